This is an optimization exercise on Yosys and OpenROAD, whose aim is small area, a short achievable clock period and few clock cycles per item, not a production implementation. Where RTL was checked, it was by simulation tests only, not by an equivalence proof against the original. Runs are listed by start time; runs that overlapped did not see each other's results, and the first one shown may already differ from the original design. Some runs may be left out. An edit can pass the tests and still lose a function that they never use. Only the layout flow was run in runs 4 to 8, 11 to 13, 15 to 17 and 21; the RTL was not checked for function there.

==> design/flow/config.mk <==
export PLATFORM = sky130hd
export DESIGN_NAME = dedup_fifo_queue
export DESIGN_NICKNAME = dedup_fifo_queue
export VERILOG_FILES = /design/flow/design.v
export SDC_FILE = /design/flow/constraint.sdc
export NUM_CORES = 4
export LEC_CHECK = 0
export CAP_MARGIN = 20
export CORE_MARGIN = 2
export CORE_UTILIZATION = 50
export PLACE_DENSITY = 0.65
export SLEW_MARGIN = 40
==> design/flow/constraint.sdc <==
create_clock -name core_clock -period 6.0 [get_ports {i_clk}]
set_input_delay 1.2000 -clock core_clock [delete_from_list [all_inputs] [get_ports {i_clk}]]
set_output_delay 1.2000 -clock core_clock [all_outputs]
set_load 0.01 [all_outputs]
==> design/flow/design.v <==
package dfq_pkg;
    localparam int unsigned DATA_W  = 32;
    localparam int unsigned COUNT_W = 5;
    typedef enum logic [1:0] {
        OP_UNIQUE = 2'd0,
        OP_PLAIN  = 2'd1,
        OP_DEQ    = 2'd2,
        OP_CLEAR  = 2'd3
    } t_opcode;
    typedef enum logic [2:0] {
        ST_ENQUEUED  = 3'd0,
        ST_DUPLICATE = 3'd1,
        ST_FULL      = 3'd2,
        ST_EMPTY     = 3'd3,
        ST_DEQUEUED  = 3'd4,
        ST_CLEARED   = 3'd5
    } t_status;
    typedef enum logic [2:0] {
        S_IDLE,
        S_SCAN,
        S_DEQ,
        S_EXEC,
        S_DONE
    } t_state;
    typedef struct packed {
        t_opcode                    opcode;
        logic signed [DATA_W-1:0]   value_in;
    } t_in_req;
    typedef struct packed {
        t_status                    status;
        logic signed [DATA_W-1:0]   value_out;
        logic [COUNT_W-1:0]         count_out;
    } t_out_req;
endpackage
module dfq_ram #(
    parameter int unsigned DEPTH  = 16,
    parameter int unsigned ADDR_W = 4
) (
    input  logic                       i_clk,
    input  logic                       i_wr_en,
    input  logic [ADDR_W-1:0]          i_wr_addr,
    input  logic [dfq_pkg::DATA_W-1:0] i_wr_data,
    input  logic                       i_rd_en,
    input  logic [ADDR_W-1:0]          i_rd_addr,
    output logic [dfq_pkg::DATA_W-1:0] o_rd_data
);
    logic [dfq_pkg::DATA_W-1:0] r_mem [DEPTH];
    logic [dfq_pkg::DATA_W-1:0] r_rd_data;
    always_ff @(posedge i_clk) begin
        if (i_wr_en) begin
            r_mem[i_wr_addr] <= i_wr_data;
        end
    end
    always_ff @(posedge i_clk) begin
        if (i_rd_en) begin
            r_rd_data <= r_mem[i_rd_addr];
        end
    end
    assign o_rd_data = r_rd_data;
endmodule
module dfq_ctrl #(
    parameter int unsigned DEPTH  = 16,
    parameter int unsigned ADDR_W = 4,
    parameter int unsigned CNT_W  = 5
) (
    input  logic                       i_clk,
    input  logic                       i_rst_n,
    input  logic                       i_in_valid,
    output logic                       o_in_ready,
    input  dfq_pkg::t_in_req           i_in_req,
    output logic                       o_res_valid,
    input  logic                       i_res_ready,
    output dfq_pkg::t_out_req          o_res,
    output logic                       o_wr_en,
    output logic [ADDR_W-1:0]          o_wr_addr,
    output logic [dfq_pkg::DATA_W-1:0] o_wr_data,
    output logic                       o_rd_en,
    output logic [ADDR_W-1:0]          o_rd_addr,
    input  logic [dfq_pkg::DATA_W-1:0] i_rd_data
);
    localparam logic [ADDR_W-1:0] LAST_IDX = ADDR_W'(DEPTH - 1);
    localparam logic [CNT_W-1:0]  FULL_CNT = CNT_W'(DEPTH);
    dfq_pkg::t_state     r_state, n_state;
    logic [ADDR_W-1:0]   r_head, n_head;
    logic [ADDR_W-1:0]   r_tail, n_tail;
    logic [CNT_W-1:0]    r_count, n_count;
    dfq_pkg::t_opcode    r_op, n_op;
    logic [dfq_pkg::DATA_W-1:0] r_value, n_value;
    logic [CNT_W-1:0]    r_scan_cnt, n_scan_cnt;
    logic [ADDR_W-1:0]   r_scan_ptr, n_scan_ptr;
    dfq_pkg::t_out_req   r_res, n_res;
    function automatic logic [ADDR_W-1:0] next_idx(input logic [ADDR_W-1:0] idx);
        next_idx = (idx == LAST_IDX) ? '0 : idx + 1'b1;
    endfunction
    always_ff @(posedge i_clk) begin
        if (!i_rst_n) begin
            r_state <= dfq_pkg::S_IDLE;
            r_head  <= '0;
            r_tail  <= '0;
            r_count <= '0;
        end else begin
            r_state <= n_state;
            r_head  <= n_head;
            r_tail  <= n_tail;
            r_count <= n_count;
        end
    end
    always_ff @(posedge i_clk) begin
        r_op       <= n_op;
        r_value    <= n_value;
        r_scan_cnt <= n_scan_cnt;
        r_scan_ptr <= n_scan_ptr;
        r_res      <= n_res;
    end
    always_comb begin
        n_state    = r_state;
        n_head     = r_head;
        n_tail     = r_tail;
        n_count    = r_count;
        n_op       = r_op;
        n_value    = r_value;
        n_scan_cnt = r_scan_cnt;
        n_scan_ptr = r_scan_ptr;
        n_res      = r_res;
        o_in_ready  = 1'b0;
        o_res_valid = 1'b0;
        o_wr_en     = 1'b0;
        o_wr_addr   = r_tail;
        o_wr_data   = r_value;
        o_rd_en     = 1'b0;
        o_rd_addr   = r_head;
        case (r_state)
            dfq_pkg::S_IDLE: begin
                o_in_ready = 1'b1;
                if (i_in_valid) begin
                    n_op    = i_in_req.opcode;
                    n_value = i_in_req.value_in;
                    n_state = dfq_pkg::S_EXEC;
                    case (i_in_req.opcode)
                        dfq_pkg::OP_UNIQUE: begin
                            if (r_count != '0) begin
                                o_rd_en    = 1'b1;
                                o_rd_addr  = r_head;
                                n_scan_cnt = '0;
                                n_scan_ptr = next_idx(r_head);
                                n_state    = dfq_pkg::S_SCAN;
                            end
                        end
                        dfq_pkg::OP_DEQ: begin
                            if (r_count != '0) begin
                                o_rd_en   = 1'b1;
                                o_rd_addr = r_head;
                                n_state   = dfq_pkg::S_DEQ;
                            end
                        end
                        default: begin
                            n_state = dfq_pkg::S_EXEC;
                        end
                    endcase
                end
            end
            dfq_pkg::S_SCAN: begin
                if (i_rd_data == r_value) begin
                    n_res.status    = dfq_pkg::ST_DUPLICATE;
                    n_res.value_out = '0;
                    n_res.count_out = dfq_pkg::COUNT_W'(r_count);
                    n_state         = dfq_pkg::S_DONE;
                end else if (r_scan_cnt == r_count - 1'b1) begin
                    n_state = dfq_pkg::S_EXEC;
                end else begin
                    o_rd_en    = 1'b1;
                    o_rd_addr  = r_scan_ptr;
                    n_scan_ptr = next_idx(r_scan_ptr);
                    n_scan_cnt = r_scan_cnt + 1'b1;
                end
            end
            dfq_pkg::S_DEQ: begin
                n_head          = next_idx(r_head);
                n_count         = r_count - 1'b1;
                n_res.status    = dfq_pkg::ST_DEQUEUED;
                n_res.value_out = i_rd_data;
                n_res.count_out = dfq_pkg::COUNT_W'(r_count - 1'b1);
                n_state         = dfq_pkg::S_DONE;
            end
            dfq_pkg::S_EXEC: begin
                n_state         = dfq_pkg::S_DONE;
                n_res.value_out = '0;
                case (r_op)
                    dfq_pkg::OP_UNIQUE, dfq_pkg::OP_PLAIN: begin
                        if (r_count == FULL_CNT) begin
                            n_res.status    = dfq_pkg::ST_FULL;
                            n_res.count_out = dfq_pkg::COUNT_W'(r_count);
                        end else begin
                            o_wr_en         = 1'b1;
                            n_tail          = next_idx(r_tail);
                            n_count         = r_count + 1'b1;
                            n_res.status    = dfq_pkg::ST_ENQUEUED;
                            n_res.count_out = dfq_pkg::COUNT_W'(r_count + 1'b1);
                        end
                    end
                    dfq_pkg::OP_DEQ: begin
                        n_res.status    = dfq_pkg::ST_EMPTY;
                        n_res.count_out = dfq_pkg::COUNT_W'(r_count);
                    end
                    default: begin
                        n_head          = '0;
                        n_tail          = '0;
                        n_count         = '0;
                        n_res.status    = dfq_pkg::ST_CLEARED;
                        n_res.count_out = '0;
                    end
                endcase
            end
            dfq_pkg::S_DONE: begin
                o_res_valid = 1'b1;
                if (i_res_ready) begin
                    n_state = dfq_pkg::S_IDLE;
                end
            end
            default: begin
                n_state = dfq_pkg::S_IDLE;
            end
        endcase
    end
    assign o_res = r_res;
endmodule
module dedup_fifo_queue #(
    parameter int unsigned QUEUE_DEPTH = 16
) (
    input  logic               i_clk,
    input  logic               i_rst_n,
    input  logic               i_in_valid,
    output logic               o_in_ready,
    input  logic [1:0]         i_in_opcode,
    input  logic [31:0]        i_in_value,
    output logic               o_out_valid,
    input  logic               i_out_ready,
    output logic [2:0]         o_out_status,
    output logic [31:0]        o_out_value,
    output logic [4:0]         o_out_count
);
    localparam int unsigned ADDR_W = (QUEUE_DEPTH > 1) ? $clog2(QUEUE_DEPTH) : 1;
    localparam int unsigned CNT_W  = $clog2(QUEUE_DEPTH + 1);
    logic                       wr_en;
    logic [ADDR_W-1:0]          wr_addr;
    logic [dfq_pkg::DATA_W-1:0] wr_data;
    logic                       rd_en;
    logic [ADDR_W-1:0]          rd_addr;
    logic [dfq_pkg::DATA_W-1:0] rd_data;
    logic                       res_valid;
    logic                       res_ready;
    dfq_pkg::t_out_req          res;
    dfq_pkg::t_in_req           i_in_req;
    assign i_in_req.opcode   = dfq_pkg::t_opcode'(i_in_opcode);
    assign i_in_req.value_in = i_in_value;
    logic                       r_out_valid, n_out_valid;
    dfq_pkg::t_out_req          r_out_req, n_out_req;
    dfq_ctrl #(
        .DEPTH  (QUEUE_DEPTH),
        .ADDR_W (ADDR_W),
        .CNT_W  (CNT_W)
    ) u_ctrl (
        .i_clk       (i_clk),
        .i_rst_n     (i_rst_n),
        .i_in_valid  (i_in_valid),
        .o_in_ready  (o_in_ready),
        .i_in_req    (i_in_req),
        .o_res_valid (res_valid),
        .i_res_ready (res_ready),
        .o_res       (res),
        .o_wr_en     (wr_en),
        .o_wr_addr   (wr_addr),
        .o_wr_data   (wr_data),
        .o_rd_en     (rd_en),
        .o_rd_addr   (rd_addr),
        .i_rd_data   (rd_data)
    );
    dfq_ram #(
        .DEPTH  (QUEUE_DEPTH),
        .ADDR_W (ADDR_W)
    ) u_ram (
        .i_clk     (i_clk),
        .i_wr_en   (wr_en),
        .i_wr_addr (wr_addr),
        .i_wr_data (wr_data),
        .i_rd_en   (rd_en),
        .i_rd_addr (rd_addr),
        .o_rd_data (rd_data)
    );
    assign res_ready = !r_out_valid || i_out_ready;
    always_comb begin
        n_out_valid = r_out_valid;
        n_out_req   = r_out_req;
        if (res_valid && res_ready) begin
            n_out_valid = 1'b1;
            n_out_req   = res;
        end else if (i_out_ready) begin
            n_out_valid = 1'b0;
        end
    end
    always_ff @(posedge i_clk) begin
        if (!i_rst_n) begin
            r_out_valid <= 1'b0;
        end else begin
            r_out_valid <= n_out_valid;
        end
    end
    always_ff @(posedge i_clk) begin
        r_out_req <= n_out_req;
    end
    assign o_out_valid = r_out_valid;
    assign o_out_status = r_out_req.status;
    assign o_out_value  = r_out_req.value_out;
    assign o_out_count  = r_out_req.count_out;
endmodule
==> design/flow/run.sh <==
#!/bin/bash
# synth_recipe.tcl (not shown) runs the flow's synth.tcl, then flattens the netlist and writes it again
# the make line also repeats each setting of config.mk as NAME=value (left out here)
make -C /OpenROAD-flow-scripts/flow DESIGN_CONFIG=/design/flow/config.mk WORK_HOME=/design/flow/orfs CLKGATE_MAP_FILE= SYNTH_SCRIPT=/design/flow/synth_recipe.tcl finish
==> flow_metrics.env, run 1 <==
export IMPL_syn_area_um2=34220
export IMPL_final_common_cell="edfxtp_1"
export IMPL_drive_gt1_frac=0.06780
export IMPL_rows=95
export IMPL_synth_fp_nets=3026
export IMPL_cp_max_fo=110
export IMPL_area_growth_syn_to_layout_pct=12.30
export IMPL_fin_skew_ns=0.02166
export IMPL_layout_common_cells="edfxtp_1, nand2b_1, nand2_1"
export IMPL_start_util=0.5069
export IMPL_final_nets=2941
export IMPL_rsz0062_at_grt="false"
export IMPL_tightestPinTransition_ns=1.050
export IMPL_post_dp_hpwl_um=55830
export IMPL_clk_pin_slew_ns=0.06
export IMPL_drv_cap=0
export IMPL_maxSlewHeadroom=0.3000
export IMPL_gr_usage_all_layers=0.2972
export IMPL_endpoint_kind="register"
export IMPL_drt_initial_drc_count=3727
export IMPL_grt_antenna_before_repair=10
export IMPL_ctsRootBufferMaster="clkbuf_16"
export IMPL_yosysWarnings=3
export IMPL_status="complete, no violations"
export IMPL_ios=80
export IMPL_arrival_ns=5.16
export IMPL_die_x_um=265.6
export IMPL_tns_ns=0
export IMPL_grt_pass1_vias=25500
export IMPL_clkLatencyLatePin_ns=0.62
export IMPL_fmax_mhz=208.0
export IMPL_grt_overflow_total=0
export IMPL_cp_start_kind="register"
export IMPL_cts_buffers_inserted=74
export IMPL_clockBufferDepth=3
export IMPL_gp_congestion=0.8099
export IMPL_ant_nets=0
export IMPL_wire_per_inst_um=27.89
export IMPL_antenna_cells=0
export IMPL_drc_errors=0
export IMPL_die_y_um=265.6
export IMPL_required_ns=6.35
export IMPL_hold_ws_ns=0.4172
export IMPL_post_cts_buffers=0
export IMPL_synth_seq_cells=684
export IMPL_synth_edf_count=667
export IMPL_synth_flop_cell="edfxtp_1"
export IMPL_synth_cell_type_count=52
export IMPL_slew_violations=0
export IMPL_cts_tree="done"
export IMPL_ys_seq_area_frac=0.5952
export IMPL_synth_avg_cell_area_um2=11.49
export IMPL_hold_violations=0
export IMPL_htree_levels=3
export IMPL_routed_wl_um=106600
export IMPL_hp_class="register to register"
export IMPL_cts_sinks=684
export IMPL_nFillCells=5390
export IMPL_grt_first_pass_wirelength_um=158000
export IMPL_numPortBuffers=79
export IMPL_coreArea_um2=67510
export IMPL_vias_per_cell=6.864
export IMPL_path_class="register to register"
export IMPL_grt_start_max_net_pins=175
export IMPL_layout_min_cycle_time_ns=4.809
export IMPL_synthArstFlopShare=0
export IMPL_setup_violations=0
export IMPL_die_area_um2=70550
export IMPL_postCtsHoldBufs=0
export IMPL_drtPass1Iterations=5
export IMPL_cts_resized=0
export IMPL_min_period_over_period=0.8015
export IMPL_syn_inst=2978
export IMPL_vias=26240
[final cells by class]
| cell class | count | area, um2 | area share |
|---|---|---|---|
| Clock buffer | 105 | 2085 | 0.05424 |
| Clock inverter | 28 | 304.0 | 0.007911 |
| Inverter | 7 | 26.28 | 0.0006837 |
| Multi-Input combinational cell | 1982 | 12880 | 0.3352 |
| Sequential cell | 684 | 20370 | 0.5301 |
| Tap cell | 873 | 1092 | 0.02842 |
| Timing Repair Buffer | 144 | 1669 | 0.04343 |
[final timing paths]
kind                            depth (start not counted)  slack (ns)               start             endpoint
worst min register to register                          0        0.42    u_ctrl.r_res[20]        r_out_req[20]
worst min-delay path                                    0        0.42    u_ctrl.r_res[20]        r_out_req[20]
worst max-delay path                                   10        1.19  u_ctrl.r_value[26]  u_ram.r_rd_data[18]
worst max register to register                         10        1.19  u_ctrl.r_value[26]  u_ram.r_rd_data[18]
[synth_stat cells (2+ instances only)]
cell type,number,area share
and2_1,39,0.0071
buf_1,15,0.0016
o32ai_1,64,0.016
xnor2_1,36,0.0092
dfxtp_1,17,0.0099
buf_4,2,0.00044
nand4_1,8,0.0015
or4_1,33,0.0072
ha_1,10,0.0037
a311oi_1,256,0.066
a32oi_1,2,0.00051
o31ai_1,2,0.00044
nor2_1,38,0.0042
a22oi_1,4,0.00088
o2bb2ai_1,3,0.00077
xor2_1,7,0.0018
a32o_1,2,0.00058
or3_1,2,0.00037
nor3_1,12,0.0018
nor4_1,3,0.00055
a31oi_1,5,0.00091
a21o_1,2,0.00044
o211ai_1,3,0.00066
buf_2,35,0.0051
a21oi_1,273,0.040
a211oi_1,259,0.057
nand3_1,10,0.0015
o21ai_1,3,0.00044
nand2b_1,516,0.094
edfxtp_1,667,0.59
nor2b_1,5,0.00091
clkbuf_1,252,0.028
xnor2_2,2,0.00095
o22ai_1,65,0.012
inv_1,7,0.00077
o21ai_0,15,0.0022
nand2_1,289,0.032
[state kept, by name (all words and copies together) (netlist names)]
| name | count |
|---|---|
| u_ctrl.r_res | 40 |
| u_ctrl.r_value | 32 |
| r_out_req | 40 |
| u_ctrl.r_count | 5 |
| u_ctrl.r_scan_cnt | 5 |
| u_ctrl.r_head | 4 |
| u_ram.r_rd_data | 32 |
| u_ctrl.r_state | 3 |
| u_ctrl.r_tail | 4 |
| u_ctrl.r_scan_ptr | 4 |
| u_ctrl.r_op | 2 |
| r_out_valid | 1 |
| u_ram.r_mem | 512 |
[per-layer routing]
layer  up-vias  global-route usage  wire (um)
met3       231             0.05601      11130
li1      11360                   -          -
met5         -                   0         13
met2      1511              0.4688      48820
met1     13130              0.4156      43520
met4         2             0.09961       3143
[critical path, cell delays in order (launching register included)]
cell and delay (ns):
edfxtp_1 0.77, xnor2_1 0.19, nand4_1 0.36, nor4_2 0.82, a21o_4 0.33, buf_12 0.41, buf_16 0.48, a211oi_1 0.11
a311oi_1 0.29, o32ai_1 0.17, or4_1 0.52
[cells by family after synthesis]
logic type	Yosys count	share of synthesized area
adders and majority gates	10	0.003656
buffers and inverters	312	0.03576
xor gates and xnor gates	45	0.01196
and+or+nand+nor	961	0.1523
muxes	2	0.0006946
DFF	684	0.5952
AOI/OAI and AO/OA	964	0.2005
[per-stage QoR]
step / instance area (um2) / std cells / worst slack (ns) / utilization
after global placement: 35690 / 3678 / 1.116 / 0.5287
final: 38430 / 3823 / 1.191 / 0.5692
after detailed placement: 36010 / 3689 / 1.289 / 0.5334
after floorplan: 34220 / 2978 / 0.8334 / -
after CTS: 38400 / 3822 / 1.288 / 0.5688
after global routing: 38430 / 3823 / 1.038 / 0.5692
Testbench counts, summed over its fixed seeds: cycles 61,203, items 9,600.
Power of run 1 is not shown: the default activity estimate is doubtful for this run.
==> run 2, diff against run 1 <==
==> design/flow/design.v (replaced) <==
package dfq_pkg;
    localparam int unsigned DATA_W  = 32;
    localparam int unsigned COUNT_W = 5;
    typedef enum logic [1:0] {
        OP_UNIQUE = 2'd0,
        OP_PLAIN  = 2'd1,
        OP_DEQ    = 2'd2,
        OP_CLEAR  = 2'd3
    } t_opcode;
    typedef enum logic [2:0] {
        ST_ENQUEUED  = 3'd0,
        ST_DUPLICATE = 3'd1,
        ST_FULL      = 3'd2,
        ST_EMPTY     = 3'd3,
        ST_DEQUEUED  = 3'd4,
        ST_CLEARED   = 3'd5
    } t_status;
    typedef enum logic [2:0] {
        S_IDLE,
        S_SCAN,
        S_DEQ,
        S_EXEC,
        S_DONE
    } t_state;
    typedef struct packed {
        t_opcode                    opcode;
        logic signed [DATA_W-1:0]   value_in;
    } t_in_req;
    typedef struct packed {
        t_status                    status;
        logic signed [DATA_W-1:0]   value_out;
        logic [COUNT_W-1:0]         count_out;
    } t_out_req;
endpackage
module dedup_fifo_queue #(
    parameter int unsigned QUEUE_DEPTH = 16
) (
    input  logic               i_clk,
    input  logic               i_rst_n,
    input  logic               i_in_valid,
    output logic               o_in_ready,
    input  logic [1:0]         i_in_opcode,
    input  logic [31:0]        i_in_value,
    output logic               o_out_valid,
    input  logic               i_out_ready,
    output logic [2:0]         o_out_status,
    output logic [31:0]        o_out_value,
    output logic [4:0]         o_out_count
);
    localparam int unsigned D  = 16;
    localparam int unsigned DW = dfq_pkg::DATA_W;
    logic          r_valid;
    logic [1:0]    r_op;
    logic [DW-1:0] r_val;
    logic          p_valid;
    logic [2:0]    p_status;
    logic          o_valid;
    logic [2:0]    o_status;
    logic [DW-1:0] o_value;
    logic [4:0]    o_count;
    logic [DW-1:0] mem [D];
    logic [D-1:0]  vld;
    logic [3:0]    head, tail;
    logic [4:0]    count;
    logic          ready;
    assign ready      = !p_valid;
    assign o_in_ready = ready;
    logic full, empty, dup, enq_try, enq_ok, deq_ok, is_uniq, is_deq, is_clr;
    logic [D-1:0] match;
    always_comb begin
        for (int i = 0; i < D; i++) match[i] = vld[i] && (mem[i] == r_val);
    end
    assign full    = count[4];
    assign empty   = (count == 5'd0);
    assign dup     = |match;
    assign is_uniq = (r_op == 2'd0);
    assign is_deq  = (r_op == 2'd2);
    assign is_clr  = (r_op == 2'd3);
    assign enq_try = !r_op[1];
    assign enq_ok  = enq_try && !full && !(is_uniq && dup);
    assign deq_ok  = is_deq && !empty;
    logic [2:0] r_status;
    logic [4:0] r_count;
    always_comb begin
        if (is_clr)                r_status = 3'd5;
        else if (is_deq)           r_status = empty ? 3'd3 : 3'd4;
        else if (is_uniq && dup)   r_status = 3'd1;
        else if (full)             r_status = 3'd2;
        else                       r_status = 3'd0;
        if (is_clr)                r_count = 5'd0;
        else if (enq_ok)           r_count = count + 5'd1;
        else if (deq_ok)           r_count = count - 5'd1;
        else                       r_count = count;
    end
    logic hazard;
    assign hazard = p_valid && (p_status == 3'd4) && (count == 5'd15);
    logic o_can_load, go;
    assign o_can_load = !o_valid || i_out_ready;
    assign go = r_valid && (p_valid ? (o_can_load && !(hazard && enq_try)) : 1'b1);
    logic wr;
    assign wr = enq_try && !full && !hazard;
    always_ff @(posedge i_clk) begin
        for (int i = 0; i < D; i++) begin
            if (wr && tail == 4'(i)) mem[i] <= r_val;
        end
    end
    always_ff @(posedge i_clk) begin
        if (!i_rst_n) begin
            vld   <= '0;
            head  <= '0;
            tail  <= '0;
            count <= '0;
        end else if (go) begin
            count <= r_count;
            if (is_clr) begin
                vld  <= '0;
                head <= '0;
                tail <= '0;
            end else begin
                if (enq_ok) begin
                    vld[tail] <= 1'b1;
                    tail      <= tail + 4'd1;
                end
                if (deq_ok) begin
                    vld[head] <= 1'b0;
                    head      <= head + 4'd1;
                end
            end
        end
    end
    always_ff @(posedge i_clk) begin
        if (!i_rst_n)   r_valid <= 1'b0;
        else if (ready) r_valid <= i_in_valid;
        else if (go)    r_valid <= 1'b0;
    end
    always_ff @(posedge i_clk) begin
        if (ready) begin
            r_op  <= i_in_opcode;
            r_val <= i_in_value;
        end
    end
    always_ff @(posedge i_clk) begin
        if (!i_rst_n)     p_valid <= 1'b0;
        else if (p_valid) p_valid <= o_can_load ? go : 1'b1;
        else              p_valid <= r_valid && !o_can_load;
    end
    always_ff @(posedge i_clk) begin
        if (!p_valid || o_can_load) p_status <= r_status;
    end
    logic [3:0]    rd_idx;
    logic          rd_en;
    logic [DW-1:0] rd_val;
    assign rd_idx = p_valid ? head - 4'd1 : head;
    assign rd_en  = p_valid ? (p_status == 3'd4) : deq_ok;
    always_comb begin
        rd_val = '0;
        for (int i = 0; i < D; i++) begin
            if (rd_en && rd_idx == 4'(i)) rd_val = rd_val | mem[i];
        end
    end
    always_ff @(posedge i_clk) begin
        if (!i_rst_n)        o_valid <= 1'b0;
        else if (o_can_load) o_valid <= p_valid || r_valid;
    end
    always_ff @(posedge i_clk) begin
        if (o_can_load) begin
            o_status <= p_valid ? p_status : r_status;
            o_count  <= p_valid ? count : r_count;
            o_value  <= rd_val;
        end
    end
    assign o_out_valid  = o_valid;
    assign o_out_status = o_status;
    assign o_out_value  = o_value;
    assign o_out_count  = o_count;
endmodule
==> run 2 against run 1 <==
Compared with the run above: still clean; sequential share of layout area increased by 2.1 points; routed wire length is essentially flat; synthesized cell count decreased by 29%; setup slack better by 0.27 ns; worst hold slack improved by 0.14 ns; die area shrank 14%; non-clock buffer count up 26; cell area decreased by 13%; global-route usage up 5.4 points; first-iteration DRC count fell by 10%.
==> flow_metrics.env, run 2 <==
export IMPL_cts_tree="done"
export IMPL_cp_max_fo=27
export IMPL_slew_violations=0
export IMPL_synth_top_area_share=0.6047
export IMPL_post_place_cells=2906
export IMPL_start_util=0.5060
export IMPL_grtUsageMet2=0.5265
export IMPL_htree_levels=3
export IMPL_gp_congestion=1.039
export IMPL_fin_skew_ns=0.02066
export IMPL_endpoint_kind="register"
export IMPL_drive_gt1_frac=0.1032
export IMPL_arrival_ns=4.90
export IMPL_grt_first_pass_wirelength_um=147000
export IMPL_vias=20250
export IMPL_nFillCells=4627
export IMPL_fmax_mhz=220.2
export IMPL_post_dp_hpwl_um=74640
export IMPL_synth_fp_nets=2161
export IMPL_use_met3=0.07094
export IMPL_synthMostInstantiatedCell="edfxtp_1"
export IMPL_grt_busiest_layer="met2"
export IMPL_setup_violations=0
export IMPL_postCtsHoldBufs=0
export IMPL_reg_top3="mem x512, o_value x32, r_val x32"
export IMPL_final_nets=2267
export IMPL_min_period_over_period=0.7568
export IMPL_die_x_um=245.9
export IMPL_multi_input_area_um2=10170
export IMPL_grt_antenna_before_repair=10
export IMPL_grt_pass1_vias=19090
export IMPL_vias_per_cell=6.671
export IMPL_path_class="register to register"
export IMPL_grt_overflow_total=0
export IMPL_numPortBuffers=79
export IMPL_post_cts_buffers=0
export IMPL_regMostFlops="mem"
export IMPL_synth_cell_type_count=67
export IMPL_cp_start_kind="register"
export IMPL_required_ns=6.36
export IMPL_drt_initial_drc_count=3340
export IMPL_coreArea_um2=57810
export IMPL_syn_area_um2=29250
export IMPL_clkLatencyLatePin_ns=0.62
export IMPL_synthArstFlopShare=0
export IMPL_hp_class="register to register"
export IMPL_synth_area_leaders="edfxtp_1, xor2_1, a22oi_1"
export IMPL_yosysWarnings=2
export IMPL_grt_util_met1=0.4907
export IMPL_rows=88
export IMPL_ant_nets=0
export IMPL_ios=80
export IMPL_ctsRootBufferMaster="clkbuf_16"
export IMPL_clockBufferDepth=3
export IMPL_instances_no_fill=3035
export IMPL_synth_seq_cells=621
export IMPL_rsz0062_at_grt="false"
export IMPL_critPathMaxStageDelay_ns=0.89
export IMPL_crit_chain="buf_4 > xor2_1 > nor4_1 > nand3_1 > or3_1 > nand4_1 > nor4_4 > o21ai_4 > and2_1 > o31ai_1"
export IMPL_maxSlewHeadroom=0.3587
export IMPL_synth_flop_cell="edfxtp_1"
export IMPL_die_area_um2=60450
export IMPL_synth_edf_count=589
export IMPL_tightestPinTransition_ns=0.9620
export IMPL_synth_top_area_cell="edfxtp_1"
export IMPL_grt_start_max_net_pins=42
export IMPL_tns_ns=0
export IMPL_gr_usage_all_layers=0.3508
export IMPL_cts_buffers_inserted=69
export IMPL_yosys_top_cells_count="edfxtp_1, xor2_1, a22oi_1, nor4_1, nand3_1"
export IMPL_drtPass1Iterations=5
export IMPL_cts_sinks=621
export IMPL_layout_common_cells="edfxtp_1, xor2_1, a22oi_1"
export IMPL_die_y_um=245.9
export IMPL_syn_inst=2108
export IMPL_hold_violations=0
export IMPL_status="complete, no violations"
export IMPL_drc_errors=0
export IMPL_seq_area_um2=18330
export IMPL_layout_min_cycle_time_ns=4.541
export IMPL_drv_cap=0
export IMPL_ys_seq_area_frac=0.6266
export IMPL_synth_avg_cell_area_um2=13.88
export IMPL_final_common_cell="edfxtp_1"
export IMPL_clk_pin_slew_ns=0.06
export IMPL_area_growth_syn_to_layout_pct=13.67
export IMPL_routed_wl_um=106600
export IMPL_largest_reg_flops=512
export IMPL_slowest_stage="edfxtp_1"
export IMPL_cts_resized=0
export IMPL_wire_per_inst_um=35.12
[run 2: per-stage QoR]
step / util / area, um2 / setup WS (ns) / hold WS, ns
2_1_floorplan: - / 29250 / 1.977 / 0.4307
5_1_grt: 0.5751 / 33240 / 1.469 / 0.5527
4_1_cts: 0.5748 / 33230 / 1.646 / 0.5425
3_3_place_gp: 0.5340 / 30870 / 1.383 / 0.5249
6_report: 0.5752 / 33250 / 1.459 / 0.5552
3_5_place_dp: 0.5375 / 31070 / 1.661 / 0.5346
[run 2: path summary, 6_finish.rpt]
| path | slack (ns) | startpoint | end | cells past startpoint |
|---|---|---|---|---|
| worst max-delay path | 1.46 | r_val[5] | o_count[0] | 10 |
| worst min-delay path | 0.56 | vld[0] | vld[0] | 2 |
| worst max register to register | 1.46 | r_val[5] | o_count[0] | 10 |
| worst min register to register | 0.56 | vld[0] | vld[0] | 2 |
[run 2: cells by family after synthesis]
| family | after synthesis | synth area share |
|---|---|---|
| and+or+nand+nor | 439 | 0.08363 |
| DFF | 621 | 0.6266 |
| adders and majority gates | 15 | 0.006417 |
| muxes | 3 | 0.001155 |
| buffers and inverters | 161 | 0.03247 |
| xor gates and xnor gates | 511 | 0.1533 |
| AOI/OAI and AO/OA | 358 | 0.09646 |
[run 2: per-layer routing]
metal | up-vias | routed length [um]
li1 | 8343 | -
met2 | 1492 | 47210
met4 | 4 | 5770
met3 | 235 | 11950
met1 | 10170 | 41640
met5 | - | 23
[run 2: worst max-delay path: cells and delay by family, from the launching register on]
kind | cells | cell delay [ns]
buffers and inverters | 1 | 0.41
and+or+nand+nor | 6 | 2.13
xor gates and xnor gates | 1 | 0.17
AOI/OAI and AO/OA | 2 | 0.64
DFF | 1 | 0.89
[run 2: layout make-up]
| cell class | instances | share of cell area |
|---|---|---|
| clock inverters | 33 | 0.007790 |
| well taps | 765 | 0.02879 |
| clock buffers | 92 | 0.05709 |
| inverters | 26 | 0.003011 |
| flip-flops and latches | 621 | 0.5512 |
| multi-input cells | 1326 | 0.3058 |
| repair buffers | 170 | 0.04617 |
| diodes | 2 | 0.0001505 |
Testbench counts for the RTL of run 2, summed over its fixed seeds: cycles 9,616, items 9,600.
Power of run 2 is not shown: the default activity estimate is doubtful for this run.
==> run 3, diff against run 2 <==
--- a/design/flow/config.mk
+++ b/design/flow/config.mk
@@ -5,8 +5,10 @@
 export SDC_FILE = /design/flow/constraint.sdc
 export NUM_CORES = 4
 export LEC_CHECK = 0
+export ABC_CLOCK_PERIOD_IN_PS = 2700
 export CAP_MARGIN = 20
 export CORE_MARGIN = 2
 export CORE_UTILIZATION = 50
 export PLACE_DENSITY = 0.65
+export SETUP_SLACK_MARGIN = 3.3
 export SLEW_MARGIN = 40
==> run 3 against run 2 <==
Compared with the run above: maximum frequency grew 38%; register-to-register slack gained 1.2 ns; die area is the same.
==> flow_metrics.env, run 3 <==
export IMPL_status="complete, no violations"
export IMPL_drt_initial_drc_count=3796
export IMPL_cp_max_fo=6
export IMPL_min_period_over_period=0.5485
export IMPL_start_util=0.5060
export IMPL_post_dp_hpwl_um=75090
export IMPL_r2r_end="o_count[3]"
export IMPL_gr_usage_all_layers=0.3917
export IMPL_slew_violations=0
export IMPL_place_ws_ns=1.851
export IMPL_clkLatencyLatePin_ns=0.63
export IMPL_layout_min_cycle_time_ns=3.291
export IMPL_die_area_um2=60450
export IMPL_slowest_stage="edfxtp_1"
export IMPL_die_x_um=245.9
export IMPL_synth_edf_count=589
export IMPL_drv_cap=0
export IMPL_yosys_top_cells_count="edfxtp_1, xor2_1, a22oi_1, nor4_1, nand3_1"
export IMPL_hp_class="register to register"
export IMPL_final_common_cell="edfxtp_1"
export IMPL_cp_top_family="simple AND/OR/NAND/NOR gates"
export IMPL_path_class="register to register"
export IMPL_drtPass1Iterations=6
export IMPL_numPortBuffers=79
export IMPL_grt_pass1_vias=21050
export IMPL_arrival_ns=3.76
export IMPL_htree_levels=3
export IMPL_routed_wl_um=123900
export IMPL_layout_common_cells="edfxtp_1, xor2_1, buf_4"
export IMPL_critPathMaxStageDelay_ns=0.47
export IMPL_crit_top_cell="buf_4"
export IMPL_endpoint_kind="register"
export IMPL_tightestPinTransition_ns=0.7470
export IMPL_synth_flop_cell="edfxtp_1"
export IMPL_final_nets=2566
export IMPL_grt_overflow_total=0
export IMPL_rsz0062_at_grt="true"
export IMPL_vias=22870
export IMPL_min_path_cells=2
export IMPL_ios=80
export IMPL_synth_top_area_share=0.6047
export IMPL_post_place_cells=2918
export IMPL_synthArstFlopShare=0
export IMPL_area_growth_syn_to_layout_pct=36.06
export IMPL_ys_seq_area_frac=0.6266
export IMPL_synth_cell_type_count=67
export IMPL_vias_per_cell=6.856
export IMPL_r2r_start="r_val[11]"
export IMPL_fin_skew_ns=0.02498
export IMPL_cts_buffers_inserted=69
export IMPL_path_buf_inv=5
export IMPL_rows=88
export IMPL_synth_top_area_cell="edfxtp_1"
export IMPL_worstHoldStart="vld[12]"
export IMPL_cp_start_kind="register"
export IMPL_synth_area_leaders="edfxtp_1, xor2_1, a22oi_1"
export IMPL_synth_seq_cells=621
export IMPL_syn_inst=2108
export IMPL_clk_pin_slew_ns=0.06
export IMPL_maxSlewHeadroom=0.5013
export IMPL_setup_violations=0
export IMPL_reg_top3="mem x512, o_value x32, r_val x32"
export IMPL_fmax_mhz=303.9
export IMPL_ctsRootBufferMaster="clkbuf_16"
export IMPL_fin_ws_ns=2.709
export IMPL_postCtsHoldBufs=0
export IMPL_crit_chain="buf_6 > buf_4 > buf_4 > xor2_1 > nor3_1 > nand3_1 > or3_1 > nand4_1 > buf_4 > o41ai_4 > buf_4 > a31oi_4 > mux2_4 > o21ai_2"
export IMPL_gp_congestion=0.9962
export IMPL_wire_per_inst_um=37.14
export IMPL_hold_path_end="vld[12]"
export IMPL_critPathLaunch="r_val[11]"
export IMPL_reg2regPathDepth=14
export IMPL_grt_first_pass_wirelength_um=163200
export IMPL_die_y_um=245.9
export IMPL_clockBufferDepth=3
export IMPL_cts_sinks=621
export IMPL_grt_antenna_before_repair=6
export IMPL_synthMostInstantiatedCell="edfxtp_1"
export IMPL_hold_violations=0
export IMPL_cts_tree="done"
export IMPL_yosysWarnings=2
export IMPL_drc_errors=0
export IMPL_drive_gt1_frac=0.3380
export IMPL_synth_avg_cell_area_um2=13.88
export IMPL_instances_no_fill=3335
export IMPL_syn_area_um2=29250
export IMPL_reg2reg_slack_ns=2.71
export IMPL_grt_start_max_net_pins=42
export IMPL_required_ns=6.47
export IMPL_synth_fp_nets=2161
export IMPL_coreArea_um2=57810
export IMPL_largest_reg_flops=512
export IMPL_regMostFlops="mem"
export IMPL_tns_ns=0
export IMPL_ant_nets=0
==> run 3: cell count changes in the layout (fill, tap and decap cells not counted), moves of 46 or more <==
cell / previous run / this run
buf_4: 76 / 229
nor4_1: 113 / 50
a221oi_1: 65 / 6
xor2_1: 466 / 410
buf_12: 0 / 53
buf_6: 9 / 58
xor2_2: 1 / 47
==> run 3: worst reg2reg max path: cells and delay by family (launching register included) <==
family	cells	cell delay (ns)
xor+xnor	1	0.15
simple gates	4	1.02
buf+inv	5	0.81
mux	1	0.32
flops	1	0.47
compound gates	3	0.38
==> run 3: area by class of cell <==
cell class / instances / area, um2
Sequential cell: 621 / 18350
Fill cell: 3862 / 18010
Multi-Input combinational cell: 1331 / 13020
Timing Repair Buffer: 464 / 5239
Clock buffer: 85 / 1861
Tap cell: 765 / 957.2
Clock inverter: 41 / 256.5
Inverter: 26 / 112.6
Antenna cell: 2 / 5.005
==> run 3: metal layers <==
metal | track usage | vias to the layer above | routed length [um]
li1 | - | 8923 | -
met5 | 0 | - | 26
met3 | 0.09080 | 454 | 16240
met1 | 0.5266 | 11470 | 44340
met4 | 0.2417 | 4 | 10710
met2 | 0.5768 | 2015 | 52570
==> run 3: cell families after synthesis <==
group           synth area share
flops                     0.6266
xor+xnor                  0.1533
simple gates             0.08363
compound gates           0.09646
buf+inv                  0.03247
fa+ha+maj               0.006417
mux                     0.001155
==> run 3: repair_timing <==
item                                    in CTS  in global routing
endpoints found under the setup margin     601                349
gates cloned                                21                 10
gates resized for setup                    447                202
pin swaps                                  123                102
setup buffers                              162                 96
==> run 3: metrics by stage <==
| step | instance area [um2] | hold WS, ns | utilization |
|---|---|---|---|
| global route | 39790 | 0.5697 | 0.6884 |
| CTS | 37540 | 0.5485 | 0.6494 |
| detailed placement | 31250 | 0.5325 | 0.5406 |
| global placement | 31050 | 0.5061 | 0.5372 |
| finish | 39800 | 0.5532 | 0.6885 |
| floorplan | 29480 | 0.4351 | - |
==> run 3: how the worst max path moves through the flow <==
stage                            end  slack [ns]  depth (start not counted)
after global routing      o_count[3]        2.74                         14
after detailed placement  o_value[0]        1.85                         12
after global placement    o_value[6]        1.68                         12
final                     o_count[3]        2.71                         14
after CTS                 o_count[3]        2.79                         12
after floorplan           mem[12][0]        2.83                          6
Power of run 3 is not shown: the default activity estimate is doubtful for this run.
==> run 4, diff against run 3 <==
--- a/design/flow/design.v
+++ b/design/flow/design.v
@@ -52,6 +52,9 @@
     logic          r_valid;
     logic [1:0]    r_op;
     logic [DW-1:0] r_val;
+    logic [D-1:0]  r_match;   
+    logic          r_eqp;     
+    logic          r_lenq;    
     logic          p_valid;
     logic [2:0]    p_status;
     logic          o_valid;
@@ -66,13 +69,16 @@
     assign ready      = !p_valid;
     assign o_in_ready = ready;
     logic full, empty, dup, enq_try, enq_ok, deq_ok, is_uniq, is_deq, is_clr;
+    logic [3:0]   last_slot;
     logic [D-1:0] match;
+    assign last_slot = tail - 4'd1;
     always_comb begin
-        for (int i = 0; i < D; i++) match[i] = vld[i] && (mem[i] == r_val);
+        for (int i = 0; i < D; i++)
+            match[i] = vld[i] && r_match[i] && !(r_lenq && last_slot == 4'(i));
     end
     assign full    = count[4];
     assign empty   = (count == 5'd0);
-    assign dup     = |match;
+    assign dup     = (|match) || (r_lenq && r_eqp);
     assign is_uniq = (r_op == 2'd0);
     assign is_deq  = (r_op == 2'd2);
     assign is_clr  = (r_op == 2'd3);
@@ -133,10 +139,17 @@
         else if (ready) r_valid <= i_in_valid;
         else if (go)    r_valid <= 1'b0;
     end
+    logic [D-1:0] in_match;
+    always_comb begin
+        for (int i = 0; i < D; i++) in_match[i] = (mem[i] == i_in_value);
+    end
     always_ff @(posedge i_clk) begin
         if (ready) begin
-            r_op  <= i_in_opcode;
-            r_val <= i_in_value;
+            r_op    <= i_in_opcode;
+            r_val   <= i_in_value;
+            r_match <= in_match;
+            r_eqp   <= (i_in_value == r_val);
+            r_lenq  <= go && enq_ok;
         end
     end
     always_ff @(posedge i_clk) begin
==> run 4 against run 3 <==
Compared with the run above: die area is 2.5% higher; synthesized area rose by 2.6%; sequential cell count up 18; utilization is 5.4 points lower; register-to-register slack better by 0.40 ns.
==> flow_metrics.env, run 4 <==
export IMPL_slew_violations=0
export IMPL_reg2regPathDepth=13
export IMPL_status="complete, no violations"
export IMPL_layout_min_cycle_time_ns=2.891
export IMPL_start_util=0.5074
export IMPL_grt_antenna_before_repair=3
export IMPL_grt_pass1_vias=21260
export IMPL_syn_inst=2179
export IMPL_cp_max_fo=7
export IMPL_yosys_top_cells_count="edfxtp_1, xor2_1, nor4_1, a22oi_1, clkbuf_1"
export IMPL_synth_fp_nets=2233
export IMPL_maxSlewHeadroom=0.3829
export IMPL_syn_area_um2=30000
export IMPL_fin_skew_ns=0.02878
export IMPL_drive_gt1_frac=0.2420
export IMPL_post_place_cells=2976
export IMPL_worstHoldStart="vld[1]"
export IMPL_drtPass1Iterations=6
export IMPL_hold_path_end="vld[1]"
export IMPL_coreArea_um2=59130
export IMPL_cts_tree="done"
export IMPL_gr_usage_all_layers=0.3831
export IMPL_cp_start_kind="register"
export IMPL_path_class="register to register"
export IMPL_synth_seq_cells=639
export IMPL_htree_levels=3
export IMPL_vias=22520
export IMPL_vias_per_cell=6.956
export IMPL_min_path_cells=2
export IMPL_rsz0062_at_grt="true"
export IMPL_hold_violations=0
export IMPL_yosysWarnings=2
export IMPL_ys_seq_area_frac=0.6289
export IMPL_grt_overflow_total=0
export IMPL_post_dp_hpwl_um=76800
export IMPL_fmax_mhz=345.9
export IMPL_hp_class="register to register"
export IMPL_layout_common_cells="edfxtp_1, xor2_1, buf_4"
export IMPL_drc_errors=0
export IMPL_numPortBuffers=79
export IMPL_area_growth_syn_to_layout_pct=25.07
export IMPL_routed_wl_um=121200
export IMPL_cts_buffers_inserted=70
export IMPL_drt_initial_drc_count=3569
export IMPL_reg2reg_slack_ns=3.11
export IMPL_setup_violations=0
export IMPL_ant_nets=0
export IMPL_hold_ws_ns=0.4990
export IMPL_tightestPinTransition_ns=0.9257
export IMPL_grt_start_max_net_pins=43
export IMPL_die_x_um=249.0
export IMPL_required_ns=6.30
export IMPL_r2r_end="o_value[25]"
export IMPL_synthMostInstantiatedCell="edfxtp_1"
export IMPL_largest_reg_flops=512
export IMPL_synth_edf_count=607
export IMPL_reg_top3="mem x512, o_value x32, r_val x32"
export IMPL_clockBufferDepth=3
export IMPL_clk_pin_slew_ns=0.06
export IMPL_clkLatencyLatePin_ns=0.64
export IMPL_drv_cap=0
export IMPL_gp_congestion=1.027
export IMPL_ctsRootBufferMaster="clkbuf_16"
export IMPL_synth_top_area_cell="edfxtp_1"
export IMPL_tns_ns=0
export IMPL_ios=80
export IMPL_cts_sinks=639
export IMPL_final_common_cell="edfxtp_1"
export IMPL_min_period_over_period=0.4819
export IMPL_synth_flop_cell="edfxtp_1"
export IMPL_instances_no_fill=3238
export IMPL_endpoint_kind="register"
export IMPL_synth_area_leaders="edfxtp_1, xor2_1, a22oi_1"
export IMPL_arrival_ns=3.19
export IMPL_rows=89
export IMPL_wire_per_inst_um=37.44
export IMPL_die_y_um=249.0
export IMPL_synth_cell_type_count=68
export IMPL_grt_first_pass_wirelength_um=165800
export IMPL_synthArstFlopShare=0
export IMPL_r2r_start="count[1]"
export IMPL_final_nets=2467
export IMPL_synth_top_area_share=0.6075
export IMPL_die_area_um2=61980
export IMPL_regMostFlops="mem"
export IMPL_postCtsHoldBufs=0
export IMPL_synth_avg_cell_area_um2=13.77
-- run 4: cell count changes after synthesis, moves of 35 or more --
| cell | before | now |
|---|---|---|
| xnor2_1 | 44 | 2 |
| clkbuf_1 | 47 | 101 |
| nand3_1 | 76 | 18 |
| xor2_1 | 466 | 544 |
| buf_4 | 35 | 0 |
| nand4_1 | 28 | 73 |
-- run 4: repair_timing --
action	in CTS	in global routing
endpoints found under the setup margin	617	500
hold endpoints to repair	0	0
resized for setup	305	120
pin swaps	81	59
setup buffers	97	21
cloned	16	4
-- run 4: area by class of cell --
| cell class | count | area (um2) |
|---|---|---|
| inverter | 16 | 102.6 |
| timing repair inverter | 1 | 16.27 |
| fill | 4226 | 21610 |
| tap | 773 | 967.2 |
| clock inverter | 38 | 339.1 |
| timing repair buffer | 298 | 3312 |
| clock buffer | 84 | 1804 |
| sequential | 639 | 18900 |
| multi-input combinational | 1387 | 12080 |
| antenna | 2 | 5.005 |
-- run 4: logic make-up after synthesis --
logic type | Yosys count | synth area share
mux | 6 | 0.002168
xor+xnor | 546 | 0.1594
flops | 639 | 0.6289
simple gates | 424 | 0.07836
compound gates | 392 | 0.1019
buf+inv | 156 | 0.02260
fa+ha+maj | 16 | 0.006672
-- run 4: stage by stage --
step	util	worst slack [ns]	cell area [um2]
floorplan	-	2.836	30280
global placement	0.5438	1.796	32150
detailed placement	0.5446	2.076	32200
CTS	0.6226	3.197	36810
global route	0.6346	3.066	37520
finish	0.6346	3.109	37520
-- run 4: critical path, cell delays in order (launching register included) --
cell and delay (ns):
dfxtp_4 0.36, inv_4 0.06, ha_4 0.12, nor4b_4 0.26, nor3_4 0.07, buf_8 0.16
a31oi_4 0.19, buf_12 0.15, nor2_4 0.07, buf_12 0.18, a22o_1 0.23, a221oi_2 0.19
and3_4 0.29, nand4_1 0.22
-- run 4: metal layers --
metal	vias up	routed length, um	track usage	part of all wire
li1	8948	-	-	-
met1	11150	43590	0.5093	0.36
met2	1977	51580	0.5634	0.43
met3	446	15590	0.09049	0.13
met4	0	10460	0.2530	0.086
met5	-	0	0	0
-- run 4: worst max-delay path by stage --
stage / startpoint / endpoint / slack (ns) / cells past startpoint
after detailed placement: i_in_value[23] / r_match[12] / 2.08 / 6
after global routing: count[1] / o_value[22] / 3.07 / 13
after floorplan: count[1] / mem[12][0] / 2.84 / 6
after CTS: count[1] / o_value[23] / 3.20 / 13
after global placement: i_in_value[17] / r_match[4] / 1.80 / 5
final: count[1] / o_value[25] / 3.11 / 13
Power of run 4 is not shown: the default activity estimate is doubtful for this run.
==> run 5, diff against run 4 <==
--- a/design/flow/design.v
+++ b/design/flow/design.v
@@ -65,6 +65,8 @@
     logic [D-1:0]  vld;
     logic [3:0]    head, tail;
     logic [4:0]    count;
+    logic          empty_r;   
+    logic [3:0]    rd_ptr;    
     logic          ready;
     assign ready      = !p_valid;
     assign o_in_ready = ready;
@@ -77,7 +79,7 @@
             match[i] = vld[i] && r_match[i] && !(r_lenq && last_slot == 4'(i));
     end
     assign full    = count[4];
-    assign empty   = (count == 5'd0);
+    assign empty   = empty_r;
     assign dup     = (|match) || (r_lenq && r_eqp);
     assign is_uniq = (r_op == 2'd0);
     assign is_deq  = (r_op == 2'd2);
@@ -116,8 +118,10 @@
             head  <= '0;
             tail  <= '0;
             count <= '0;
+            empty_r <= 1'b1;
         end else if (go) begin
             count <= r_count;
+            empty_r <= (r_count == 5'd0);
             if (is_clr) begin
                 vld  <= '0;
                 head <= '0;
@@ -152,25 +156,29 @@
             r_lenq  <= go && enq_ok;
         end
     end
+    logic p_next;
     always_ff @(posedge i_clk) begin
-        if (!i_rst_n)     p_valid <= 1'b0;
-        else if (p_valid) p_valid <= o_can_load ? go : 1'b1;
-        else              p_valid <= r_valid && !o_can_load;
+        if (!i_rst_n) p_valid <= 1'b0;
+        else          p_valid <= p_next;
     end
     always_ff @(posedge i_clk) begin
         if (!p_valid || o_can_load) p_status <= r_status;
     end
-    logic [3:0]    rd_idx;
+    always_comb begin
+        if (p_valid) p_next = o_can_load ? go : 1'b1;
+        else         p_next = r_valid && !o_can_load;
+    end
+    always_ff @(posedge i_clk) begin
+        if (!i_rst_n)                rd_ptr <= '0;
+        else if (p_next)             rd_ptr <= go ? head : rd_ptr;
+        else if (go && is_clr)       rd_ptr <= '0;
+        else if (go && deq_ok)       rd_ptr <= head + 4'd1;
+        else                         rd_ptr <= head;
+    end
     logic          rd_en;
     logic [DW-1:0] rd_val;
-    assign rd_idx = p_valid ? head - 4'd1 : head;
     assign rd_en  = p_valid ? (p_status == 3'd4) : deq_ok;
-    always_comb begin
-        rd_val = '0;
-        for (int i = 0; i < D; i++) begin
-            if (rd_en && rd_idx == 4'(i)) rd_val = rd_val | mem[i];
-        end
-    end
+    assign rd_val = mem[rd_ptr] & {DW{rd_en}};
     always_ff @(posedge i_clk) begin
         if (!i_rst_n)        o_valid <= 1'b0;
         else if (o_can_load) o_valid <= p_valid || r_valid;
==> run 5 against run 4 <==
Compared with the run above: highest routed layer is now met5; maximum frequency fell by 0.97%; setup slack got worse by 0.028 ns; non-clock buffer count down 64; sequential share of layout area up 1.6 points; global-route usage grew 4.5 points; clock skew about the same; critical path depth fell by 2; cell count up 1.6%; routed wire length grew 11%.
==> flow_metrics.env, run 5 <==
export IMPL_maxSlewHeadroom=0.3075
export IMPL_vias_per_cell=7.098
export IMPL_rows=90
export IMPL_syn_area_um2=30230
export IMPL_required_ns=6.53
export IMPL_synth_seq_cells=644
export IMPL_cts_sinks=644
export IMPL_grt_pass1_vias=21630
export IMPL_synth_top_area_share=0.6029
export IMPL_vias=23360
export IMPL_largest_reg_flops=512
export IMPL_yosys_top_cells_count="edfxtp_1, xor2_1, a22oi_1, nor4_1, clkbuf_1"
export IMPL_arrival_ns=3.45
export IMPL_fmax_mhz=342.5
export IMPL_setup_violations=0
export IMPL_yosysWarnings=2
export IMPL_die_y_um=249.9
export IMPL_clkLatencyLatePin_ns=0.63
export IMPL_nFillCells=4640
export IMPL_synthArstFlopShare=0
export IMPL_synth_flop_cell="edfxtp_1"
export IMPL_final_nets=2505
export IMPL_drt_initial_drc_count=4286
export IMPL_die_area_um2=62450
export IMPL_postCtsHoldBufs=0
export IMPL_final_common_cell="edfxtp_1"
export IMPL_numPortBuffers=79
export IMPL_area_growth_syn_to_layout_pct=20.95
export IMPL_worstHoldStart="vld[6]"
export IMPL_htree_levels=3
export IMPL_drtPass1Iterations=7
export IMPL_synth_edf_count=607
export IMPL_tightestPinTransition_ns=1.029
export IMPL_clk_pin_slew_ns=0.06
export IMPL_layout_common_cells="edfxtp_1, xor2_1, a22oi_1"
export IMPL_reg2regPathDepth=11
export IMPL_layout_min_cycle_time_ns=2.920
export IMPL_hp_class="register to register"
export IMPL_grt_first_pass_wirelength_um=181800
export IMPL_slew_violations=0
export IMPL_die_x_um=249.9
export IMPL_drive_gt1_frac=0.1820
export IMPL_synth_top_area_cell="edfxtp_1"
export IMPL_synth_fp_nets=2343
export IMPL_drv_cap=0
export IMPL_r2r_start="tail[1]"
export IMPL_path_class="register to register"
export IMPL_grt_overflow_total=0
export IMPL_ios=80
export IMPL_hold_path_end="vld[6]"
export IMPL_synth_cell_type_count=69
export IMPL_regMostFlops="mem"
export IMPL_hold_violations=0
export IMPL_seq_area_um2=18980
export IMPL_gr_usage_all_layers=0.4282
export IMPL_routed_wl_um=134700
export IMPL_multi_input_area_um2=11810
export IMPL_min_path_cells=2
export IMPL_clockBufferDepth=3
export IMPL_cts_tree="done"
export IMPL_ctsRootBufferMaster="clkbuf_16"
export IMPL_drc_errors=0
export IMPL_start_util=0.5037
export IMPL_post_dp_hpwl_um=92200
export IMPL_synthMostInstantiatedCell="edfxtp_1"
export IMPL_coreArea_um2=60020
export IMPL_ys_seq_area_frac=0.6274
export IMPL_syn_inst=2290
export IMPL_status="complete, no violations"
export IMPL_ant_nets=0
export IMPL_r2r_end="empty_r"
export IMPL_fin_skew_ns=0.02886
export IMPL_min_period_over_period=0.4866
export IMPL_synth_avg_cell_area_um2=13.20
export IMPL_cts_buffers_inserted=71
export IMPL_wire_per_inst_um=40.93
export IMPL_tns_ns=0
export IMPL_synth_area_leaders="edfxtp_1, xor2_1, a22oi_1"
export IMPL_grt_start_max_net_pins=42
export IMPL_cp_max_fo=7
export IMPL_cp_start_kind="register"
export IMPL_grt_antenna_before_repair=10
export IMPL_gp_congestion=1.198
export IMPL_rsz0062_at_grt="true"
export IMPL_endpoint_kind="register"
export IMPL_reg2reg_slack_ns=3.08
export IMPL_reg_top3="mem x512, o_value x32, r_val x32"
[run 5: worst max path at each step]
stage	start	to	slack, ns	cells past startpoint
CTS	p_valid	o_in_ready	3.05	2
finish	tail[1]	empty_r	3.08	11
floorplan	count[0]	mem[0][0]	2.91	6
global placement	i_in_value[9]	r_match[0]	1.37	5
detailed placement	i_in_value[19]	r_match[1]	1.97	6
global route	tail[1]	empty_r	2.95	12
[run 5: area by class of cell]
class	count	share of cell area
Sequential cell	644	0.5192
Multi-Input combinational cell	1483	0.3230
Timing Repair Buffer	234	0.06272
Clock buffer	87	0.05225
Tap cell	782	0.02676
Clock inverter	39	0.01297
Inverter	18	0.002806
Antenna cell	4	0.0002737
[run 5: kinds of logic after synthesis]
family / Yosys count / share of synthesized area
xor+xnor: 547 / 0.1585
buf+inv: 163 / 0.02210
mux: 5 / 0.001780
compound gates: 388 / 0.09234
flops: 644 / 0.6274
simple gates: 528 / 0.09167
fa+ha+maj: 15 / 0.006208
[run 5: stage by stage]
step                instance area [um2]  worst slack (ns)  std cells  hold WS (ns)    util
finish                            36570             3.080       3291        0.4790  0.6092
detailed placement                32560             1.966       3092        0.4718  0.5425
global route                      36560             2.953       3287        0.5133  0.6091
CTS                               35930             3.049       3276        0.4814  0.5986
global placement                  32240             1.372       3082        0.4652  0.5372
floorplan                         30280             2.913       2290        0.4459       -
[run 5: timing repair]
| action | CTS | global route |
|---|---|---|
| resized for setup | 129 | 109 |
| pin swaps | 45 | 39 |
| cloned | 1 | 0 |
| hold endpoints to repair | 0 | 0 |
| setup buffers | 57 | 11 |
| endpoints found under the setup margin | 633 | 165 |
[run 5: worst max-delay path: stages (launching register included)]
cell	delay, ns
dfxtp_4	0.38
buf_4	0.17
ha_1	0.48
o21ai_0	0.19
nor3_1	0.19
and3_2	0.28
and4_4	0.28
buf_6	0.11
o2111ai_4	0.12
and3_1	0.21
o31a_1	0.26
o31ai_2	0.16
[run 5: per-layer routing]
| layer | GRT usage | wire (um) | vias up |
|---|---|---|---|
| li1 | - | - | 9045 |
| met1 | 0.5408 | 46340 | 11550 |
| met2 | 0.5895 | 55120 | 2219 |
| met3 | 0.1820 | 20870 | 538 |
| met4 | 0.3050 | 12230 | 8 |
| met5 | 0 | 140 | - |
Power of run 5 is not shown: the default activity estimate is doubtful for this run.
==> run 6, diff against run 5 <==
==> design/flow/config.mk (replaced) <==
export PLATFORM = sky130hd
export DESIGN_NAME = dedup_fifo_queue
export DESIGN_NICKNAME = dedup_fifo_queue
export VERILOG_FILES = /design/flow/design.v
export SDC_FILE = /design/flow/constraint.sdc
export NUM_CORES = 4
export LEC_CHECK = 0
export ABC_CLOCK_PERIOD_IN_PS = 2300
export CAP_MARGIN = 20
export CORE_MARGIN = 2
export CORE_UTILIZATION = 50
export PLACE_DENSITY = 0.65
export SETUP_SLACK_MARGIN = 3.7
export SLEW_MARGIN = 40
export TNS_END_PERCENT = 10
==> run 6 against run 5 <==
Compared with the run above: utilization up 2.7 points; global-route usage up 1.1 points; non-clock buffer count up 92; die area did not move; clock skew down 0.0064 ns; register-to-register slack improved by 0.06 ns; cell area is 4.4% higher; worst hold slack about the same.
==> flow_metrics.env, run 6 <==
export IMPL_status="complete, no violations"
export IMPL_cp_max_fo=6
export IMPL_synth_cell_type_count=69
export IMPL_required_ns=6.36
export IMPL_postCtsHoldBufs=0
export IMPL_tightestPinTransition_ns=1.025
export IMPL_gr_usage_all_layers=0.4395
export IMPL_hp_class="register to register"
export IMPL_grt_antenna_before_repair=3
export IMPL_fmax_mhz=349.5
export IMPL_synth_flop_cell="edfxtp_1"
export IMPL_gp_congestion=1.143
export IMPL_ios=80
export IMPL_ant_nets=0
export IMPL_ys_seq_area_frac=0.6274
export IMPL_path_class="register to register"
export IMPL_cp_top_family="simple AND/OR/NAND/NOR gates"
export IMPL_endpoint_kind="register"
export IMPL_place_ws_ns=1.876
export IMPL_reg2regPathDepth=11
export IMPL_arrival_ns=3.22
export IMPL_final_nets=2597
export IMPL_grt_pass1_vias=21900
export IMPL_final_area_um2=38170
export IMPL_die_area_um2=62450
export IMPL_post_dp_hpwl_um=95040
export IMPL_synth_top_area_share=0.6029
export IMPL_synth_area_leaders="edfxtp_1, xor2_1, a22oi_1"
export IMPL_maxSlewHeadroom=0.3145
export IMPL_final_common_cell="edfxtp_1"
export IMPL_crit_chain="inv_4 > ha_4 > o41ai_4 > buf_6 > a31oi_4 > nor4_4 > and4_4 > nor2_4 > mux2i_1 > nand2_1 > mux2_4"
export IMPL_synth_edf_count=607
export IMPL_drt_initial_drc_count=4175
export IMPL_layout_common_cells="edfxtp_1, xor2_1, a22oi_1"
export IMPL_min_period_over_period=0.4769
export IMPL_clk_pin_slew_ns=0.06
export IMPL_slowest_stage="nor4_4"
export IMPL_path_buf_inv=2
export IMPL_rows=90
export IMPL_synth_seq_cells=644
export IMPL_cp_start_kind="register"
export IMPL_synth_avg_cell_area_um2=13.20
export IMPL_hold_violations=0
export IMPL_critPathMaxStageDelay_ns=0.39
export IMPL_tns_ns=0
export IMPL_synthMostInstantiatedCell="edfxtp_1"
export IMPL_fin_ws_ns=3.139
export IMPL_reg_top3="mem x512, o_value x32, r_val x32"
export IMPL_die_y_um=249.9
export IMPL_fin_skew_ns=0.02241
export IMPL_drv_cap=0
export IMPL_ctsRootBufferMaster="clkbuf_16"
export IMPL_synthArstFlopShare=0
export IMPL_rsz0062_at_grt="true"
export IMPL_cts_sinks=644
export IMPL_yosys_top_cells_count="edfxtp_1, xor2_1, a22oi_1, nor4_1, clkbuf_1"
export IMPL_place_area_um2=32760
export IMPL_grt_start_max_net_pins=42
export IMPL_min_path_cells=2
export IMPL_grt_first_pass_wirelength_um=186200
export IMPL_area_growth_syn_to_layout_pct=26.25
export IMPL_drc_errors=0
export IMPL_regMostFlops="mem"
export IMPL_yosysWarnings=2
export IMPL_layout_min_cycle_time_ns=2.862
export IMPL_routed_wl_um=140200
export IMPL_vias_per_cell=6.974
export IMPL_die_x_um=249.9
export IMPL_clockBufferDepth=3
export IMPL_cts_buffers_inserted=71
export IMPL_cp_depth=11
export IMPL_clkLatencyLatePin_ns=0.63
export IMPL_synth_top_area_cell="edfxtp_1"
export IMPL_drtPass1Iterations=6
export IMPL_cts_tree="done"
export IMPL_syn_inst=2290
export IMPL_synth_fp_nets=2343
export IMPL_coreArea_um2=60020
export IMPL_vias=23580
export IMPL_htree_levels=3
export IMPL_slew_violations=0
export IMPL_wire_per_inst_um=41.46
export IMPL_start_util=0.5037
export IMPL_grt_overflow_total=0
export IMPL_setup_violations=0
export IMPL_drive_gt1_frac=0.2410
export IMPL_largest_reg_flops=512
export IMPL_numPortBuffers=79
export IMPL_syn_area_um2=30230
run 6: cell counts after synthesis:
Identical to the previous run, type by type.
run 6: area by class of cell:
type / instances / area, um2
fillers: 4563 / 21850
flip-flops and latches: 644 / 19000
multi-input cells: 1483 / 12390
repair buffers: 326 / 3448
clock buffers: 92 / 1898
well taps: 782 / 978.4
clock inverters: 35 / 366.6
inverters: 18 / 83.83
diodes: 1 / 2.502
run 6: metrics by stage:
stage	util	hold WS [ns]	cells
2_1_floorplan	-	0.4459	2290
3_3_place_gp	0.5372	0.4641	3083
3_5_place_dp	0.5459	0.4769	3101
4_1_cts	0.6105	0.4850	3307
5_1_grt	0.6359	0.5081	3380
6_report	0.6359	0.4788	3381
run 6: worst paths after layout:
check | start | endpoint | slack, ns
max reg2reg | tail[1] | o_count[1] | 3.14
min reg2reg | vld[15] | vld[15] | 0.48
min | vld[15] | vld[15] | 0.48
max | tail[1] | o_count[1] | 3.14
run 6: worst min-delay path, delay by kind of cell, from the launching register on:
family	cells	cell delay, ns
buf+inv	1	0.07
flops	1	0.31
compound gates	1	0.05
run 6: per-layer routing:
metal	routed length, um	global-route usage	up-vias
li1	-	-	9202
met1	49310	0.5771	11770
met2	59020	0.6325	2131
met3	20890	0.1458	471
met4	10940	0.2675	2
met5	34	0	-
run 6: timing repair:
item / in CTS / in global routing
setup buffers: 74 / 73
pin swaps: 56 / 56
endpoints found under the setup margin: 678 / 634
gates cloned: 5 / 0
resized for setup: 249 / 248
run 6: cells by family after synthesis:
family	synth area share
compound gates	0.09234
xor+xnor	0.1585
buf+inv	0.02210
fa+ha+maj	0.006208
simple gates	0.09167
mux	0.001780
flops	0.6274
Power of run 6 is not shown: the default activity estimate is doubtful for this run.
==> run 7, diff against run 6 <==
--- a/design/flow/design.v
+++ b/design/flow/design.v
@@ -71,16 +71,9 @@
     assign ready      = !p_valid;
     assign o_in_ready = ready;
     logic full, empty, dup, enq_try, enq_ok, deq_ok, is_uniq, is_deq, is_clr;
-    logic [3:0]   last_slot;
-    logic [D-1:0] match;
-    assign last_slot = tail - 4'd1;
-    always_comb begin
-        for (int i = 0; i < D; i++)
-            match[i] = vld[i] && r_match[i] && !(r_lenq && last_slot == 4'(i));
-    end
     assign full    = count[4];
     assign empty   = empty_r;
-    assign dup     = (|match) || (r_lenq && r_eqp);
+    assign dup     = (|r_match) || (r_lenq && r_eqp);
     assign is_uniq = (r_op == 2'd0);
     assign is_deq  = (r_op == 2'd2);
     assign is_clr  = (r_op == 2'd3);
@@ -143,9 +136,12 @@
         else if (ready) r_valid <= i_in_valid;
         else if (go)    r_valid <= 1'b0;
     end
-    logic [D-1:0] in_match;
+    logic [D-1:0] in_match, keep;
     always_comb begin
-        for (int i = 0; i < D; i++) in_match[i] = (mem[i] == i_in_value);
+        for (int i = 0; i < D; i++) begin
+            keep[i]     = vld[i] && !(r_valid && (is_clr || (deq_ok && head == 4'(i))));
+            in_match[i] = keep[i] && (mem[i] == i_in_value);
+        end
     end
     always_ff @(posedge i_clk) begin
         if (ready) begin
@@ -153,7 +149,7 @@
             r_val   <= i_in_value;
             r_match <= in_match;
             r_eqp   <= (i_in_value == r_val);
-            r_lenq  <= go && enq_ok;
+            r_lenq  <= r_valid && enq_ok;
         end
     end
     logic p_next;
--- a/design/flow/config.mk
+++ b/design/flow/config.mk
@@ -10,6 +10,6 @@
 export CORE_MARGIN = 2
 export CORE_UTILIZATION = 50
 export PLACE_DENSITY = 0.65
-export SETUP_SLACK_MARGIN = 3.7
+export SETUP_SLACK_MARGIN = 3.8
 export SLEW_MARGIN = 40
 export TNS_END_PERCENT = 10
==> run 7 against run 6 <==
Compared with the run above: still clean on timing, DRC and antenna; setup slack got worse by 0.21 ns; first-iteration DRC count rose by 32%; maximum frequency down 6.9%; non-clock buffer count is 34 higher; synthesized cell count rose by 2.5%; register-to-register slack better by 0.05 ns; via count rose by 10%; sequential cell count unchanged; clock-buffer cell count grew 3; global-route usage up 6.2 points.
==> flow_metrics.env, run 7 <==
export IMPL_final_common_cell="edfxtp_1"
export IMPL_coreArea_um2=61370
export IMPL_syn_area_um2=30860
export IMPL_die_x_um=252.4
export IMPL_postCtsHoldBufs=0
export IMPL_slowest_stage="nor4_4"
export IMPL_setup_violations=0
export IMPL_clk_pin_slew_ns=0.06
export IMPL_start_util=0.5029
export IMPL_grt_antenna_before_repair=19
export IMPL_post_dp_hpwl_um=109200
export IMPL_yosysWarnings=2
export IMPL_drv_cap=0
export IMPL_min_path_cells=2
export IMPL_reg2regPathDepth=5
export IMPL_ctsRootBufferMaster="clkbuf_16"
export IMPL_nFillCells=4454
export IMPL_path_buf_inv=2
export IMPL_post_place_cells=3158
export IMPL_min_period_over_period=0.5122
export IMPL_r2r_end="r_match[0]"
export IMPL_status="complete, no violations"
export IMPL_vias=26030
export IMPL_drive_gt1_frac=0.2771
export IMPL_layout_common_cells="edfxtp_1, xor2_1, xnor2_1"
export IMPL_critPathMaxStageDelay_ns=0.66
export IMPL_ys_seq_area_frac=0.6146
export IMPL_fmax_mhz=325.4
export IMPL_reg_top3="mem x512, o_value x32, r_val x32"
export IMPL_synthMostInstantiatedCell="edfxtp_1"
export IMPL_numPortBuffers=79
export IMPL_vias_per_cell=7.470
export IMPL_clkLatencyLatePin_ns=0.63
export IMPL_rsz0062_at_grt="true"
export IMPL_r2r_start="mem[0][30]"
export IMPL_arrival_ns=3.48
export IMPL_gp_congestion=1.100
export IMPL_grt_first_pass_wirelength_um=210700
export IMPL_grt_start_max_net_pins=45
export IMPL_maxSlewHeadroom=0.2841
export IMPL_synth_top_area_cell="edfxtp_1"
export IMPL_cts_tree="done"
export IMPL_cp_top_family="simple AND/OR/NAND/NOR gates"
export IMPL_tns_ns=0
export IMPL_slew_violations=0
export IMPL_cp_max_fo=2
export IMPL_synthArstFlopShare=0
export IMPL_ios=80
export IMPL_drtPass1Iterations=8
export IMPL_drc_errors=0
export IMPL_largest_reg_flops=512
export IMPL_hold_ws_ns=0.5585
export IMPL_hp_class="register to register"
export IMPL_hold_violations=0
export IMPL_synth_flop_cell="edfxtp_1"
export IMPL_routed_wl_um=166200
export IMPL_place_ws_ns=1.003
export IMPL_wire_per_inst_um=47.68
export IMPL_endpoint_kind="register"
export IMPL_tightestPinTransition_ns=1.070
export IMPL_synth_edf_count=607
export IMPL_instances_no_fill=3485
export IMPL_yosys_top_cells_count="edfxtp_1, xor2_1, xnor2_1, clkbuf_1, nor2_1"
export IMPL_layout_min_cycle_time_ns=3.073
export IMPL_cts_sinks=644
export IMPL_die_y_um=252.4
export IMPL_syn_inst=2348
export IMPL_fin_ws_ns=2.927
export IMPL_synth_seq_cells=644
export IMPL_grt_pass1_vias=23250
export IMPL_reg2reg_slack_ns=3.19
export IMPL_fin_skew_ns=0.02492
export IMPL_synth_avg_cell_area_um2=13.14
export IMPL_die_area_um2=63730
export IMPL_hold_path_end="o_status[0]"
export IMPL_grt_overflow_total=0
export IMPL_area_growth_syn_to_layout_pct=29.88
export IMPL_synth_cell_type_count=71
export IMPL_regMostFlops="mem"
export IMPL_htree_levels=3
export IMPL_clockBufferDepth=3
export IMPL_required_ns=6.41
export IMPL_final_nets=2680
export IMPL_synth_fp_nets=2400
export IMPL_ant_nets=0
export IMPL_synth_area_leaders="edfxtp_1, xor2_1, xnor2_1"
export IMPL_drt_initial_drc_count=5528
export IMPL_rows=91
export IMPL_worstHoldStart="p_status[0]"
export IMPL_cts_buffers_inserted=73
export IMPL_path_class="primary input to register"
export IMPL_crit_chain="buf_6 > buf_12 > xnor2_4 > nand4_1 > nor4_4 > nand4_1 > nor4_4"
export IMPL_gr_usage_all_layers=0.5013
export IMPL_synth_top_area_share=0.5906
export IMPL_cp_start_kind="primary input"
## run 7: repair_timing
action,CTS,global route
setup buffers,88,83
resized for setup,426,231
endpoints found under the setup margin,687,568
gates cloned,6,8
endpoints found under the hold margin,0,0
pin swaps,74,65
## run 7: cell type report
| type | count | area [um2] | area share |
|---|---|---|---|
| antenna | 10 | 25.02 | 0.0006243 |
| clock buffer | 95 | 1982 | 0.04945 |
| clock inverter | 37 | 419.2 | 0.01046 |
| inverter | 30 | 121.4 | 0.003028 |
| multi-input combinational | 1519 | 13640 | 0.3403 |
| sequential | 644 | 19000 | 0.4740 |
| tap | 790 | 988.4 | 0.02466 |
| timing repair buffer | 360 | 3905 | 0.09742 |
## run 7: routing by layer
layer / GRT usage / routed length (um)
met1: 0.6153 / 54380
met2: 0.6987 / 66440
met3: 0.2228 / 28380
met4: 0.3650 / 16690
met5: 0 / 283
## run 7: cell families (layout without fill, tap and decap cells)
kind of cell | Yosys count | in the layout | synth area share
other | 0 | 10 | 0
buffers and inverters | 189 | 522 | 0.02392
DFF | 644 | 644 | 0.6146
and+or+nand+nor | 495 | 498 | 0.08773
xor gates and xnor gates | 549 | 549 | 0.1558
muxes | 23 | 23 | 0.008027
AOI/OAI and AO/OA | 434 | 435 | 0.1042
adders and majority gates | 14 | 14 | 0.005676
## run 7: worst max path at each step
| stage | start | slack, ns | endpoint | cells after the start |
|---|---|---|---|---|
| after floorplan | i_out_ready | 3.10 | rd_ptr[2] | 6 |
| after global placement | i_in_value[29] | 0.42 | r_match[0] | 6 |
| after detailed placement | i_in_value[17] | 1.00 | r_match[0] | 7 |
| after CTS | i_in_value[17] | 3.13 | r_match[0] | 7 |
| after global routing | i_in_value[30] | 3.07 | r_match[0] | 7 |
| final | i_in_value[30] | 2.93 | r_match[0] | 7 |
## run 7: worst min-delay path: stages (launching register included)
cell	delay [ns]
edfxtp_1	0.34
nand2_1	0.05
o31ai_1	0.06
## run 7: stage by stage
| step | util | area [um2] |
|---|---|---|
| 2_1_floorplan | - | 31000 |
| 3_3_place_gp | 0.5381 | 33030 |
| 3_5_place_dp | 0.5429 | 33320 |
| 4_1_cts | 0.6254 | 38380 |
| 5_1_grt | 0.6527 | 40060 |
| 6_report | 0.6531 | 40080 |
Power of run 7 is not shown: the default activity estimate is doubtful for this run.
==> run 8, diff against run 7 <==
==> design/flow/config.mk (replaced) <==
export PLATFORM = sky130hd
export DESIGN_NAME = dedup_fifo_queue
export DESIGN_NICKNAME = dedup_fifo_queue
export VERILOG_FILES = /design/flow/design.v
export SDC_FILE = /design/flow/constraint.sdc
export NUM_CORES = 4
export LEC_CHECK = 0
export ABC_CLOCK_PERIOD_IN_PS = 2700
export CAP_MARGIN = 20
export CORE_MARGIN = 2
export CORE_UTILIZATION = 50
export PLACE_DENSITY = 0.65
export SETUP_SLACK_MARGIN = 3.3
export SLEW_MARGIN = 40
==> run 8 against run 7 <==
Compared with the run above: routed wire length decreased by 3.9%; global-route usage fell by 0.45 points; utilization shrank 3.1 points; critical endpoint is now o_value[4]; sequential cell count is the same; highest routed layer unchanged; clock-buffer cell count decreased by 6; die area unchanged; synthesized cell count unchanged; critical path depth is 1 higher; synthesized area stayed put.
==> flow_metrics.env, run 8 <==
export IMPL_cts_tree="done"
export IMPL_numPortBuffers=79
export IMPL_cts_buffers_inserted=72
export IMPL_largest_reg_flops=512
export IMPL_routed_wl_um=159700
export IMPL_area_growth_syn_to_layout_pct=23.77
export IMPL_synth_cell_type_count=71
export IMPL_gp_congestion=1.168
export IMPL_grt_first_pass_wirelength_um=208300
export IMPL_reg_top3="mem x512, o_value x32, r_val x32"
export IMPL_grt_overflow_total=0
export IMPL_fin_skew_ns=0.03328
export IMPL_yosys_area_share_simple=0.08773
export IMPL_yosysWarnings=2
export IMPL_synth_flop_cell="edfxtp_1"
export IMPL_ys_seq_area_frac=0.6146
export IMPL_synth_top_area_cell="edfxtp_1"
export IMPL_clk_pin_slew_ns=0.06
export IMPL_cp_max_fo=14
export IMPL_synthXorXnorAreaFrac=0.1558
export IMPL_maxSlewHeadroom=0.3172
export IMPL_cp_start_kind="register"
export IMPL_tightestPinTransition_ns=1.020
export IMPL_synthMostInstantiatedCell="edfxtp_1"
export IMPL_clkLatencyLatePin_ns=0.65
export IMPL_final_common_cell="edfxtp_1"
export IMPL_postCtsHoldBufs=0
export IMPL_die_area_um2=63730
export IMPL_synthArstFlopShare=0
export IMPL_ctsRootBufferMaster="clkbuf_16"
export IMPL_grt_busiest_layer="met2"
export IMPL_fmax_mhz=351.2
export IMPL_crit_chain="buf_16 > inv_1 > buf_4 > nor2_1 > a22oi_1 > nor3_1 > a2111oi_4 > nor2_1"
export IMPL_utilization=0.6224
export IMPL_setup_violations=0
export IMPL_synth_fp_nets=2400
export IMPL_die_x_um=252.4
export IMPL_htree_levels=3
export IMPL_rsz0062_at_grt="true"
export IMPL_clockBufferDepth=3
export IMPL_grt_antenna_before_repair=25
export IMPL_rows=91
export IMPL_gr_usage_all_layers=0.4969
export IMPL_post_dp_hpwl_um=110900
export IMPL_synth_edf_count=607
export IMPL_drc_errors=0
export IMPL_start_util=0.5029
export IMPL_drt_initial_drc_count=5168
export IMPL_use_met3=0.2211
export IMPL_slew_violations=0
export IMPL_synth_seq_cells=644
export IMPL_drv_cap=0
export IMPL_vias=25200
export IMPL_drive_gt1_frac=0.2032
export IMPL_syn_area_um2=30860
export IMPL_synth_area_leaders="edfxtp_1, xor2_1, xnor2_1"
export IMPL_cp_top_family="simple AND/OR/NAND/NOR gates"
export IMPL_regMostFlops="mem"
export IMPL_min_period_over_period=0.4746
export IMPL_syn_inst=2348
export IMPL_die_y_um=252.4
export IMPL_grtUsageMet2=0.6930
export IMPL_status="complete, no violations"
export IMPL_slowest_stage="nor2_1"
export IMPL_synth_avg_cell_area_um2=13.14
export IMPL_hp_class="register to register"
export IMPL_grt_start_max_net_pins=39
export IMPL_final_nets=2598
export IMPL_critPathMaxStageDelay_ns=0.81
export IMPL_synthMuxAreaShare=0.008027
export IMPL_cts_sinks=644
export IMPL_vias_per_cell=7.408
export IMPL_grt_pass1_vias=22990
export IMPL_ant_nets=0
export IMPL_layout_min_cycle_time_ns=2.848
export IMPL_synthAdderAreaFrac=0.005676
export IMPL_drtPass1Iterations=7
export IMPL_synth_comb_area_leader="XOR/XNOR gates"
export IMPL_coreArea_um2=61370
export IMPL_arrival_ns=3.33
export IMPL_hold_violations=0
export IMPL_synth_compound_area_share=0.1042
export IMPL_tns_ns=0
export IMPL_path_buf_inv=3
export IMPL_crit_top_cell="nor2_1"
export IMPL_required_ns=6.49
export IMPL_yosys_top_cells_count="edfxtp_1, xor2_1, xnor2_1, clkbuf_1, nor2_1"
export IMPL_ios=80
export IMPL_path_class="register to register"
export IMPL_endpoint_kind="register"
export IMPL_synth_top_area_share=0.5906
export IMPL_grt_util_met1=0.6123
export IMPL_wire_per_inst_um=46.95
export IMPL_layout_common_cells="edfxtp_1, xor2_1, xnor2_1"
run 8: logic make-up after synthesis:
kind of cell,count (synthesis)
AOI/OAI and AO/OA,434
xor gates and xnor gates,549
adders and majority gates,14
buffers and inverters,189
DFF,644
muxes,23
and+or+nand+nor,495
run 8: area by class of cell:
class,count,area (um2)
flip-flops and latches,644,18990
fillers,4600,23170
inverters,30,121.4
repair buffers,282,3103
clock inverters,38,412.9
well taps,790,988.4
multi-input cells,1515,12650
repair inverters,1,7.507
clock buffers,89,1897
diodes,13,32.53
run 8: metal layers:
metal,vias to the layer above,routed length (um)
met5,-,97
met4,16,14840
met3,696,26400
met2,2712,64780
met1,12370,53610
li1,9409,-
run 8: timing repair:
item	4_1_cts	5_1_grt
setup buffers	86	17
cloned	6	1
setup endpoints to repair	596	444
resized for setup	242	94
pin swaps	44	32
endpoints found under the hold margin	0	0
run 8: worst register-to-register path, stage by stage, from the launching register on:
cell and delay, ns:
dfxtp_4 0.43, buf_16 0.24, inv_1 0.09, buf_4 0.25
nor2_1 0.83, a22oi_1 0.22, nor3_1 0.38, a2111oi_4 0.12
nor2_1 0.14
run 8: final timing paths:
check	startpoint	to	slack (ns)	cells past startpoint
worst max-delay path	rd_ptr[2]	o_value[4]	3.15	8
worst min-delay path	vld[1]	vld[1]	0.56	2
worst max register to register	rd_ptr[2]	o_value[4]	3.15	8
worst min register to register	vld[1]	vld[1]	0.56	2
run 8: stage by stage:
step                      worst slack (ns)  area [um2]  hold WS (ns)  std cells
after floorplan                      2.875       30980        0.4404       2348
after global placement               1.661       32970        0.5421       3147
after detailed placement             1.712       33170        0.5384       3152
after CTS                            2.977       37470        0.5508       3371
after global routing                 3.299       38170        0.5908       3389
final                                3.152       38200        0.5576       3402
Power of run 8 is not shown: the default activity estimate is doubtful for this run.
==> run 9, diff against run 8 <==
--- a/design/flow/design.v
+++ b/design/flow/design.v
@@ -49,6 +49,9 @@
 );
     localparam int unsigned D  = 16;
     localparam int unsigned DW = dfq_pkg::DATA_W;
+    logic          i_valid;
+    logic [1:0]    i_op;
+    logic [DW-1:0] i_val;
     logic          r_valid;
     logic [1:0]    r_op;
     logic [DW-1:0] r_val;
@@ -66,7 +69,7 @@
     logic [3:0]    head, tail;
     logic [4:0]    count;
     logic          empty_r;   
-    logic [3:0]    rd_ptr;    
+    logic [D-1:0]  rd_sel;    
     logic          ready;
     assign ready      = !p_valid;
     assign o_in_ready = ready;
@@ -107,13 +110,13 @@
     end
     always_ff @(posedge i_clk) begin
         if (!i_rst_n) begin
-            vld   <= '0;
-            head  <= '0;
-            tail  <= '0;
-            count <= '0;
+            vld     <= '0;
+            head    <= '0;
+            tail    <= '0;
+            count   <= '0;
             empty_r <= 1'b1;
         end else if (go) begin
-            count <= r_count;
+            count   <= r_count;
             empty_r <= (r_count == 5'd0);
             if (is_clr) begin
                 vld  <= '0;
@@ -132,27 +135,41 @@
         end
     end
     always_ff @(posedge i_clk) begin
-        if (!i_rst_n)   r_valid <= 1'b0;
-        else if (ready) r_valid <= i_in_valid;
-        else if (go)    r_valid <= 1'b0;
+        if (!i_rst_n)   i_valid <= 1'b0;
+        else if (ready) i_valid <= i_in_valid;
+    end
+    always_ff @(posedge i_clk) begin
+        if (ready) begin
+            i_op  <= i_in_opcode;
+            i_val <= i_in_value;
+        end
     end
     logic [D-1:0] in_match, keep;
     always_comb begin
         for (int i = 0; i < D; i++) begin
             keep[i]     = vld[i] && !(r_valid && (is_clr || (deq_ok && head == 4'(i))));
-            in_match[i] = keep[i] && (mem[i] == i_in_value);
-        end
+            in_match[i] = keep[i] && (mem[i] == i_val);
+        end
+    end
+    always_ff @(posedge i_clk) begin
+        if (!i_rst_n)   r_valid <= 1'b0;
+        else if (ready) r_valid <= i_valid;
+        else if (go)    r_valid <= 1'b0;
     end
     always_ff @(posedge i_clk) begin
         if (ready) begin
-            r_op    <= i_in_opcode;
-            r_val   <= i_in_value;
+            r_op    <= i_op;
+            r_val   <= i_val;
             r_match <= in_match;
-            r_eqp   <= (i_in_value == r_val);
+            r_eqp   <= (i_val == r_val);
             r_lenq  <= r_valid && enq_ok;
         end
     end
     logic p_next;
+    always_comb begin
+        if (p_valid) p_next = o_can_load ? go : 1'b1;
+        else         p_next = r_valid && !o_can_load;
+    end
     always_ff @(posedge i_clk) begin
         if (!i_rst_n) p_valid <= 1'b0;
         else          p_valid <= p_next;
@@ -160,21 +177,28 @@
     always_ff @(posedge i_clk) begin
         if (!p_valid || o_can_load) p_status <= r_status;
     end
-    always_comb begin
-        if (p_valid) p_next = o_can_load ? go : 1'b1;
-        else         p_next = r_valid && !o_can_load;
-    end
-    always_ff @(posedge i_clk) begin
-        if (!i_rst_n)                rd_ptr <= '0;
-        else if (p_next)             rd_ptr <= go ? head : rd_ptr;
-        else if (go && is_clr)       rd_ptr <= '0;
-        else if (go && deq_ok)       rd_ptr <= head + 4'd1;
-        else                         rd_ptr <= head;
+    logic [D-1:0] head_oh, head_oh_inc;
+    always_comb begin
+        for (int i = 0; i < D; i++) begin
+            head_oh[i]     = (head == 4'(i));
+            head_oh_inc[i] = (head == 4'(i - 1));
+        end
+    end
+    always_ff @(posedge i_clk) begin
+        if (!i_rst_n)                rd_sel <= D'(1);
+        else if (p_next)             rd_sel <= go ? head_oh : rd_sel;
+        else if (go && is_clr)       rd_sel <= D'(1);
+        else if (go && deq_ok)       rd_sel <= head_oh_inc;
+        else                         rd_sel <= head_oh;
     end
     logic          rd_en;
     logic [DW-1:0] rd_val;
-    assign rd_en  = p_valid ? (p_status == 3'd4) : deq_ok;
-    assign rd_val = mem[rd_ptr] & {DW{rd_en}};
+    assign rd_en = p_valid ? (p_status == 3'd4) : deq_ok;
+    always_comb begin
+        rd_val = '0;
+        for (int i = 0; i < D; i++) rd_val = rd_val | (mem[i] & {DW{rd_sel[i]}});
+        rd_val = rd_val & {DW{rd_en}};
+    end
     always_ff @(posedge i_clk) begin
         if (!i_rst_n)        o_valid <= 1'b0;
         else if (o_can_load) o_valid <= p_valid || r_valid;
==> design/flow/config.mk (replaced) <==
export PLATFORM = sky130hd
export DESIGN_NAME = dedup_fifo_queue
export DESIGN_NICKNAME = dedup_fifo_queue
export VERILOG_FILES = /design/flow/design.v
export SDC_FILE = /design/flow/constraint.sdc
export NUM_CORES = 4
export LEC_CHECK = 0
export ABC_CLOCK_PERIOD_IN_PS = 2500
export CAP_MARGIN = 20
export CORE_MARGIN = 2
export CORE_UTILIZATION = 65
export PLACE_DENSITY = 0.75
export SETUP_SLACK_MARGIN = 3.5
export SLEW_MARGIN = 40
==> run 9 against run 8 <==
Compared with the run above: still clean; synthesized area rose by 2.7%; first-iteration DRC count fell by 1.5%; non-clock buffer count down 51; routed wire length shrank 18%; via count is 3.3% lower; cell area shrank 3.4%; worst hold slack got worse by 0.12 ns; utilization grew 15 points; die area shrank 21%; critical path type unchanged; largest cell class unchanged.
==> flow_metrics.env, run 9 <==
export IMPL_synth_top_area_share=0.6073
export IMPL_die_area_um2=50550
export IMPL_path_buf_inv=1
export IMPL_cp_max_fo=18
export IMPL_clkLatencyLatePin_ns=0.64
export IMPL_synth_cell_type_count=70
export IMPL_cts_buffers_inserted=71
export IMPL_numPortBuffers=79
export IMPL_ant_nets=0
export IMPL_drive_gt1_frac=0.1566
export IMPL_grt_antenna_before_repair=12
export IMPL_cp_top_family="simple AND/OR/NAND/NOR gates"
export IMPL_wire_per_inst_um=42.76
export IMPL_synthArstFlopShare=0
export IMPL_synthMostInstantiatedCell="edfxtp_1"
export IMPL_min_period_over_period=0.4497
export IMPL_ctsRootBufferMaster="clkbuf_16"
export IMPL_synth_fp_nets=2310
export IMPL_nFillCells=2898
export IMPL_vias=24370
export IMPL_synth_flop_cell="edfxtp_1"
export IMPL_status="complete, no violations"
export IMPL_grt_overflow_total=0
export IMPL_synth_top_area_cell="edfxtp_1"
export IMPL_setup_violations=0
export IMPL_final_nets=2460
export IMPL_rows=80
export IMPL_fmax_mhz=370.6
export IMPL_ys_seq_area_frac=0.6389
export IMPL_required_ns=6.37
export IMPL_final_common_cell="edfxtp_1"
export IMPL_grt_pass1_vias=22240
export IMPL_synth_area_leaders="edfxtp_1, xor2_1, xnor2_1"
export IMPL_drv_cap=0
export IMPL_grt_first_pass_wirelength_um=177500
export IMPL_layout_min_cycle_time_ns=2.698
export IMPL_hold_violations=0
export IMPL_yosysWarnings=2
export IMPL_area_growth_syn_to_layout_pct=16.38
export IMPL_start_util=0.6611
export IMPL_slew_violations=0
export IMPL_arrival_ns=3.07
export IMPL_postCtsHoldBufs=0
export IMPL_synth_edf_count=641
export IMPL_largest_reg_flops=512
export IMPL_layout_common_cells="edfxtp_1, xor2_1, xnor2_1"
export IMPL_syn_area_um2=31700
export IMPL_hp_class="register to register"
export IMPL_drt_initial_drc_count=5093
export IMPL_drc_errors=0
export IMPL_tns_ns=0
export IMPL_endpoint_kind="register"
export IMPL_cts_sinks=691
export IMPL_critPathMaxStageDelay_ns=0.65
export IMPL_tightestPinTransition_ns=1.149
export IMPL_vias_per_cell=7.916
export IMPL_regMostFlops="mem"
export IMPL_clockBufferDepth=3
export IMPL_post_dp_hpwl_um=86900
export IMPL_ios=80
export IMPL_gp_congestion=1.173
export IMPL_synth_avg_cell_area_um2=14.04
export IMPL_gr_usage_all_layers=0.5216
export IMPL_synth_seq_cells=691
export IMPL_rsz0062_at_grt="false"
export IMPL_path_class="register to register"
export IMPL_die_x_um=224.8
export IMPL_drtPass1Iterations=9
export IMPL_crit_chain="buf_4 > xor2_1 > nor4_2 > o211ai_1 > nor4_1"
export IMPL_cp_start_kind="register"
export IMPL_grt_start_max_net_pins=45
export IMPL_yosys_top_cells_count="edfxtp_1, xor2_1, xnor2_1, clkbuf_1, nor4_1"
export IMPL_die_y_um=224.8
export IMPL_slowest_stage="nor4_2"
export IMPL_fin_skew_ns=0.02534
export IMPL_cts_tree="done"
export IMPL_routed_wl_um=131700
export IMPL_clk_pin_slew_ns=0.06
export IMPL_syn_inst=2258
export IMPL_coreArea_um2=47950
export IMPL_maxSlewHeadroom=0.2316
export IMPL_htree_levels=3
==> run 9: changes by cell type in the layout (fill, tap and decap cells not counted), sizes merged, moves of 27 or more <==
cell,change
a21oi,-46
a221oi,+52
a22o,+51
buf,-52
edfxtp,+34
nand2,-30
nor3,-27
o21ai,-29
xnor2,-61
xor2,+61
==> run 9: logic make-up after synthesis <==
family,Yosys count,synth area share
multiplexers,5,0.001697
XOR/XNOR,549,0.1517
buffers and inverters,175,0.02116
AO/OA/AOI/OAI,435,0.1113
AND/OR/NAND/NOR,389,0.06975
adder cells (fa/ha/maj),14,0.005526
flip-flops,691,0.6389
==> run 9: cell type report <==
type,count,area [um2],share of cell area
clock inverter,23,148.9,0.004036
clock buffer,100,1971,0.05342
sequential,691,20260,0.5493
antenna,6,15.01,0.0004070
inverter,17,100.1,0.002713
tap,615,769.5,0.02086
timing repair inverter,3,26.28,0.0007123
multi-input combinational,1393,11430,0.3099
timing repair buffer,231,2162,0.05861
==> run 9: timing repair <==
action,4_1_cts,5_1_grt
pin swaps,15,11
gates resized for setup,118,58
setup buffers,54,21
endpoints found under the setup margin,629,557
gates cloned,4,1
hold endpoints to repair,0,0
==> run 9: path summary, 6_finish.rpt <==
path	start	to	slack (ns)	cells past startpoint
worst max register to register	i_val[4]	r_match[6]	3.30	5
worst min-delay path	i_op[1]	r_op[1]	0.44	0
worst min register to register	i_op[1]	r_op[1]	0.44	0
worst max-delay path	i_val[4]	r_match[6]	3.30	5
==> run 9: layer usage <==
metal | track usage | wire [um]
met1 | 0.6593 | 41420
met2 | 0.7357 | 53270
met3 | 0.2298 | 24450
met4 | 0.3305 | 12340
met5 | 0 | 175
==> run 9: worst reg2reg max path, stage by stage (launching register included) <==
cell	delay [ns]
edfxtp_1	0.32
buf_4	0.31
xor2_1	0.43
nor4_2	0.65
o211ai_1	0.22
nor4_1	0.51
==> run 9: metrics by stage <==
step | setup slack [ns] | hold slack (ns) | instance area, um2 | instances | util
2_1_floorplan | 3.292 | 0.4003 | 31850 | 2258 | -
6_report | 3.302 | 0.4361 | 36890 | 3079 | 0.7694
3_5_place_dp | 2.022 | 0.4130 | 33530 | 2869 | 0.6994
3_3_place_gp | 2.178 | 0.4073 | 33380 | 2863 | 0.6963
4_1_cts | 3.366 | 0.4318 | 36400 | 3050 | 0.7592
5_1_grt | 3.439 | 0.4458 | 36870 | 3073 | 0.7691
Testbench counts for the RTL of run 9, summed over its fixed seeds: cycles 9,624, items 9,600.
Power of run 9 is not shown: the default activity estimate is doubtful for this run.
==> run 10, diff against run 9 <==
==> design/flow/flow/run.sh (new file) <==
#!/bin/bash
# The standard layout, with two changes to how it is made: the port buffers
# are buf_4 cells instead of the delay cell buffer_ports picks by default,
# and timing repair may resize a cell to any footprint. ORFS writes each
# step's log under orfs/logs; make's own output goes to standard.log.
set -euo pipefail
bash standard.sh "BUFFER_PORTS_ARGS=-buffer_cell sky130_fd_sc_hd__buf_4" \
    MATCH_CELL_FOOTPRINT=0 finish > standard.log 2>&1
==> design/flow/standard.sh (new file) <==
#!/bin/bash
# synth_recipe.tcl (not shown) runs the flow's synth.tcl, then flattens the netlist and writes it again
# the make line also repeats each setting of config.mk as NAME=value (left out here)
make -C /OpenROAD-flow-scripts/flow DESIGN_CONFIG=/design/flow/config.mk WORK_HOME=/design/flow/orfs CLKGATE_MAP_FILE= SYNTH_SCRIPT=/design/flow/synth_recipe.tcl "${@:-finish}"
==> design/flow/config.mk (replaced) <==
export PLATFORM = sky130hd
export DESIGN_NAME = dedup_fifo_queue
export DESIGN_NICKNAME = dedup_fifo_queue
export VERILOG_FILES = /design/flow/design.v
export SDC_FILE = /design/flow/constraint.sdc
export NUM_CORES = 4
export LEC_CHECK = 0
export ABC_CLOCK_PERIOD_IN_PS = 2700
export CAP_MARGIN = 20
export CORE_MARGIN = 2
export CORE_UTILIZATION = 50
export PLACE_DENSITY = 0.65
export SETUP_SLACK_MARGIN = 3.3
export SLEW_MARGIN = 40
removed: design/flow/run.sh
==> run 10 against run 9 <==
Compared with the run above: utilization shrank 18 points; critical path depth unchanged; non-clock buffer count is 39 lower; routed wire length up 2.5%; synthesized cell count unchanged; synthesized area unchanged; cell area fell by 0.35%; cell count grew 6.7%; die area increased by 29%; critical endpoint is now r_match[13].
==> flow_metrics.env, run 10 <==
export IMPL_synth_cell_type_count=70
export IMPL_cts_sinks=691
export IMPL_drt_initial_drc_count=4081
export IMPL_slew_violations=0
export IMPL_synth_flop_cell="edfxtp_1"
export IMPL_instances_no_fill=3285
export IMPL_grt_start_max_net_pins=46
export IMPL_routed_wl_um=134900
export IMPL_reg2reg_slack_ns=3.25
export IMPL_grt_first_pass_wirelength_um=181100
export IMPL_layout_min_cycle_time_ns=2.746
export IMPL_cts_tree="done"
export IMPL_cp_start_kind="register"
export IMPL_rsz0062_at_grt="true"
export IMPL_syn_area_um2=31700
export IMPL_synth_avg_cell_area_um2=14.04
export IMPL_grt_overflow_total=0
export IMPL_regMostFlops="mem"
export IMPL_setup_violations=0
export IMPL_fin_ws_ns=3.254
export IMPL_grt_pass1_vias=21640
export IMPL_synth_area_leaders="edfxtp_1, xor2_1, xnor2_1"
export IMPL_status="complete, no violations"
export IMPL_coreArea_um2=62850
export IMPL_fin_skew_ns=0.02512
export IMPL_min_period_over_period=0.4577
export IMPL_post_dp_hpwl_um=92060
export IMPL_clkLatencyLatePin_ns=0.64
export IMPL_area_growth_syn_to_layout_pct=15.97
export IMPL_fmax_mhz=364.1
export IMPL_yosysWarnings=2
export IMPL_maxSlewHeadroom=0.3370
export IMPL_final_nets=2424
export IMPL_final_common_cell="edfxtp_1"
export IMPL_r2r_end="r_match[13]"
export IMPL_hold_path_end="r_op[0]"
export IMPL_synth_top_area_cell="edfxtp_1"
export IMPL_place_ws_ns=2.317
export IMPL_min_path_cells=0
export IMPL_gr_usage_all_layers=0.4045
export IMPL_start_util=0.5043
export IMPL_synth_edf_count=641
export IMPL_layout_common_cells="edfxtp_1, xor2_1, xnor2_1"
export IMPL_tns_ns=0
export IMPL_vias_per_cell=6.958
export IMPL_die_x_um=255.8
export IMPL_die_y_um=255.8
export IMPL_synth_seq_cells=691
export IMPL_required_ns=6.36
export IMPL_synth_top_area_share=0.6073
export IMPL_cp_max_fo=11
export IMPL_synth_fp_nets=2310
export IMPL_hp_class="register to register"
export IMPL_die_area_um2=65420
export IMPL_synthArstFlopShare=0
export IMPL_drive_gt1_frac=0.1651
export IMPL_r2r_start="i_val[14]"
export IMPL_ctsRootBufferMaster="clkbuf_16"
export IMPL_clk_pin_slew_ns=0.06
export IMPL_reg2regPathDepth=5
export IMPL_gp_congestion=1.063
export IMPL_endpoint_kind="register"
export IMPL_largest_reg_flops=512
export IMPL_ys_seq_area_frac=0.6389
export IMPL_path_class="register to register"
export IMPL_ios=80
export IMPL_yosys_top_cells_count="edfxtp_1, xor2_1, xnor2_1, clkbuf_1, nor4_1"
export IMPL_arrival_ns=3.10
export IMPL_wire_per_inst_um=41.08
export IMPL_drtPass1Iterations=9
export IMPL_postCtsHoldBufs=0
export IMPL_worstHoldStart="i_op[0]"
export IMPL_tightestPinTransition_ns=0.9945
export IMPL_clockBufferDepth=3
export IMPL_rows=92
export IMPL_post_place_cells=3102
export IMPL_grt_antenna_before_repair=8
export IMPL_cts_buffers_inserted=76
export IMPL_drc_errors=0
export IMPL_syn_inst=2258
export IMPL_hold_violations=0
export IMPL_vias=22860
export IMPL_numPortBuffers=79
export IMPL_htree_levels=3
export IMPL_synthMostInstantiatedCell="edfxtp_1"
export IMPL_drv_cap=0
export IMPL_ant_nets=0
run 10: stage by stage:
step	hold WS [ns]	cell area (um2)	util
6_report	0.4290	36760	0.5849
5_1_grt	0.4413	36750	0.5847
4_1_cts	0.4243	36490	0.5805
3_5_place_dp	0.4109	33640	0.5352
3_3_place_gp	0.4171	33480	0.5328
2_1_floorplan	0.4003	31790	-
run 10: per-layer routing:
metal | vias to the layer above | share of wire | GRT usage
met5 | - | 0.00039 | 0
met4 | 8 | 0.077 | 0.2529
met3 | 423 | 0.14 | 0.1111
met2 | 2013 | 0.44 | 0.6061
met1 | 11430 | 0.35 | 0.5232
li1 | 8989 | - | -
run 10: worst max-delay path, cell delays in order (launching register included):
cell      delay, ns
edfxtp_1       0.60
buf_6          0.26
xor2_1         0.22
nor4_2         0.61
nand4_1        0.27
nor4_1         0.51
run 10: what timing repair did:
action,CTS,global route
pin swaps,11,3
endpoints found under the setup margin,515,524
gates cloned,1,2
setup buffers,16,19
resized for setup,56,13
run 10: cell families (layout without fill, tap and decap cells):
kind of cell | count (synthesis) | count (layout) | share of synthesized area
AOI/OAI and AO/OA | 435 | 435 | 0.1113
buffers and inverters | 175 | 351 | 0.02116
muxes | 5 | 5 | 0.001697
xor gates and xnor gates | 549 | 549 | 0.1517
other | 0 | 4 | 0
DFF | 691 | 691 | 0.6389
adders and majority gates | 14 | 14 | 0.005526
and+or+nand+nor | 389 | 390 | 0.06975
run 10: cell type report:
cell class | count | area [um2]
repair inverters | 1 | 11.26
well taps | 846 | 1059
clock buffers | 101 | 2069
clock inverters | 40 | 439.2
diodes | 4 | 10.01
repair buffers | 192 | 1660
inverters | 17 | 118.9
flip-flops and latches | 691 | 20260
fillers | 4989 | 26090
multi-input cells | 1393 | 11130
run 10: worst max path at each step:
stage / from / endpoint / cells past startpoint
floorplan: count[1] / mem[4][0] / 6
global placement: i_out_ready / vld[13] / 8
detailed placement: i_out_ready / vld[3] / 8
CTS: p_valid / o_in_ready / 3
global route: count[0] / mem[1][19] / 7
finish: i_val[14] / r_match[13] / 5
Power of run 10 is not shown: the default activity estimate is doubtful for this run.
==> run 11, diff against run 10 <==
--- a/design/flow/design.v
+++ b/design/flow/design.v
@@ -66,7 +66,8 @@
     logic [4:0]    o_count;
     logic [DW-1:0] mem [D];
     logic [D-1:0]  vld;
-    logic [3:0]    head, tail;
+    logic [3:0]    head;
+    logic [D-1:0]  tail_oh;   
     logic [4:0]    count;
     logic          empty_r;   
     logic [D-1:0]  rd_sel;    
@@ -105,27 +106,27 @@
     assign wr = enq_try && !full && !hazard;
     always_ff @(posedge i_clk) begin
         for (int i = 0; i < D; i++) begin
-            if (wr && tail == 4'(i)) mem[i] <= r_val;
+            if (wr && tail_oh[i]) mem[i] <= r_val;
         end
     end
     always_ff @(posedge i_clk) begin
         if (!i_rst_n) begin
             vld     <= '0;
             head    <= '0;
-            tail    <= '0;
+            tail_oh <= D'(1);
             count   <= '0;
             empty_r <= 1'b1;
         end else if (go) begin
             count   <= r_count;
             empty_r <= (r_count == 5'd0);
             if (is_clr) begin
-                vld  <= '0;
-                head <= '0;
-                tail <= '0;
+                vld     <= '0;
+                head    <= '0;
+                tail_oh <= D'(1);
             end else begin
                 if (enq_ok) begin
-                    vld[tail] <= 1'b1;
-                    tail      <= tail + 4'd1;
+                    vld     <= vld | tail_oh;
+                    tail_oh <= {tail_oh[D-2:0], tail_oh[D-1]};
                 end
                 if (deq_ok) begin
                     vld[head] <= 1'b0;
==> design/flow/run.sh (new file) <==
#!/bin/bash
# synth_recipe.tcl (not shown) runs the flow's synth.tcl, then flattens the netlist and writes it again
# the make line also repeats each setting of config.mk as NAME=value (left out here)
make -C /OpenROAD-flow-scripts/flow DESIGN_CONFIG=/design/flow/config.mk WORK_HOME=/design/flow/orfs CLKGATE_MAP_FILE= SYNTH_SCRIPT=/design/flow/synth_recipe.tcl finish
--- a/design/flow/config.mk
+++ b/design/flow/config.mk
@@ -5,7 +5,7 @@
 export SDC_FILE = /design/flow/constraint.sdc
 export NUM_CORES = 4
 export LEC_CHECK = 0
-export ABC_CLOCK_PERIOD_IN_PS = 2700
+export ABC_CLOCK_PERIOD_IN_PS = 1500
 export CAP_MARGIN = 20
 export CORE_MARGIN = 2
 export CORE_UTILIZATION = 50
removed: design/flow/flow/run.sh
removed: design/flow/standard.sh
==> run 11 against run 10 <==
Compared with the run above: global-route usage is 1.1 points lower; still clean; utilization is 0.075 points lower; synthesized cell count up 0.97%; synthesized area up 0.24%; cell count rose by 0.46%; via count is 0.87% higher; routed wire length decreased by 3.4%.
==> flow_metrics.env, run 11 <==
export IMPL_seq_area_um2=20500
export IMPL_synth_fp_nets=2326
export IMPL_synthMostInstantiatedCell="edfxtp_1"
export IMPL_cp_start_kind="register"
export IMPL_synthXorXnorAreaFrac=0.1502
export IMPL_critPathMaxStageDelay_ns=0.84
export IMPL_die_x_um=256.1
export IMPL_synth_area_leaders="edfxtp_1, xor2_1, xnor2_1"
export IMPL_required_ns=6.37
export IMPL_yosysWarnings=2
export IMPL_post_dp_hpwl_um=85850
export IMPL_clockBufferDepth=3
export IMPL_cts_sinks=703
export IMPL_synth_flop_cell="edfxtp_1"
export IMPL_die_area_um2=65580
export IMPL_min_period_over_period=0.4670
export IMPL_final_common_cell="edfxtp_1"
export IMPL_synth_seq_cells=703
export IMPL_grt_util_met1=0.5088
export IMPL_synth_edf_count=641
export IMPL_synth_top_area_cell="edfxtp_1"
export IMPL_area_growth_syn_to_layout_pct=15.76
export IMPL_use_met3=0.1372
export IMPL_layout_common_cells="edfxtp_1, xor2_1, xnor2_1"
export IMPL_vias_per_cell=6.987
export IMPL_yosys_area_share_simple=0.07462
export IMPL_synthArstFlopShare=0
export IMPL_grt_first_pass_wirelength_um=177500
export IMPL_synth_compound_area_share=0.1034
export IMPL_place_ws_ns=1.807
export IMPL_grt_busiest_layer="met2"
export IMPL_path_buf_inv=1
export IMPL_synth_cell_type_count=61
export IMPL_endpoint_kind="register"
export IMPL_yosys_top_cells_count="edfxtp_1, xor2_1, xnor2_1, clkbuf_1"
export IMPL_tightestPinTransition_ns=0.9863
export IMPL_syn_area_um2=31770
export IMPL_rsz0062_at_grt="true"
export IMPL_wire_per_inst_um=39.52
export IMPL_clkLatencyLatePin_ns=0.66
export IMPL_synthAdderAreaFrac=0.003150
export IMPL_status="complete, no violations"
export IMPL_fin_ws_ns=3.198
export IMPL_clk_pin_slew_ns=0.06
export IMPL_htree_levels=3
export IMPL_syn_inst=2280
export IMPL_slew_violations=0
export IMPL_cts_tree="done"
export IMPL_hold_ws_ns=0.4183
export IMPL_routed_wl_um=130400
export IMPL_synth_comb_area_leader="XOR/XNOR gates"
export IMPL_fin_skew_ns=0.03538
export IMPL_layout_min_cycle_time_ns=2.802
export IMPL_grt_start_max_net_pins=60
export IMPL_start_util=0.5046
export IMPL_ys_seq_area_frac=0.6449
export IMPL_grt_pass1_vias=21470
export IMPL_grt_overflow_total=0
export IMPL_maxSlewHeadroom=0.3364
export IMPL_numPortBuffers=79
export IMPL_drv_cap=0
export IMPL_hp_class="register to register"
export IMPL_multi_input_area_um2=10980
export IMPL_die_y_um=256.1
export IMPL_gr_usage_all_layers=0.3932
export IMPL_path_class="register to register"
export IMPL_fmax_mhz=356.9
export IMPL_drc_errors=0
export IMPL_setup_violations=0
export IMPL_drt_initial_drc_count=4594
export IMPL_postCtsHoldBufs=0
export IMPL_coreArea_um2=62970
export IMPL_rows=92
export IMPL_cp_top_family="simple AND/OR/NAND/NOR gates"
export IMPL_ios=80
export IMPL_synthMuxAreaShare=0.002678
export IMPL_synth_avg_cell_area_um2=13.94
export IMPL_gp_congestion=1.097
export IMPL_crit_chain="buf_4 > xor2_1 > nor4_1 > nand4_1 > nor3_1"
export IMPL_final_nets=2432
export IMPL_slowest_stage="nor4_1"
export IMPL_regMostFlops="mem"
export IMPL_hold_violations=0
export IMPL_cts_buffers_inserted=77
export IMPL_drtPass1Iterations=6
export IMPL_tns_ns=0
export IMPL_grtUsageMet2=0.5513
export IMPL_synth_top_area_share=0.6058
export IMPL_vias=23060
export IMPL_drive_gt1_frac=0.1206
export IMPL_largest_reg_flops=512
export IMPL_ant_nets=0
export IMPL_cp_max_fo=7
export IMPL_ctsRootBufferMaster="clkbuf_16"
export IMPL_grt_antenna_before_repair=11
export IMPL_arrival_ns=3.18
export IMPL_nFillCells=5021
==> run 11: cell type report <==
type	instances	share of cell area
Antenna cell	7	0.0004763
Clock buffer	99	0.05661
Clock inverter	41	0.009866
Inverter	15	0.002347
Multi-Input combinational cell	1402	0.2987
Sequential cell	703	0.5573
Tap cell	846	0.02878
Timing Repair Buffer	185	0.04552
Timing Repair inverter	2	0.0004082
==> run 11: final timing paths <==
kind                            cells after the start  startpoint  slack [ns]    endpoint
worst max-delay path                                5    i_val[2]        3.20  r_match[3]
worst min-delay path                                0     i_op[1]        0.42     r_op[1]
worst max register to register                      5    i_val[2]        3.20  r_match[3]
worst min register to register                      0     i_op[1]        0.42     r_op[1]
==> run 11: layer usage <==
metal  routed length [um]  vias to the layer above
met2                54350                     2179
met3                19660                      440
li1                     -                     9036
met4                10670                       10
met5                   81                        -
met1                45650                    11390
==> run 11: logic make-up after synthesis <==
| kind of cell | count (synthesis) |
|---|---|
| XOR/XNOR | 545 |
| multiplexers | 8 |
| AO/OA/AOI/OAI | 419 |
| AND/OR/NAND/NOR | 421 |
| adder cells (fa/ha/maj) | 8 |
| flip-flops | 703 |
| buffers and inverters | 176 |
==> run 11: repair_timing <==
item                                    CTS  global route
gates resized for setup                  77            28
pin swaps                                 1             2
hold endpoints to repair                  0             0
gates cloned                              3             1
endpoints found under the setup margin  552           238
setup buffers                            14             9
==> run 11: through the flow <==
stage	cell area [um2]	instances	util
finish	36780	3300	0.5841
global route	36760	3293	0.5838
CTS	36490	3282	0.5795
detailed placement	33770	3125	0.5363
global placement	33620	3118	0.5339
floorplan	31800	2280	-
Power of run 11 is not shown: the default activity estimate is doubtful for this run.
==> run 12, diff against run 11 <==
--- a/design/flow/config.mk
+++ b/design/flow/config.mk
@@ -5,10 +5,13 @@
 export SDC_FILE = /design/flow/constraint.sdc
 export NUM_CORES = 4
 export LEC_CHECK = 0
-export ABC_CLOCK_PERIOD_IN_PS = 1500
+export ABC_CLOCK_PERIOD_IN_PS = 2700
 export CAP_MARGIN = 20
 export CORE_MARGIN = 2
 export CORE_UTILIZATION = 50
+export CTS_BUF_LIST = sky130_fd_sc_hd__clkbuf_8
+export CTS_CLUSTER_DIAMETER = 60
+export CTS_CLUSTER_SIZE = 16
 export PLACE_DENSITY = 0.65
 export SETUP_SLACK_MARGIN = 3.3
 export SLEW_MARGIN = 40
==> run 12 against run 11 <==
Compared with the run above: die area unchanged; critical endpoint is now r_match[4]; setup slack got worse by 0.11 ns; largest cell class unchanged; synthesized area stayed put; sequential share of layout area rose by 2.2 points; still clean on timing, DRC and antenna; utilization shrank 2.2 points; sequential cell count unchanged; clock-buffer cell count fell by 38.
==> flow_metrics.env, run 12 <==
export IMPL_die_y_um=256.1
export IMPL_vias=22870
export IMPL_grt_pass1_vias=21250
export IMPL_multi_input_area_um2=11000
export IMPL_vias_per_cell=7.034
export IMPL_numPortBuffers=79
export IMPL_final_nets=2411
export IMPL_layout_min_cycle_time_ns=2.912
export IMPL_path_class="register to register"
export IMPL_synth_avg_cell_area_um2=13.94
export IMPL_synth_edf_count=641
export IMPL_die_area_um2=65580
export IMPL_arrival_ns=3.46
export IMPL_cts_sinks=703
export IMPL_status="complete, no violations"
export IMPL_synth_fp_nets=2326
export IMPL_maxSlewHeadroom=0.2623
export IMPL_synth_area_leaders="edfxtp_1, xor2_1, xnor2_1"
export IMPL_tightestPinTransition_ns=1.096
export IMPL_hold_violations=0
export IMPL_clockBufferDepth=3
export IMPL_wire_per_inst_um=39.68
export IMPL_coreArea_um2=62970
export IMPL_setup_violations=0
export IMPL_slew_violations=0
export IMPL_gp_congestion=1.097
export IMPL_cts_buffers_inserted=56
export IMPL_synthMostInstantiatedCell="edfxtp_1"
export IMPL_ctsRootBufferMaster="clkbuf_8"
export IMPL_synth_top_area_share=0.6058
export IMPL_start_util=0.5046
export IMPL_htree_levels=2
export IMPL_postCtsHoldBufs=0
export IMPL_wl_met2_um=54510
export IMPL_clk_pin_slew_ns=0.10
export IMPL_seq_area_um2=20500
export IMPL_die_x_um=256.1
export IMPL_routed_wl_um=129000
export IMPL_yosysWarnings=2
export IMPL_largest_reg_flops=512
export IMPL_clkLatencyLatePin_ns=0.74
export IMPL_layout_common_cells="edfxtp_1, xor2_1, xnor2_1"
export IMPL_min_period_over_period=0.4854
export IMPL_grt_antenna_before_repair=8
export IMPL_synthArstFlopShare=0
export IMPL_fmax_mhz=343.4
export IMPL_drc_errors=0
export IMPL_grt_overflow_total=0
export IMPL_gr_usage_all_layers=0.3901
export IMPL_drv_cap=0
export IMPL_cp_start_kind="register"
export IMPL_endpoint_kind="register"
export IMPL_syn_area_um2=31770
export IMPL_synth_cell_type_count=61
export IMPL_synth_flop_cell="edfxtp_1"
export IMPL_syn_inst=2280
export IMPL_fin_skew_ns=0.03340
export IMPL_wl_met3_um=19390
export IMPL_tns_ns=0
export IMPL_final_common_cell="edfxtp_1"
export IMPL_post_dp_hpwl_um=85850
export IMPL_synth_seq_cells=703
export IMPL_drtPass1Iterations=6
export IMPL_grt_first_pass_wirelength_um=176500
export IMPL_ant_nets=0
export IMPL_hp_class="register to register"
export IMPL_required_ns=6.55
export IMPL_regMostFlops="mem"
export IMPL_route_top_layer_used="met5"
export IMPL_wl_met1_um=45160
export IMPL_place_ws_ns=1.807
export IMPL_drive_gt1_frac=0.1145
export IMPL_area_growth_syn_to_layout_pct=11.44
export IMPL_yosys_top_cells_count="edfxtp_1, xor2_1, xnor2_1, clkbuf_1"
export IMPL_ios=80
export IMPL_fin_ws_ns=3.088
export IMPL_grt_start_max_net_pins=60
export IMPL_cts_tree="done"
export IMPL_synth_top_area_cell="edfxtp_1"
export IMPL_rows=92
export IMPL_nFillCells=5146
export IMPL_rsz0062_at_grt="true"
export IMPL_cp_max_fo=12
export IMPL_drt_initial_drc_count=4305
export IMPL_ys_seq_area_frac=0.6449
run 12: cell counts after synthesis:
No cell type changed its count.
run 12: final timing paths:
kind	end	slack, ns	start	cells after the start
max	r_match[4]	3.09	i_val[19]	5
min	r_op[1]	0.43	i_op[1]	0
max reg2reg	r_match[4]	3.09	i_val[19]	5
min reg2reg	r_op[1]	0.43	i_op[1]	0
run 12: critical path, stage by stage, from the launching register on:
cell and delay [ns]:
edfxtp_1 0.60, buf_6 0.26, xor2_1 0.19, nor4_1 0.91, nand4_1 0.45, nor3_1 0.32
run 12: repair_timing:
item,CTS,global route
cloned,2,1
pin swaps,0,4
setup buffers,14,10
resized for setup,79,27
setup endpoints to repair,556,267
run 12: cells by family (layout without fill, tap and decap cells):
group	after synthesis	after routing	share of synthesized area
muxes	8	8	0.002678
buffers and inverters	176	297	0.02103
AOI/OAI and AO/OA	419	419	0.1034
xor gates and xnor gates	545	545	0.1502
adders and majority gates	8	8	0.003150
and+or+nand+nor	421	422	0.07462
DFF	703	703	0.6449
other	0	4	0
run 12: routing by layer:
layer | vias up | global-route usage
met1 | 11360 | 0.5164
met2 | 2145 | 0.5671
met5 | - | 0
met3 | 423 | 0.1252
li1 | 8934 | -
met4 | 8 | 0.2216
run 12: layout make-up:
class | instances | area share
well taps | 846 | 0.02989
repair buffers | 185 | 0.04629
repair inverters | 2 | 0.0004240
clock buffers | 61 | 0.02371
clock inverters | 34 | 0.007244
multi-input cells | 1402 | 0.3107
diodes | 4 | 0.0002827
inverters | 15 | 0.002438
flip-flops and latches | 703 | 0.5790
run 12: per-stage QoR:
stage / util / hold slack (ns) / cell area [um2] / cells
2_1_floorplan: - / 0.4003 / 31800 / 2280
3_3_place_gp: 0.5339 / 0.4071 / 33620 / 3118
3_5_place_dp: 0.5363 / 0.4062 / 33770 / 3125
4_1_cts: 0.5576 / 0.4302 / 35110 / 3236
5_1_grt: 0.5622 / 0.4483 / 35400 / 3249
6_report: 0.5624 / 0.4275 / 35410 / 3252
Power of run 12 is not shown: the default activity estimate is doubtful for this run.
==> run 13, diff against run 12 <==
--- a/design/flow/design.v
+++ b/design/flow/design.v
@@ -52,10 +52,12 @@
     logic          i_valid;
     logic [1:0]    i_op;
     logic [DW-1:0] i_val;
+    logic [D-1:0]  i_pm;      
+    logic          i_lacc;    
     logic          r_valid;
     logic [1:0]    r_op;
     logic [DW-1:0] r_val;
-    logic [D-1:0]  r_match;   
+    logic          r_dupm;    
     logic          r_eqp;     
     logic          r_lenq;    
     logic          p_valid;
@@ -77,7 +79,7 @@
     logic full, empty, dup, enq_try, enq_ok, deq_ok, is_uniq, is_deq, is_clr;
     assign full    = count[4];
     assign empty   = empty_r;
-    assign dup     = (|r_match) || (r_lenq && r_eqp);
+    assign dup     = r_dupm || (r_lenq && r_eqp);
     assign is_uniq = (r_op == 2'd0);
     assign is_deq  = (r_op == 2'd2);
     assign is_clr  = (r_op == 2'd3);
@@ -139,17 +141,31 @@
         if (!i_rst_n)   i_valid <= 1'b0;
         else if (ready) i_valid <= i_in_valid;
     end
+    localparam int unsigned LO = 8;   
+    logic [D-1:0] in_pm;
+    logic         in_eqw;
+    assign in_eqw = (i_in_value[DW-1:LO] == r_val[DW-1:LO]);
+    always_comb begin
+        for (int i = 0; i < D; i++)
+            in_pm[i] = (wr && tail_oh[i]) ? in_eqw : (mem[i][DW-1:LO] == i_in_value[DW-1:LO]);
+    end
+    always_ff @(posedge i_clk) begin
+        if (!i_rst_n || ready) i_lacc <= 1'b0;
+        else if (go)           i_lacc <= enq_ok;
+    end
     always_ff @(posedge i_clk) begin
         if (ready) begin
             i_op  <= i_in_opcode;
             i_val <= i_in_value;
+            i_pm  <= in_pm;
         end
     end
     logic [D-1:0] in_match, keep;
     always_comb begin
         for (int i = 0; i < D; i++) begin
             keep[i]     = vld[i] && !(r_valid && (is_clr || (deq_ok && head == 4'(i))));
-            in_match[i] = keep[i] && (mem[i] == i_val);
+            in_match[i] = keep[i] && i_pm[i] && (mem[i][LO-1:0] == i_val[LO-1:0])
+                          && !(i_lacc && tail_oh[(i + 1) % D]);
         end
     end
     always_ff @(posedge i_clk) begin
@@ -161,9 +177,9 @@
         if (ready) begin
             r_op    <= i_op;
             r_val   <= i_val;
-            r_match <= in_match;
+            r_dupm  <= |in_match;
             r_eqp   <= (i_val == r_val);
-            r_lenq  <= r_valid && enq_ok;
+            r_lenq  <= r_valid ? enq_ok : i_lacc;
         end
     end
     logic p_next;
--- a/design/flow/config.mk
+++ b/design/flow/config.mk
@@ -9,9 +9,6 @@
 export CAP_MARGIN = 20
 export CORE_MARGIN = 2
 export CORE_UTILIZATION = 50
-export CTS_BUF_LIST = sky130_fd_sc_hd__clkbuf_8
-export CTS_CLUSTER_DIAMETER = 60
-export CTS_CLUSTER_SIZE = 16
 export PLACE_DENSITY = 0.65
 export SETUP_SLACK_MARGIN = 3.3
 export SLEW_MARGIN = 40
==> run 13 against run 12 <==
Compared with the run above: critical path depth is 3 higher; worst hold slack worse by 0.010 ns; non-clock buffer count is 22 higher; routed wire length is 2.1% higher; setup slack better by 0.13 ns; maximum frequency is 4.8% higher; via count is 3.1% higher; utilization is 2.8 points higher; synthesized cell count is 3.2% higher; first-iteration DRC count is 11% higher.
==> flow_metrics.env, run 13 <==
export IMPL_status="complete, no violations"
export IMPL_cp_start_kind="primary input"
export IMPL_r2r_end="r_dupm"
export IMPL_coreArea_um2=64120
export IMPL_drt_initial_drc_count=4785
export IMPL_synth_top_area_share=0.5968
export IMPL_slew_violations=0
export IMPL_synth_top_area_cell="edfxtp_1"
export IMPL_layout_min_cycle_time_ns=2.780
export IMPL_numPortBuffers=79
export IMPL_synth_comb_area_leader="XOR/XNOR gates"
export IMPL_yosys_area_share_simple=0.06867
export IMPL_reg2reg_slack_ns=3.24
export IMPL_synthXorXnorAreaFrac=0.1545
export IMPL_drv_cap=0
export IMPL_synthAdderAreaFrac=0.002711
export IMPL_multi_input_area_um2=11540
export IMPL_yosysWarnings=2
export IMPL_cts_sinks=705
export IMPL_nFillCells=5039
export IMPL_grt_pass1_vias=21690
export IMPL_largest_reg_flops=512
export IMPL_syn_area_um2=32300
export IMPL_htree_levels=3
export IMPL_die_x_um=258.2
export IMPL_r2r_start="i_val[2]"
export IMPL_die_area_um2=66660
export IMPL_drive_gt1_frac=0.1438
export IMPL_fmax_mhz=359.7
export IMPL_yosys_top_cells_count="edfxtp_1, xnor2_1, xor2_1, clkbuf_1, a221oi_1"
export IMPL_worstHoldStart="i_op[0]"
export IMPL_hold_violations=0
export IMPL_final_common_cell="edfxtp_1"
export IMPL_ys_seq_area_frac=0.6358
export IMPL_tns_ns=0
export IMPL_grt_overflow_total=0
export IMPL_rsz0062_at_grt="true"
export IMPL_cp_max_fo=10
export IMPL_clkLatencyLatePin_ns=0.64
export IMPL_setup_violations=0
export IMPL_clockBufferDepth=3
export IMPL_min_path_cells=0
export IMPL_post_dp_hpwl_um=86480
export IMPL_synth_seq_cells=705
export IMPL_synthMostInstantiatedCell="edfxtp_1"
export IMPL_area_growth_syn_to_layout_pct=17.09
export IMPL_required_ns=6.46
export IMPL_vias_per_cell=6.961
export IMPL_drtPass1Iterations=6
export IMPL_synth_flop_cell="edfxtp_1"
export IMPL_synth_cell_type_count=59
export IMPL_maxSlewHeadroom=0.3578
export IMPL_reg2regPathDepth=6
export IMPL_synth_compound_area_share=0.1108
export IMPL_regMostFlops="mem"
export IMPL_path_class="primary input to register"
export IMPL_synth_edf_count=642
export IMPL_ctsRootBufferMaster="clkbuf_16"
export IMPL_grt_first_pass_wirelength_um=177700
export IMPL_grt_start_max_net_pins=47
export IMPL_seq_area_um2=20560
export IMPL_die_y_um=258.2
export IMPL_final_nets=2521
export IMPL_syn_inst=2353
export IMPL_drc_errors=0
export IMPL_gp_congestion=1.054
export IMPL_hp_class="register to register"
export IMPL_ios=80
export IMPL_synth_avg_cell_area_um2=13.73
export IMPL_wire_per_inst_um=38.87
export IMPL_rows=93
export IMPL_synth_area_leaders="edfxtp_1, xnor2_1, xor2_1"
export IMPL_synthArstFlopShare=0
export IMPL_min_period_over_period=0.4633
export IMPL_clk_pin_slew_ns=0.06
export IMPL_arrival_ns=3.24
export IMPL_critPathLaunch="i_in_value[30]"
export IMPL_synth_fp_nets=2398
export IMPL_hold_path_end="r_op[0]"
export IMPL_fin_skew_ns=0.02307
export IMPL_routed_wl_um=131700
export IMPL_vias=23590
export IMPL_grt_antenna_before_repair=9
export IMPL_gr_usage_all_layers=0.3872
export IMPL_cts_buffers_inserted=77
export IMPL_cts_tree="done"
export IMPL_synthMuxAreaShare=0.002672
export IMPL_start_util=0.5039
export IMPL_endpoint_kind="register"
export IMPL_ant_nets=0
export IMPL_layout_common_cells="edfxtp_1, xnor2_1, xor2_1"
export IMPL_tightestPinTransition_ns=0.9545
-- run 13: cell count changes after synthesis, moves of 19 or more --
cell,delta
and2_1,-22
clkbuf_1,-33
nor2b_1,+21
nor3_1,-26
nand2_1,+19
nand4_1,+25
a21oi_1,+27
buf_2,+33
xnor2_1,+111
xor2_1,-86
-- run 13: timing repair --
action | CTS | global route
resized for setup | 132 | 98
cloned | 1 | 3
setup buffers | 18 | 28
setup endpoints to repair | 516 | 378
hold buffers | 0 | 0
pin swaps | 6 | 18
-- run 13: logic make-up after synthesis --
| logic type | count (synthesis) |
|---|---|
| AOI/OAI and AO/OA | 474 |
| xor gates and xnor gates | 570 |
| DFF | 705 |
| adders and majority gates | 7 |
| muxes | 8 |
| and+or+nand+nor | 396 |
| buffers and inverters | 193 |
-- run 13: how the worst max path moves through the flow --
stage | cells after the start | slack (ns) | to
6_report | 8 | 3.22 | i_pm[12]
5_1_grt | 7 | 3.24 | i_pm[4]
4_1_cts | 7 | 3.09 | i_pm[4]
3_5_place_dp | 7 | 1.90 | i_pm[2]
3_3_place_gp | 6 | 1.66 | i_pm[6]
2_1_floorplan | 9 | 3.28 | tail_oh[10]
-- run 13: routing by layer --
metal / GRT usage / wire length [um] / share of wire / vias to the layer above
li1: - / - / - / 9317
met1: 0.5581 / 50280 / 0.38 / 11790
met2: 0.5502 / 54400 / 0.41 / 2104
met3: 0.1183 / 20270 / 0.15 / 371
met4: 0.1468 / 6701 / 0.051 / 14
met5: 0 / 84 / 0.00064 / -
-- run 13: final cells by class --
cell class,count,area share
multi-input cells,1455,0.3052
repair inverters,1,0.0002316
clock inverters,44,0.007377
flip-flops and latches,705,0.5436
clock buffers,91,0.05425
diodes,2,0.0001323
repair buffers,207,0.05564
inverters,29,0.005226
well taps,855,0.02828
-- run 13: through the flow --
stage / instances / hold WS [ns] / util / setup slack [ns] / area [um2]
global placement: 3196 / 0.4066 / 0.5317 / 1.655 / 34090
finish: 3389 / 0.4172 / 0.5900 / 3.220 / 37830
CTS: 3356 / 0.4194 / 0.5785 / 3.086 / 37090
global route: 3387 / 0.4370 / 0.5899 / 3.240 / 37820
detailed placement: 3202 / 0.4057 / 0.5333 / 1.899 / 34200
floorplan: 2353 / 0.4003 / - / 3.280 / 32350
-- run 13: worst max-delay path, cell delays in order --
cell and delay [ns]:
clkdlybuf4s15_2 0.32, buf_4 0.27, xnor2_1 0.33, nand4_1 0.35, nor4_2 0.38, buf_4 0.20, nand4_1 0.07, o21ai_0 0.11
Power of run 13 is not shown: the default activity estimate is doubtful for this run.
==> run 14, diff against run 13 <==
==> design/flow/design.v: back to that of run 9 <==
==> run 14 against run 13 <==
Compared with the run above: still clean on timing, DRC and antenna; cell area down 3.2%; synthesized cell count down 4.0%; sequential share of layout area up 1.0 points; clock skew up 0.0031 ns; first-iteration DRC count down 12%; die area down 1.9%; routed wire length down 0.15%; worst hold slack better by 0.015 ns; sequential cell count down 14; setup slack better by 0.080 ns.
==> flow_metrics.env, run 14 <==
export IMPL_path_class="register to register"
export IMPL_layout_common_cells="edfxtp_1, xor2_1, xnor2_1"
export IMPL_hold_violations=0
export IMPL_final_nets=2414
export IMPL_drv_cap=0
export IMPL_routed_wl_um=131500
export IMPL_min_period_over_period=0.4500
export IMPL_crit_end="r_match[5]"
export IMPL_maxSlewHeadroom=0.3786
export IMPL_ys_seq_area_frac=0.6389
export IMPL_layout_min_cycle_time_ns=2.700
export IMPL_synth_area_leaders="edfxtp_1, xor2_1, xnor2_1"
export IMPL_grt_overflow_total=0
export IMPL_drc_errors=0
export IMPL_regMostFlops="mem"
export IMPL_coreArea_um2=62850
export IMPL_cts_sinks=691
export IMPL_synth_top_area_share=0.6073
export IMPL_nFillCells=5049
export IMPL_synth_flop_cell="edfxtp_1"
export IMPL_wire_per_inst_um=40.34
export IMPL_synth_fp_nets=2310
export IMPL_post_dp_hpwl_um=87620
export IMPL_grt_antenna_before_repair=9
export IMPL_endpoint_kind="register"
export IMPL_yosysWarnings=2
export IMPL_die_area_um2=65420
export IMPL_final_common_cell="edfxtp_1"
export IMPL_synth_compound_area_share=0.1113
export IMPL_numPortBuffers=79
export IMPL_synth_edf_count=641
export IMPL_htree_levels=3
export IMPL_largest_reg_flops=512
export IMPL_cp_max_fo=18
export IMPL_synthMuxAreaShare=0.001697
export IMPL_yosys_area_share_simple=0.06975
export IMPL_drt_initial_drc_count=4202
export IMPL_status="complete, no violations"
export IMPL_cts_buffers_inserted=75
export IMPL_drtPass1Iterations=7
export IMPL_synthMostInstantiatedCell="edfxtp_1"
export IMPL_arrival_ns=3.14
export IMPL_tns_ns=0
export IMPL_yosys_top_cells_count="edfxtp_1, xor2_1, xnor2_1, clkbuf_1, nor4_1"
export IMPL_cp_start_kind="register"
export IMPL_critPathLaunch="i_val[23]"
export IMPL_slew_violations=0
export IMPL_tightestPinTransition_ns=0.9290
export IMPL_syn_area_um2=31700
export IMPL_synthXorXnorAreaFrac=0.1517
export IMPL_synth_top_area_cell="edfxtp_1"
export IMPL_r2r_end="r_match[5]"
export IMPL_synthAdderAreaFrac=0.005526
export IMPL_setup_violations=0
export IMPL_ctsRootBufferMaster="clkbuf_16"
export IMPL_ios=80
export IMPL_clkLatencyLatePin_ns=0.64
export IMPL_fin_skew_ns=0.02622
export IMPL_clk_pin_slew_ns=0.06
export IMPL_clockBufferDepth=3
export IMPL_r2r_start="i_val[23]"
export IMPL_grt_start_max_net_pins=66
export IMPL_syn_inst=2258
export IMPL_area_growth_syn_to_layout_pct=15.46
export IMPL_gp_congestion=1.053
export IMPL_synth_seq_cells=691
export IMPL_reg2regPathDepth=6
export IMPL_fmax_mhz=370.3
export IMPL_synth_avg_cell_area_um2=14.04
export IMPL_gr_usage_all_layers=0.3959
export IMPL_grt_pass1_vias=21610
export IMPL_required_ns=6.44
export IMPL_synthArstFlopShare=0
export IMPL_hp_class="register to register"
export IMPL_rows=92
export IMPL_postCtsHoldBufs=0
export IMPL_vias_per_cell=7.033
export IMPL_die_x_um=255.8
export IMPL_cts_tree="done"
export IMPL_start_util=0.5043
export IMPL_reg2reg_slack_ns=3.30
export IMPL_vias=22940
export IMPL_ant_nets=0
export IMPL_grt_first_pass_wirelength_um=178600
export IMPL_drive_gt1_frac=0.1313
export IMPL_rsz0062_at_grt="false"
export IMPL_synth_cell_type_count=70
export IMPL_die_y_um=255.8
export IMPL_synth_comb_area_leader="XOR/XNOR gates"
run 14: cell count changes in the layout (fill, tap and decap cells not counted), moves of 19 or more:
| cell | delta |
|---|---|
| xnor2_1 | -111 |
| xor2_1 | +107 |
| nor4_1 | +43 |
| nand4_1 | -40 |
| nand2_1 | -38 |
| o21ai_0 | -30 |
| a21oi_1 | -28 |
| nor2b_1 | -21 |
| a31oi_1 | +19 |
run 14: routing by layer:
| metal | GRT usage | up-vias | wire length (um) |
|---|---|---|---|
| met5 | 0.006579 | - | 140 |
| met3 | 0.1301 | 484 | 19280 |
| met2 | 0.5734 | 2141 | 55460 |
| li1 | - | 8948 | - |
| met1 | 0.5079 | 11350 | 45330 |
| met4 | 0.2638 | 12 | 11330 |
run 14: through the flow:
| stage | util | std cells | hold WS, ns | cell area [um2] | setup slack (ns) |
|---|---|---|---|---|---|
| 4_1_cts | 0.5788 | 3254 | 0.4295 | 36380 | 3.301 |
| 3_3_place_gp | 0.5365 | 3098 | 0.4102 | 33720 | 2.125 |
| 3_5_place_dp | 0.5382 | 3102 | 0.4158 | 33820 | 1.999 |
| 5_1_grt | 0.5823 | 3260 | 0.4362 | 36600 | 3.287 |
| 2_1_floorplan | - | 2258 | 0.4003 | 31790 | 2.850 |
| 6_report | 0.5823 | 3261 | 0.4321 | 36600 | 3.300 |
run 14: final cells by class:
type | instances | area (um2) | area share
flip-flops and latches | 691 | 20260 | 0.5536
clock buffers | 99 | 1997 | 0.05456
inverters | 17 | 100.1 | 0.002735
clock inverters | 30 | 270.3 | 0.007385
repair buffers | 182 | 1707 | 0.04663
multi-input cells | 1393 | 11180 | 0.3056
repair inverters | 2 | 17.52 | 0.0004786
diodes | 1 | 2.502 | 0.00006838
well taps | 846 | 1059 | 0.02892
run 14: how the worst min path moves through the flow:
stage / from / to / slack (ns) / depth (start not counted)
after floorplan: i_op[0] / r_op[0] / 0.40 / 0
after global placement: i_op[0] / r_op[0] / 0.41 / 0
after detailed placement: i_op[0] / r_op[0] / 0.42 / 0
after CTS: i_op[0] / r_op[0] / 0.43 / 0
after global routing: i_op[0] / r_op[0] / 0.44 / 0
final: i_op[0] / r_op[0] / 0.43 / 0
run 14: cells by family after synthesis:
logic type               after synthesis
AND/OR/NAND/NOR                      389
XOR/XNOR                             549
flip-flops                           691
multiplexers                           5
buffers and inverters                175
adder cells (fa/ha/maj)               14
AO/OA/AOI/OAI                        435
run 14: repair_timing:
action / CTS / global route
pin swaps: 12 / 1
setup buffers: 20 / 6
resized for setup: 55 / 28
gates cloned: 3 / 0
setup endpoints to repair: 571 / 454
run 14: critical path, cell delays in order (launching register included):
cell and delay, ns:
edfxtp_1 0.35, buf_4 0.25, xnor2_1 0.55, nand4_1 0.37
nor4_2 0.62, nand4_1 0.17, nor4_1 0.19
Testbench counts for the RTL of run 14, summed over its fixed seeds: cycles 9,624, items 9,600.
Power of run 14 is not shown: the default activity estimate is doubtful for this run.
==> run 15, diff against run 14 <==
==> design/flow/design.v: back to that of run 13 <==
--- a/design/flow/config.mk
+++ b/design/flow/config.mk
@@ -10,5 +10,5 @@
 export CORE_MARGIN = 2
 export CORE_UTILIZATION = 50
 export PLACE_DENSITY = 0.65
-export SETUP_SLACK_MARGIN = 3.3
+export SETUP_SLACK_MARGIN = 3.8
 export SLEW_MARGIN = 40
==> run 15 against run 14 <==
Compared with the run above: still clean; global-route usage is 2.0 points higher; sequential share of layout area decreased by 7.0 points; sequential cell count grew 14; utilization grew 8.2 points; synthesized area grew 1.9%; clock skew down 0.00058 ns; via count is 11% higher; routed wire length increased by 10%; first-iteration DRC count rose by 25%; non-clock buffer count increased by 223; critical endpoint is now o_out_value[11].
==> flow_metrics.env, run 15 <==
export IMPL_htree_levels=3
export IMPL_grt_start_max_net_pins=47
export IMPL_path_class="register to output pin"
export IMPL_yosys_area_share_simple=0.06867
export IMPL_grt_first_pass_wirelength_um=189700
export IMPL_synthMuxAreaShare=0.002672
export IMPL_synthAdderAreaFrac=0.002711
export IMPL_final_nets=2719
export IMPL_min_path_cells=0
export IMPL_layout_common_cells="edfxtp_1, xnor2_1, xor2_1"
export IMPL_slowest_stage="edfxtp_1"
export IMPL_endpoint_kind="output pin"
export IMPL_area_growth_syn_to_layout_pct=31.79
export IMPL_cp_max_fo=1
export IMPL_synth_compound_area_share=0.1108
export IMPL_post_dp_hpwl_um=81650
export IMPL_synth_fp_nets=2398
export IMPL_status="complete, no violations"
export IMPL_path_buf_inv=1
export IMPL_clockBufferDepth=3
export IMPL_die_y_um=258.2
export IMPL_synth_top_area_share=0.5968
export IMPL_final_common_cell="edfxtp_1"
export IMPL_ys_seq_area_frac=0.6358
export IMPL_routed_wl_um=145300
export IMPL_cts_tree="done"
export IMPL_place_ws_ns=1.907
export IMPL_syn_area_um2=32300
export IMPL_drc_errors=0
export IMPL_synth_seq_cells=705
export IMPL_tightestPinTransition_ns=0.8902
export IMPL_vias=25490
export IMPL_regMostFlops="mem"
export IMPL_wire_per_inst_um=40.52
export IMPL_gp_congestion=1.045
export IMPL_setup_violations=0
export IMPL_fmax_mhz=409.7
export IMPL_drive_gt1_frac=0.2901
export IMPL_arrival_ns=1.24
export IMPL_fin_skew_ns=0.02563
export IMPL_hold_ws_ns=0.4206
export IMPL_vias_per_cell=7.111
export IMPL_drt_initial_drc_count=5259
export IMPL_drtPass1Iterations=8
export IMPL_yosys_top_cells_count="edfxtp_1, xnor2_1, xor2_1, clkbuf_1, a221oi_1"
export IMPL_coreArea_um2=64120
export IMPL_final_area_um2=42580
export IMPL_reg2reg_slack_ns=3.63
export IMPL_synth_area_leaders="edfxtp_1, xnor2_1, xor2_1"
export IMPL_required_ns=4.80
export IMPL_ios=80
export IMPL_gr_usage_all_layers=0.4162
export IMPL_hp_class="register to register"
export IMPL_cp_top_family="flip-flops"
export IMPL_critPathMaxStageDelay_ns=0.45
export IMPL_fin_ws_ns=3.559
export IMPL_place_area_um2=34260
export IMPL_synth_avg_cell_area_um2=13.73
export IMPL_grt_pass1_vias=22970
export IMPL_synthMostInstantiatedCell="edfxtp_1"
export IMPL_grt_overflow_total=0
export IMPL_crit_chain="buf_2"
export IMPL_synthArstFlopShare=0
export IMPL_die_area_um2=66660
export IMPL_die_x_um=258.2
export IMPL_cts_buffers_inserted=76
export IMPL_clk_pin_slew_ns=0.06
export IMPL_largest_reg_flops=512
export IMPL_synth_edf_count=642
export IMPL_ant_nets=0
export IMPL_cts_sinks=705
export IMPL_grt_antenna_before_repair=9
export IMPL_start_util=0.5039
export IMPL_rows=93
export IMPL_synthXorXnorAreaFrac=0.1545
export IMPL_tns_ns=0
export IMPL_clkLatencyLatePin_ns=0.63
export IMPL_cp_depth=1
export IMPL_layout_min_cycle_time_ns=2.441
export IMPL_drv_cap=0
export IMPL_hold_violations=0
export IMPL_slew_violations=0
export IMPL_min_period_over_period=0.4068
export IMPL_synth_flop_cell="edfxtp_1"
export IMPL_cp_start_kind="register"
export IMPL_ctsRootBufferMaster="clkbuf_16"
export IMPL_reg2regPathDepth=12
export IMPL_numPortBuffers=79
export IMPL_maxSlewHeadroom=0.4065
export IMPL_synth_top_area_cell="edfxtp_1"
export IMPL_synth_cell_type_count=59
export IMPL_syn_inst=2353
export IMPL_yosysWarnings=2
export IMPL_rsz0062_at_grt="true"
export IMPL_synth_comb_area_leader="XOR/XNOR gates"
[run 15: cell types whose count changed in the layout (fill, tap and decap cells not counted), moves of 23 or more]
cell and delta:
a31oi_1 -24, buf_12 +59, buf_16 +41, buf_2 +44
buf_4 +82, buf_6 +35, clkdlybuf4s50_1 -36, nand2_1 +23
nand4_1 +40, nor4_1 -56, xnor2_1 +49, xnor2_2 +48
xnor2_4 +33, xor2_1 -110
[run 15: path summary, 6_finish.rpt]
check,start,endpoint
setup / recovery,o_value[11],o_out_value[11]
hold / removal,i_op[1],r_op[1]
setup reg to reg,count[1],mem[9][7]
hold reg to reg,i_op[1],r_op[1]
[run 15: logic make-up (layout without fill, tap and decap cells)]
logic type / Yosys count / after routing
other: 0 / 3
multiplexers: 8 / 8
XOR/XNOR: 570 / 570
adder cells (fa/ha/maj): 7 / 7
flip-flops: 705 / 705
AO/OA/AOI/OAI: 474 / 474
AND/OR/NAND/NOR: 396 / 397
buffers and inverters: 193 / 566
[run 15: area by class of cell]
| class | instances | area, um2 |
|---|---|---|
| Clock buffer | 100 | 2087 |
| Sequential cell | 705 | 20580 |
| Fill cell | 4376 | 21540 |
| Timing Repair Buffer | 405 | 5207 |
| Antenna cell | 3 | 7.507 |
| Clock inverter | 31 | 225.2 |
| Tap cell | 855 | 1070 |
| Multi-Input combinational cell | 1456 | 13200 |
| Timing Repair inverter | 1 | 8.758 |
| Inverter | 29 | 190.2 |
[run 15: metal layers]
metal  track usage  share of wire  up-vias
met2        0.5804           0.40     2537
li1              -              -     9746
met3        0.1668           0.17      621
met1        0.5543           0.35    12580
met4        0.2277          0.078       12
met5      0.007835        0.00095        -
[run 15: what timing repair did]
| action | in CTS | in global routing |
|---|---|---|
| hold endpoints to repair | 0 | 0 |
| setup buffers | 136 | 69 |
| hold buffers | 0 | 0 |
| pin swaps | 54 | 52 |
| setup endpoints to repair | 692 | 608 |
| resized for setup | 665 | 169 |
| gates cloned | 39 | 15 |
[run 15: through the flow]
stage,std cells,util
after floorplan,2353,-
after global placement,3188,0.5336
after detailed placement,3192,0.5343
after CTS,3498,0.6352
after global routing,3582,0.6639
final,3585,0.6641
[run 15: worst reg2reg max path: cells and delay by family (launching register included)]
| kind | cells | cell delay (ns) |
|---|---|---|
| buffers and inverters | 7 | 1.00 |
| DFF | 1 | 0.35 |
| adders and majority gates | 2 | 0.33 |
| and+or+nand+nor | 2 | 0.24 |
| AOI/OAI and AO/OA | 1 | 0.16 |
Power of run 15 is not shown: the default activity estimate is doubtful for this run.
==> run 16, diff against run 15 <==
==> design/flow/flow/run.sh (new file) <==
#!/bin/bash
# The standard layout, with two changes to how it is made: the port buffers
# are buf_4 cells instead of the delay cell buffer_ports picks by default,
# and timing repair may resize a cell to any footprint. ORFS writes each
# step's log under orfs/logs; make's own output goes to standard.log.
set -euo pipefail
bash standard.sh "BUFFER_PORTS_ARGS=-buffer_cell sky130_fd_sc_hd__buf_4" \
    MATCH_CELL_FOOTPRINT=0 finish > standard.log 2>&1
==> design/flow/standard.sh (new file) <==
#!/bin/bash
# synth_recipe.tcl (not shown) runs the flow's synth.tcl, then flattens the netlist and writes it again
# the make line also repeats each setting of config.mk as NAME=value (left out here)
make -C /OpenROAD-flow-scripts/flow DESIGN_CONFIG=/design/flow/config.mk WORK_HOME=/design/flow/orfs CLKGATE_MAP_FILE= SYNTH_SCRIPT=/design/flow/synth_recipe.tcl "${@:-finish}"
removed: design/flow/run.sh
==> run 16 against run 15 <==
Compared with the run above: still clean; clock skew hardly changed; worst hold slack better by 0.0035 ns; utilization is 2.6 points lower; non-clock buffer count is 62 lower; global-route usage is 2.0 points lower; register-to-register slack worse by 0.07 ns; cell count is 1.6% lower; synthesized cell count stayed put; die area stayed put; clock-buffer cell count is 4 lower.
==> flow_metrics.env, run 16 <==
export IMPL_largest_reg_flops=512
export IMPL_synthAdderAreaFrac=0.002711
export IMPL_slew_violations=0
export IMPL_yosys_area_share_simple=0.06867
export IMPL_path_class="primary input to register"
export IMPL_required_ns=6.47
export IMPL_yosysWarnings=2
export IMPL_hold_violations=0
export IMPL_coreArea_um2=64120
export IMPL_yosys_top_cells_count="edfxtp_1, xnor2_1, xor2_1, clkbuf_1, a221oi_1"
export IMPL_cp_max_fo=18
export IMPL_gp_congestion=1.053
export IMPL_maxSlewHeadroom=0.3197
export IMPL_htree_levels=3
export IMPL_grt_antenna_before_repair=2
export IMPL_utilization=0.6384
export IMPL_cts_tree="done"
export IMPL_ys_seq_area_frac=0.6358
export IMPL_grt_start_max_net_pins=47
export IMPL_clkLatencyLatePin_ns=0.64
export IMPL_grt_first_pass_wirelength_um=182600
export IMPL_synth_flop_cell="edfxtp_1"
export IMPL_clockBufferDepth=3
export IMPL_worstHoldStart="i_op[0]"
export IMPL_die_y_um=258.2
export IMPL_tns_ns=0
export IMPL_drtPass1Iterations=6
export IMPL_layout_min_cycle_time_ns=2.562
export IMPL_status="complete, no violations"
export IMPL_critPathMaxStageDelay_ns=0.90
export IMPL_rsz0062_at_grt="true"
export IMPL_synthMuxAreaShare=0.002672
export IMPL_final_nets=2657
export IMPL_start_util=0.5039
export IMPL_synth_seq_cells=705
export IMPL_vias_per_cell=7.087
export IMPL_synth_cell_type_count=59
export IMPL_cts_sinks=705
export IMPL_synth_top_area_cell="edfxtp_1"
export IMPL_drive_gt1_frac=0.2502
export IMPL_path_buf_inv=1
export IMPL_cp_start_kind="primary input"
export IMPL_endpoint_kind="register"
export IMPL_area_growth_syn_to_layout_pct=26.70
export IMPL_final_common_cell="edfxtp_1"
export IMPL_gr_usage_all_layers=0.3958
export IMPL_syn_inst=2353
export IMPL_vias=25000
export IMPL_drt_initial_drc_count=5218
export IMPL_synth_edf_count=642
export IMPL_cts_buffers_inserted=77
export IMPL_synthXorXnorAreaFrac=0.1545
export IMPL_synth_comb_area_leader="XOR/XNOR gates"
export IMPL_synth_fp_nets=2398
export IMPL_critPathLaunch="i_in_value[21]"
export IMPL_synth_top_area_share=0.5968
export IMPL_ios=80
export IMPL_die_x_um=258.2
export IMPL_hp_class="register to register"
export IMPL_cp_top_family="simple AND/OR/NAND/NOR gates"
export IMPL_setup_violations=0
export IMPL_grt_pass1_vias=22650
export IMPL_postCtsHoldBufs=0
export IMPL_wire_per_inst_um=39.74
export IMPL_fin_ws_ns=3.439
export IMPL_synthMostInstantiatedCell="edfxtp_1"
export IMPL_slowest_stage="nor4_2"
export IMPL_arrival_ns=3.04
export IMPL_regMostFlops="mem"
export IMPL_synth_avg_cell_area_um2=13.73
export IMPL_die_area_um2=66660
export IMPL_min_period_over_period=0.4269
export IMPL_syn_area_um2=32300
export IMPL_hold_ws_ns=0.4241
export IMPL_routed_wl_um=140200
export IMPL_drv_cap=0
export IMPL_ant_nets=0
export IMPL_place_ws_ns=2.685
export IMPL_rows=93
export IMPL_fin_skew_ns=0.02577
export IMPL_clk_pin_slew_ns=0.06
export IMPL_grt_overflow_total=0
export IMPL_synth_area_leaders="edfxtp_1, xnor2_1, xor2_1"
export IMPL_fmax_mhz=390.4
export IMPL_synthArstFlopShare=0
export IMPL_numPortBuffers=79
export IMPL_drc_errors=0
export IMPL_layout_common_cells="edfxtp_1, xnor2_1, xor2_1"
export IMPL_synth_compound_area_share=0.1108
export IMPL_post_dp_hpwl_um=86800
export IMPL_ctsRootBufferMaster="clkbuf_16"
export IMPL_tightestPinTransition_ns=1.017
export IMPL_r2r_start="r_op[1]"
export IMPL_crit_chain="buf_6 > xor2_1 > nor4_2 > nand4_1 > o21ai_1"
[run 16: what timing repair did]
item,in CTS,in global routing
pin swaps,14,20
setup buffers,80,80
setup endpoints to repair,699,499
gates cloned,16,18
gates resized for setup,188,177
[run 16: through the flow]
stage | area, um2 | cells
after CTS | 38900 | 3427
after global placement | 33790 | 3167
after detailed placement | 34490 | 3194
after floorplan | 32740 | 2353
final | 40930 | 3528
after global routing | 40920 | 3525
[run 16: worst paths after layout]
| check | slack [ns] | cells past startpoint | to |
|---|---|---|---|
| max | 3.44 | 5 | i_pm[8] |
| min | 0.42 | 0 | r_op[0] |
| max reg2reg | 3.56 | 10 | mem[5][8] |
| min reg2reg | 0.42 | 0 | r_op[0] |
[run 16: layout make-up]
cell class	count	area, um2
multi-input combinational	1456	12230
tap	855	1070
inverter	29	183.9
antenna	3	7.507
timing repair buffer	343	4459
sequential	705	20580
clock inverter	41	334.1
fill	4621	23180
clock buffer	96	2061
[run 16: per-layer routing]
layer	global-route usage	vias to the layer above	wire length (um)
li1	-	9628	-
met1	0.5527	12320	50290
met2	0.5520	2517	56590
met3	0.1388	541	23930
met4	0.1872	2	9400
met5	0.003561	-	7
[run 16: logic make-up (layout without fill, tap and decap cells)]
| group | after synthesis | after routing |
|---|---|---|
| fa+ha+maj | 7 | 7 |
| buf+inv | 193 | 509 |
| other cells | 0 | 3 |
| flops | 705 | 705 |
| compound gates | 474 | 474 |
| simple gates | 396 | 397 |
| mux | 8 | 8 |
| xor+xnor | 570 | 570 |
[run 16: worst reg2reg max path, cell delays in order (launching register included)]
cell        delay, ns
edfxtp_1         0.49
buf_6            0.17
or2_4            0.24
a31oi_4          0.18
buf_6            0.15
buf_12           0.18
buf_6            0.13
nand2_4          0.06
clkinvlp_4       0.18
clkbuf_16        0.20
buf_16           0.15
Power of run 16 is not shown: the default activity estimate is doubtful for this run.
==> run 17, diff against run 16 <==
--- a/design/flow/design.v
+++ b/design/flow/design.v
@@ -74,8 +74,9 @@
     logic          empty_r;   
     logic [D-1:0]  rd_sel;    
     logic          ready;
+    logic          ready_q;   
     assign ready      = !p_valid;
-    assign o_in_ready = ready;
+    assign o_in_ready = ready_q;
     logic full, empty, dup, enq_try, enq_ok, deq_ok, is_uniq, is_deq, is_clr;
     assign full    = count[4];
     assign empty   = empty_r;
@@ -192,6 +193,10 @@
         else          p_valid <= p_next;
     end
     always_ff @(posedge i_clk) begin
+        if (!i_rst_n) ready_q <= 1'b1;
+        else          ready_q <= !p_next;
+    end
+    always_ff @(posedge i_clk) begin
         if (!p_valid || o_can_load) p_status <= r_status;
     end
     logic [D-1:0] head_oh, head_oh_inc;
--- a/design/flow/config.mk
+++ b/design/flow/config.mk
@@ -9,6 +9,9 @@
 export CAP_MARGIN = 20
 export CORE_MARGIN = 2
 export CORE_UTILIZATION = 50
+export CTS_BUF_LIST = sky130_fd_sc_hd__clkbuf_16
+export CTS_CLUSTER_DIAMETER = 80
+export CTS_CLUSTER_SIZE = 24
 export PLACE_DENSITY = 0.65
 export SETUP_SLACK_MARGIN = 3.8
 export SLEW_MARGIN = 40
==> run 17 against run 16 <==
Compared with the run above: still clean; cell count is 2.2% lower; die area hardly changed; register-to-register slack better by 0.03 ns; cell area is 1.5% lower; via count is 2.6% lower; clock-buffer cell count is 55 lower; critical endpoint is now i_pm[3].
==> flow_metrics.env, run 17 <==
export IMPL_status="complete, no violations"
export IMPL_slew_violations=0
export IMPL_cts_tree="done"
export IMPL_ant_nets=0
export IMPL_final_nets=2615
export IMPL_area_growth_syn_to_layout_pct=24.68
export IMPL_vias_per_cell=7.060
export IMPL_routed_wl_um=138300
export IMPL_synth_avg_cell_area_um2=13.85
export IMPL_cts_buffers_inserted=39
export IMPL_post_dp_hpwl_um=81260
export IMPL_tightestPinTransition_ns=0.9564
export IMPL_ios=80
export IMPL_layout_min_cycle_time_ns=2.543
export IMPL_synthMostInstantiatedCell="edfxtp_1"
export IMPL_clkLatencyLatePin_ns=0.65
export IMPL_gr_usage_all_layers=0.4026
export IMPL_drive_gt1_frac=0.2455
export IMPL_required_ns=6.42
export IMPL_slowest_stage="nor4_1"
export IMPL_yosys_top_cells_count="edfxtp_1, xnor2_1, xor2_1, nand4_1, a22o_1"
export IMPL_crit_chain="buf_16 > buf_12 > buf_4 > xor2_1 > nor4_1 > nand4_1 > o21ai_2"
export IMPL_die_x_um=258.3
export IMPL_synth_flop_cell="edfxtp_1"
export IMPL_fin_skew_ns=0.05414
export IMPL_rsz0062_at_grt="true"
export IMPL_rows=93
export IMPL_arrival_ns=2.97
export IMPL_die_area_um2=66720
export IMPL_critPathMaxStageDelay_ns=0.70
export IMPL_cp_top_family="simple AND/OR/NAND/NOR gates"
export IMPL_maxSlewHeadroom=0.3603
export IMPL_critPathLaunch="i_in_value[20]"
export IMPL_min_period_over_period=0.4238
export IMPL_numPortBuffers=79
export IMPL_htree_levels=2
export IMPL_yosysWarnings=2
export IMPL_synth_seq_cells=706
export IMPL_grt_antenna_before_repair=8
export IMPL_syn_inst=2334
export IMPL_wire_per_inst_um=40.10
export IMPL_drv_cap=0
export IMPL_grt_overflow_total=0
export IMPL_cts_sinks=706
export IMPL_syn_area_um2=32330
export IMPL_hold_violations=0
export IMPL_largest_reg_flops=512
export IMPL_fmax_mhz=393.3
export IMPL_ys_seq_area_frac=0.6359
export IMPL_setup_violations=0
export IMPL_cp_max_fo=11
export IMPL_ctsRootBufferMaster="clkbuf_16"
export IMPL_endpoint_kind="register"
export IMPL_drc_errors=0
export IMPL_layout_common_cells="edfxtp_1, xnor2_1, xor2_1"
export IMPL_coreArea_um2=64230
export IMPL_path_buf_inv=3
export IMPL_drt_initial_drc_count=5346
export IMPL_grt_first_pass_wirelength_um=183900
export IMPL_grt_pass1_vias=22310
export IMPL_path_class="primary input to register"
export IMPL_cp_start_kind="primary input"
export IMPL_start_util=0.5034
export IMPL_vias=24350
export IMPL_synth_fp_nets=2379
export IMPL_regMostFlops="mem"
export IMPL_clockBufferDepth=3
export IMPL_gp_congestion=1.053
export IMPL_final_common_cell="edfxtp_1"
export IMPL_clk_pin_slew_ns=0.09
export IMPL_die_y_um=258.3
export IMPL_tns_ns=0
export IMPL_drtPass1Iterations=12
export IMPL_r2r_start="r_val[23]"
export IMPL_synth_top_area_cell="edfxtp_1"
export IMPL_synth_cell_type_count=62
export IMPL_synth_top_area_share=0.5962
export IMPL_synth_edf_count=642
export IMPL_synth_area_leaders="edfxtp_1, xnor2_1, xor2_1"
export IMPL_worstHoldStart="i_op[0]"
export IMPL_grt_start_max_net_pins=54
export IMPL_hp_class="register to register"
export IMPL_synthArstFlopShare=0
run 17: cell count changes after synthesis, sizes merged, moves of 8 or more:
| cell | previous run | this run |
|---|---|---|
| a211oi | 14 | 6 |
| a21oi | 58 | 40 |
| a221oi | 113 | 97 |
| a22oi | 81 | 95 |
| a311oi | 2 | 14 |
| buf | 45 | 79 |
| clkbuf | 119 | 88 |
| nand2 | 71 | 56 |
| nand3 | 36 | 23 |
| nor3 | 9 | 19 |
| o2111ai | 3 | 13 |
| xnor2 | 338 | 367 |
| xor2 | 232 | 204 |
run 17: logic make-up after synthesis:
group,after synthesis,synth area share
adder cells (fa/ha/maj),7,0.002709
AO/OA/AOI/OAI,463,0.1103
XOR/XNOR,571,0.1547
buffers and inverters,196,0.02624
flip-flops,706,0.6359
AND/OR/NAND/NOR,385,0.06826
multiplexers,6,0.001935
run 17: what timing repair did:
action / 4_1_cts / 5_1_grt
endpoints found under the setup margin: 715 / 601
pin swaps: 26 / 31
setup buffers: 96 / 81
hold buffers: 0 / 0
gates resized for setup: 288 / 153
cloned: 48 / 9
run 17: cell type report:
type                            count  area [um2]
Antenna cell                        3       7.507
Clock buffer                       41        1026
Clock inverter                     21       210.2
Fill cell                        4704       23920
Inverter                           29       220.2
Multi-Input combinational cell   1437       12520
Sequential cell                   706       20600
Tap cell                          855        1070
Timing Repair Buffer              355        4634
Timing Repair inverter              2       22.52
run 17: worst paths after layout:
check | endpoint | slack, ns | depth (start not counted)
worst min-delay path | r_op[0] | 0.43 | 0
worst max-delay path | i_pm[3] | 3.46 | 7
worst max register to register | i_pm[3] | 3.59 | 6
worst min register to register | r_op[0] | 0.43 | 0
run 17: routing by layer:
| metal | vias to the layer above | part of all wire | track usage | routed length [um] |
|---|---|---|---|---|
| met5 | - | 0.00099 | 0 | 137 |
| met4 | 8 | 0.076 | 0.2131 | 10470 |
| met3 | 550 | 0.17 | 0.1876 | 23550 |
| met2 | 2351 | 0.40 | 0.5556 | 55770 |
| met1 | 11950 | 0.35 | 0.5273 | 48380 |
| li1 | 9489 | - | - | - |
run 17: per-stage QoR:
step / worst slack, ns / instance area [um2] / cells / utilization / hold WS, ns
finish: 3.457 / 40310 / 3449 / 0.6276 / 0.4282
global route: 3.443 / 40310 / 3447 / 0.6276 / 0.4448
CTS: 3.558 / 38540 / 3356 / 0.6000 / 0.4268
detailed placement: 2.216 / 33930 / 3150 / 0.5282 / 0.4062
global placement: 2.342 / 33750 / 3143 / 0.5255 / 0.4120
floorplan: 3.398 / 32720 / 2334 / - / 0.4003
Power of run 17 is not shown: the default activity estimate is doubtful for this run.
==> run 18, diff against run 17 <==
==> design/flow/design.v: back to that of run 9 <==
==> design/flow/run.sh (new file) <==
#!/bin/bash
# synth_recipe.tcl (not shown) runs the flow's synth.tcl, then flattens the netlist and writes it again
# the make line also repeats each setting of config.mk as NAME=value (left out here)
make -C /OpenROAD-flow-scripts/flow DESIGN_CONFIG=/design/flow/config.mk WORK_HOME=/design/flow/orfs CLKGATE_MAP_FILE= SYNTH_SCRIPT=/design/flow/synth_recipe.tcl finish
==> design/flow/config.mk (replaced) <==
export PLATFORM = sky130hd
export DESIGN_NAME = dedup_fifo_queue
export DESIGN_NICKNAME = dedup_fifo_queue
export VERILOG_FILES = /design/flow/design.v
export SDC_FILE = /design/flow/constraint.sdc
export NUM_CORES = 4
export LEC_CHECK = 0
export ABC_CLOCK_PERIOD_IN_PS = 2700
export CAP_MARGIN = 10
export CORE_MARGIN = 2
export CORE_UTILIZATION = 50
export PLACE_DENSITY = 0.65
export SETUP_SLACK_MARGIN = 3.3
export SLEW_MARGIN = 10
removed: design/flow/flow/run.sh
removed: design/flow/standard.sh
==> run 18 against run 17 <==
Compared with the run above: still clean; synthesized area fell by 2.0%; worst hold slack barely moved; sequential cell count fell by 15; sequential share of layout area rose by 3.8 points; setup slack got worse by 0.14 ns; clock-buffer cell count rose by 49; synthesized cell count fell by 3.3%; first-iteration DRC count fell by 17%; global-route usage fell by 0.41 points; cell count fell by 4.8%.
==> flow_metrics.env, run 18 <==
export IMPL_gp_congestion=1.053
export IMPL_drtPass1Iterations=6
export IMPL_instances_no_fill=3284
export IMPL_yosys_top_cells_count="edfxtp_1, xor2_1, xnor2_1, clkbuf_1, nor4_1"
export IMPL_synth_top_area_share=0.6073
export IMPL_drt_initial_drc_count=4411
export IMPL_vias_per_cell=7.035
export IMPL_maxSlewHeadroom=0.1348
export IMPL_hp_class="register to register"
export IMPL_cp_top_family="buffers and inverters"
export IMPL_crit_chain="clkdlybuf4s50_1"
export IMPL_die_y_um=255.8
export IMPL_cts_sinks=691
export IMPL_ctsRootBufferMaster="clkbuf_16"
export IMPL_tns_ns=0
export IMPL_fmax_mhz=373.0
export IMPL_ant_nets=0
export IMPL_regMostFlops="mem"
export IMPL_synth_top_area_cell="edfxtp_1"
export IMPL_grt_overflow_total=0
export IMPL_routed_wl_um=131700
export IMPL_tightestPinTransition_ns=1.286
export IMPL_synth_flop_cell="edfxtp_1"
export IMPL_yosysWarnings=2
export IMPL_drv_cap=0
export IMPL_synth_edf_count=641
export IMPL_fin_skew_ns=0.03619
export IMPL_status="complete, no violations"
export IMPL_critPathMaxStageDelay_ns=0.53
export IMPL_cp_start_kind="register"
export IMPL_syn_area_um2=31700
export IMPL_drive_gt1_frac=0.1351
export IMPL_numPortBuffers=79
export IMPL_start_util=0.5043
export IMPL_postCtsHoldBufs=0
export IMPL_grt_antenna_before_repair=8
export IMPL_cp_max_fo=1
export IMPL_grt_first_pass_wirelength_um=179700
export IMPL_synth_area_leaders="edfxtp_1, xor2_1, xnor2_1"
export IMPL_arrival_ns=1.48
export IMPL_drc_errors=0
export IMPL_largest_reg_flops=512
export IMPL_wire_per_inst_um=40.11
export IMPL_layout_common_cells="edfxtp_1, xor2_1, xnor2_1"
export IMPL_grt_pass1_vias=21590
export IMPL_synthArstFlopShare=0
export IMPL_hold_violations=0
export IMPL_synth_cell_type_count=70
export IMPL_ys_seq_area_frac=0.6389
export IMPL_rsz0062_at_grt="true"
export IMPL_die_x_um=255.8
export IMPL_path_buf_inv=1
export IMPL_synthMostInstantiatedCell="edfxtp_1"
export IMPL_post_place_cells=3098
export IMPL_synth_avg_cell_area_um2=14.04
export IMPL_clk_pin_slew_ns=0.06
export IMPL_final_common_cell="edfxtp_1"
export IMPL_required_ns=4.80
export IMPL_slowest_stage="clkdlybuf4s50_1"
export IMPL_final_nets=2426
export IMPL_cts_buffers_inserted=75
export IMPL_grt_start_max_net_pins=66
export IMPL_ios=80
export IMPL_htree_levels=3
export IMPL_coreArea_um2=62850
export IMPL_utilization=0.5873
export IMPL_die_area_um2=65420
export IMPL_path_class="register to output pin"
export IMPL_vias=23100
export IMPL_cts_tree="done"
export IMPL_synth_seq_cells=691
export IMPL_post_dp_hpwl_um=87720
export IMPL_layout_min_cycle_time_ns=2.681
export IMPL_gr_usage_all_layers=0.3985
export IMPL_setup_violations=0
export IMPL_syn_inst=2258
export IMPL_area_growth_syn_to_layout_pct=16.45
export IMPL_synth_fp_nets=2310
export IMPL_rows=92
export IMPL_clkLatencyLatePin_ns=0.65
export IMPL_min_period_over_period=0.4468
export IMPL_endpoint_kind="output pin"
export IMPL_clockBufferDepth=3
export IMPL_slew_violations=0
## run 18: cell families (layout without fill, tap and decap cells)
family,after synthesis,after routing,synth area share
flops,691,691,0.6389
xor+xnor,549,549,0.1517
compound gates,435,435,0.1113
simple gates,389,390,0.06975
buf+inv,175,351,0.02116
fa+ha+maj,14,14,0.005526
mux,5,5,0.001697
other cells,0,3,0
## run 18: final timing paths
check                           startpoint             end  slack (ns)  cells after the start
worst max register to register   i_val[21]      r_match[3]        3.35                      5
worst min-delay path               i_op[0]         r_op[0]        0.43                      0
worst max-delay path            o_value[4]  o_out_value[4]        3.32                      1
worst min register to register     i_op[0]         r_op[0]        0.43                      0
## run 18: per-stage QoR
step | setup slack, ns | area, um2 | hold slack [ns]
2_1_floorplan | 2.850 | 31790 | 0.4003
3_5_place_dp | 1.991 | 33720 | 0.4158
6_report | 3.319 | 36910 | 0.4282
5_1_grt | 3.285 | 36900 | 0.4357
3_3_place_gp | 2.125 | 33720 | 0.4102
4_1_cts | 3.267 | 36720 | 0.4292
## run 18: area by class of cell
type | count | area, um2
inverters | 17 | 102.6
diodes | 3 | 7.507
repair inverters | 2 | 17.52
clock buffers | 90 | 2006
flip-flops and latches | 691 | 20260
well taps | 846 | 1059
repair buffers | 194 | 1799
fillers | 4999 | 25940
clock inverters | 48 | 525.5
multi-input cells | 1393 | 11130
## run 18: layer usage
layer  global-route usage  vias up  share of wire
met5                    0        -        0.00028
met4               0.2614        6          0.083
met3               0.1310      474           0.15
met2               0.5765     2104           0.42
met1               0.5139    11530           0.35
li1                     -     8994              -
## run 18: what timing repair did
item                       in CTS  in global routing
resized for setup              57                 31
gates cloned                    3                  0
hold endpoints to repair        0                  0
setup buffers                  39                  3
setup endpoints to repair     567                494
pin swaps                      11                  1
Testbench counts for the RTL of run 18, summed over its fixed seeds: cycles 9,624, items 9,600.
Power of run 18 is not shown: the default activity estimate is doubtful for this run.
==> run 19, diff against run 18 <==
--- a/design/flow/config.mk
+++ b/design/flow/config.mk
@@ -6,9 +6,12 @@
 export NUM_CORES = 4
 export LEC_CHECK = 0
 export ABC_CLOCK_PERIOD_IN_PS = 2700
-export CAP_MARGIN = 10
+export CAP_MARGIN = 20
 export CORE_MARGIN = 2
 export CORE_UTILIZATION = 50
+export CTS_BUF_LIST = sky130_fd_sc_hd__clkbuf_16
+export CTS_CLUSTER_DIAMETER = 80
+export CTS_CLUSTER_SIZE = 24
 export PLACE_DENSITY = 0.65
 export SETUP_SLACK_MARGIN = 3.3
-export SLEW_MARGIN = 10
+export SLEW_MARGIN = 40
==> run 19 against run 18 <==
Compared with the run above: still clean; cell count down 2.7%; cell area down 3.9%; routed wire length down 1.1%; clock-buffer cell count down 51; setup slack worse by 0.0059 ns; via count down 2.0%; clock skew about the same; global-route usage down 0.69 points; utilization down 2.3 points; die area unchanged; worst hold slack better by 0.0096 ns; register-to-register slack worse by 0.04 ns.
==> flow_metrics.env, run 19 <==
export IMPL_cts_buffers_inserted=39
export IMPL_numPortBuffers=79
export IMPL_largest_reg_flops=512
export IMPL_die_area_um2=65420
export IMPL_synth_flop_cell="edfxtp_1"
export IMPL_endpoint_kind="register"
export IMPL_synthMostInstantiatedCell="edfxtp_1"
export IMPL_routed_wl_um=130200
export IMPL_rows=92
export IMPL_drt_initial_drc_count=4234
export IMPL_clockBufferDepth=3
export IMPL_syn_inst=2258
export IMPL_clkLatencyLatePin_ns=0.64
export IMPL_synth_comb_area_leader="XOR/XNOR gates"
export IMPL_cts_sinks=691
export IMPL_setup_violations=0
export IMPL_vias=22650
export IMPL_yosys_top_cells_count="edfxtp_1, xor2_1, xnor2_1, clkbuf_1, nor4_1"
export IMPL_grt_first_pass_wirelength_um=176800
export IMPL_ios=80
export IMPL_vias_per_cell=7.088
export IMPL_grt_start_max_net_pins=66
export IMPL_regMostFlops="mem"
export IMPL_cp_start_kind="register"
export IMPL_coreArea_um2=62850
export IMPL_grt_pass1_vias=21150
export IMPL_grt_antenna_before_repair=9
export IMPL_drc_errors=0
export IMPL_place_area_um2=33820
export IMPL_synth_edf_count=641
export IMPL_gp_congestion=1.053
export IMPL_gr_usage_all_layers=0.3915
export IMPL_synth_top_area_cell="edfxtp_1"
export IMPL_drv_cap=0
export IMPL_yosysWarnings=2
export IMPL_cp_max_fo=10
export IMPL_ant_nets=0
export IMPL_layout_common_cells="edfxtp_1, xor2_1, xnor2_1"
export IMPL_syn_area_um2=31700
export IMPL_wire_per_inst_um=40.75
export IMPL_fmax_mhz=372.2
export IMPL_synthAdderAreaFrac=0.005526
export IMPL_htree_levels=2
export IMPL_tns_ns=0
export IMPL_final_area_um2=35490
export IMPL_final_nets=2378
export IMPL_synth_compound_area_share=0.1113
export IMPL_ctsRootBufferMaster="clkbuf_16"
export IMPL_slew_violations=0
export IMPL_ys_seq_area_frac=0.6389
export IMPL_yosys_area_share_simple=0.06975
export IMPL_layout_min_cycle_time_ns=2.687
export IMPL_final_common_cell="edfxtp_1"
export IMPL_synthArstFlopShare=0
export IMPL_synthMuxAreaShare=0.001697
export IMPL_die_y_um=255.8
export IMPL_synthXorXnorAreaFrac=0.1517
export IMPL_start_util=0.5043
export IMPL_status="complete, no violations"
export IMPL_min_period_over_period=0.4478
export IMPL_synth_seq_cells=691
export IMPL_cts_tree="done"
export IMPL_hold_violations=0
export IMPL_synth_top_area_share=0.6073
export IMPL_required_ns=6.44
export IMPL_synth_avg_cell_area_um2=14.04
export IMPL_clk_pin_slew_ns=0.10
export IMPL_tightestPinTransition_ns=0.9441
export IMPL_drtPass1Iterations=6
export IMPL_synth_area_leaders="edfxtp_1, xor2_1, xnor2_1"
export IMPL_grt_overflow_total=0
export IMPL_hp_class="register to register"
export IMPL_arrival_ns=3.13
export IMPL_synth_fp_nets=2310
export IMPL_area_growth_syn_to_layout_pct=11.96
export IMPL_rsz0062_at_grt="false"
export IMPL_maxSlewHeadroom=0.3684
export IMPL_post_dp_hpwl_um=87620
export IMPL_synth_cell_type_count=70
export IMPL_fin_skew_ns=0.03589
export IMPL_drive_gt1_frac=0.1142
export IMPL_path_class="register to register"
export IMPL_die_x_um=255.8
[run 19: metrics by stage]
step           worst slack, ns  hold WS [ns]  std cells  utilization
2_1_floorplan            2.850        0.4003       2258            -
3_5_place_dp             1.999        0.4158       3102       0.5382
6_report                 3.313        0.4378       3196       0.5646
5_1_grt                  3.268        0.4427       3192       0.5645
4_1_cts                  3.301        0.4354       3186       0.5615
3_3_place_gp             2.125        0.4102       3098       0.5365
[run 19: critical path, stage by stage (launching register included)]
cell and delay [ns]:
edfxtp_1 0.74, buf_4 0.31, xor2_1 0.11, nor4_1 0.78
o211ai_1 0.23, nor4_1 0.33
[run 19: logic make-up after synthesis]
family,after synthesis
adder cells (fa/ha/maj),14
AND/OR/NAND/NOR,389
AO/OA/AOI/OAI,435
flip-flops,691
multiplexers,5
XOR/XNOR,549
buffers and inverters,175
[run 19: per-layer routing]
layer  global-route usage  up-vias  share of wire
li1                     -     8846              -
met1               0.5128    11250           0.35
met2               0.5675     2135           0.42
met3               0.1186      419           0.15
met4               0.2523        6          0.082
met5                    0        -        0.00035
[run 19: path summary, 6_finish.rpt]
path / startpoint / to / slack (ns) / depth (start not counted)
min: i_op[0] / r_op[0] / 0.44 / 0
max: i_val[21] / r_match[3] / 3.31 / 5
max reg2reg: i_val[21] / r_match[3] / 3.31 / 5
min reg2reg: i_op[0] / r_op[0] / 0.44 / 0
[run 19: layout make-up]
cell class	instances	area, um2
clock inverters	22	219.0
well taps	846	1059
flip-flops and latches	691	20260
repair buffers	182	1675
multi-input cells	1393	11170
repair inverters	2	17.52
clock buffers	39	975.9
diodes	4	10.01
fillers	5148	27360
inverters	17	100.1
[run 19: repair_timing]
item,CTS,global route
cloned,3,0
setup buffers,20,6
resized for setup,62,28
endpoints found under the setup margin,577,444
hold buffers,0,0
pin swaps,11,2
Power of run 19 is not shown: the default activity estimate is doubtful for this run.
==> run 20, diff against run 19 <==
--- a/design/flow/config.mk
+++ b/design/flow/config.mk
@@ -6,7 +6,7 @@
 export NUM_CORES = 4
 export LEC_CHECK = 0
 export ABC_CLOCK_PERIOD_IN_PS = 2700
-export CAP_MARGIN = 20
+export CAP_MARGIN = 10
 export CORE_MARGIN = 2
 export CORE_UTILIZATION = 50
 export CTS_BUF_LIST = sky130_fd_sc_hd__clkbuf_16
@@ -14,4 +14,4 @@
 export CTS_CLUSTER_SIZE = 24
 export PLACE_DENSITY = 0.65
 export SETUP_SLACK_MARGIN = 3.3
-export SLEW_MARGIN = 40
+export SLEW_MARGIN = 10
==> run 20 against run 19 <==
Compared with the run above: critical path type unchanged; cell count grew 0.75%; synthesized area is the same; worst hold slack lost 0.0054 ns; clock skew is 0.0051 ns lower; routed wire length grew 0.70%; die area unchanged; utilization is 0.36 points higher; critical endpoint is now r_match[12]; setup slack lost 0.019 ns; highest routed layer unchanged; cell area is 0.63% higher; first-iteration DRC count rose by 0.68%; still clean.
==> flow_metrics.env, run 20 <==
export IMPL_coreArea_um2=62850
export IMPL_wire_per_inst_um=40.73
export IMPL_synth_top_area_cell="edfxtp_1"
export IMPL_die_x_um=255.8
export IMPL_synth_cell_type_count=70
export IMPL_final_nets=2399
export IMPL_synthArstFlopShare=0
export IMPL_synth_fp_nets=2310
export IMPL_status="complete, no violations"
export IMPL_layout_common_cells="edfxtp_1, xor2_1, xnor2_1"
export IMPL_required_ns=6.45
export IMPL_postCtsHoldBufs=0
export IMPL_min_path_cells=0
export IMPL_post_dp_hpwl_um=87720
export IMPL_cts_tree="done"
export IMPL_drc_errors=0
export IMPL_hold_violations=0
export IMPL_drtPass1Iterations=8
export IMPL_synth_area_leaders="edfxtp_1, xor2_1, xnor2_1"
export IMPL_grt_antenna_before_repair=8
export IMPL_gr_usage_all_layers=0.3931
export IMPL_grt_busiest_layer="met2"
export IMPL_rows=92
export IMPL_grtUsageMet2=0.5804
export IMPL_yosys_top_cells_count="edfxtp_1, xor2_1, xnor2_1, clkbuf_1, nor4_1"
export IMPL_utilization=0.5682
export IMPL_reg2regPathDepth=5
export IMPL_syn_inst=2258
export IMPL_gp_congestion=1.053
export IMPL_arrival_ns=3.15
export IMPL_crit_chain="buf_4 > xor2_1 > nor4_1 > o211ai_1 > nor4_1"
export IMPL_layout_min_cycle_time_ns=2.705
export IMPL_synth_top_area_share=0.6073
export IMPL_vias=22710
export IMPL_die_y_um=255.8
export IMPL_min_period_over_period=0.4508
export IMPL_hold_path_end="r_op[0]"
export IMPL_fin_skew_ns=0.03083
export IMPL_drt_initial_drc_count=4263
export IMPL_htree_levels=2
export IMPL_grt_start_max_net_pins=66
export IMPL_vias_per_cell=7.054
export IMPL_cts_sinks=691
export IMPL_endpoint_kind="register"
export IMPL_clk_pin_slew_ns=0.09
export IMPL_ios=80
export IMPL_yosysWarnings=2
export IMPL_grt_first_pass_wirelength_um=177300
export IMPL_setup_violations=0
export IMPL_reg2reg_slack_ns=3.29
export IMPL_cts_buffers_inserted=39
export IMPL_final_area_um2=35710
export IMPL_tns_ns=0
export IMPL_r2r_end="r_match[12]"
export IMPL_routed_wl_um=131100
export IMPL_synth_avg_cell_area_um2=14.04
export IMPL_tightestPinTransition_ns=1.285
export IMPL_cp_start_kind="register"
export IMPL_die_area_um2=65420
export IMPL_drv_cap=0
export IMPL_path_class="register to register"
export IMPL_regMostFlops="mem"
export IMPL_clockBufferDepth=3
export IMPL_numPortBuffers=79
export IMPL_grt_pass1_vias=20990
export IMPL_drive_gt1_frac=0.1181
export IMPL_final_common_cell="edfxtp_1"
export IMPL_slowest_stage="nor4_1"
export IMPL_slew_violations=0
export IMPL_ctsRootBufferMaster="clkbuf_16"
export IMPL_critPathMaxStageDelay_ns=0.78
export IMPL_syn_area_um2=31700
export IMPL_synth_edf_count=641
export IMPL_place_area_um2=33720
export IMPL_crit_top_cell="nor4_1"
export IMPL_hp_class="register to register"
export IMPL_use_met3=0.1262
export IMPL_clkLatencyLatePin_ns=0.62
export IMPL_grt_util_met1=0.5137
export IMPL_ys_seq_area_frac=0.6389
export IMPL_path_buf_inv=1
export IMPL_start_util=0.5043
export IMPL_r2r_start="i_val[24]"
export IMPL_largest_reg_flops=512
export IMPL_worstHoldStart="i_op[0]"
export IMPL_synthMostInstantiatedCell="edfxtp_1"
export IMPL_cp_max_fo=18
export IMPL_rsz0062_at_grt="false"
export IMPL_synth_flop_cell="edfxtp_1"
export IMPL_fmax_mhz=369.7
export IMPL_synth_seq_cells=691
export IMPL_maxSlewHeadroom=0.1351
export IMPL_grt_overflow_total=0
export IMPL_cp_top_family="simple AND/OR/NAND/NOR gates"
export IMPL_area_growth_syn_to_layout_pct=12.67
export IMPL_ant_nets=0
## run 20: per-layer routing
| metal | wire length (um) | vias up | part of all wire |
|---|---|---|---|
| li1 | - | 8884 | - |
| met1 | 45330 | 11290 | 0.35 |
| met2 | 56030 | 2124 | 0.43 |
| met3 | 19410 | 412 | 0.15 |
| met4 | 10340 | 4 | 0.079 |
| met5 | 31 | - | 0.00024 |
## run 20: layout make-up
| class | count | area [um2] |
|---|---|---|
| Fill cell | 5180 | 27140 |
| Sequential cell | 691 | 20260 |
| Multi-Input combinational cell | 1393 | 11120 |
| Timing Repair Buffer | 202 | 1864 |
| Tap cell | 846 | 1059 |
| Clock buffer | 41 | 1026 |
| Clock inverter | 24 | 230.2 |
| Inverter | 17 | 115.1 |
| Timing Repair inverter | 3 | 31.28 |
| Antenna cell | 3 | 7.507 |
## run 20: cells by family (layout without fill, tap and decap cells)
family,count (synthesis),in the layout,synth area share
AOI/OAI and AO/OA,435,435,0.1113
adders and majority gates,14,14,0.005526
xor gates and xnor gates,549,549,0.1517
buffers and inverters,175,287,0.02116
DFF,691,691,0.6389
and+or+nand+nor,389,390,0.06975
other,0,3,0
muxes,5,5,0.001697
## run 20: timing repair
item,4_1_cts,5_1_grt
endpoints found under the setup margin,566,452
pin swaps,10,5
setup buffers,35,14
gates resized for setup,54,38
cloned,2,2
## run 20: stage by stage
| step | hold slack (ns) | cells | worst slack [ns] |
|---|---|---|---|
| finish | 0.4324 | 3220 | 3.295 |
| global route | 0.4435 | 3217 | 3.289 |
| CTS | 0.4366 | 3200 | 3.278 |
| detailed placement | 0.4158 | 3098 | 1.991 |
| global placement | 0.4102 | 3098 | 2.125 |
| floorplan | 0.4003 | 2258 | 2.850 |
## run 20: how the worst max path moves through the flow
| stage | start | endpoint | slack, ns | depth (start not counted) |
|---|---|---|---|---|
| after floorplan | count[1] | mem[4][0] | 2.85 | 6 |
| after global placement | i_out_ready | vld[2] | 2.13 | 9 |
| after detailed placement | i_out_ready | vld[14] | 1.99 | 8 |
| after CTS | i_val[21] | r_match[8] | 3.28 | 5 |
| after global routing | count[0] | empty_r | 3.29 | 9 |
| final | i_val[24] | r_match[12] | 3.29 | 5 |
Power of run 20 is not shown: the default activity estimate is doubtful for this run.
==> run 21, diff against run 20 <==
--- a/design/flow/design.v
+++ b/design/flow/design.v
@@ -66,7 +66,8 @@
     logic [4:0]    o_count;
     logic [DW-1:0] mem [D];
     logic [D-1:0]  vld;
-    logic [3:0]    head, tail;
+    logic [3:0]    head;
+    logic [D-1:0]  tail_oh;   
     logic [4:0]    count;
     logic          empty_r;   
     logic [D-1:0]  rd_sel;    
@@ -105,27 +106,27 @@
     assign wr = enq_try && !full && !hazard;
     always_ff @(posedge i_clk) begin
         for (int i = 0; i < D; i++) begin
-            if (wr && tail == 4'(i)) mem[i] <= r_val;
+            if (wr && tail_oh[i]) mem[i] <= r_val;
         end
     end
     always_ff @(posedge i_clk) begin
         if (!i_rst_n) begin
             vld     <= '0;
             head    <= '0;
-            tail    <= '0;
+            tail_oh <= D'(1);
             count   <= '0;
             empty_r <= 1'b1;
         end else if (go) begin
             count   <= r_count;
             empty_r <= (r_count == 5'd0);
             if (is_clr) begin
-                vld  <= '0;
-                head <= '0;
-                tail <= '0;
+                vld     <= '0;
+                head    <= '0;
+                tail_oh <= D'(1);
             end else begin
                 if (enq_ok) begin
-                    vld[tail] <= 1'b1;
-                    tail      <= tail + 4'd1;
+                    vld     <= vld | tail_oh;
+                    tail_oh <= {tail_oh[D-2:0], tail_oh[D-1]};
                 end
                 if (deq_ok) begin
                     vld[head] <= 1'b0;
--- a/design/flow/config.mk
+++ b/design/flow/config.mk
@@ -6,7 +6,7 @@
 export NUM_CORES = 4
 export LEC_CHECK = 0
 export ABC_CLOCK_PERIOD_IN_PS = 2700
-export CAP_MARGIN = 10
+export CAP_MARGIN = 20
 export CORE_MARGIN = 2
 export CORE_UTILIZATION = 50
 export CTS_BUF_LIST = sky130_fd_sc_hd__clkbuf_16
@@ -14,4 +14,4 @@
 export CTS_CLUSTER_SIZE = 24
 export PLACE_DENSITY = 0.65
 export SETUP_SLACK_MARGIN = 3.3
-export SLEW_MARGIN = 10
+export SLEW_MARGIN = 40
==> run 21 against run 20 <==
Compared with the run above: cell area fell by 0.18%; clock skew rose by 0.011 ns; worst hold slack got worse by 0.0057 ns; maximum frequency decreased by 3.3%; synthesized cell count grew 0.97%; sequential share of layout area grew 0.78 points; setup slack got worse by 0.092 ns.
==> flow_metrics.env, run 21 <==
export IMPL_status="complete, no violations"
export IMPL_drtPass1Iterations=6
export IMPL_ant_nets=0
export IMPL_fmax_mhz=357.6
export IMPL_synthMuxAreaShare=0.002678
export IMPL_numPortBuffers=79
export IMPL_wl_met3_um=18980
export IMPL_critPathLaunch="i_val[19]"
export IMPL_synthArstFlopShare=0
export IMPL_rows=92
export IMPL_layout_min_cycle_time_ns=2.797
export IMPL_ios=80
export IMPL_coreArea_um2=62970
export IMPL_layout_common_cells="edfxtp_1, xor2_1, xnor2_1"
export IMPL_drive_gt1_frac=0.1071
export IMPL_synth_edf_count=641
export IMPL_tns_ns=0
export IMPL_hold_violations=0
export IMPL_path_class="register to register"
export IMPL_die_area_um2=65580
export IMPL_hp_class="register to register"
export IMPL_grt_overflow_total=0
export IMPL_synth_fp_nets=2326
export IMPL_cts_buffers_inserted=39
export IMPL_regMostFlops="mem"
export IMPL_r2r_start="i_val[19]"
export IMPL_drt_initial_drc_count=4321
export IMPL_grt_antenna_before_repair=13
export IMPL_cp_start_kind="register"
export IMPL_cts_sinks=703
export IMPL_tightestPinTransition_ns=1.031
export IMPL_final_nets=2396
export IMPL_postCtsHoldBufs=0
export IMPL_wire_per_inst_um=39.96
export IMPL_synthXorXnorAreaFrac=0.1502
export IMPL_crit_chain="buf_6 > xor2_1 > nor4_1 > nand4_1 > nor3_1"
export IMPL_die_x_um=256.1
export IMPL_critPathMaxStageDelay_ns=0.88
export IMPL_ctsRootBufferMaster="clkbuf_16"
export IMPL_fin_skew_ns=0.04182
export IMPL_synth_seq_cells=703
export IMPL_yosysWarnings=2
export IMPL_gp_congestion=1.097
export IMPL_setup_violations=0
export IMPL_grt_start_max_net_pins=60
export IMPL_syn_area_um2=31770
export IMPL_wl_met1_um=44990
export IMPL_reg2reg_slack_ns=3.20
export IMPL_area_growth_syn_to_layout_pct=12.20
export IMPL_synth_top_area_share=0.6058
export IMPL_post_dp_hpwl_um=85850
export IMPL_grt_pass1_vias=21200
export IMPL_clockBufferDepth=3
export IMPL_gr_usage_all_layers=0.3890
export IMPL_synthAdderAreaFrac=0.003150
export IMPL_cp_max_fo=12
export IMPL_clkLatencyLatePin_ns=0.62
export IMPL_routed_wl_um=128700
export IMPL_synth_compound_area_share=0.1034
export IMPL_arrival_ns=3.24
export IMPL_rsz0062_at_grt="true"
export IMPL_drv_cap=0
export IMPL_maxSlewHeadroom=0.3060
export IMPL_syn_inst=2280
export IMPL_route_top_layer_used="met5"
export IMPL_worstHoldStart="i_op[1]"
export IMPL_largest_reg_flops=512
export IMPL_yosys_top_cells_count="edfxtp_1, xor2_1, xnor2_1, clkbuf_1"
export IMPL_synth_comb_area_leader="XOR/XNOR gates"
export IMPL_htree_levels=2
export IMPL_min_period_over_period=0.4661
export IMPL_grt_first_pass_wirelength_um=176100
export IMPL_hold_ws_ns=0.4267
export IMPL_clk_pin_slew_ns=0.10
export IMPL_wl_met2_um=54120
export IMPL_required_ns=6.44
export IMPL_synth_top_area_cell="edfxtp_1"
export IMPL_synthMostInstantiatedCell="edfxtp_1"
export IMPL_synth_cell_type_count=61
export IMPL_slew_violations=0
export IMPL_ys_seq_area_frac=0.6449
export IMPL_die_y_um=256.1
export IMPL_drc_errors=0
export IMPL_vias_per_cell=7.047
export IMPL_yosys_area_share_simple=0.07462
export IMPL_vias=22700
export IMPL_final_common_cell="edfxtp_1"
export IMPL_synth_area_leaders="edfxtp_1, xor2_1, xnor2_1"
export IMPL_synth_flop_cell="edfxtp_1"
export IMPL_endpoint_kind="register"
export IMPL_slowest_stage="nor4_1"
export IMPL_synth_avg_cell_area_um2=13.94
export IMPL_cts_tree="done"
export IMPL_start_util=0.5046
## run 21: cell count changes in the layout (fill, tap and decap cells not counted), sizes merged, moves of 18 or more
cell,previous run,this run
nor2,69,30
xnor2,208,227
o21ai,18,36
and2,4,29
a31oi,55,36
xor2,341,318
nor3,16,34
nand3,30,54
## run 21: cell type report
class | instances | area, um2
fillers | 5131 | 27320
well taps | 846 | 1059
repair inverters | 2 | 15.01
clock inverters | 22 | 178.9
inverters | 15 | 86.33
multi-input cells | 1402 | 11030
repair buffers | 187 | 1748
diodes | 3 | 7.507
flip-flops and latches | 703 | 20500
clock buffers | 41 | 1026
## run 21: stage by stage
stage | setup WS [ns] | utilization | instances | cell area, um2
6_report | 3.203 | 0.5662 | 3221 | 35650
5_1_grt | 3.245 | 0.5660 | 3218 | 35640
4_1_cts | 3.301 | 0.5609 | 3209 | 35320
3_5_place_dp | 1.807 | 0.5363 | 3125 | 33770
3_3_place_gp | 1.491 | 0.5339 | 3118 | 33620
2_1_floorplan | 3.168 | - | 2280 | 31800
## run 21: cells by family (layout without fill, tap and decap cells)
| kind of cell | Yosys count | in the layout |
|---|---|---|
| xor gates and xnor gates | 545 | 545 |
| DFF | 703 | 703 |
| and+or+nand+nor | 421 | 422 |
| muxes | 8 | 8 |
| other | 0 | 3 |
| AOI/OAI and AO/OA | 419 | 419 |
| buffers and inverters | 176 | 267 |
| adders and majority gates | 8 | 8 |
## run 21: per-layer routing
metal  vias up  track usage
met5         -            0
met4        12       0.2536
met3       431       0.1336
met2      2072       0.5553
met1     11280       0.5047
li1       8906            -
## run 21: critical path: cells and delay by family (launching register included)
kind | cells | cell delay (ns)
flip-flops | 1 | 0.60
AND/OR/NAND/NOR | 3 | 1.58
XOR/XNOR | 1 | 0.19
buffers and inverters | 1 | 0.26
## run 21: path summary, 6_finish.rpt
check | depth (start not counted) | to
max reg2reg | 5 | r_match[4]
min reg2reg | 0 | r_op[1]
max | 5 | r_match[4]
min | 0 | r_op[1]
## run 21: timing repair
item                                   in CTS  in global routing
endpoints found under the hold margin       0                  0
setup buffers                              17                  9
pin swaps                                   1                  5
gates cloned                                4                  0
setup endpoints to repair                 525                367
resized for setup                          48                 43
Power of run 21 is not shown: the default activity estimate is doubtful for this run.
==> run 22, diff against run 21 <==
--- a/design/flow/design.v
+++ b/design/flow/design.v
@@ -66,8 +66,7 @@
     logic [4:0]    o_count;
     logic [DW-1:0] mem [D];
     logic [D-1:0]  vld;
-    logic [3:0]    head;
-    logic [D-1:0]  tail_oh;   
+    logic [3:0]    head, tail;
     logic [4:0]    count;
     logic          empty_r;   
     logic [D-1:0]  rd_sel;    
@@ -106,27 +105,27 @@
     assign wr = enq_try && !full && !hazard;
     always_ff @(posedge i_clk) begin
         for (int i = 0; i < D; i++) begin
-            if (wr && tail_oh[i]) mem[i] <= r_val;
+            if (wr && tail == 4'(i)) mem[i] <= r_val;
         end
     end
     always_ff @(posedge i_clk) begin
         if (!i_rst_n) begin
             vld     <= '0;
             head    <= '0;
-            tail_oh <= D'(1);
+            tail    <= '0;
             count   <= '0;
             empty_r <= 1'b1;
         end else if (go) begin
             count   <= r_count;
             empty_r <= (r_count == 5'd0);
             if (is_clr) begin
-                vld     <= '0;
-                head    <= '0;
-                tail_oh <= D'(1);
+                vld  <= '0;
+                head <= '0;
+                tail <= '0;
             end else begin
                 if (enq_ok) begin
-                    vld     <= vld | tail_oh;
-                    tail_oh <= {tail_oh[D-2:0], tail_oh[D-1]};
+                    vld[tail] <= 1'b1;
+                    tail      <= tail + 4'd1;
                 end
                 if (deq_ok) begin
                     vld[head] <= 1'b0;
--- a/design/flow/config.mk
+++ b/design/flow/config.mk
@@ -5,6 +5,7 @@
 export SDC_FILE = /design/flow/constraint.sdc
 export NUM_CORES = 4
 export LEC_CHECK = 0
+export ABC_AREA = 1
 export ABC_CLOCK_PERIOD_IN_PS = 2700
 export CAP_MARGIN = 20
 export CORE_MARGIN = 2
==> run 22 against run 21 <==
Compared with the run above: sequential cell count shrank 12; first-iteration DRC count grew 61%; sequential share of layout area shrank 2.9 points; worst hold slack gained 0.012 ns; die area grew 2.8%; synthesized area grew 2.9%; critical path type unchanged.
==> flow_metrics.env, run 22 <==
export IMPL_gp_congestion=1.191
export IMPL_layout_common_cells="nand2_1, edfxtp_1, o21ai_0"
export IMPL_cts_tree="done"
export IMPL_synth_edf_count=641
export IMPL_grt_overflow_total=0
export IMPL_synth_seq_cells=691
export IMPL_final_common_cell="nand2_1"
export IMPL_drive_gt1_frac=0.1177
export IMPL_grt_first_pass_wirelength_um=230300
export IMPL_start_util=0.5061
export IMPL_setup_violations=0
export IMPL_slew_violations=0
export IMPL_drc_errors=0
export IMPL_synth_top_area_cell="edfxtp_1"
export IMPL_fmax_mhz=344.2
export IMPL_syn_inst=3033
export IMPL_utilization=0.5742
export IMPL_synth_area_leaders="edfxtp_1, nand2_1, a221oi_1"
export IMPL_min_period_over_period=0.4842
export IMPL_cp_top_family="simple AND/OR/NAND/NOR gates"
export IMPL_hold_path_end="r_op[0]"
export IMPL_drv_cap=0
export IMPL_vias_per_cell=7.304
export IMPL_layout_min_cycle_time_ns=2.905
export IMPL_crit_chain="buf_4 > xnor2_1 > nand2_1 > nor4_1 > nand3_1 > nor2_1"
export IMPL_die_area_um2=67430
export IMPL_cp_max_fo=21
export IMPL_tns_ns=0
export IMPL_path_class="register to register"
export IMPL_clk_pin_slew_ns=0.10
export IMPL_fin_skew_ns=0.06397
export IMPL_cts_buffers_inserted=41
export IMPL_place_ws_ns=2.152
export IMPL_area_growth_syn_to_layout_pct=13.44
export IMPL_drt_initial_drc_count=6938
export IMPL_syn_area_um2=32690
export IMPL_post_dp_hpwl_um=122100
export IMPL_path_buf_inv=1
export IMPL_rsz0062_at_grt="true"
export IMPL_synthArstFlopShare=0
export IMPL_largest_reg_flops=512
export IMPL_arrival_ns=3.38
export IMPL_rows=93
export IMPL_synth_top_area_share=0.5889
export IMPL_tightestPinTransition_ns=1.029
export IMPL_fin_ws_ns=3.095
export IMPL_critPathLaunch="i_val[16]"
export IMPL_ant_nets=0
export IMPL_synth_fp_nets=3085
export IMPL_worstHoldStart="i_op[0]"
export IMPL_htree_levels=2
export IMPL_grt_antenna_before_repair=18
export IMPL_routed_wl_um=174600
export IMPL_status="complete, no violations"
export IMPL_r2r_start="i_val[16]"
export IMPL_numPortBuffers=79
export IMPL_die_y_um=259.7
export IMPL_hold_violations=0
export IMPL_synthMostInstantiatedCell="nand2_1"
export IMPL_hp_class="register to register"
export IMPL_endpoint_kind="register"
export IMPL_maxSlewHeadroom=0.3137
export IMPL_gr_usage_all_layers=0.5120
export IMPL_hold_ws_ns=0.4392
export IMPL_cts_sinks=691
export IMPL_regMostFlops="mem"
export IMPL_yosysWarnings=2
export IMPL_reg2reg_slack_ns=3.09
export IMPL_clkLatencyLatePin_ns=0.66
export IMPL_reg2regPathDepth=6
export IMPL_synth_avg_cell_area_um2=10.78
export IMPL_cp_start_kind="register"
export IMPL_synth_cell_type_count=51
export IMPL_ctsRootBufferMaster="clkbuf_16"
export IMPL_min_path_cells=0
export IMPL_grt_start_max_net_pins=89
export IMPL_critPathMaxStageDelay_ns=0.72
export IMPL_drtPass1Iterations=9
export IMPL_vias=29500
export IMPL_die_x_um=259.7
export IMPL_final_nets=3210
export IMPL_grt_pass1_vias=26530
export IMPL_slowest_stage="xnor2_1"
export IMPL_coreArea_um2=64580
export IMPL_r2r_end="r_match[14]"
export IMPL_required_ns=6.48
export IMPL_ys_seq_area_frac=0.6195
export IMPL_clockBufferDepth=3
export IMPL_synth_flop_cell="edfxtp_1"
export IMPL_wire_per_inst_um=43.23
export IMPL_yosys_top_cells_count="nand2_1, edfxtp_1, o21ai_0, inv_1, nor2_1"
export IMPL_ios=80
[run 22: logic make-up (layout without fill, tap and decap cells)]
family                   count (synthesis)  after routing  share of synthesized area
adder cells (fa/ha/maj)                 14             14                   0.005359
XOR/XNOR                               182            182                    0.04957
buffers and inverters                  361            505                    0.04398
other                                    0              7                          0
AND/OR/NAND/NOR                       1125           1125                     0.1468
flip-flops                             691            691                     0.6195
AO/OA/AOI/OAI                          660            660                     0.1347
[run 22: layout make-up]
| type | instances | area, um2 |
|---|---|---|
| Fill cell | 5402 | 27500 |
| Sequential cell | 691 | 20250 |
| Multi-Input combinational cell | 1981 | 11370 |
| Timing Repair Buffer | 236 | 2176 |
| Tap cell | 855 | 1070 |
| Clock buffer | 42 | 1051 |
| Inverter | 207 | 838.3 |
| Clock inverter | 20 | 304.0 |
| Antenna cell | 7 | 17.52 |
[run 22: worst max path at each step]
stage                                  to  slack [ns]  cells after the start
after global placement            head[3]        2.15                     11
after detailed placement           vld[3]        2.15                     11
after global routing            mem[7][6]        3.23                     10
after floorplan                 mem[0][0]        2.29                      7
final                         r_match[14]        3.09                      6
after CTS                 o_out_value[15]        3.30                      1
[run 22: through the flow]
step                      area (um2)  cells
final                          37080   4039
after global routing           37060   4032
after CTS                      36590   4003
after detailed placement       34810   3908
after global placement         34740   3904
after floorplan                32740   3033
[run 22: what timing repair did]
item / 4_1_cts / 5_1_grt
setup buffers: 33 / 26
setup endpoints to repair: 479 / 324
gates resized for setup: 69 / 47
pin swaps: 8 / 5
hold buffers: 0 / 0
gates cloned: 0 / 0
[run 22: worst register-to-register path: cells and delay by family, from the launching register on]
kind                   cells  cell delay [ns]
XOR/XNOR                   1             0.75
flip-flops                 1             0.37
AND/OR/NAND/NOR            4             1.38
buffers and inverters      1             0.26
[run 22: layer usage]
metal	wire length (um)	global-route usage	part of all wire	up-vias
li1	-	-	-	11230
met1	56920	0.6232	0.33	14040
met2	68080	0.7038	0.39	3301
met3	30830	0.2508	0.18	908
met4	18550	0.3672	0.11	18
met5	228	0.009259	0.0013	-
Testbench counts for the RTL of run 22, summed over its fixed seeds: cycles 9,624, items 9,600.
Power of run 22 is not shown: the default activity estimate is doubtful for this run.

[static timing again, ports no longer ideal]
How much do the figures lean on ideal ports? The routed layouts below were timed once more, with nothing changed but the port constraints.
Step 1 assumes that a clkbuf_16 drives the clock port and a buf_2 every other input.
Step 2, shift: input delay + t, output delay - t, t = (earliest + latest rising clock arrival at the registers) / 2. This alone moves slack from input paths to output paths.
Three values: ideal, step 1, step 2; two values: the first two.
run | shift t [ns] | setup slack, ns | worst slew at a driven data input, ns
run 1 | 0.679 | 1.191 / 1.191 / 1.191 | 0.22
run 2 | 0.670 | 1.459 / 1.459 / 1.459 | 0.04
run 3 | 0.682 | 2.709 / 2.709 / 2.340 | 0.04
run 4 | 0.683 | 3.109 / 3.109 / 2.585 | 0.09
run 5 | 0.686 | 3.080 / 3.080 / 2.507 | 0.06
run 6 | 0.683 | 3.139 / 3.139 / 2.845 | 0.07
run 7 | 0.687 | 2.927 / 2.951 / 2.264 | 0.06
run 8 | 0.706 | 3.152 / 3.152 / 2.571 | 0.05
run 9 | 0.700 | 3.302 / 3.302 / 2.913 | 0.06
run 10 | 0.693 | 3.254 / 3.245 / 2.870 | 0.04
run 11 | 0.714 | 3.198 / 3.198 / 2.660 | 0.05
run 12 | 0.788 | 3.088 / 3.088 / 2.667 | 0.05
run 13 | 0.692 | 3.220 / 3.235 / 2.565 | 0.07
run 14 | 0.688 | 3.300 / 3.256 / 2.871 | 0.04
run 15 | 0.686 | 3.559 / 3.490 / 2.965 | 0.08
run 16 | 0.691 | 3.438 / 3.371 / 2.775 | 0.13
run 17 | 0.689 | 3.457 / 3.467 / 2.779 | 0.16
run 18 | 0.694 | 3.319 / 3.254 / 2.742 | 0.04
run 19 | 0.686 | 3.313 / 3.255 / 2.734 | 0.04
run 20 | 0.674 | 3.295 / 3.252 / 2.968 | 0.04
run 21 | 0.669 | 3.203 / 3.203 / 2.920 | 0.05
run 22 | 0.693 | 3.095 / 3.095 / 2.792 | 0.05
After both steps every run listed still meets setup and hold. The setup slack of run 17, which loses most, moves by +0.010 ns with the drivers and by -0.678 ns with both steps.
